Background: an optimization exercise with open tools, aiming at small area, a short achievable clock period and few clock cycles per item. Do not read the settings as production practice. RTL that was checked went through simulation tests only; none was proved equivalent to the original. Runs are listed by start time; runs that overlapped did not see each other's results, and the first one shown may already differ from the original design. The series may have gaps, and a smaller design here may also do less where the tests do not look. Function not checked in runs 2 to 12: the RTL went through the layout flow alone. Power is estimated from default activity; no workload was simulated.

### flow/design.v
package grr_pkg;
  localparam int CFG_W = 5;
  localparam logic [CFG_W-1:0] GROUP_SIZE_RESET = 5'd2;
  typedef struct packed {
    logic valid;
    logic bank;
  } bank_rel_t;
  function automatic logic [CFG_W-1:0] eff_group(input logic [CFG_W-1:0] gs,
                                                 input int unsigned max_group);
    if (gs == '0) begin
      eff_group = CFG_W'(1);
    end else if (32'(gs) > max_group) begin
      eff_group = CFG_W'(max_group);
    end else begin
      eff_group = gs;
    end
  endfunction
endpackage
module grr_ram #(
  parameter int WIDTH = 32,
  parameter int DEPTH = 32
) (
  input  logic                     clk,
  input  logic                     we,
  input  logic [$clog2(DEPTH)-1:0] waddr,
  input  logic [WIDTH-1:0]         wdata,
  input  logic                     re,
  input  logic [$clog2(DEPTH)-1:0] raddr,
  output logic [WIDTH-1:0]         rdata
);
  logic [WIDTH-1:0] mem [DEPTH];
  always_ff @(posedge clk) begin
    if (we) begin
      mem[waddr] <= wdata;
    end
    if (re) begin
      rdata <= mem[raddr];
    end
  end
endmodule
module grr_fifo #(
  parameter int WIDTH = 8
) (
  input  logic             clk,
  input  logic             rst,
  input  logic             push_valid,
  output logic             push_ready,
  input  logic [WIDTH-1:0] push_data,
  output logic             pop_valid,
  input  logic             pop_ready,
  output logic [WIDTH-1:0] pop_data
);
  logic [WIDTH-1:0] slot [2];
  logic             wptr;
  logic             rptr;
  logic [1:0]       cnt;
  logic             push;
  logic             pop;
  assign push_ready = (cnt != 2'd2);
  assign pop_valid  = (cnt != 2'd0);
  assign pop_data   = slot[rptr];
  assign push       = push_valid && push_ready;
  assign pop        = pop_valid && pop_ready;
  always_ff @(posedge clk) begin
    if (rst) begin
      wptr <= 1'b0;
      rptr <= 1'b0;
      cnt  <= 2'd0;
    end else begin
      if (push) begin
        wptr <= ~wptr;
      end
      if (pop) begin
        rptr <= ~rptr;
      end
      cnt <= cnt + 2'(push) - 2'(pop);
    end
  end
  always_ff @(posedge clk) begin
    if (push) begin
      slot[wptr] <= push_data;
    end
  end
endmodule
module grr_front #(
  parameter int MAX_GROUP  = 16,
  parameter int WORD_WIDTH = 32,
  parameter int AW         = 4,
  parameter int CW         = 5,
  parameter int DW         = 8
) (
  input  logic                       clk,
  input  logic                       rst,
  input  logic [grr_pkg::CFG_W-1:0]  group_size,
  input  logic                       in_valid,
  output logic                       in_ready,
  input  logic [WORD_WIDTH-1:0]      word_in,
  input  logic                       final_in,
  output logic                       ram_we,
  output logic [AW:0]                ram_waddr,
  output logic [WORD_WIDTH-1:0]      ram_wdata,
  output logic                       desc_valid,
  input  logic                       desc_ready,
  output logic [DW-1:0]              desc,
  input  grr_pkg::bank_rel_t         rel
);
  localparam int KW = (CW > grr_pkg::CFG_W) ? CW : grr_pkg::CFG_W;
  typedef struct packed {
    logic          bank;
    logic [CW-1:0] count;
    logic          rev;
    logic          fin;
  } desc_t;
  logic          wr_bank;
  logic [AW-1:0] fill;
  logic [1:0]    busy;
  logic [1:0]    busy_next;
  logic [CW-1:0] n;
  logic [grr_pkg::CFG_W-1:0] k;
  logic          full_grp;
  logic          close;
  logic          accept;
  desc_t         d_out;
  assign n        = CW'(fill) + CW'(1);
  assign k        = grr_pkg::eff_group(group_size, MAX_GROUP);
  assign full_grp = KW'(n) >= KW'(k);
  assign close    = full_grp || final_in;
  assign in_ready = !busy[wr_bank] && desc_ready;
  assign accept   = in_valid && in_ready;
  assign ram_we    = accept;
  assign ram_waddr = {wr_bank, fill};
  assign ram_wdata = word_in;
  assign desc_valid  = accept && close;
  assign d_out.bank  = wr_bank;
  assign d_out.count = n;
  assign d_out.rev   = full_grp;
  assign d_out.fin   = final_in;
  assign desc        = d_out;
  always_comb begin
    busy_next = busy;
    if (rel.valid) begin
      busy_next[rel.bank] = 1'b0;
    end
    if (accept && close) begin
      busy_next[wr_bank] = 1'b1;
    end
  end
  always_ff @(posedge clk) begin
    if (rst) begin
      wr_bank <= 1'b0;
      fill    <= '0;
      busy    <= '0;
    end else begin
      busy <= busy_next;
      if (accept) begin
        if (close) begin
          fill    <= '0;
          wr_bank <= ~wr_bank;
        end else begin
          fill <= fill + AW'(1);
        end
      end
    end
  end
endmodule
module grr_back #(
  parameter int WORD_WIDTH = 32,
  parameter int AW         = 4,
  parameter int CW         = 5,
  parameter int DW         = 8
) (
  input  logic                  clk,
  input  logic                  rst,
  input  logic                  desc_valid,
  output logic                  desc_ready,
  input  logic [DW-1:0]         desc,
  output logic                  ram_re,
  output logic [AW:0]           ram_raddr,
  input  logic [WORD_WIDTH-1:0] ram_rdata,
  output grr_pkg::bank_rel_t    rel,
  output logic                  out_valid,
  input  logic                  out_ready,
  output logic [WORD_WIDTH-1:0] word_out,
  output logic                  final_out
);
  typedef struct packed {
    logic          bank;
    logic [CW-1:0] count;
    logic          rev;
    logic          fin;
  } desc_t;
  desc_t         d_in;
  desc_t         cur;
  logic          act;
  logic [AW-1:0] idx;
  logic [CW-1:0] idx_ext;
  logic          last_rd;
  logic [AW-1:0] addr;
  logic          rd_valid;
  logic          rd_fin;
  logic          load_out;
  logic          adv;
  logic          issue;
  logic          pop;
  assign d_in     = desc_t'(desc);
  assign idx_ext  = CW'(idx);
  assign last_rd  = (idx_ext + CW'(1)) == cur.count;
  assign addr     = cur.rev ? AW'(cur.count - CW'(1) - idx_ext) : idx;
  assign load_out = !out_valid || out_ready;
  assign adv      = !rd_valid || load_out;
  assign issue    = act && adv;
  assign desc_ready = !act || (issue && last_rd);
  assign pop        = desc_valid && desc_ready;
  assign ram_re    = issue;
  assign ram_raddr = {cur.bank, addr};
  assign rel.valid = issue && last_rd;
  assign rel.bank  = cur.bank;
  always_ff @(posedge clk) begin
    if (rst) begin
      act       <= 1'b0;
      rd_valid  <= 1'b0;
      out_valid <= 1'b0;
    end else begin
      if (pop) begin
        act <= 1'b1;
      end else if (issue && last_rd) begin
        act <= 1'b0;
      end
      if (adv) begin
        rd_valid <= issue;
      end
      if (load_out) begin
        out_valid <= rd_valid;
      end
    end
  end
  always_ff @(posedge clk) begin
    if (pop) begin
      cur <= d_in;
      idx <= '0;
    end else if (issue) begin
      idx <= idx + AW'(1);
    end
    if (adv) begin
      rd_fin <= cur.fin && last_rd;
    end
    if (load_out) begin
      word_out  <= ram_rdata;
      final_out <= rd_fin;
    end
  end
endmodule
module group_reverse_reorder_unit #(
  parameter int MAX_GROUP  = 16,
  parameter int WORD_WIDTH = 32
) (
  input  logic                                     clk,
  input  logic                                     rst,
  input  logic                                     cfg_we,
  input  logic [grr_pkg::CFG_W-1:0]                cfg_data,
  input  logic                                     s_tvalid,
  output logic                                     s_tready,
  input  logic [((WORD_WIDTH + 7) / 8) * 8 - 1:0]  s_tdata,   
  input  logic                                     s_tlast,
  output logic                                     m_tvalid,
  input  logic                                     m_tready,
  output logic [((WORD_WIDTH + 7) / 8) * 8 - 1:0]  m_tdata,   
  output logic                                     m_tlast
);
  localparam int TDATA_W = ((WORD_WIDTH + 7) / 8) * 8;
  localparam int AW = (MAX_GROUP > 1) ? $clog2(MAX_GROUP) : 1;
  localparam int CW = $clog2(MAX_GROUP + 1);
  localparam int DW = CW + 3;
  logic [grr_pkg::CFG_W-1:0] group_size;
  logic                  ram_we;
  logic [AW:0]           ram_waddr;
  logic [WORD_WIDTH-1:0] ram_wdata;
  logic                  ram_re;
  logic [AW:0]           ram_raddr;
  logic [WORD_WIDTH-1:0] ram_rdata;
  logic                  push_valid;
  logic                  push_ready;
  logic [DW-1:0]         push_desc;
  logic                  pop_valid;
  logic                  pop_ready;
  logic [DW-1:0]         pop_desc;
  grr_pkg::bank_rel_t    rel;
  logic [WORD_WIDTH-1:0] word_out;
  always_ff @(posedge clk) begin
    if (rst) begin
      group_size <= grr_pkg::GROUP_SIZE_RESET;
    end else if (cfg_we) begin
      group_size <= cfg_data;
    end
  end
  grr_front #(
    .MAX_GROUP  (MAX_GROUP),
    .WORD_WIDTH (WORD_WIDTH),
    .AW         (AW),
    .CW         (CW),
    .DW         (DW)
  ) u_front (
    .clk        (clk),
    .rst        (rst),
    .group_size (group_size),
    .in_valid   (s_tvalid),
    .in_ready   (s_tready),
    .word_in    (s_tdata[WORD_WIDTH-1:0]),
    .final_in   (s_tlast),
    .ram_we     (ram_we),
    .ram_waddr  (ram_waddr),
    .ram_wdata  (ram_wdata),
    .desc_valid (push_valid),
    .desc_ready (push_ready),
    .desc       (push_desc),
    .rel        (rel)
  );
  grr_ram #(
    .WIDTH (WORD_WIDTH),
    .DEPTH (2 * (2 ** AW))
  ) u_ram (
    .clk   (clk),
    .we    (ram_we),
    .waddr (ram_waddr),
    .wdata (ram_wdata),
    .re    (ram_re),
    .raddr (ram_raddr),
    .rdata (ram_rdata)
  );
  grr_fifo #(
    .WIDTH (DW)
  ) u_queue (
    .clk        (clk),
    .rst        (rst),
    .push_valid (push_valid),
    .push_ready (push_ready),
    .push_data  (push_desc),
    .pop_valid  (pop_valid),
    .pop_ready  (pop_ready),
    .pop_data   (pop_desc)
  );
  grr_back #(
    .WORD_WIDTH (WORD_WIDTH),
    .AW         (AW),
    .CW         (CW),
    .DW         (DW)
  ) u_back (
    .clk        (clk),
    .rst        (rst),
    .desc_valid (pop_valid),
    .desc_ready (pop_ready),
    .desc       (pop_desc),
    .ram_re     (ram_re),
    .ram_raddr  (ram_raddr),
    .ram_rdata  (ram_rdata),
    .rel        (rel),
    .out_valid  (m_tvalid),
    .out_ready  (m_tready),
    .word_out   (word_out),
    .final_out  (m_tlast)
  );
  assign m_tdata = TDATA_W'(word_out);
endmodule
### flow/run.sh
#!/bin/bash
# synth_recipe.tcl (not shown) runs the flow's synth.tcl, then flattens the netlist and writes it again
# the make line also repeats each setting of config.mk as NAME=value (left out here)
make -C /OpenROAD-flow-scripts/flow DESIGN_CONFIG=/design/flow/config.mk WORK_HOME=/design/flow/orfs CLKGATE_MAP_FILE= SYNTH_SCRIPT=/design/flow/synth_recipe.tcl finish
### flow/config.mk
export PLATFORM = sky130hd
export DESIGN_NAME = group_reverse_reorder_unit
export DESIGN_NICKNAME = group_reverse_reorder_unit
export VERILOG_FILES = /design/flow/design.v
export SDC_FILE = /design/flow/constraint.sdc
export NUM_CORES = 4
export LEC_CHECK = 0
export CAP_MARGIN = 20
export CORE_MARGIN = 2
export CORE_UTILIZATION = 40
export SLEW_MARGIN = 20
### flow/constraint.sdc
create_clock -name core_clock -period 4.5 [get_ports {clk}]
set_input_delay 0.9000 -clock core_clock [delete_from_list [all_inputs] [get_ports {clk}]]
set_output_delay 0.9000 -clock core_clock [all_outputs]
set_load 0.01 [all_outputs]
==> results_dict.tcl, run 1 <==
set metrics [dict create \
    min_period_ns 4.05 \
    finalHoldViolations 0 \
    slowest_stage "fa_4" \
    ctsHoldBuffers 0 \
    p_per_area_nw_per_um2 729 \
    critPathLaunchType "flop" \
    critPathKind "reg2reg" \
    ys_seq_area_frac 0.706 \
    grt_pass1_vias 29665 \
    nFillCells 10384 \
    vias 30400 \
    cts_tree "done" \
    cts_buffers 114 \
    netlist_area_um2 48000 \
    p_leak_nw 17.4 \
    path_clk_slew_ns 0.06 \
    skew_ns 0.0382 \
    cpPeakStageDelay_ns 0.86 \
    die_y_um 351 \
    grt_pass1_wl_um 200000 \
    synth_fp_nets 3278 \
    fin_util 0.462 \
    synth_edf_count 1114 \
    netlist_instances 3220 \
    synth.distinct_cells 72 \
    wl_per_cell_um 27.0 \
    drive_gt1_frac 0.157 \
    max_cap_violations 0 \
    drt_iter0_drc 3694 \
    setup_violations 0 \
    dieWidth_um 351 \
    fmax_mhz 247 \
    p_total_mw 40.3 \
    cp_top_family "simple AND/OR/NAND/NOR gates" \
    path_buf_inv 3 \
    min_path_type "reg2reg" \
    ant_nets 0 \
    core_area_um2 119000 \
    ys_ff_latch 1137 \
    cts_max_path_buffers 3 \
    required_ns 4.87 \
    wl_um 136000 \
    status "complete, no violations" \
    rsz0062_at_grt "no" \
    grt_util_all_layers 0.220 \
    antenna_found_initial 7 \
    cts_sinks 1137 \
    dp.cells 4843 \
    fin_cells 5050 \
    crit_chain "inv_1 > fa_4 > and2_1 > buf_4 > a22oi_1 > o221ai_1 > a32oi_1 > nor4b_1 > buf_4 > a221oi_1" \
    grt_max_degree 122 \
    drc 0 \
    post-route-period-util 0.901 \
    reg2reg_slack_ns 0.45 \
    cp_max_fo 16 \
    portBuffers 77 \
    initial_core_util 0.402 \
    fin_nets 3405 \
    ir_worst_vdd_uv 514 \
    htree_levels 3 \
    vias_per_cell 6.02 \
    worstSkewPairLatency_ns 0.71 \
    std_cell_rows 127 \
    end_kind "flop" \
    drv_slew 0 \
    async_flop_share 0 \
    root_buffer "clkbuf_16" \
    cts_setup_buffers 0 \
    area_growth_pct 14.9 \
    dieArea_um2 123000 \
    dr.pass1.iters 6 \
    grt-ovfl-total 0 \
    crit_top_cell "buf_4" \
    place.gp.congestion 0.819 \
    yosys_warnings 5 \
    synth-main-ff-cell "edfxtp_1" \
    place.detailed.hpwl_um 78600 \
    slew_headroom 0.308 \
    fin_tns_setup_ns 0 \
    crit_arrival_ns 4.43 \
    yosys.area.top_type "edfxtp_1" \
    synth_area_leaders "edfxtp_1, mux4_2, nor2_1, a211oi_1, o21ai_0" \
    ios 78 \
    worstMarginPinSlew_ns 1.04 \
    avgSynthCellArea_um2 14.9 \
    netlist.area_leader.share 0.697 \
]
==> what timing repair did <==
action | 4_1_cts | 5_1_grt
resized for setup | 0 | 1
hold endpoints to repair | 0 | 0
endpoints found under the setup margin | 0 | 1
==> metal layers <==
| metal | routed length [um] | global-route usage | vias to the layer above |
|---|---|---|---|
| li1 | - | - | 13114 |
| met1 | 56900 | 0.307 | 15694 |
| met5 | 10 | 0 | - |
| met4 | 3770 | 0.0669 | 2 |
| met3 | 10700 | 0.0311 | 222 |
| met2 | 65100 | 0.358 | 1368 |
==> cells in the final DEF (no fill, tap or decap), types with 11 or more instances in the layout <==
cell / netlist / routed
o221ai_1: 19 / 19
nand2b_1: 66 / 66
o22ai_1: 85 / 85
a21oi_1: 42 / 42
nor2_1: 351 / 319
ha_1: 14 / 13
a211oi_1: 136 / 134
a311oi_1: 22 / 22
inv_1: 13 / 11
a22oi_1: 19 / 19
o21a_1: 43 / 43
clkinv_1: 1 / 28
nor3_1: 161 / 161
clkbuf_16: 0 / 115
a31oi_1: 11 / 11
a32oi_1: 20 / 20
nor2_4: 0 / 33
o211a_1: 42 / 42
a221oi_1: 12 / 12
o31a_1: 22 / 22
clkbuf_1: 139 / 20
clkdlybuf4s50_1: 0 / 69
buf_12: 0 / 22
dfxtp_1: 23 / 21
buf_4: 15 / 166
nor2b_1: 35 / 34
mux4_2: 106 / 106
clkinv_2: 0 / 22
mux2i_1: 31 / 31
nor4_1: 65 / 65
o211ai_1: 71 / 71
and2_1: 44 / 44
a2111oi_1: 19 / 15
nand2_1: 74 / 72
a221o_1: 21 / 21
o21ai_0: 178 / 178
edfxtp_1: 1114 / 1114
==> path summary, 6_finish.rpt <==
path | start | to | depth (start not counted)
setup / recovery | u_back.idx[1] | u_ram.rdata[23] | 10
hold / removal | u_ram.rdata[22] | u_back.word_out[22] | 0
hold reg to reg | u_ram.rdata[22] | u_back.word_out[22] | 0
setup reg to reg | u_back.idx[1] | u_ram.rdata[23] | 10
==> kinds of logic (layout without fill, tap and decap cells) <==
logic type,after synthesis,after routing,share of synthesized area
other,0,2,0
buffers and inverters,271,487,0.0264
adder cells (fa/ha/maj),15,15,0.00406
multiplexers,148,148,0.0590
XOR/XNOR,13,13,0.00237
AND/OR/NAND/NOR,838,838,0.0835
AO/OA/AOI/OAI,798,798,0.118
flip-flops,1137,1137,0.706
==> worst register-to-register path, stage by stage (launching register included) <==
cell      delay [ns]
dfxtp_4         0.44
inv_1           0.15
fa_4            0.86
and2_1          0.45
buf_4           0.28
a22oi_1         0.20
o221ai_1        0.14
a32oi_1         0.26
nor4b_1         0.68
buf_4           0.25
a221oi_1        0.05
==> metrics by stage <==
stage	setup WS (ns)	instance area (um2)	hold WS [ns]
finish	0.446	55200	0.419
global route	0.183	55200	0.427
CTS	0.241	55200	0.422
detailed placement	0.272	51700	0.407
global placement	0.0816	51600	0.404
floorplan	0.286	48000	0.400
==> synthesized netlist by cell type (all sizes together), types with 12 or more instances <==
library cell and number:
a22oi 19, mux2i 33, nor2 352, o21a 43, dfxtp 23, mux4 106, a211oi 137, nor2b 35
edfxtp 1114, o21ai 188, a221oi 12, ha 14, inv 15, o221ai 19, a21oi 43, o211ai 71
a32oi 20, a311oi 22, a2111oi 23, a221o 21, nand2 75, and2 44, clkbuf 139, nor3 161
o22ai 85, buf 116, nor4 65, o211a 42, nand2b 66, o31a 22
==> registers in the layout, indices dropped and copies added (netlist names), 2 cells and up <==
| signal | cells |
|---|---|
| u_back.cur | 8 |
| u_back.idx | 4 |
| u_queue.cnt | 2 |
| u_ram.rdata | 32 |
| u_front.fill | 4 |
| u_ram.mem | 1024 |
| group_size | 5 |
| u_front.busy | 2 |
| u_queue.slot | 16 |
| u_back.word_out | 32 |
==> area by class of cell <==
type / instances / area [um2] / area share
timing repair buffer: 266 / 2420 / 0.0439
antenna: 2 / 5.00 / 0.0000907
inverter: 16 / 68.8 / 0.00125
clock inverter: 70 / 587 / 0.0106
clock buffer: 135 / 2950 / 0.0535
sequential: 1137 / 33900 / 0.615
multi-input combinational: 1812 / 13200 / 0.240
tap: 1612 / 2020 / 0.0365
==> power breakdown <==
group          total (mW)  switching [mW]  internal, mW
Sequential           12.9           0.375          12.5
Clock                9.13            4.01          5.12
Combinational        18.2            11.4          6.80
Total                40.3            15.8          24.4
Testbench counts, summed over its fixed seeds: cycles 13,755, items 11,992.
==> run 2: changes to the inputs <==
==> flow/design.v (replaced) <==
package grr_pkg;
  localparam int CFG_W = 5;
  localparam logic [CFG_W-1:0] GROUP_SIZE_RESET = 5'd2;
  typedef struct packed {
    logic valid;
    logic bank;
  } bank_rel_t;
  function automatic logic [CFG_W-1:0] eff_group(input logic [CFG_W-1:0] gs,
                                                 input int unsigned max_group);
    if (gs == '0) begin
      eff_group = CFG_W'(1);
    end else if (32'(gs) > max_group) begin
      eff_group = CFG_W'(max_group);
    end else begin
      eff_group = gs;
    end
  endfunction
endpackage
module group_reverse_reorder_unit #(
  parameter int MAX_GROUP  = 16,
  parameter int WORD_WIDTH = 32
) (
  input  logic                                     clk,
  input  logic                                     rst,
  input  logic                                     cfg_we,
  input  logic [grr_pkg::CFG_W-1:0]                cfg_data,
  input  logic                                     s_tvalid,
  output logic                                     s_tready,
  input  logic [((WORD_WIDTH + 7) / 8) * 8 - 1:0]  s_tdata,   
  input  logic                                     s_tlast,
  output logic                                     m_tvalid,
  input  logic                                     m_tready,
  output logic [((WORD_WIDTH + 7) / 8) * 8 - 1:0]  m_tdata,   
  output logic                                     m_tlast
);
  localparam int TDATA_W = ((WORD_WIDTH + 7) / 8) * 8;
  localparam int NS      = (MAX_GROUP > 1) ? MAX_GROUP : 2;
  localparam int AW      = $clog2(NS);
  localparam int KW      = ($clog2(MAX_GROUP + 1) > grr_pkg::CFG_W) ?
                           $clog2(MAX_GROUP + 1) : grr_pkg::CFG_W;
  logic [grr_pkg::CFG_W-1:0] group_size;
  logic [WORD_WIDTH-1:0] mem [NS];
  logic [NS-1:0]         occ;        
  logic [AW-1:0]         wp;         
  logic                  wd;         
  logic [AW-1:0]         gstart;     
  logic [AW-1:0]         fill;       
  logic                  rdy;
  logic                  ract;
  logic [AW-1:0]         rp;
  logic                  rdir;
  logic [AW-1:0]         rleft;      
  logic                  rfin;
  logic                  pv;
  logic [AW-1:0]         pstart;
  logic                  pdir;
  logic [AW-1:0]         pleft;
  logic                  pfin;
  logic                  ov;
  logic [WORD_WIDTH-1:0] odata;
  logic                  olast;
  logic [KW-1:0]         k;
  logic [KW-1:0]         n;
  logic                  full_grp;
  logic                  close;
  logic                  accept;
  logic                  oload;
  logic                  rd_fire;
  logic                  r_last;
  logic                  take;
  logic                  bypass;
  logic                  newd_v;
  logic [AW-1:0]         newd_start;
  logic                  newd_dir;
  logic [AW-1:0]         newd_left;
  logic [AW-1:0]         wp_step;
  logic [AW-1:0]         wp_n;
  logic [NS-1:0]         occ_n;
  logic                  pv_n;
  assign k        = KW'(grr_pkg::eff_group(group_size, MAX_GROUP));
  assign n        = KW'(fill) + KW'(1);
  assign full_grp = n >= k;
  assign close    = full_grp || s_tlast;
  assign accept   = s_tvalid && rdy;
  assign oload    = !ov || m_tready;
  assign rd_fire  = oload && ract;
  assign r_last   = (rleft == '0);
  assign take     = !ract || (rd_fire && r_last);
  assign bypass   = accept && close && (full_grp || fill == '0) && !ract && oload;
  assign wp_step  = wd ? (wp - AW'(1)) : (wp + AW'(1));
  always_comb begin
    newd_v     = accept && close && !(bypass && fill == '0);
    newd_start = gstart;
    newd_dir   = wd;
    newd_left  = fill;
    if (full_grp) begin
      newd_dir = !wd;
      if (bypass) begin
        newd_start = wd ? (wp + AW'(1)) : (wp - AW'(1));
        newd_left  = fill - AW'(1);
      end else begin
        newd_start = wp;
      end
    end
  end
  always_comb begin
    wp_n = wp;
    if (accept) begin
      if (close && full_grp && bypass) begin
        wp_n = wp;
      end else begin
        wp_n = wp_step;
      end
    end
  end
  always_comb begin
    occ_n = occ;
    if (rd_fire) begin
      occ_n[rp] = 1'b0;
    end
    if (accept && !bypass) begin
      occ_n[wp] = 1'b1;
    end
  end
  always_comb begin
    pv_n = pv;
    if (take) begin
      pv_n = pv && newd_v;
    end else if (newd_v) begin
      pv_n = 1'b1;
    end
  end
  always_ff @(posedge clk) begin
    if (rst) begin
      group_size <= grr_pkg::GROUP_SIZE_RESET;
    end else if (cfg_we) begin
      group_size <= cfg_data;
    end
  end
  always_ff @(posedge clk) begin
    if (accept) begin
      mem[wp] <= s_tdata[WORD_WIDTH-1:0];
    end
  end
  always_ff @(posedge clk) begin
    if (rst) begin
      occ    <= '0;
      wp     <= '0;
      wd     <= 1'b0;
      gstart <= '0;
      fill   <= '0;
      rdy    <= 1'b1;
      ract   <= 1'b0;
      pv     <= 1'b0;
      ov     <= 1'b0;
    end else begin
      occ <= occ_n;
      wp  <= wp_n;
      rdy <= !occ_n[wp_n] && !pv_n;
      pv  <= pv_n;
      if (accept) begin
        if (close) begin
          fill   <= '0;
          gstart <= wp_n;
          if (full_grp && bypass) begin
            wd <= !wd;
          end
        end else begin
          fill <= fill + AW'(1);
        end
      end
      if (take) begin
        ract <= pv || newd_v;
      end
      if (oload) begin
        ov <= ract || bypass;
      end
    end
  end
  always_ff @(posedge clk) begin
    if (take) begin
      if (pv) begin
        rp    <= pstart;
        rdir  <= pdir;
        rleft <= pleft;
        rfin  <= pfin;
      end else begin
        rp    <= newd_start;
        rdir  <= newd_dir;
        rleft <= newd_left;
        rfin  <= s_tlast;
      end
    end else if (rd_fire) begin
      rp    <= rdir ? (rp - AW'(1)) : (rp + AW'(1));
      rleft <= rleft - AW'(1);
    end
    if (newd_v && (!take || pv)) begin
      pstart <= newd_start;
      pdir   <= newd_dir;
      pleft  <= newd_left;
      pfin   <= s_tlast;
    end
    if (rd_fire) begin
      odata <= mem[rp];
      olast <= rfin && r_last;
    end else if (bypass) begin
      odata <= s_tdata[WORD_WIDTH-1:0];
      olast <= s_tlast && (fill == '0);
    end
  end
  assign s_tready = rdy;
  assign m_tvalid = ov;
  assign m_tdata  = TDATA_W'(odata);
  assign m_tlast  = olast;
endmodule
==> run 2 against run 1 <==
Against the previous run:
- die area fell by 49%
- critical path depth fell by 2
- synthesized cell count fell by 60%
- via count fell by 60%
- critical endpoint is now pstart[1]
- first-iteration DRC count fell by 69%
- area after synthesis fell by 49%
- clock power fell by 39%
- largest power group is now sequential cells
- maximum frequency rose by 13%
- combinational power fell by 78%
- still clean on timing, DRC and antenna
- non-clock buffer count fell by 151
- register-to-register slack improved by 0.48 ns
==> results_dict.tcl, run 2 <==
set metrics [dict create \
    cts_tree "done" \
    critPathKind "reg2reg" \
    path_buf_inv 1 \
    dieArea_um2 62900 \
    netlist_instances 1273 \
    yosysMostFrequentCell "edfxtp_1" \
    place.detailed.hpwl_um 31000 \
    antenna_found_initial 1 \
    cts_max_path_buffers 3 \
    post-route-period-util 0.795 \
    drc 0 \
    place.gp.congestion 0.853 \
    internal-power_mw 12.0 \
    min_path_type "reg2reg" \
    synthTopCellsByCount "edfxtp_1, mux4_2, nand2_1" \
    worstMarginPinSlew_ns 0.906 \
    power_switching_mw 4.62 \
    reg2reg_slack_ns 0.92 \
    wl_per_cell_um 24.5 \
    ir_worst_vdd_uv 305 \
    yosys.area.top_type "edfxtp_1" \
    synth_fp_nets 1337 \
    dp.cells 2106 \
    grt_max_degree 42 \
    switching_share 0.278 \
    setup_violations 0 \
    path_clk_slew_ns 0.05 \
    core_area_um2 60200 \
    nFillCells 4966 \
    drv_slew 0 \
    dieWidth_um 251 \
    ant_nets 0 \
    worstSkewPairLatency_ns 0.61 \
    vias 12293 \
    ctsHoldBuffers 0 \
    fin_tns_setup_ns 0 \
    cp_top_family "compound AO/OA/AOI/OAI gates" \
    cpPeakStageDelay_ns 0.74 \
    synth_area_leaders "edfxtp_1, mux4_2, dfxtp_1, nand2_1, mux2i_1" \
    status "complete, no violations" \
    wl_met1_um 24300 \
    drt_iter0_drc 1143 \
    final.setup.worst_slack_ns 0.925 \
    cp_max_fo 12 \
    slowest_stage "nor2_1" \
    p_per_area_nw_per_um2 582 \
    seqPwrFrac 0.422 \
    crit_arrival_ns 3.79 \
    reg_top3 "mem x512, odata x32, occ x16" \
    area_growth_pct 17.5 \
    synth.distinct_cells 62 \
    async_flop_share 0 \
    ys_seq_area_frac 0.731 \
    finalHoldViolations 0 \
    dr.pass1.iters 5 \
    grt-ovfl-total 0 \
    met2RoutedLength_um 26800 \
    avgSynthCellArea_um2 19.1 \
    slew_headroom 0.395 \
    portBuffers 77 \
    htree_levels 3 \
    pwr-share-clk 0.335 \
    grt_pass1_vias 12878 \
    final_cell_mix "edfxtp_1, mux4_2, nand2_1" \
    skew_ns 0.0224 \
    netlist_area_um2 24400 \
    grt_pass1_wl_um 82900 \
    initial_core_util 0.404 \
    max_cap_violations 0 \
    wl_um 54700 \
    critPathLaunchType "flop" \
    p_leak_nw 9.26 \
    required_ns 4.72 \
    netlist.area_leader.share 0.696 \
    ys_ff_latch 607 \
    dr_wl_met3_um 2670 \
    post_cts_resized 0 \
    fmax_mhz 280 \
    cts_sinks 607 \
    min_period_ns 3.58 \
    crit_top_cell "ha_1" \
    yosys_warnings 1 \
    power_frac_comb 0.242 \
    cts_buffers 67 \
    std_cell_rows 90 \
    largest_register_ffs 512 \
    end_kind "flop" \
    synth-main-ff-cell "edfxtp_1" \
    antenna_cells 0 \
    drive_gt1_frac 0.240 \
    ios 78 \
    rsz0062_at_grt "no" \
    top_layer_used "met5" \
    die_y_um 251 \
    root_buffer "clkbuf_16" \
    final_common_cell "edfxtp_1" \
    grt_util_all_layers 0.178 \
    synth_edf_count 565 \
    p_total_mw 16.6 \
    fin_nets 1457 \
    cts_setup_buffers 0 \
    vias_per_cell 5.52 \
    largest-register "mem" \
    crit_chain "inv_1 > ha_1 > ha_1 > nand2_1 > o21a_1 > o21ai_1 > o221ai_1 > nor2_1" \
    fin_cells 2229 \
    dp_slack_ns 0.912 \
]
==> run 2: per-layer routing <==
metal	track usage	up-vias
met3	0.0305	74
li1	-	5378
met1	0.247	6495
met4	0.0436	2
met2	0.294	344
met5	0	-
==> run 2: worst reg2reg max path: cells and delay by family (launching register included) <==
| kind | cells | cell delay [ns] |
|---|---|---|
| compound gates | 3 | 1.19 |
| simple gates | 2 | 0.80 |
| fa+ha+maj | 2 | 0.65 |
| flops | 1 | 0.45 |
| buf+inv | 1 | 0.11 |
==> run 2: through the flow <==
step	cell area [um2]	utilization	hold slack, ns
after floorplan	24400	-	0.437
after global placement	26400	0.437	0.457
after detailed placement	26400	0.437	0.457
after CTS	28600	0.475	0.465
after global routing	28600	0.475	0.480
final	28600	0.475	0.464
==> run 2: area by class of cell <==
class / count / area (um2) / share of cell area
inverters: 18 / 67.6 / 0.00236
well taps: 782 / 978 / 0.0342
flip-flops and latches: 607 / 17800 / 0.623
clock inverters: 46 / 556 / 0.0194
multi-input cells: 584 / 6330 / 0.221
repair buffers: 115 / 1160 / 0.0404
clock buffers: 77 / 1710 / 0.0599
==> run 2: cells by family after synthesis <==
family | share of synthesized area
xor gates and xnor gates | 0.0109
DFF | 0.731
muxes | 0.163
and+or+nand+nor | 0.0462
buffers and inverters | 0.0140
AOI/OAI and AO/OA | 0.0241
adders and majority gates | 0.0111
==> run 2: final timing paths <==
kind,from,end,cells after the start
setup / recovery,fill[0],pstart[1],8
hold / removal,occ[7],occ[7],2
setup reg to reg,fill[0],pstart[1],8
hold reg to reg,occ[7],occ[7],2
==> run 2: power groups by stage <==
stage / sequential (mW) / clock [mW] / combinational (mW)
after global routing: 7.09 / 5.93 / 4.35
final: 7.03 / 5.58 / 4.03
after detailed placement: 7.17 / 0 / 4.10
after floorplan: 6.92 / 0 / 2.96
after CTS: 7.05 / 5.70 / 4.11
after global placement: 7.15 / 0 / 4.06
==> run 3: changes to the inputs <==
==> flow/design.v (replaced) <==
package grr_pkg;
  localparam int CFG_W = 5;
  localparam logic [CFG_W-1:0] GROUP_SIZE_RESET = 5'd2;
  typedef struct packed {
    logic valid;
    logic bank;
  } bank_rel_t;
  function automatic logic [CFG_W-1:0] eff_group(input logic [CFG_W-1:0] gs,
                                                 input int unsigned max_group);
    if (gs == '0) begin
      eff_group = CFG_W'(1);
    end else if (32'(gs) > max_group) begin
      eff_group = CFG_W'(max_group);
    end else begin
      eff_group = gs;
    end
  endfunction
endpackage
module group_reverse_reorder_unit #(
  parameter int MAX_GROUP  = 16,
  parameter int WORD_WIDTH = 32
) (
  input  logic                                     clk,
  input  logic                                     rst,
  input  logic                                     cfg_we,
  input  logic [grr_pkg::CFG_W-1:0]                cfg_data,
  input  logic                                     s_tvalid,
  output logic                                     s_tready,
  input  logic [((WORD_WIDTH + 7) / 8) * 8 - 1:0]  s_tdata,   
  input  logic                                     s_tlast,
  output logic                                     m_tvalid,
  input  logic                                     m_tready,
  output logic [((WORD_WIDTH + 7) / 8) * 8 - 1:0]  m_tdata,   
  output logic                                     m_tlast
);
  localparam int TDATA_W = ((WORD_WIDTH + 7) / 8) * 8;
  localparam int NS      = (MAX_GROUP > 1) ? MAX_GROUP : 2;
  localparam int AW      = $clog2(NS);
  localparam int KW      = ($clog2(MAX_GROUP + 1) > grr_pkg::CFG_W) ?
                           $clog2(MAX_GROUP + 1) : grr_pkg::CFG_W;
  typedef struct packed {
    logic [AW-1:0] start;
    logic          dir;
    logic [AW-1:0] left;
    logic          fin;
  } desc_t;
  logic [grr_pkg::CFG_W-1:0] group_size;
  logic [WORD_WIDTH-1:0] mem [NS];
  logic [NS-1:0]         occ;        
  logic [AW-1:0]         wp;         
  logic                  wd;         
  logic [AW-1:0]         gstart;     
  logic [AW-1:0]         fill;       
  logic                  fz;         
  logic                  wf;         
  logic                  rdy;
  logic                  ract;
  logic [AW-1:0]         rp;
  logic                  rdir;
  logic [AW-1:0]         rleft;      
  logic                  rl;         
  logic                  rfin;
  logic                  pv0;
  logic                  pv1;
  desc_t                 p0;
  desc_t                 p1;
  logic                  ov;
  logic [WORD_WIDTH-1:0] odata;
  logic                  olast;
  logic                  close;
  logic                  accept;
  logic                  oload;
  logic                  rd_fire;
  logic                  take;
  logic                  bypass;
  logic                  turn;
  logic                  newd_v;
  desc_t                 newd;
  desc_t                 nxt;
  logic [AW-1:0]         wp_step;
  logic [AW-1:0]         wp_back;
  logic [AW-1:0]         fill_n;
  logic [grr_pkg::CFG_W-1:0] gs_n;
  logic                  pv0_n;
  logic                  pv1_n;
  logic                  free_n;
  assign close    = wf || s_tlast;
  assign accept   = s_tvalid && rdy;
  assign oload    = !ov || m_tready;
  assign rd_fire  = oload && ract;
  assign take     = !ract || (rd_fire && rl);
  assign bypass   = accept && (wf || (s_tlast && fz)) && !ract && oload;
  assign turn     = bypass && wf;
  assign wp_step  = wd ? (wp - AW'(1)) : (wp + AW'(1));
  assign wp_back  = wd ? (wp + AW'(1)) : (wp - AW'(1));
  always_comb begin
    newd_v     = accept && close && !(bypass && fz);
    newd.start = gstart;
    newd.dir   = wd;
    newd.left  = fill;
    newd.fin   = s_tlast;
    if (wf) begin
      newd.dir = !wd;
      if (bypass) begin
        newd.start = wp_back;
        newd.left  = fill - AW'(1);
      end else begin
        newd.start = wp;
      end
    end
  end
  assign nxt = pv0 ? p0 : newd;
  always_comb begin
    pv0_n = pv0;
    pv1_n = pv1;
    if (take) begin
      if (pv0) begin
        pv0_n = pv1 || newd_v;
        pv1_n = pv1 && newd_v;
      end
    end else if (newd_v) begin
      if (pv0) begin
        pv1_n = 1'b1;
      end else begin
        pv0_n = 1'b1;
      end
    end
  end
  always_comb begin
    if (accept && !turn) begin
      free_n = !occ[wp_step] || (rd_fire && rp == wp_step);
    end else if (accept) begin
      free_n = 1'b1;
    end else begin
      free_n = !occ[wp] || (rd_fire && rp == wp);
    end
  end
  always_comb begin
    fill_n = fill;
    if (accept) begin
      fill_n = close ? '0 : (fill + AW'(1));
    end
    gs_n = cfg_we ? cfg_data : group_size;
  end
  always_ff @(posedge clk) begin
    if (rst) begin
      group_size <= grr_pkg::GROUP_SIZE_RESET;
    end else if (cfg_we) begin
      group_size <= cfg_data;
    end
  end
  always_ff @(posedge clk) begin
    if (accept) begin
      mem[wp] <= s_tdata[WORD_WIDTH-1:0];
    end
  end
  always_ff @(posedge clk) begin
    if (rst) begin
      occ    <= '0;
      wp     <= '0;
      wd     <= 1'b0;
      gstart <= '0;
      fill   <= '0;
      fz     <= 1'b1;
      wf     <= 1'b0;
      rdy    <= 1'b1;
      ract   <= 1'b0;
      pv0    <= 1'b0;
      pv1    <= 1'b0;
      ov     <= 1'b0;
    end else begin
      for (int i = 0; i < NS; i++) begin
        if (rd_fire && rp == AW'(i)) begin
          occ[i] <= 1'b0;
        end
        if (accept && !bypass && wp == AW'(i)) begin
          occ[i] <= 1'b1;
        end
      end
      if (accept && !turn) begin
        wp <= wp_step;
      end
      if (turn) begin
        wd <= !wd;
      end
      if (accept && close) begin
        gstart <= turn ? wp : wp_step;
      end
      fill <= fill_n;
      fz   <= (fill_n == '0);
      wf   <= (KW'(fill_n) + KW'(1)) >= KW'(grr_pkg::eff_group(gs_n, MAX_GROUP));
      rdy  <= free_n && !pv1_n;
      pv0  <= pv0_n;
      pv1  <= pv1_n;
      if (take) begin
        ract <= pv0 || newd_v;
      end
      if (oload) begin
        ov <= ract || bypass;
      end
    end
  end
  always_ff @(posedge clk) begin
    if (take) begin
      rp    <= nxt.start;
      rdir  <= nxt.dir;
      rleft <= nxt.left;
      rl    <= (nxt.left == '0);
      rfin  <= nxt.fin;
    end else if (rd_fire) begin
      rp    <= rdir ? (rp - AW'(1)) : (rp + AW'(1));
      rleft <= rleft - AW'(1);
      rl    <= (rleft == AW'(1));
    end
    if (take ? pv0 : (newd_v && !pv0)) begin
      p0 <= (take && pv1) ? p1 : newd;
    end
    if (newd_v) begin
      p1 <= newd;
    end
    if (rd_fire) begin
      odata <= mem[rp];
      olast <= rfin && rl;
    end else if (bypass) begin
      odata <= s_tdata[WORD_WIDTH-1:0];
      olast <= s_tlast && fz;
    end
  end
  assign s_tready = rdy;
  assign m_tvalid = ov;
  assign m_tdata  = TDATA_W'(odata);
  assign m_tlast  = olast;
endmodule
--- a/flow/config.mk
+++ b/flow/config.mk
@@ -9,3 +9,4 @@
 export CORE_MARGIN = 2
 export CORE_UTILIZATION = 40
+export SETUP_SLACK_MARGIN = 2.0
 export SLEW_MARGIN = 20
==> run 3 against run 2 <==
Against the previous run:
- critical path depth rose by 2
- clock power down 13%
- flip-flop and latch count up 14
- largest power group unchanged
- still clean
==> results_dict.tcl, run 3 <==
set metrics [dict create \
    p_leak_nw 9.09 \
    place.detailed.hpwl_um 30100 \
    stdcell_area_um2 29200 \
    vias 12171 \
    skew_ns 0.0321 \
    cts_sinks 621 \
    core_area_um2 61600 \
    largest-register "mem" \
    ys_ff_latch 621 \
    drc 0 \
    root_buffer "clkbuf_16" \
    cp_max_fo 8 \
    min_path_type "reg2reg" \
    std_cell_rows 91 \
    reg_top3 "mem x512, odata x32, occ x16" \
    post-route-period-util 0.547 \
    netlist_instances 1247 \
    reg2reg_to "wf" \
    yosys.area.top_type "edfxtp_1" \
    required_ns 4.98 \
    critPathLaunchType "input pin" \
    worstMarginPinSlew_ns 1.06 \
    worstSkewPairLatency_ns 0.65 \
    critPathKind "in2reg" \
    dieWidth_um 253 \
    grt_max_degree 49 \
    initial_core_util 0.404 \
    cts_max_path_buffers 3 \
    ios 78 \
    path_clk_slew_ns 0.07 \
    pwr-share-clk 0.348 \
    drt_iter0_drc 975 \
    seqPwrFrac 0.485 \
    place_area_um2 27000 \
    synth_area_leaders "edfxtp_1, mux4_2, dfxtp_1, mux2_2, nor2_1" \
    dr.pass1.iters 5 \
    cts_tree "done" \
    die_y_um 253 \
    end_kind "flop" \
    fmax_mhz 406 \
    antenna_cells 0 \
    power_switching_mw 3.43 \
    crit_arrival_ns 2.94 \
    final.setup.worst_slack_ns 2.04 \
    fin_tns_setup_ns 0 \
    wl_per_cell_um 24.5 \
    final_common_cell "edfxtp_1" \
    dieArea_um2 64200 \
    htree_levels 2 \
    async_flop_share 0 \
    synth_edf_count 576 \
    status "complete, no violations" \
    holdPathEnd "gstart[0]" \
    r2r-start "fill[0]" \
    avgSynthCellArea_um2 20.0 \
    place.gp.congestion 0.772 \
    largest_register_ffs 512 \
    grt-ovfl-total 0 \
    p_per_area_nw_per_um2 477 \
    grt_pass1_vias 12563 \
    reg2reg_slack_ns 2.10 \
    wl_um 55100 \
    switching_share 0.247 \
    netlist.area_leader.share 0.695 \
    synthTopCellsByCount "edfxtp_1, mux4_2, nor2_1" \
    fin_nets 1429 \
    slew_headroom 0.290 \
    finalHoldViolations 0 \
    synth-main-ff-cell "edfxtp_1" \
    dp_slack_ns 0.976 \
    drive_gt1_frac 0.285 \
    grt_util_all_layers 0.175 \
    portBuffers 77 \
    setup_violations 0 \
    antenna_found_initial 3 \
    vias_per_cell 5.42 \
    cts_buffers 60 \
    yosys_warnings 1 \
    max_cap_violations 0 \
    holdPathStages 2 \
    drv_slew 0 \
    area_growth_pct 17.2 \
    rsz0062_at_grt "yes" \
    final_cell_mix "edfxtp_1, mux4_2, clkdlybuf4s50_1" \
    grt_pass1_wl_um 82200 \
    synth.distinct_cells 51 \
    hold_start "gstart[0]" \
    ys_seq_area_frac 0.731 \
    yosysMostFrequentCell "edfxtp_1" \
    power_frac_comb 0.167 \
    ant_nets 0 \
    min_period_ns 2.46 \
    nFillCells 5119 \
    netlist_area_um2 24900 \
    synth_fp_nets 1310 \
    ir_worst_vdd_uv 307 \
    internal-power_mw 10.5 \
    reg2reg_depth 11 \
]
==> run 3: changes by cell type in the layout (fill, tap and decap cells not counted), sizes merged, moves of 10 or more <==
cell           change
buf               +11
mux2              +43
nand2             -96
nor2              +16
mux2i             -14
edfxtp            +11
clkdlybuf4s50     -10
==> run 3: cell families after synthesis <==
kind of cell / after synthesis / share of synthesized area
adders and majority gates: 20 / 0.0101
xor gates and xnor gates: 29 / 0.0102
muxes: 230 / 0.179
and+or+nand+nor: 182 / 0.0334
AOI/OAI and AO/OA: 82 / 0.0215
buffers and inverters: 83 / 0.0144
DFF: 621 / 0.731
==> run 3: critical path, stage by stage <==
cell	delay (ns)
dlygate4sd2_1	0.36
nor3_4	0.30
a22oi_2	0.13
ha_1	0.33
ha_1	0.30
a21o_1	0.18
a21o_1	0.15
a21o_1	0.15
a21oi_1	0.12
nor2_1	0.05
==> run 3: metrics by stage <==
step	instances	total power [mW]	hold slack, ns	utilization
after global placement	2129	9.12	0.471	0.439
final	2247	13.9	0.477	0.474
after global routing	2247	14.4	0.492	0.474
after floorplan	1247	8.39	0.450	-
after CTS	2246	14.1	0.483	0.473
after detailed placement	2129	9.14	0.473	0.439
==> run 3: worst max-delay path by stage <==
stage	start	to	slack (ns)
after floorplan	s_tvalid	wf	1.80
after global placement	s_tlast	p0[1]	1.07
after detailed placement	s_tlast	p0[3]	0.98
after CTS	wp[1]	rdy	1.92
after global routing	m_tready	rdy	1.93
final	s_tlast	wf	2.04
==> run 3: power groups by stage <==
| stage | registers (mW) | logic [mW] | clock network, mW |
|---|---|---|---|
| 2_1_floorplan | 6.77 | 1.62 | 0 |
| 3_3_place_gp | 6.93 | 2.19 | 0 |
| 3_5_place_dp | 6.93 | 2.21 | 0 |
| 4_1_cts | 6.75 | 2.36 | 4.96 |
| 5_1_grt | 6.77 | 2.50 | 5.16 |
| 6_report | 6.75 | 2.32 | 4.84 |
==> run 3: what timing repair did <==
action                     in CTS  in global routing
hold endpoints to repair        0                  0
pin swaps                       3                  1
hold buffers                    0                  0
setup buffers                  11                  1
gates cloned                    0                  0
gates resized for setup        27                 12
setup endpoints to repair     417                118
==> run 3: layer usage <==
metal,track usage,wire [um],vias up
met3,0.0278,2640,82
met4,0.0492,995,4
met5,0,28,-
met2,0.285,27000,307
li1,-,-,5327
met1,0.244,24400,6451
==> run 3: layout make-up <==
class	count	area, um2	share of cell area
inverters	14	58.8	0.00202
clock inverters	31	300	0.0103
multi-input cells	543	6620	0.227
clock buffers	75	1580	0.0541
repair buffers	126	1350	0.0464
well taps	837	1050	0.0359
flip-flops and latches	621	18200	0.624
==> run 4: changes to the inputs <==
--- a/flow/config.mk
+++ b/flow/config.mk
@@ -9,4 +9,4 @@
 export CORE_MARGIN = 2
 export CORE_UTILIZATION = 40
-export SETUP_SLACK_MARGIN = 2.0
+export CTS_BUF_LIST = sky130_fd_sc_hd__clkbuf_4 sky130_fd_sc_hd__clkbuf_8
 export SLEW_MARGIN = 20
==> run 4 against run 3 <==
Against the previous run:
- sequential power increased by 1%
- worst setup slack got worse by 0.57 ns
- count of clock-buffer cells in the layout increased by 61
- area after synthesis unchanged
- first-iteration DRC count decreased by 10%
- register-to-register slack got worse by 0.58 ns
- non-clock buffer count unchanged
- utilization decreased by 0.17 points
- flip-flop and latch count unchanged
- via count increased by 1.4%
==> results_dict.tcl, run 4 <==
set metrics [dict create \
    ys_seq_area_frac 0.731 \
    dp_slack_ns 0.789 \
    wl_um 54700 \
    rsz0062_at_grt "no" \
    largest_register_ffs 512 \
    pwr-share-clk 0.357 \
    core_area_um2 61600 \
    ctsHoldBuffers 0 \
    grt_pass1_vias 13196 \
    yosys.area.top_type "edfxtp_1" \
    required_ns 5.05 \
    min_period_ns 3.03 \
    drc 0 \
    fmax_mhz 330 \
    async_flop_share 0 \
    portBuffers 77 \
    root_buffer "clkbuf_8" \
    crit_top_cell "a21o_1" \
    end_kind "flop" \
    worstSkewPairLatency_ns 0.67 \
    initial_core_util 0.404 \
    dp.cells 2141 \
    crit_arrival_ns 3.58 \
    cts_max_path_buffers 3 \
    switching_share 0.248 \
    synth_area_leaders "edfxtp_1, mux4_2, dfxtp_1, mux2_2, nor2_1" \
    reg2reg_slack_ns 1.52 \
    grt_max_degree 54 \
    path_clk_slew_ns 0.07 \
    reg_top3 "mem x512, odata x32, occ x16" \
    yosys_warnings 1 \
    netlist_area_um2 24900 \
    vias_per_cell 5.30 \
    critPathLaunchType "input pin" \
    synthTopCellsByCount "edfxtp_1, mux4_2, nor2_1" \
    drive_gt1_frac 0.308 \
    finalHoldViolations 0 \
    slew_headroom 0.332 \
    final_cell_mix "edfxtp_1, mux4_2, clkbuf_8" \
    dr.pass1.iters 7 \
    crit_chain "clkdlybuf4s50_1 > nand2_1 > nor3_1 > mux2i_1 > ha_1 > ha_1 > a21o_1 > a21o_1 > a21o_1 > a21oi_1 > nor2_1" \
    synth_edf_count 576 \
    dieArea_um2 64200 \
    grt_util_all_layers 0.175 \
    cts_tree "done" \
    htree_levels 3 \
    place.detailed.hpwl_um 30600 \
    slowest_stage "clkdlybuf4s50_1" \
    nFillCells 5107 \
    final.setup.worst_slack_ns 1.47 \
    setup_violations 0 \
    largest-register "mem" \
    die_y_um 253 \
    drt_iter0_drc 876 \
    fin_cells 2328 \
    max_cap_violations 0 \
    status "complete, no violations" \
    vias 12346 \
    cts_sinks 621 \
    netlist.area_leader.share 0.695 \
    dieWidth_um 253 \
    cpPeakStageDelay_ns 0.50 \
    min_path_type "reg2reg" \
    fin_nets 1470 \
    cts_buffers 101 \
    p_per_area_nw_per_um2 480 \
    avgSynthCellArea_um2 20.0 \
    ant_nets 0 \
    grt-ovfl-total 0 \
    grt_pass1_wl_um 82700 \
    crit_start "s_tvalid" \
    yosysMostFrequentCell "edfxtp_1" \
    worstMarginPinSlew_ns 1.00 \
    regArea_um2 18200 \
    skew_ns 0.0277 \
    fin_tns_setup_ns 0 \
    netlist_instances 1247 \
    p_leak_nw 9.20 \
    synth.distinct_cells 51 \
    hold_start "gstart[0]" \
    internal-power_mw 10.5 \
    post_cts_resized 0 \
    ios 78 \
    critPathKind "in2reg" \
    power_frac_comb 0.153 \
    seqPwrFrac 0.489 \
    power_switching_mw 3.46 \
    wl_per_cell_um 23.5 \
    cp_max_fo 13 \
    area_growth_pct 16.8 \
    ys_ff_latch 621 \
    place.gp.congestion 0.799 \
    synth-main-ff-cell "edfxtp_1" \
    std_cell_rows 91 \
    synth_fp_nets 1310 \
    drv_slew 0 \
    multi_input_area_um2 6470 \
    ir_worst_vdd_uv 220 \
    cts_setup_buffers 0 \
    antenna_found_initial 2 \
    final_common_cell "edfxtp_1" \
    post-route-period-util 0.673 \
]
==> run 4: cell count changes in the layout (fill, tap and decap cells not counted), sizes merged <==
cell / change
diode: +1
clkinvlp: -3
clkdlybuf4s50: +10
bufinv: +2
dlygate4sd2: -9
dlymetal6s2s: -1
clkbuf: +61
inv: +2
clkinv: +18
==> run 4: metal layers <==
| layer | wire length, um | up-vias | share of wire | global-route usage |
|---|---|---|---|---|
| met2 | 26800 | 346 | 0.49 | 0.284 |
| met1 | 24100 | 6470 | 0.44 | 0.241 |
| met3 | 2840 | 82 | 0.052 | 0.0299 |
| li1 | - | 5446 | - | - |
| met4 | 1000 | 2 | 0.018 | 0.0560 |
| met5 | 13 | - | 0.00024 | 0 |
==> run 4: metrics by stage <==
stage	util	area, um2	hold slack (ns)	power (mW)
finish	0.472	29100	0.481	14.0
CTS	0.472	29100	0.481	14.1
floorplan	-	24900	0.450	8.38
detailed placement	0.438	27000	0.471	9.13
global placement	0.438	27000	0.468	9.11
global route	0.472	29100	0.510	14.5
==> run 4: cell type report <==
type,instances,area share
Antenna cell,1,0.0000861
Clock buffer,136,0.0579
Clock inverter,50,0.0133
Inverter,14,0.00181
Multi-Input combinational cell,543,0.223
Sequential cell,621,0.626
Tap cell,837,0.0360
Timing Repair Buffer,126,0.0418
==> run 4: power groups by stage <==
| stage | sequential (mW) | clock [mW] | combinational (mW) |
|---|---|---|---|
| 2_1_floorplan | 6.77 | 0 | 1.61 |
| 3_3_place_gp | 6.96 | 0 | 2.16 |
| 3_5_place_dp | 6.97 | 0 | 2.17 |
| 4_1_cts | 6.85 | 5.10 | 2.18 |
| 5_1_grt | 6.87 | 5.36 | 2.30 |
| 6_report | 6.83 | 4.98 | 2.14 |
==> run 4: final timing paths <==
path,end,cells after the start
setup / recovery,wf,11
hold / removal,gstart[0],2
setup reg to reg,odata[20],4
hold reg to reg,gstart[0],2
==> run 4: logic make-up after synthesis <==
group           after synthesis  synth area share
compound gates               82            0.0215
mux                         230             0.179
simple gates                182            0.0334
flops                       621             0.731
buf+inv                      83            0.0144
fa+ha+maj                    20            0.0101
xor+xnor                     29            0.0102
==> run 4: critical path: cells and delay by family <==
| family | cells | cell delay (ns) |
|---|---|---|
| multiplexers | 1 | 0.21 |
| adder cells (fa/ha/maj) | 2 | 0.61 |
| AO/OA/AOI/OAI | 4 | 0.63 |
| buffers and inverters | 1 | 0.50 |
| AND/OR/NAND/NOR | 3 | 0.73 |
==> run 5: changes to the inputs <==
--- a/flow/config.mk
+++ b/flow/config.mk
@@ -9,4 +9,5 @@
 export CORE_MARGIN = 2
 export CORE_UTILIZATION = 40
-export CTS_BUF_LIST = sky130_fd_sc_hd__clkbuf_4 sky130_fd_sc_hd__clkbuf_8
+export SETUP_SLACK_MARGIN = 2.5
 export SLEW_MARGIN = 20
+export TNS_END_PERCENT = 10
==> run 5 against run 4 <==
Against the previous run:
- global-route usage grew 0.17 points
- routed wire length grew 2.1%
- flip-flop and latch count did not move
- clock power increased by 7.6%
- register-to-register slack improved by 0.58 ns
- total power is 6.8% higher
- die area unchanged
- worst setup slack better by 0.63 ns
- largest cell class unchanged
- still clean on timing, DRC and antenna
- critical path type is now reg2reg
- clock skew fell by 0.0096 ns
- largest power group unchanged
==> results_dict.tcl, run 5 <==
set metrics [dict create \
    skew_ns 0.0182 \
    synth_area_leaders "edfxtp_1, mux4_2, dfxtp_1, mux2_2, nor2_1" \
    std_cell_rows 91 \
    netlist.area_leader.share 0.695 \
    grt-ovfl-total 0 \
    cts_tree "done" \
    drt_iter0_drc 978 \
    synth_fp_nets 1310 \
    min_period_ns 2.40 \
    fin_cells 2318 \
    antenna_found_initial 0 \
    dr.pass1.iters 5 \
    grt_util_all_layers 0.176 \
    critPathLaunchType "flop" \
    ant_nets 0 \
    finalHoldViolations 0 \
    synthTopCellsByCount "edfxtp_1, mux4_2, nor2_1" \
    largest-register "mem" \
    htree_levels 3 \
    cts_max_path_buffers 3 \
    avgSynthCellArea_um2 20.0 \
    synth_edf_count 576 \
    final_common_cell "edfxtp_1" \
    place.gp.congestion 0.795 \
    yosysMostFrequentCell "edfxtp_1" \
    yosys_warnings 1 \
    power_switching_mw 3.69 \
    die_y_um 253 \
    required_ns 4.85 \
    fin_tns_setup_ns 0 \
    path_clk_slew_ns 0.06 \
    cp_top_family "multiplexers" \
    core_area_um2 61600 \
    portBuffers 77 \
    synth.distinct_cells 51 \
    crit_arrival_ns 2.75 \
    netlist_instances 1247 \
    slew_headroom 0.258 \
    worstMarginPinSlew_ns 1.11 \
    async_flop_share 0 \
    cts_sinks 621 \
    synth-main-ff-cell "edfxtp_1" \
    p_leak_nw 9.79 \
    final_cell_mix "edfxtp_1, mux4_2, clkbuf_16" \
    dieWidth_um 253 \
    post-route-period-util 0.533 \
    drv_slew 0 \
    wl_um 55900 \
    place_area_um2 27000 \
    critPathKind "reg2reg" \
    dp.cells 2127 \
    initial_core_util 0.404 \
    rsz0062_at_grt "yes" \
    pwr-share-clk 0.360 \
    fin_nets 1496 \
    min_path_type "reg2reg" \
    drive_gt1_frac 0.352 \
    cp_max_fo 6 \
    status "complete, no violations" \
    wl_per_cell_um 24.1 \
    dieArea_um2 64200 \
    worstSkewPairLatency_ns 0.60 \
    cpPeakStageDelay_ns 0.56 \
    crit_chain "buf_12 > buf_12 > buf_12 > mux4_2 > mux4_2 > mux2_4" \
    ios 78 \
    antenna_cells 0 \
    vias 12487 \
    ir_worst_vdd_uv 255 \
    reg_top3 "mem x512, odata x32, occ x16" \
    path_buf_inv 3 \
    slowest_stage "mux4_2" \
    netlist_area_um2 24900 \
    fmax_mhz 417 \
    cts_buffers 68 \
    ctsHoldBuffers 0 \
    vias_per_cell 5.39 \
    grt_pass1_vias 13023 \
    largest_register_ffs 512 \
    drc 0 \
    seqPwrFrac 0.452 \
    p_total_mw 14.9 \
    switching_share 0.247 \
    p_per_area_nw_per_um2 491 \
    power_frac_comb 0.188 \
    setup_violations 0 \
    ys_ff_latch 621 \
    grt_max_degree 48 \
    root_buffer "clkbuf_16" \
    place.detailed.hpwl_um 30000 \
    stdcell_area_um2 30400 \
    internal-power_mw 11.2 \
    area_growth_pct 22.0 \
    grt_pass1_wl_um 83000 \
    end_kind "flop" \
    ys_seq_area_frac 0.731 \
    crit_top_cell "buf_12" \
    yosys.area.top_type "edfxtp_1" \
    max_cap_violations 0 \
]
-- run 5: area by class of cell --
cell class | instances | area, um2
clock inverter | 33 | 318
timing repair buffer | 184 | 2060
tap | 837 | 1050
inverter | 14 | 68.8
sequential | 621 | 18200
multi-input combinational | 544 | 6840
clock buffer | 85 | 1810
fill | 4963 | 31200
-- run 5: logic make-up after synthesis --
family          count (synthesis)  synth area share
flops                         621             0.731
compound gates                 82            0.0215
xor+xnor                       29            0.0102
simple gates                  182            0.0334
mux                           230             0.179
buf+inv                        83            0.0144
fa+ha+maj                      20            0.0101
-- run 5: through the flow --
step | utilization | hold WS, ns | worst slack [ns]
after floorplan | - | 0.450 | 1.80
after global placement | 0.439 | 0.467 | 1.07
after detailed placement | 0.439 | 0.478 | 1.02
after CTS | 0.488 | 0.485 | 2.10
after global routing | 0.493 | 0.505 | 2.05
final | 0.493 | 0.485 | 2.10
-- run 5: layer usage --
metal / GRT usage / up-vias / routed length [um]
met4: 0.0538 / 0 / 1090
met3: 0.0250 / 78 / 2850
met1: 0.250 / 6610 / 24600
li1: - / 5472 / -
met5: 0 / - / 0
met2: 0.284 / 327 / 27300
-- run 5: power by group through the flow --
stage / Sequential (mW) / Combinational (mW) / Clock (mW)
3_5_place_dp: 6.94 / 2.23 / 0
5_1_grt: 6.76 / 3.00 / 5.69
2_1_floorplan: 6.77 / 1.65 / 0
3_3_place_gp: 6.93 / 2.21 / 0
6_report: 6.74 / 2.81 / 5.36
4_1_cts: 6.75 / 2.73 / 5.49
-- run 5: worst paths after layout --
check | startpoint | end | slack [ns] | depth (start not counted)
min | gstart[0] | gstart[0] | 0.48 | 2
max reg2reg | flop | odata[8] | 2.10 | 6
min reg2reg | gstart[0] | gstart[0] | 0.48 | 2
max | flop | odata[8] | 2.10 | 6
-- run 5: tightest hold or removal path, delay by kind of cell, from the launching register on --
kind	cells	cell delay, ns
AOI/OAI and AO/OA	2	0.13
DFF	1	0.31
-- run 5: repair_timing --
action,CTS,global route
gates resized for setup,101,84
setup buffers,34,24
pin swaps,9,17
cloned,12,3
setup endpoints to repair,703,575
==> run 6: changes to the inputs <==
--- a/flow/config.mk
+++ b/flow/config.mk
@@ -9,5 +9,5 @@
 export CORE_MARGIN = 2
 export CORE_UTILIZATION = 40
-export SETUP_SLACK_MARGIN = 2.5
+export SETUP_SLACK_MARGIN = 3.0
 export SLEW_MARGIN = 20
 export TNS_END_PERCENT = 10
==> run 6 against run 5 <==
Against the previous run:
- clock skew is 0.00093 ns higher
- combinational power increased by 3%
- still clean
- via count increased by 1.2%
- die area did not move
- largest power group unchanged
- clock power about the same
==> results_dict.tcl, run 6 <==
set metrics [dict create \
    status "complete, no violations" \
    min_path_type "reg2reg" \
    antenna_cells 0 \
    min_period_ns 2.41 \
    grt-ovfl-total 0 \
    antenna_found_initial 0 \
    setup_violations 0 \
    stdcell_area_um2 30800 \
    post-route-period-util 0.535 \
    max_cap_violations 0 \
    die_y_um 253 \
    path_clk_slew_ns 0.06 \
    netlist_area_um2 24900 \
    dp_slack_ns 1.02 \
    final.setup.worst_slack_ns 2.09 \
    async_flop_share 0 \
    portBuffers 77 \
    grt_util_all_layers 0.181 \
    crit_arrival_ns 2.74 \
    fin_nets 1515 \
    critPathLaunchType "flop" \
    yosys_warnings 1 \
    synth_fp_nets 1310 \
    final_common_cell "edfxtp_1" \
    worstMarginPinSlew_ns 0.800 \
    grt_pass1_wl_um 85000 \
    netlist.area_leader.share 0.695 \
    ys_seq_area_frac 0.731 \
    p_leak_nw 10.0 \
    worstSkewPairLatency_ns 0.60 \
    wl_um 57400 \
    skew_ns 0.0191 \
    std_cell_rows 91 \
    yosys.area.top_type "edfxtp_1" \
    ant_nets 0 \
    largest_register_ffs 512 \
    grt_pass1_vias 13202 \
    synthTopCellsByCount "edfxtp_1, mux4_2, nor2_1" \
    initial_core_util 0.404 \
    cp_max_fo 5 \
    cts_buffers 68 \
    dieWidth_um 253 \
    synth_edf_count 576 \
    core_area_um2 61600 \
    root_buffer "clkbuf_16" \
    htree_levels 3 \
    dieArea_um2 64200 \
    avgSynthCellArea_um2 20.0 \
    slew_headroom 0.466 \
    cts_tree "done" \
    cts_sinks 621 \
    ios 78 \
    fmax_mhz 416 \
    final_cell_mix "edfxtp_1, mux4_2, clkbuf_16" \
    finalHoldViolations 0 \
    wl_per_cell_um 24.6 \
    critPathKind "reg2reg" \
    area_growth_pct 23.7 \
    fin_tns_setup_ns 0 \
    netlist_instances 1247 \
    place.detailed.hpwl_um 30000 \
    ir_worst_vdd_uv 254 \
    drv_slew 0 \
    vias 12643 \
    synth.distinct_cells 51 \
    end_kind "flop" \
    ys_ff_latch 621 \
    drive_gt1_frac 0.381 \
    rsz0062_at_grt "yes" \
    yosysMostFrequentCell "edfxtp_1" \
    synth_area_leaders "edfxtp_1, mux4_2, dfxtp_1, mux2_2, nor2_1" \
    vias_per_cell 5.41 \
    required_ns 4.83 \
    p_per_area_nw_per_um2 487 \
    cts_max_path_buffers 3 \
    grt_max_degree 48 \
    place.gp.congestion 0.795 \
    synth-main-ff-cell "edfxtp_1" \
    reg_top3 "mem x512, odata x32, occ x16" \
    drc 0 \
    nFillCells 4913 \
    drt_iter0_drc 1028 \
    dr.pass1.iters 4 \
    place_area_um2 27000 \
    largest-register "mem" \
]
-- run 6: cell counts after synthesis --
Identical to the previous run, type by type.
-- run 6: final cells by class --
class	count	area, um2	share of cell area
well taps	837	1050	0.0340
repair buffers	203	2320	0.0755
multi-input cells	544	6980	0.227
clock inverters	33	318	0.0103
clock buffers	85	1810	0.0587
flip-flops and latches	621	18200	0.593
inverters	14	71.3	0.00232
-- run 6: power breakdown --
group | total, mW | switching [mW] | leakage (nW) | internal [mW]
Sequential | 6.74 | 0.165 | 5.62 | 6.57
Combinational | 2.89 | 1.34 | 3.34 | 1.55
Clock | 5.37 | 2.22 | 1.04 | 3.15
-- run 6: path summary, 6_finish.rpt --
| path | slack (ns) | startpoint | to | cells after the start |
|---|---|---|---|---|
| hold / removal | 0.49 | gstart[0] | gstart[0] | 2 |
| hold reg to reg | 0.49 | gstart[0] | gstart[0] | 2 |
| setup / recovery | 2.09 | flop | odata[26] | 6 |
| setup reg to reg | 2.09 | flop | odata[26] | 6 |
-- run 6: logic make-up after synthesis --
family / Yosys count / synth area share
simple gates: 182 / 0.0334
mux: 230 / 0.179
fa+ha+maj: 20 / 0.0101
compound gates: 82 / 0.0215
buf+inv: 83 / 0.0144
flops: 621 / 0.731
xor+xnor: 29 / 0.0102
-- run 6: metal layers --
layer	routed length (um)	up-vias	GRT usage
met1	25000	6697	0.255
met2	28300	353	0.295
met5	0	-	0
met3	2980	75	0.0260
met4	1090	0	0.0561
li1	-	5518	-
-- run 6: worst max-delay path: stages, from the launching register on --
cell	delay, ns
dfxtp_4	0.41
buf_12	0.12
buf_12	0.14
buf_16	0.14
mux4_2	0.53
mux4_2	0.51
mux2_4	0.27
-- run 6: repair_timing --
item,in CTS,in global routing
setup buffers,53,19
cloned,16,4
gates resized for setup,148,123
pin swaps,15,17
setup endpoints to repair,717,795
hold buffers,0,0
-- run 6: metrics by stage --
step                      power (mW)  cells   util  hold slack [ns]
after floorplan                 8.41   1247      -            0.450
after global placement          9.15   2127  0.439            0.467
after detailed placement        9.17   2127  0.439            0.478
after CTS                       15.0   2314  0.495            0.485
after global routing            15.5   2337  0.500            0.503
final                           15.0   2337  0.500            0.487
==> run 7: changes to the inputs <==
--- a/flow/design.v
+++ b/flow/design.v
@@ -56,5 +56,5 @@
   logic                  rdy;
   logic                  ract;
-  logic [AW-1:0]         rp;
+  logic [NS-1:0]         rsel;       
   logic                  rdir;
   logic [AW-1:0]         rleft;      
@@ -81,8 +81,13 @@
   logic [AW-1:0]         wp_back;
   logic [AW-1:0]         fill_n;
-  logic [grr_pkg::CFG_W-1:0] gs_n;
   logic                  pv0_n;
   logic                  pv1_n;
   logic                  free_n;
+  logic [NS-1:0]         rsel_n;
+  logic [WORD_WIDTH-1:0] rd_word;
+  logic                  k1;         
+  logic                  wf2;        
+  assign k1       = (grr_pkg::eff_group(group_size, MAX_GROUP) == grr_pkg::CFG_W'(1));
+  assign wf2      = (KW'(fill) + KW'(2)) >= KW'(grr_pkg::eff_group(group_size, MAX_GROUP));
   assign close    = wf || s_tlast;
   assign accept   = s_tvalid && rdy;
@@ -129,9 +134,9 @@
   always_comb begin
     if (accept && !turn) begin
-      free_n = !occ[wp_step] || (rd_fire && rp == wp_step);
+      free_n = !occ[wp_step] || (rd_fire && rsel[wp_step]);
     end else if (accept) begin
       free_n = 1'b1;
     end else begin
-      free_n = !occ[wp] || (rd_fire && rp == wp);
+      free_n = !occ[wp] || (rd_fire && rsel[wp]);
     end
   end
@@ -141,5 +146,21 @@
       fill_n = close ? '0 : (fill + AW'(1));
     end
-    gs_n = cfg_we ? cfg_data : group_size;
+  end
+  always_comb begin
+    rsel_n = rsel;
+    if (take) begin
+      rsel_n = '0;
+      if (pv0 || newd_v) begin
+        rsel_n[nxt.start] = 1'b1;
+      end
+    end else if (rd_fire) begin
+      rsel_n = rdir ? {rsel[0], rsel[NS-1:1]} : {rsel[NS-2:0], rsel[NS-1]};
+    end
+  end
+  always_comb begin
+    rd_word = ract ? '0 : s_tdata[WORD_WIDTH-1:0];
+    for (int i = 0; i < NS; i++) begin
+      rd_word = rd_word | ({WORD_WIDTH{rsel[i]}} & mem[i]);
+    end
   end
   always_ff @(posedge clk) begin
@@ -166,4 +187,5 @@
       rdy    <= 1'b1;
       ract   <= 1'b0;
+      rsel   <= '0;
       pv0    <= 1'b0;
       pv1    <= 1'b0;
@@ -171,5 +193,5 @@
     end else begin
       for (int i = 0; i < NS; i++) begin
-        if (rd_fire && rp == AW'(i)) begin
+        if (rd_fire && rsel[i]) begin
           occ[i] <= 1'b0;
         end
@@ -189,5 +211,9 @@
       fill <= fill_n;
       fz   <= (fill_n == '0);
-      wf   <= (KW'(fill_n) + KW'(1)) >= KW'(grr_pkg::eff_group(gs_n, MAX_GROUP));
+      if (cfg_we) begin
+        wf <= (KW'(fill) + KW'(1)) >= KW'(grr_pkg::eff_group(cfg_data, MAX_GROUP));
+      end else if (accept) begin
+        wf <= close ? k1 : wf2;
+      end
       rdy  <= free_n && !pv1_n;
       pv0  <= pv0_n;
@@ -196,4 +222,5 @@
         ract <= pv0 || newd_v;
       end
+      rsel <= rsel_n;
       if (oload) begin
         ov <= ract || bypass;
@@ -203,5 +230,4 @@
   always_ff @(posedge clk) begin
     if (take) begin
-      rp    <= nxt.start;
       rdir  <= nxt.dir;
       rleft <= nxt.left;
@@ -209,5 +235,4 @@
       rfin  <= nxt.fin;
     end else if (rd_fire) begin
-      rp    <= rdir ? (rp - AW'(1)) : (rp + AW'(1));
       rleft <= rleft - AW'(1);
       rl    <= (rleft == AW'(1));
@@ -219,10 +244,7 @@
       p1 <= newd;
     end
-    if (rd_fire) begin
-      odata <= mem[rp];
-      olast <= rfin && rl;
-    end else if (bypass) begin
-      odata <= s_tdata[WORD_WIDTH-1:0];
-      olast <= s_tlast && fz;
+    if (oload && (ract || bypass)) begin
+      odata <= rd_word;
+      olast <= ract ? (rfin && rl) : (s_tlast && fz);
     end
   end
--- a/flow/config.mk
+++ b/flow/config.mk
@@ -9,5 +9,5 @@
 export CORE_MARGIN = 2
 export CORE_UTILIZATION = 40
-export SETUP_SLACK_MARGIN = 3.0
+export SETUP_SLACK_MARGIN = 2.5
 export SLEW_MARGIN = 20
 export TNS_END_PERCENT = 10
==> run 7 against run 6 <==
Against the previous run:
- hold slack improved by 0.0067 ns
- global-route usage rose by 3.2 points
- die area down 0.43%
- critical path depth grew 7
- sequential share of layout area grew 2.8 points
- maximum frequency fell by 5.8%
- count of clock-buffer cells in the layout decreased by 1
- flip-flop and latch count is 8 higher
- routed wire length rose by 20%
- largest cell class unchanged
- highest routed layer is now met5
==> results_dict.tcl, run 7 <==
set metrics [dict create \
    netlist.area_leader.share 0.693 \
    cts_buffers 69 \
    yosysMostFrequentCell "edfxtp_1" \
    cts_tree "done" \
    area_growth_pct 19.5 \
    ys_ff_latch 629 \
    async_flop_share 0 \
    netlist_instances 1591 \
    root_buffer "clkbuf_16" \
    cp_top_family "compound AO/OA/AOI/OAI gates" \
    synth_edf_count 572 \
    critPathLaunchType "flop" \
    final_cell_mix "edfxtp_1, a22oi_1, buf_4" \
    path_clk_slew_ns 0.06 \
    nFillCells 5239 \
    dieArea_um2 64000 \
    place.gp.congestion 0.843 \
    final_common_cell "edfxtp_1" \
    htree_levels 3 \
    p_total_mw 13.3 \
    synth-main-ff-cell "edfxtp_1" \
    drive_gt1_frac 0.198 \
    stdcell_area_um2 29600 \
    worstMarginPinSlew_ns 1.08 \
    portBuffers 77 \
    max_cap_violations 0 \
    finalHoldViolations 0 \
    p_leak_nw 9.66 \
    drv_slew 0 \
    largest-register "mem" \
    crit_arrival_ns 3.07 \
    ant_nets 0 \
    core_area_um2 61500 \
    wl_per_cell_um 26.7 \
    wl_um 69100 \
    synthTopCellsByCount "edfxtp_1, a22oi_1, nand2_1" \
    post-route-period-util 0.567 \
    vias_per_cell 6.01 \
    netlist_area_um2 24800 \
    vias 15538 \
    multi_input_area_um2 6330 \
    critPathKind "reg2reg" \
    cts_sinks 629 \
    drc 0 \
    reg_top3 "mem x512, odata x32" \
    largest_register_ffs 512 \
    initial_core_util 0.403 \
    crit_chain "clkinvlp_4 > ha_4 > xnor2_4 > a41oi_2 > a21oi_2 > inv_2 > ha_4 > nor2_4 > o211ai_1 > nor4_2 > buf_4 > nand2_1 > a31oi_1" \
    grt_pass1_wl_um 99900 \
    crit_top_cell "ha_4" \
    place_area_um2 26600 \
    setup_violations 0 \
    min_period_ns 2.55 \
    cpPeakStageDelay_ns 0.38 \
    cts_max_path_buffers 3 \
    dp_slack_ns 0.761 \
    slowest_stage "dfxtp_4" \
    drt_iter0_drc 1771 \
    grt_pass1_vias 15202 \
    die_y_um 253 \
    place.detailed.hpwl_um 36000 \
    status "complete, no violations" \
    end_kind "flop" \
    ctsHoldBuffers 0 \
    ys_seq_area_frac 0.739 \
    rsz0062_at_grt "yes" \
    skew_ns 0.0221 \
    path_buf_inv 3 \
    fin_tns_setup_ns 0 \
    regArea_um2 18400 \
    antenna_found_initial 1 \
    yosys_warnings 1 \
    synth.distinct_cells 70 \
    p_per_area_nw_per_um2 450 \
    fin_util 0.482 \
    cp_max_fo 4 \
    grt_max_degree 52 \
    fin_nets 1809 \
    synth_fp_nets 1656 \
    ios 78 \
    synth_area_leaders "edfxtp_1, a22oi_1, dfxtp_1, a221oi_1, nand2_1" \
    dieWidth_um 253 \
    worstSkewPairLatency_ns 0.61 \
    avgSynthCellArea_um2 15.6 \
    ir_worst_vdd_uv 379 \
    grt_util_all_layers 0.213 \
    fmax_mhz 392 \
    std_cell_rows 91 \
    dr.pass1.iters 6 \
    min_path_type "reg2reg" \
    final.setup.worst_slack_ns 1.95 \
    grt-ovfl-total 0 \
    required_ns 5.01 \
    slew_headroom 0.280 \
    yosys.area.top_type "edfxtp_1" \
]
[run 7: worst paths after layout]
path / cells after the start / slack, ns / to / from
max: 13 / 1.95 / rsel[4] / wp[0]
min: 2 / 0.49 / gstart[1] / gstart[1]
max reg2reg: 13 / 1.95 / rsel[4] / wp[0]
min reg2reg: 2 / 0.49 / gstart[1] / gstart[1]
[run 7: layer usage]
layer  track usage  part of all wire  vias up
met4        0.0588             0.025        2
met1         0.293              0.41     8007
li1              -                 -     6712
met3        0.0444             0.091      117
met2         0.344              0.47      700
met5             0           0.00019        -
[run 7: cells by family after synthesis]
| kind of cell | after synthesis | share of synthesized area |
|---|---|---|
| AND/OR/NAND/NOR | 343 | 0.0666 |
| buffers and inverters | 129 | 0.0230 |
| multiplexers | 64 | 0.0342 |
| AO/OA/AOI/OAI | 383 | 0.118 |
| adder cells (fa/ha/maj) | 22 | 0.0111 |
| flip-flops | 629 | 0.739 |
| XOR/XNOR | 21 | 0.00848 |
[run 7: repair_timing]
action	4_1_cts	5_1_grt
pin swaps	26	25
setup buffers	37	28
cloned	1	1
endpoints found under the hold margin	0	0
gates resized for setup	59	56
setup endpoints to repair	642	559
[run 7: report_power, final]
group	switching [mW]	internal, mW	total [mW]
Sequential	0.118	6.63	6.75
Clock	2.29	2.96	5.25
Combinational	0.772	0.554	1.33
[run 7: metrics by stage]
stage,cells,hold slack (ns)
final,2586,0.494
after global routing,2585,0.514
after CTS,2556,0.495
after detailed placement,2396,0.484
after global placement,2396,0.479
after floorplan,1591,0.456
[run 7: worst min-delay path: stages, from the launching register on]
cell,delay [ns]
dfxtp_1,0.32
mux2i_1,0.06
nor2_1,0.07
[run 7: final cells by class]
type / count / share of cell area
antenna: 1 / 0.0000845
clock buffer: 84 / 0.0602
clock inverter: 38 / 0.0104
inverter: 17 / 0.00258
multi-input combinational: 835 / 0.214
sequential: 629 / 0.620
tap: 790 / 0.0334
timing repair buffer: 192 / 0.0590
==> run 8: changes to the inputs <==
--- a/flow/design.v
+++ b/flow/design.v
@@ -56,5 +56,5 @@
   logic                  rdy;
   logic                  ract;
-  logic [NS-1:0]         rsel;       
+  logic [AW-1:0]         rp;
   logic                  rdir;
   logic [AW-1:0]         rleft;      
@@ -84,6 +84,4 @@
   logic                  pv1_n;
   logic                  free_n;
-  logic [NS-1:0]         rsel_n;
-  logic [WORD_WIDTH-1:0] rd_word;
   logic                  k1;         
   logic                  wf2;        
@@ -134,9 +132,9 @@
   always_comb begin
     if (accept && !turn) begin
-      free_n = !occ[wp_step] || (rd_fire && rsel[wp_step]);
+      free_n = !occ[wp_step] || (rd_fire && rp == wp_step);
     end else if (accept) begin
       free_n = 1'b1;
     end else begin
-      free_n = !occ[wp] || (rd_fire && rsel[wp]);
+      free_n = !occ[wp] || (rd_fire && rp == wp);
     end
   end
@@ -145,21 +143,4 @@
     if (accept) begin
       fill_n = close ? '0 : (fill + AW'(1));
-    end
-  end
-  always_comb begin
-    rsel_n = rsel;
-    if (take) begin
-      rsel_n = '0;
-      if (pv0 || newd_v) begin
-        rsel_n[nxt.start] = 1'b1;
-      end
-    end else if (rd_fire) begin
-      rsel_n = rdir ? {rsel[0], rsel[NS-1:1]} : {rsel[NS-2:0], rsel[NS-1]};
-    end
-  end
-  always_comb begin
-    rd_word = ract ? '0 : s_tdata[WORD_WIDTH-1:0];
-    for (int i = 0; i < NS; i++) begin
-      rd_word = rd_word | ({WORD_WIDTH{rsel[i]}} & mem[i]);
     end
   end
@@ -187,5 +168,4 @@
       rdy    <= 1'b1;
       ract   <= 1'b0;
-      rsel   <= '0;
       pv0    <= 1'b0;
       pv1    <= 1'b0;
@@ -193,5 +173,5 @@
     end else begin
       for (int i = 0; i < NS; i++) begin
-        if (rd_fire && rsel[i]) begin
+        if (rd_fire && rp == AW'(i)) begin
           occ[i] <= 1'b0;
         end
@@ -222,5 +202,4 @@
         ract <= pv0 || newd_v;
       end
-      rsel <= rsel_n;
       if (oload) begin
         ov <= ract || bypass;
@@ -230,4 +209,5 @@
   always_ff @(posedge clk) begin
     if (take) begin
+      rp    <= nxt.start;
       rdir  <= nxt.dir;
       rleft <= nxt.left;
@@ -235,4 +215,5 @@
       rfin  <= nxt.fin;
     end else if (rd_fire) begin
+      rp    <= rdir ? (rp - AW'(1)) : (rp + AW'(1));
       rleft <= rleft - AW'(1);
       rl    <= (rleft == AW'(1));
@@ -244,7 +225,10 @@
       p1 <= newd;
     end
-    if (oload && (ract || bypass)) begin
-      odata <= rd_word;
-      olast <= ract ? (rfin && rl) : (s_tlast && fz);
+    if (rd_fire) begin
+      odata <= mem[rp];
+      olast <= rfin && rl;
+    end else if (bypass) begin
+      odata <= s_tdata[WORD_WIDTH-1:0];
+      olast <= s_tlast && fz;
     end
   end
==> run 8 against run 7 <==
Against the previous run:
- die area up 0.93%
- final cell count down 8.4%
- area after synthesis increased by 0.94%
- total power grew 12%
- clock power barely moved
- maximum frequency is 11% higher
- non-clock buffer count decreased by 27
- synthesized cell count fell by 17%
- utilization increased by 0.87 points
==> results_dict.tcl, run 8 <==
set metrics [dict create \
    netlist_instances 1318 \
    fin_nets 1554 \
    reg_top3 "mem x512, odata x32, occ x16" \
    finalHoldViolations 0 \
    crit_top_cell "buf_12" \
    fin_tns_setup_ns 0 \
    grt_pass1_vias 13342 \
    cts_max_path_buffers 3 \
    dp.cells 2179 \
    grt-ovfl-total 0 \
    final.setup.worst_slack_ns 2.19 \
    synthAdderAreaFrac 0.0130 \
    wl_per_cell_um 25.5 \
    place.gp.congestion 0.753 \
    crit_arrival_ns 2.66 \
    reg2reg_depth 8 \
    synth_comb_area_leader "multiplexers" \
    cpPeakStageDelay_ns 0.50 \
    ant_nets 0 \
    path_clk_slew_ns 0.06 \
    ir_worst_vdd_uv 236 \
    std_cell_rows 91 \
    synth-simple-area-share 0.0506 \
    stdcell_area_um2 30300 \
    avgSynthCellArea_um2 19.0 \
    drt_iter0_drc 1304 \
    cp_max_fo 5 \
    fin_util 0.490 \
    status "complete, no violations" \
    post-route-period-util 0.513 \
    min_period_ns 2.31 \
    htree_levels 3 \
    required_ns 4.85 \
    cts_tree "done" \
    yosys_warnings 1 \
    drv_slew 0 \
    critPathKind "reg2reg" \
    slew_headroom 0.503 \
    final_cell_mix "edfxtp_1, mux4_2, nand2_1" \
    largest-register "mem" \
    async_flop_share 0 \
    slowest_stage "mux4_2" \
    max_cap_violations 0 \
    synth_area_leaders "edfxtp_1, mux4_2, dfxtp_1, nand2_1, ha_1" \
    ys_seq_area_frac 0.727 \
    end_kind "flop" \
    die_y_um 254 \
    rsz0062_at_grt "yes" \
    synth-main-ff-cell "edfxtp_1" \
    yosys.area.top_type "edfxtp_1" \
    grt_util_all_layers 0.185 \
    synth_fp_nets 1387 \
    portBuffers 77 \
    dr.pass1.iters 7 \
    crit_chain "buf_12 > buf_12 > buf_12 > buf_16 > mux4_2 > mux4_2 > nand2_2 > nand2_2" \
    vias 12998 \
    yosysMostFrequentCell "edfxtp_1" \
    largest_register_ffs 512 \
    dp_slack_ns 1.12 \
    initial_core_util 0.405 \
    drc 0 \
    cts_buffers 66 \
    netlist_area_um2 25000 \
    fmax_mhz 433 \
    synth_mux_area_frac 0.166 \
    hold_ws_ns 0.465 \
    dieWidth_um 254 \
    antenna_found_initial 1 \
    synth.distinct_cells 54 \
    hold_start "gstart[1]" \
    final_common_cell "edfxtp_1" \
    vias_per_cell 5.49 \
    dieArea_um2 64600 \
    core_area_um2 61800 \
    synth_edf_count 576 \
    holdPathStages 2 \
    antenna_cells 0 \
    critPathLaunchType "flop" \
    synth_compound_area_frac 0.0193 \
    p_leak_nw 9.90 \
    cts_sinks 621 \
    p_per_area_nw_per_um2 494 \
    skew_ns 0.0238 \
    synth-xor-area-share 0.0101 \
    place_area_um2 26900 \
    grt_max_degree 34 \
    worstMarginPinSlew_ns 0.746 \
    root_buffer "clkbuf_16" \
    ys_ff_latch 621 \
    min_path_type "reg2reg" \
    setup_violations 0 \
    drive_gt1_frac 0.297 \
    p_total_mw 15.0 \
    synthTopCellsByCount "edfxtp_1, mux4_2, nand2_1" \
    grt_pass1_wl_um 87000 \
    fin_cells 2369 \
    place.detailed.hpwl_um 29800 \
    wl_um 60400 \
    netlist.area_leader.share 0.691 \
    area_growth_pct 21.1 \
    ios 78 \
    worstSkewPairLatency_ns 0.60 \
]
-- run 8: changes by cell type in the layout (fill, tap and decap cells not counted), sizes merged, moves of 18 or more --
cell / delta
a221oi: -49
a222oi: -32
a22oi: -159
buf: -26
clkdlybuf4s50: -28
clkinv: -18
dlygate4sd2: +32
mux2i: -22
mux4: +154
nand2: +31
nand3: -22
nor2: -26
o21ai: -22
-- run 8: path summary, 6_finish.rpt --
path	endpoint	slack, ns
max	odata[15]	2.19
min	gstart[1]	0.46
max reg2reg	odata[15]	2.19
min reg2reg	gstart[1]	0.46
-- run 8: cells by family (layout without fill, tap and decap cells) --
logic type	Yosys count	in the layout
compound gates	74	74
xor+xnor	28	28
buf+inv	85	294
simple gates	283	288
fa+ha+maj	26	26
mux	201	201
flops	621	621
-- run 8: power by group --
group | total [mW] | internal, mW | switching, mW
registers | 6.80 | 6.61 | 0.195
clock network | 5.25 | 3.03 | 2.22
logic | 2.91 | 1.56 | 1.35
-- run 8: layer usage --
layer  global-route usage  vias to the layer above  part of all wire
met4               0.0521                        2             0.019
met3               0.0296                       90             0.052
met2                0.307                      348              0.50
met5                    0                        -           0.00013
met1                0.255                     6918              0.43
li1                     -                     5640                 -
-- run 8: cell type report --
class	instances	area, um2
Fill cell	5045	31500
Sequential cell	621	18200
Multi-Input combinational cell	617	6860
Timing Repair Buffer	165	2040
Clock buffer	89	1820
Tap cell	837	1050
Clock inverter	26	244
Inverter	14	58.8
-- run 8: what timing repair did --
item                                    4_1_cts  5_1_grt
hold buffers                                  0        0
endpoints found under the setup margin      693      565
gates cloned                                 17        6
resized for setup                           132       34
pin swaps                                    15       10
setup buffers                                47        5
-- run 8: worst max-delay path, delay by kind of cell, from the launching register on --
kind,cells,cell delay [ns]
mux,2,0.99
buf+inv,4,0.52
flops,1,0.41
simple gates,2,0.14
==> run 9: changes to the inputs <==
--- a/flow/config.mk
+++ b/flow/config.mk
@@ -8,5 +8,6 @@
 export CAP_MARGIN = 20
 export CORE_MARGIN = 2
-export CORE_UTILIZATION = 40
+export CORE_UTILIZATION = 60
+export PLACE_DENSITY = 0.72
 export SETUP_SLACK_MARGIN = 2.5
 export SLEW_MARGIN = 20
==> run 9 against run 8 <==
Against the previous run:
- combinational power grew 2%
- total power is 0.23% lower
- utilization up 24 points
- critical path depth shrank 2
- final cell count is 13% lower
- count of clock-buffer cells in the layout is 18 lower
- global-route usage is 8.6 points higher
- critical path type unchanged
- first-iteration DRC count rose by 11%
- synthesized cell count stayed put
- register-to-register slack better by 0.02 ns
- area after synthesis unchanged
==> results_dict.tcl, run 9 <==
set metrics [dict create \
    grt_pass1_wl_um 86100 \
    internal-power_mw 11.2 \
    end_kind "flop" \
    htree_levels 2 \
    place.detailed.hpwl_um 27000 \
    cts_sinks 621 \
    ios 78 \
    r2r-start "wp[0]" \
    holdPathStages 2 \
    ant_nets 0 \
    p_per_area_nw_per_um2 498 \
    cts_max_path_buffers 3 \
    cts_buffers 60 \
    core_area_um2 41000 \
    synth-main-ff-cell "edfxtp_1" \
    ys_ff_latch 621 \
    dp.cells 1869 \
    root_buffer "clkbuf_16" \
    dieWidth_um 208 \
    wl_per_cell_um 28.8 \
    critPathKind "reg2reg" \
    cts_tree "done" \
    die_y_um 208 \
    ir_worst_vdd_uv 331 \
    required_ns 4.86 \
    wl_um 59300 \
    p_leak_nw 9.91 \
    finalHoldViolations 0 \
    grt_max_degree 42 \
    worstSkewPairLatency_ns 0.62 \
    fin_tns_setup_ns 0 \
    ys_seq_area_frac 0.727 \
    crit_arrival_ns 2.65 \
    yosysMostFrequentCell "edfxtp_1" \
    critPathLaunchType "flop" \
    drt_iter0_drc 1452 \
    switching_share 0.250 \
    place.gp.congestion 0.794 \
    area_growth_pct 19.8 \
    skew_ns 0.0144 \
    netlist.area_leader.share 0.691 \
    seqPwrFrac 0.455 \
    grt_pass1_vias 13625 \
    final_common_cell "edfxtp_1" \
    avgSynthCellArea_um2 19.0 \
    std_cell_rows 74 \
    max_cap_violations 0 \
    holdPathEnd "gstart[0]" \
    yosys_warnings 1 \
    portBuffers 77 \
    fin_nets 1547 \
    yosys.area.top_type "edfxtp_1" \
    antenna_found_initial 1 \
    largest-register "mem" \
    synth_fp_nets 1387 \
    ctsHoldBuffers 0 \
    path_clk_slew_ns 0.07 \
    async_flop_share 0 \
    dieArea_um2 43300 \
    cp_max_fo 5 \
    netlist_instances 1318 \
    fin_cells 2061 \
    vias 13255 \
    reg2reg_slack_ns 2.22 \
    power_frac_comb 0.199 \
    drive_gt1_frac 0.301 \
    pwr-share-clk 0.345 \
    fmax_mhz 438 \
    post-route-period-util 0.508 \
    reg2reg_depth 6 \
    initial_core_util 0.610 \
    antenna_cells 0 \
    synthTopCellsByCount "edfxtp_1, mux4_2, nand2_1" \
    reg_top3 "mem x512, odata x32, occ x16" \
    min_period_ns 2.28 \
    reg2reg_to "p0[9]" \
    worstMarginPinSlew_ns 0.771 \
    synth_area_leaders "edfxtp_1, mux4_2, dfxtp_1, nand2_1, ha_1" \
    min_path_type "reg2reg" \
    largest_register_ffs 512 \
    netlist_area_um2 25000 \
    grt_util_all_layers 0.271 \
    power_switching_mw 3.74 \
    status "complete, no violations" \
    grt-ovfl-total 0 \
    setup_violations 0 \
    synth_edf_count 576 \
    dr.pass1.iters 5 \
    drc 0 \
    drv_slew 0 \
    slew_headroom 0.486 \
    hold_start "gstart[0]" \
    synth.distinct_cells 54 \
    rsz0062_at_grt "yes" \
    final_cell_mix "edfxtp_1, mux4_2, nand2_1" \
    vias_per_cell 6.43 \
]
-- run 9: cell counts after synthesis --
No cell type changed its count.
-- run 9: final cells by class --
cell class	count	area [um2]
inverters	14	58.8
repair buffers	166	2160
fillers	2356	11000
clock inverters	42	429
multi-input cells	615	6850
flip-flops and latches	621	18200
well taps	532	666
clock buffers	71	1590
-- run 9: worst max-delay path by stage --
stage | to | startpoint | slack [ns]
final | p0[9] | wp[0] | 2.22
after global routing | wf | cfg_data[1] | 2.16
after CTS | flop | wp[0] | 2.25
after detailed placement | rl | s_tvalid | 1.10
after global placement | rl | s_tvalid | 1.21
after floorplan | p0[0] | m_tready | 2.19
-- run 9: logic make-up (layout without fill, tap and decap cells) --
logic type / after synthesis / after routing / synth area share
xor gates and xnor gates: 28 / 28 / 0.0101
and+or+nand+nor: 283 / 286 / 0.0506
adders and majority gates: 26 / 26 / 0.0130
DFF: 621 / 621 / 0.727
muxes: 201 / 201 / 0.166
AOI/OAI and AO/OA: 74 / 74 / 0.0193
buffers and inverters: 85 / 293 / 0.0139
-- run 9: repair_timing --
| action | in CTS | in global routing |
|---|---|---|
| cloned | 17 | 5 |
| pin swaps | 14 | 10 |
| setup endpoints to repair | 692 | 627 |
| resized for setup | 135 | 22 |
| setup buffers | 45 | 12 |
-- run 9: power groups by stage --
stage	combinational [mW]	sequential, mW	clock, mW
6_report	2.98	6.80	5.15
5_1_grt	3.14	6.82	5.40
4_1_cts	2.86	6.79	5.19
3_5_place_dp	2.14	7.02	0
3_3_place_gp	2.10	7.02	0
2_1_floorplan	1.67	6.81	0
-- run 9: worst max-delay path: stages (launching register included) --
cell       delay (ns)
dfxtp_4          0.38
or4_4            0.55
a2111oi_4        0.32
xor2_1           0.13
mux2i_1          0.29
inv_1            0.10
mux2_4           0.26
-- run 9: metal layers --
metal,share of wire,GRT usage
met1,0.40,0.394
met2,0.49,0.441
met5,0.00013,0
met4,0.026,0.0734
met3,0.080,0.0403
-- run 9: metrics by stage --
step,total power [mW],hold slack [ns],worst slack [ns],utilization,area (um2)
2_1_floorplan,8.48,0.432,2.19,-,25200
3_3_place_gp,9.12,0.444,1.21,0.646,26500
3_5_place_dp,9.16,0.448,1.10,0.646,26500
4_1_cts,14.8,0.457,2.25,0.724,29700
5_1_grt,15.4,0.491,2.16,0.731,30000
6_report,14.9,0.456,2.22,0.731,30000
==> run 10: changes to the inputs <==
--- a/flow/design.v
+++ b/flow/design.v
@@ -56,5 +56,5 @@
   logic                  rdy;
   logic                  ract;
-  logic [AW-1:0]         rp;
+  logic [NS-1:0]         rsel;       
   logic                  rdir;
   logic [AW-1:0]         rleft;      
@@ -84,4 +84,6 @@
   logic                  pv1_n;
   logic                  free_n;
+  logic [NS-1:0]         rsel_n;
+  logic [WORD_WIDTH-1:0] rd_word;
   logic                  k1;         
   logic                  wf2;        
@@ -132,9 +134,9 @@
   always_comb begin
     if (accept && !turn) begin
-      free_n = !occ[wp_step] || (rd_fire && rp == wp_step);
+      free_n = !occ[wp_step] || (rd_fire && rsel[wp_step]);
     end else if (accept) begin
       free_n = 1'b1;
     end else begin
-      free_n = !occ[wp] || (rd_fire && rp == wp);
+      free_n = !occ[wp] || (rd_fire && rsel[wp]);
     end
   end
@@ -143,4 +145,31 @@
     if (accept) begin
       fill_n = close ? '0 : (fill + AW'(1));
+    end
+  end
+  logic [NS-1:0] dec_wp;
+  logic [NS-1:0] dec_back;
+  logic [NS-1:0] dec_gs;
+  logic [NS-1:0] dec_p0;
+  logic [NS-1:0] dec_new;
+  always_comb begin
+    dec_wp = '0;
+    dec_wp[wp] = 1'b1;
+    dec_gs = '0;
+    dec_gs[gstart] = 1'b1;
+    dec_p0 = '0;
+    dec_p0[p0.start] = 1'b1;
+    dec_back = wd ? {dec_wp[NS-2:0], dec_wp[NS-1]} : {dec_wp[0], dec_wp[NS-1:1]};
+    dec_new = !wf ? dec_gs : (bypass ? dec_back : dec_wp);
+    rsel_n = rsel;
+    if (take) begin
+      rsel_n = pv0 ? dec_p0 : (newd_v ? dec_new : '0);
+    end else if (rd_fire) begin
+      rsel_n = rdir ? {rsel[0], rsel[NS-1:1]} : {rsel[NS-2:0], rsel[NS-1]};
+    end
+  end
+  always_comb begin
+    rd_word = ract ? '0 : s_tdata[WORD_WIDTH-1:0];
+    for (int i = 0; i < NS; i++) begin
+      rd_word = rd_word | ({WORD_WIDTH{rsel[i]}} & mem[i]);
     end
   end
@@ -168,4 +197,5 @@
       rdy    <= 1'b1;
       ract   <= 1'b0;
+      rsel   <= '0;
       pv0    <= 1'b0;
       pv1    <= 1'b0;
@@ -173,5 +203,5 @@
     end else begin
       for (int i = 0; i < NS; i++) begin
-        if (rd_fire && rp == AW'(i)) begin
+        if (rd_fire && rsel[i]) begin
           occ[i] <= 1'b0;
         end
@@ -202,4 +232,5 @@
         ract <= pv0 || newd_v;
       end
+      rsel <= rsel_n;
       if (oload) begin
         ov <= ract || bypass;
@@ -209,5 +240,4 @@
   always_ff @(posedge clk) begin
     if (take) begin
-      rp    <= nxt.start;
       rdir  <= nxt.dir;
       rleft <= nxt.left;
@@ -215,5 +245,4 @@
       rfin  <= nxt.fin;
     end else if (rd_fire) begin
-      rp    <= rdir ? (rp - AW'(1)) : (rp + AW'(1));
       rleft <= rleft - AW'(1);
       rl    <= (rleft == AW'(1));
@@ -225,10 +254,7 @@
       p1 <= newd;
     end
-    if (rd_fire) begin
-      odata <= mem[rp];
-      olast <= rfin && rl;
-    end else if (bypass) begin
-      odata <= s_tdata[WORD_WIDTH-1:0];
-      olast <= s_tlast && fz;
+    if (oload && (ract || bypass)) begin
+      odata <= rd_word;
+      olast <= ract ? (rfin && rl) : (s_tlast && fz);
     end
   end
--- a/flow/config.mk
+++ b/flow/config.mk
@@ -9,4 +9,6 @@
 export CORE_MARGIN = 2
 export CORE_UTILIZATION = 60
+export CTS_CLUSTER_DIAMETER = 60
+export CTS_CLUSTER_SIZE = 30
 export PLACE_DENSITY = 0.72
 export SETUP_SLACK_MARGIN = 2.5
==> run 10 against run 9 <==
Against the previous run:
- total power fell by 13%
- sequential share of layout area up 0.19 points
- clock skew increased by 0.039 ns
- critical path depth grew 2
- highest routed layer unchanged
==> results_dict.tcl, run 10 <==
set metrics [dict create \
    rsz0062_at_grt "yes" \
    nFillCells 2644 \
    die_y_um 210 \
    async_flop_share 0 \
    drv_slew 0 \
    avgSynthCellArea_um2 15.0 \
    end_kind "flop" \
    finalHoldViolations 0 \
    grt_max_degree 38 \
    htree_levels 2 \
    critPathKind "reg2reg" \
    fin_util 0.719 \
    crit_arrival_ns 2.76 \
    reg2reg_to "rdy" \
    cts_sinks 629 \
    antenna_found_initial 1 \
    synth-main-ff-cell "edfxtp_1" \
    r2r-start "wp[2]" \
    synth_area_leaders "edfxtp_1, a22oi_1, dfxtp_1, a221oi_1, nand2_1" \
    yosys.area.top_type "edfxtp_1" \
    max_cap_violations 0 \
    reg2reg_depth 8 \
    vias_per_cell 7.08 \
    holdPathEnd "group_size[0]" \
    synth_fp_nets 1773 \
    setup_violations 0 \
    synthTopCellsByCount "edfxtp_1, a22oi_1, nand2_1" \
    fin_nets 1908 \
    drc 0 \
    p_total_mw 13.0 \
    netlist_area_um2 25500 \
    initial_core_util 0.607 \
    ctsHoldBuffers 0 \
    cp_max_fo 4 \
    worstMarginPinSlew_ns 0.960 \
    ir_worst_vdd_uv 454 \
    drt_iter0_drc 2294 \
    hold_ws_ns 0.511 \
    fin_cells 2402 \
    grt_pass1_vias 16342 \
    critPathLaunchType "flop" \
    yosysMostFrequentCell "edfxtp_1" \
    vias 16997 \
    netlist.area_leader.share 0.675 \
    required_ns 4.94 \
    dr.pass1.iters 6 \
    wl_per_cell_um 30.2 \
    min_path_type "reg2reg" \
    min_period_ns 2.31 \
    hold_start "group_size[0]" \
    place.detailed.hpwl_um 38100 \
    cts_buffers 39 \
    dieWidth_um 210 \
    largest-register "mem" \
    p_leak_nw 9.77 \
    synth_edf_count 572 \
    grt_util_all_layers 0.328 \
    wl_um 72500 \
    post-route-period-util 0.514 \
    reg_top3 "mem x512, odata x32" \
    portBuffers 77 \
    fmax_mhz 432 \
    ys_ff_latch 629 \
    std_cell_rows 75 \
    fin_tns_setup_ns 0 \
    cts_max_path_buffers 3 \
    grt-ovfl-total 0 \
    reg2reg_slack_ns 2.19 \
    area_growth_pct 18.4 \
    place.gp.congestion 1.04 \
    p_per_area_nw_per_um2 432 \
    ant_nets 0 \
    status "complete, no violations" \
    ios 78 \
    dp.cells 2245 \
    slew_headroom 0.360 \
    core_area_um2 41900 \
    final_cell_mix "edfxtp_1, a22oi_1, nand2_1" \
    dieArea_um2 44100 \
    skew_ns 0.0537 \
    ys_seq_area_frac 0.719 \
    largest_register_ffs 512 \
    path_clk_slew_ns 0.09 \
    grt_pass1_wl_um 105000 \
    yosys_warnings 1 \
    root_buffer "clkbuf_16" \
    drive_gt1_frac 0.230 \
    final_common_cell "edfxtp_1" \
    synth.distinct_cells 64 \
    worstSkewPairLatency_ns 0.62 \
    cts_tree "done" \
    netlist_instances 1699 \
    holdPathStages 2 \
]
[run 10: cell types whose count changed in the layout (fill, tap and decap cells not counted), moves of 32 or more]
cell and delta:
a22oi_1 +158, mux4_2 -158, a221oi_1 +58, buf_4 +51
a222oi_1 +32, nand3_1 +32
[run 10: metal layers]
metal  wire length, um  track usage
met2             34000        0.513
met5                13            0
met4              2940        0.144
met3              8300       0.0642
met1             27200        0.456
[run 10: cells by family (layout without fill, tap and decap cells)]
kind of cell             Yosys count  count (layout)  synth area share
XOR/XNOR                          30              30            0.0111
AND/OR/NAND/NOR                  367             369            0.0687
other                              0               1                 0
buffers and inverters            138             299            0.0214
AO/OA/AOI/OAI                    442             442             0.130
flip-flops                       629             629             0.719
adder cells (fa/ha/maj)           31              31            0.0152
multiplexers                      62              62            0.0344
[run 10: how the worst max path moves through the flow]
stage	from	to	cells past startpoint
final	wp[2]	rdy	8
after global placement	s_tvalid	p0[9]	8
after floorplan	m_tready	rsel[2]	9
after detailed placement	s_tvalid	p0[9]	8
after global routing	wp[2]	rdy	9
after CTS	odata[22]	m_tdata[22]	1
[run 10: final cells by class]
class	instances	area (um2)	area share
flip-flops and latches	629	18400	0.610
multi-input cells	934	7580	0.251
repair buffers	209	2010	0.0668
clock buffers	39	976	0.0324
well taps	539	674	0.0224
clock inverters	30	418	0.0139
inverters	20	87.6	0.00290
repair inverters	1	7.51	0.000249
diodes	1	2.50	0.0000830
[run 10: worst max-delay path: stages (launching register included)]
cell      delay, ns
dfxtp_4        0.36
buf_12         0.13
or3_4          0.39
mux2i_4        0.22
xor2_4         0.25
buf_6          0.15
mux4_2         0.31
a211oi_2       0.22
a41oi_2        0.14
[run 10: what timing repair did]
item / 4_1_cts / 5_1_grt
resized for setup: 140 / 194
endpoints found under the setup margin: 670 / 526
pin swaps: 15 / 45
gates cloned: 5 / 0
setup buffers: 48 / 34
[run 10: metrics by stage]
| step | cell area (um2) | worst slack [ns] |
|---|---|---|
| 4_1_cts | 29300 | 2.19 |
| 6_report | 30200 | 2.19 |
| 3_3_place_gp | 27100 | 1.11 |
| 5_1_grt | 30100 | 2.16 |
| 3_5_place_dp | 27100 | 1.06 |
| 2_1_floorplan | 25800 | 2.15 |
[run 10: power by group]
part / total [mW] / internal [mW] / leakage (nW) / switching (mW)
Sequential: 6.86 / 6.67 / 5.68 / 0.186
Combinational: 2.16 / 0.885 / 3.42 / 1.27
Clock: 4.00 / 1.82 / 0.678 / 2.17
Total: 13.0 / 9.38 / 9.77 / 3.63
==> run 11: changes to the inputs <==
--- a/flow/config.mk
+++ b/flow/config.mk
@@ -8,8 +8,5 @@
 export CAP_MARGIN = 20
 export CORE_MARGIN = 2
-export CORE_UTILIZATION = 60
-export CTS_CLUSTER_DIAMETER = 60
-export CTS_CLUSTER_SIZE = 30
-export PLACE_DENSITY = 0.72
+export CORE_UTILIZATION = 40
 export SETUP_SLACK_MARGIN = 2.5
 export SLEW_MARGIN = 20
==> run 11 against run 10 <==
Against the previous run:
- sequential share of layout area down 2.1 points
- utilization shrank 22 points
- critical path type unchanged
- total power up 14%
- register-to-register slack hardly changed
- area after synthesis did not move
- sequential power barely moved
- non-clock buffer count down 17
- flip-flop and latch count unchanged
==> results_dict.tcl, run 11 <==
set metrics [dict create \
    status "complete, no violations" \
    drc 0 \
    min_period_ns 2.31 \
    area_growth_pct 22.5 \
    cp_max_fo 8 \
    yosys_warnings 1 \
    fmax_mhz 432 \
    grt_max_degree 38 \
    crit_chain "buf_6 > or3_4 > mux2i_4 > xor2_4 > buf_12 > mux4_2 > nor3_4 > a41oi_2 > a41oi_2" \
    synth_fp_nets 1773 \
    root_buffer "clkbuf_16" \
    worstMarginPinSlew_ns 0.939 \
    portBuffers 77 \
    nFillCells 5272 \
    synth_edf_count 572 \
    crit_arrival_ns 2.85 \
    die_y_um 256 \
    yosys.area.top_type "edfxtp_1" \
    grt_pass1_vias 16372 \
    required_ns 5.03 \
    ys_ff_latch 629 \
    post-route-period-util 0.514 \
    fin_tns_setup_ns 0 \
    place.detailed.hpwl_um 39500 \
    htree_levels 3 \
    synthTopCellsByCount "edfxtp_1, a22oi_1, nand2_1" \
    initial_core_util 0.404 \
    largest-register "mem" \
    p_total_mw 14.8 \
    reg_top3 "mem x512, odata x32" \
    fin_nets 1919 \
    avgSynthCellArea_um2 15.0 \
    core_area_um2 63000 \
    path_clk_slew_ns 0.06 \
    netlist_instances 1699 \
    ant_nets 0 \
    grt-ovfl-total 0 \
    drt_iter0_drc 2189 \
    p_per_area_nw_per_um2 474 \
    drive_gt1_frac 0.210 \
    slowest_stage "or3_4" \
    rsz0062_at_grt "yes" \
    antenna_cells 0 \
    crit_top_cell "a41oi_2" \
    stdcell_area_um2 31200 \
    end_kind "flop" \
    cpPeakStageDelay_ns 0.38 \
    netlist_area_um2 25500 \
    grt_util_all_layers 0.227 \
    fin_cells 2748 \
    cts_sinks 629 \
    dieArea_um2 65700 \
    worstSkewPairLatency_ns 0.62 \
    max_cap_violations 0 \
    dp.cells 2555 \
    vias_per_cell 6.11 \
    async_flop_share 0 \
    yosysMostFrequentCell "edfxtp_1" \
    antenna_found_initial 5 \
    cts_tree "done" \
    wl_um 76000 \
    ys_seq_area_frac 0.719 \
    min_path_type "reg2reg" \
    dr.pass1.iters 7 \
    finalHoldViolations 0 \
    cts_max_path_buffers 3 \
    fin_util 0.495 \
    largest_register_ffs 512 \
    cts_buffers 69 \
    place.gp.congestion 0.915 \
    netlist.area_leader.share 0.675 \
    critPathKind "reg2reg" \
    final_common_cell "edfxtp_1" \
    grt_pass1_wl_um 111000 \
    dieWidth_um 256 \
    ios 78 \
    critPathLaunchType "flop" \
    synth-main-ff-cell "edfxtp_1" \
    synth_area_leaders "edfxtp_1, a22oi_1, dfxtp_1, a221oi_1, nand2_1" \
    p_leak_nw 10.1 \
    ir_worst_vdd_uv 355 \
    slew_headroom 0.374 \
    skew_ns 0.0273 \
    vias 16785 \
    place_area_um2 27500 \
    std_cell_rows 92 \
    setup_violations 0 \
    final_cell_mix "edfxtp_1, a22oi_1, nand2_1" \
    ctsHoldBuffers 0 \
    wl_per_cell_um 27.7 \
    drv_slew 0 \
    synth.distinct_cells 64 \
]
[run 11: area by class of cell]
type	count	area [um2]	area share
clock inverters	42	597	0.0191
flip-flops and latches	629	18400	0.589
repair buffers	192	1920	0.0616
clock buffers	86	1810	0.0581
inverters	20	93.8	0.00301
multi-input cells	933	7330	0.235
well taps	846	1060	0.0339
[run 11: worst max-delay path, delay by kind of cell (launching register included)]
kind / cells / cell delay, ns
multiplexers: 2 / 0.57
AND/OR/NAND/NOR: 2 / 0.53
flip-flops: 1 / 0.37
AO/OA/AOI/OAI: 2 / 0.29
buffers and inverters: 2 / 0.27
XOR/XNOR: 1 / 0.18
[run 11: repair_timing]
item,4_1_cts,5_1_grt
pin swaps,27,11
resized for setup,159,59
gates cloned,4,0
endpoints found under the setup margin,684,499
setup buffers,45,16
[run 11: cells by family after synthesis]
family,Yosys count,share of synthesized area
compound gates,442,0.130
xor+xnor,30,0.0111
fa+ha+maj,31,0.0152
buf+inv,138,0.0214
flops,629,0.719
mux,62,0.0344
simple gates,367,0.0687
[run 11: routing by layer]
layer	global-route usage	vias to the layer above	routed length, um
met2	0.360	911	35700
met5	0	-	58
met4	0.0728	10	2290
met3	0.0454	170	7250
li1	-	7162	-
met1	0.316	8532	30700
[run 11: power by group]
group	internal (mW)	leakage (nW)	switching [mW]	total [mW]
combinational	0.803	3.26	1.19	1.99
sequential	6.68	5.67	0.181	6.87
clock	3.50	1.15	2.41	5.91
[run 11: through the flow]
stage	setup slack [ns]	hold WS, ns
floorplan	2.15	0.461
global placement	1.08	0.496
detailed placement	1.06	0.506
CTS	2.22	0.527
global route	2.10	0.533
finish	2.19	0.519
[run 11: final timing paths]
check | startpoint | end | depth (start not counted) | slack [ns]
worst max-delay path | wp[0] | rdy | 9 | 2.19
worst min-delay path | group_size[0] | group_size[0] | 2 | 0.52
worst min register to register | group_size[0] | group_size[0] | 2 | 0.52
worst max register to register | wp[0] | rdy | 9 | 2.19
==> run 12: changes to the inputs <==
==> flow/design.v: back to that of run 8 <==
--- a/flow/config.mk
+++ b/flow/config.mk
@@ -9,5 +9,5 @@
 export CORE_MARGIN = 2
 export CORE_UTILIZATION = 40
-export SETUP_SLACK_MARGIN = 2.5
+export SETUP_SLACK_MARGIN = 2.3
 export SLEW_MARGIN = 20
-export TNS_END_PERCENT = 10
+export TNS_END_PERCENT = 0
==> run 12 against run 11 <==
Against the previous run:
- critical path type unchanged
- largest cell class unchanged
- combinational power rose by 19%
- final cell count fell by 15%
- critical path depth did not move
- first-iteration DRC count fell by 56%
- largest power group unchanged
- total power fell by 1.8%
- area after synthesis fell by 1.7%
- hold slack got worse by 0.059 ns
- sequential share of layout area rose by 2.8 points
- register-to-register slack got worse by 0.15 ns
- still clean
- global-route usage fell by 5.4 points
==> results_dict.tcl, run 12 <==
set metrics [dict create \
    reg2reg_depth 9 \
    final_cell_mix "edfxtp_1, mux4_2, nand2_1" \
    ctsHoldBuffers 0 \
    p_per_area_nw_per_um2 492 \
    vias 12638 \
    nFillCells 5121 \
    stdcell_area_um2 29500 \
    skew_ns 0.0196 \
    post-route-period-util 0.547 \
    critPathLaunchType "flop" \
    synthTopCellsByCount "edfxtp_1, mux4_2, nand2_1" \
    synth_edf_count 576 \
    antenna_found_initial 3 \
    critPathKind "reg2reg" \
    grt_max_degree 65 \
    netlist.area_leader.share 0.691 \
    p_leak_nw 9.50 \
    async_flop_share 0 \
    grt_pass1_wl_um 82300 \
    portBuffers 77 \
    path_clk_slew_ns 0.06 \
    die_y_um 254 \
    p_total_mw 14.5 \
    synth_area_leaders "edfxtp_1, mux4_2, dfxtp_1, nand2_1, ha_1" \
    root_buffer "clkbuf_16" \
    place.detailed.hpwl_um 31400 \
    end_kind "flop" \
    crit_chain "buf_12 > buf_4 > or4_4 > a2111oi_4 > xor2_1 > mux2i_1 > o21a_1 > a21oi_2 > mux2_1" \
    wl_per_cell_um 23.3 \
    cp_max_fo 13 \
    holdPathStages 2 \
    avgSynthCellArea_um2 19.0 \
    final.setup.worst_slack_ns 2.04 \
    crit_arrival_ns 2.93 \
    max_cap_violations 0 \
    cpPeakStageDelay_ns 0.52 \
    slowest_stage "or4_4" \
    grt-ovfl-total 0 \
    std_cell_rows 91 \
    ant_nets 0 \
    fin_cells 2339 \
    min_period_ns 2.46 \
    ys_seq_area_frac 0.727 \
    dp_slack_ns 0.955 \
    drive_gt1_frac 0.254 \
    netlist_area_um2 25000 \
    min_path_type "reg2reg" \
    finalHoldViolations 0 \
    yosys_warnings 1 \
    vias_per_cell 5.40 \
    status "complete, no violations" \
    hold_start "gstart[0]" \
    fmax_mhz 406 \
    reg_top3 "mem x512, odata x32, occ x16" \
    hold_ws_ns 0.460 \
    dp.cells 2191 \
    wl_um 54500 \
    antenna_cells 0 \
    holdPathEnd "gstart[0]" \
    drt_iter0_drc 955 \
    grt_pass1_vias 13046 \
    ir_worst_vdd_uv 232 \
    synth-main-ff-cell "edfxtp_1" \
    slew_headroom 0.241 \
    ys_ff_latch 621 \
    cts_sinks 621 \
    rsz0062_at_grt "yes" \
    fin_util 0.477 \
    drv_slew 0 \
    fin_nets 1517 \
    synth.distinct_cells 54 \
    netlist_instances 1318 \
    yosysMostFrequentCell "edfxtp_1" \
    core_area_um2 61800 \
    dr.pass1.iters 5 \
    htree_levels 3 \
    dieArea_um2 64600 \
    grt_util_all_layers 0.173 \
    worstMarginPinSlew_ns 1.14 \
    yosys.area.top_type "edfxtp_1" \
    final_common_cell "edfxtp_1" \
    reg2reg_slack_ns 2.04 \
    required_ns 4.97 \
    synth_fp_nets 1387 \
    initial_core_util 0.405 \
    worstSkewPairLatency_ns 0.60 \
    largest-register "mem" \
    cts_max_path_buffers 3 \
    ios 78 \
    drc 0 \
    setup_violations 0 \
    place_area_um2 27000 \
    fin_tns_setup_ns 0 \
    cts_tree "done" \
    area_growth_pct 17.9 \
    r2r-start "wp[0]" \
    place.gp.congestion 0.802 \
    largest_register_ffs 512 \
    cts_buffers 67 \
    dieWidth_um 254 \
]
-- run 12: report_power, final --
group          switching (mW)  total [mW]  internal (mW)
Sequential              0.242        6.84           6.60
Combinational            1.13        2.37           1.24
Clock                    2.21        5.29           3.07
-- run 12: kinds of logic after synthesis --
logic type,Yosys count,synth area share
AOI/OAI and AO/OA,74,0.0193
and+or+nand+nor,283,0.0506
DFF,621,0.727
xor gates and xnor gates,28,0.0101
buffers and inverters,85,0.0139
muxes,201,0.166
adders and majority gates,26,0.0130
-- run 12: metal layers --
layer | global-route usage | routed length (um) | vias up
met4 | 0.0545 | 1060 | 6
met5 | 0 | 43 | -
met1 | 0.241 | 23900 | 6707
li1 | - | - | 5558
met3 | 0.0291 | 2650 | 79
met2 | 0.279 | 26800 | 288
-- run 12: critical path: cells and delay by family, from the launching register on --
kind	cells	cell delay, ns
xor gates and xnor gates	1	0.11
DFF	1	0.32
AOI/OAI and AO/OA	3	0.57
and+or+nand+nor	1	0.52
buffers and inverters	2	0.30
muxes	2	0.52
-- run 12: cell type report --
class                   count  area [um2]  area share
clock inverters            40         324      0.0110
repair buffers            132        1400      0.0473
clock buffers              83        1790      0.0607
multi-input cells         612        6680       0.226
flip-flops and latches    621       18200       0.617
inverters                  14        56.3     0.00191
well taps                 837        1050      0.0355
-- run 12: worst max-delay path by stage --
stage | startpoint | endpoint | slack (ns) | cells after the start
after floorplan | s_tvalid | mem[12][0] | 2.00 | 3
after global placement | s_tvalid | p0[1] | 1.01 | 6
after detailed placement | s_tvalid | p0[1] | 0.96 | 6
after CTS | m_tready | rdy | 1.91 | 9
after global routing | wp[0] | flop | 1.95 | 9
final | wp[0] | flop | 2.04 | 9
-- run 12: what timing repair did --
| action | 4_1_cts | 5_1_grt |
|---|---|---|
| pin swaps | 1 | 3 |
| endpoints found under the setup margin | 657 | 583 |
| resized for setup | 17 | 26 |
| setup buffers | 6 | 19 |
==> run 13: changes to the inputs <==
--- a/flow/design.v
+++ b/flow/design.v
@@ -49,4 +49,5 @@
   logic [NS-1:0]         occ;        
   logic [AW-1:0]         wp;         
+  logic [AW-1:0]         wp_step;    
   logic                  wd;         
   logic [AW-1:0]         gstart;     
@@ -56,5 +57,5 @@
   logic                  rdy;
   logic                  ract;
-  logic [AW-1:0]         rp;
+  logic [NS-1:0]         rsel;       
   logic                  rdir;
   logic [AW-1:0]         rleft;      
@@ -78,5 +79,4 @@
   desc_t                 newd;
   desc_t                 nxt;
-  logic [AW-1:0]         wp_step;
   logic [AW-1:0]         wp_back;
   logic [AW-1:0]         fill_n;
@@ -84,4 +84,6 @@
   logic                  pv1_n;
   logic                  free_n;
+  logic [NS-1:0]         rsel_n;
+  logic [WORD_WIDTH-1:0] rd_word;
   logic                  k1;         
   logic                  wf2;        
@@ -95,5 +97,4 @@
   assign bypass   = accept && (wf || (s_tlast && fz)) && !ract && oload;
   assign turn     = bypass && wf;
-  assign wp_step  = wd ? (wp - AW'(1)) : (wp + AW'(1));
   assign wp_back  = wd ? (wp + AW'(1)) : (wp - AW'(1));
   always_comb begin
@@ -132,9 +133,9 @@
   always_comb begin
     if (accept && !turn) begin
-      free_n = !occ[wp_step] || (rd_fire && rp == wp_step);
+      free_n = !occ[wp_step] || (rd_fire && rsel[wp_step]);
     end else if (accept) begin
       free_n = 1'b1;
     end else begin
-      free_n = !occ[wp] || (rd_fire && rp == wp);
+      free_n = !occ[wp] || (rd_fire && rsel[wp]);
     end
   end
@@ -143,4 +144,31 @@
     if (accept) begin
       fill_n = close ? '0 : (fill + AW'(1));
+    end
+  end
+  logic [NS-1:0] dec_wp;
+  logic [NS-1:0] dec_back;
+  logic [NS-1:0] dec_gs;
+  logic [NS-1:0] dec_p0;
+  logic [NS-1:0] dec_new;
+  always_comb begin
+    dec_wp = '0;
+    dec_wp[wp] = 1'b1;
+    dec_gs = '0;
+    dec_gs[gstart] = 1'b1;
+    dec_p0 = '0;
+    dec_p0[p0.start] = 1'b1;
+    dec_back = wd ? {dec_wp[NS-2:0], dec_wp[NS-1]} : {dec_wp[0], dec_wp[NS-1:1]};
+    dec_new = !wf ? dec_gs : (bypass ? dec_back : dec_wp);
+    rsel_n = rsel;
+    if (take) begin
+      rsel_n = pv0 ? dec_p0 : (newd_v ? dec_new : '0);
+    end else if (rd_fire) begin
+      rsel_n = rdir ? {rsel[0], rsel[NS-1:1]} : {rsel[NS-2:0], rsel[NS-1]};
+    end
+  end
+  always_comb begin
+    rd_word = ract ? '0 : s_tdata[WORD_WIDTH-1:0];
+    for (int i = 0; i < NS; i++) begin
+      rd_word = rd_word | ({WORD_WIDTH{rsel[i]}} & mem[i]);
     end
   end
@@ -161,4 +189,5 @@
       occ    <= '0;
       wp     <= '0;
+      wp_step <= AW'(1);
       wd     <= 1'b0;
       gstart <= '0;
@@ -168,4 +197,5 @@
       rdy    <= 1'b1;
       ract   <= 1'b0;
+      rsel   <= '0;
       pv0    <= 1'b0;
       pv1    <= 1'b0;
@@ -173,5 +203,5 @@
     end else begin
       for (int i = 0; i < NS; i++) begin
-        if (rd_fire && rp == AW'(i)) begin
+        if (rd_fire && rsel[i]) begin
           occ[i] <= 1'b0;
         end
@@ -181,8 +211,10 @@
       end
       if (accept && !turn) begin
-        wp <= wp_step;
+        wp      <= wp_step;
+        wp_step <= wd ? (wp_step - AW'(1)) : (wp_step + AW'(1));
       end
       if (turn) begin
-        wd <= !wd;
+        wd      <= !wd;
+        wp_step <= wp_back;
       end
       if (accept && close) begin
@@ -202,4 +234,5 @@
         ract <= pv0 || newd_v;
       end
+      rsel <= rsel_n;
       if (oload) begin
         ov <= ract || bypass;
@@ -209,5 +242,4 @@
   always_ff @(posedge clk) begin
     if (take) begin
-      rp    <= nxt.start;
       rdir  <= nxt.dir;
       rleft <= nxt.left;
@@ -215,5 +247,4 @@
       rfin  <= nxt.fin;
     end else if (rd_fire) begin
-      rp    <= rdir ? (rp - AW'(1)) : (rp + AW'(1));
       rleft <= rleft - AW'(1);
       rl    <= (rleft == AW'(1));
@@ -225,10 +256,7 @@
       p1 <= newd;
     end
-    if (rd_fire) begin
-      odata <= mem[rp];
-      olast <= rfin && rl;
-    end else if (bypass) begin
-      odata <= s_tdata[WORD_WIDTH-1:0];
-      olast <= s_tlast && fz;
+    if (oload && (ract || bypass)) begin
+      odata <= rd_word;
+      olast <= ract ? (rfin && rl) : (s_tlast && fz);
     end
   end
--- a/flow/config.mk
+++ b/flow/config.mk
@@ -8,6 +8,9 @@
 export CAP_MARGIN = 20
 export CORE_MARGIN = 2
-export CORE_UTILIZATION = 40
-export SETUP_SLACK_MARGIN = 2.3
+export CORE_UTILIZATION = 60
+export CTS_CLUSTER_DIAMETER = 60
+export CTS_CLUSTER_SIZE = 30
+export PLACE_DENSITY = 0.72
+export SETUP_SLACK_MARGIN = 2.5
 export SLEW_MARGIN = 20
-export TNS_END_PERCENT = 0
+export TNS_END_PERCENT = 10
==> run 13 against run 12 <==
Against the previous run:
- global-route usage grew 16 points
- sequential share of layout area shrank 1.3 points
- hold slack gained 0.055 ns
- die area shrank 31%
- area after synthesis grew 2.4%
- design area grew 3.5%
- sequential power shrank 0.9%
==> results_dict.tcl, run 13 <==
set metrics [dict create \
    status "complete, no violations" \
    portBuffers 77 \
    critPathKind "reg2reg" \
    netlist_area_um2 25600 \
    synth_area_leaders "edfxtp_1, dfxtp_1, a22oi_1, a221oi_1, ha_1" \
    p_leak_nw 10.1 \
    fin_nets 1959 \
    min_period_ns 2.23 \
    reg2reg_depth 8 \
    ys_ff_latch 633 \
    cts_sinks 633 \
    reg2reg_to "rsel[15]" \
    critPathLaunchType "flop" \
    hold_start "occ[11]" \
    netlist.area_leader.share 0.670 \
    min_path_type "reg2reg" \
    cpPeakStageDelay_ns 0.40 \
    rsz0062_at_grt "yes" \
    synth-simple-area-share 0.0676 \
    crit_arrival_ns 2.73 \
    max_cap_violations 0 \
    grt_max_degree 54 \
    synth_edf_count 572 \
    htree_levels 2 \
    synth_mux_area_frac 0.0322 \
    die_y_um 211 \
    post-route-period-util 0.496 \
    dieWidth_um 211 \
    netlist_instances 1706 \
    ir_worst_vdd_uv 461 \
    r2r-start "wp[0]" \
    cp_max_fo 7 \
    synth.distinct_cells 72 \
    synth-main-ff-cell "edfxtp_1" \
    synth_compound_area_frac 0.137 \
    cts_buffers 39 \
    antenna_found_initial 3 \
    p_per_area_nw_per_um2 412 \
    crit_top_cell "buf_6" \
    slowest_stage "dfxtp_4" \
    area_growth_pct 19.3 \
    ys_seq_area_frac 0.718 \
    fin_tns_setup_ns 0 \
    vias_per_cell 7.09 \
    worstMarginPinSlew_ns 1.02 \
    reg_top3 "mem x512, odata x32" \
    yosysMostFrequentCell "edfxtp_1" \
    final.setup.worst_slack_ns 2.27 \
    grt_pass1_vias 16589 \
    cts_tree "done" \
    fmax_mhz 448 \
    dr.pass1.iters 9 \
    worstSkewPairLatency_ns 0.60 \
    avgSynthCellArea_um2 15.0 \
    skew_ns 0.0470 \
    yosys_warnings 1 \
    std_cell_rows 75 \
    hold_ws_ns 0.516 \
    drt_iter0_drc 2753 \
    fin_cells 2450 \
    path_buf_inv 2 \
    reg2reg_slack_ns 2.27 \
    grt-ovfl-total 0 \
    largest-register "mem" \
    place_area_um2 27200 \
    place.detailed.hpwl_um 38400 \
    grt_util_all_layers 0.329 \
    largest_register_ffs 512 \
    root_buffer "clkbuf_16" \
    dp.cells 2252 \
    path_clk_slew_ns 0.08 \
    wl_um 74200 \
    synth_comb_area_leader "compound AO/OA/AOI/OAI gates" \
    grt_pass1_wl_um 107000 \
    synthTopCellsByCount "edfxtp_1, a22oi_1, nand2_1" \
    end_kind "flop" \
    final_cell_mix "edfxtp_1, a22oi_1, buf_4" \
    slew_headroom 0.318 \
    setup_violations 0 \
    place.gp.congestion 0.929 \
    holdPathStages 2 \
    drv_slew 0 \
    stdcell_area_um2 30600 \
    dp_slack_ns 1.06 \
    dieArea_um2 44400 \
    ant_nets 0 \
    crit_cells 8 \
    drive_gt1_frac 0.241 \
    ios 78 \
    required_ns 5.00 \
    synthAdderAreaFrac 0.0169 \
    initial_core_util 0.609 \
    cp_top_family "compound AO/OA/AOI/OAI gates" \
    core_area_um2 42000 \
    yosys.area.top_type "edfxtp_1" \
    final_common_cell "edfxtp_1" \
    wl_per_cell_um 30.3 \
    finalHoldViolations 0 \
    synth-xor-area-share 0.00615 \
    cts_max_path_buffers 3 \
    vias 17382 \
    drc 0 \
    async_flop_share 0 \
    crit_chain "or3_4 > and2_4 > buf_6 > o22ai_4 > buf_6 > a31oi_4 > o41ai_2 > o2111a_1" \
    synth_fp_nets 1783 \
    holdPathEnd "occ[11]" \
]
run 13: cell count changes in the layout (fill, tap and decap cells not counted), moves of 29 or more:
cell / change
buf_4: +93
dlygate4sd2_1: +29
a22oi_1: +158
a221oi_1: +48
a222oi_1: +32
nand3_1: +34
clkdlybuf4s50_1: -43
nand2_1: -42
mux4_2: -157
run 13: how the worst max path moves through the flow:
stage,startpoint,to,slack (ns)
after floorplan,m_tready,rl,2.08
after global placement,s_tvalid,rsel[9],1.04
after detailed placement,s_tvalid,rsel[9],1.06
after CTS,wp[1],rsel[11],2.26
after global routing,wp[0],rsel[15],2.24
final,wp[0],rsel[15],2.27
run 13: cell type report:
type	instances	area, um2
Antenna cell	1	2.50
Clock buffer	43	1030
Clock inverter	26	375
Fill cell	2674	11500
Inverter	25	113
Multi-Input combinational cell	928	7560
Sequential cell	633	18500
Tap cell	539	674
Timing Repair Buffer	255	2330
run 13: per-stage QoR:
stage | power [mW] | util
global route | 12.9 | 0.727
CTS | 12.4 | 0.703
global placement | 8.21 | 0.648
finish | 12.6 | 0.727
detailed placement | 8.23 | 0.648
floorplan | 7.66 | -
run 13: cells by family (layout without fill, tap and decap cells):
logic type | count (synthesis) | after routing
flip-flops | 633 | 633
XOR/XNOR | 18 | 18
other | 0 | 1
AND/OR/NAND/NOR | 354 | 355
adder cells (fa/ha/maj) | 34 | 34
AO/OA/AOI/OAI | 458 | 459
buffers and inverters | 147 | 349
multiplexers | 62 | 62
run 13: power breakdown:
part	internal (mW)	switching, mW
registers	6.63	0.156
logic	0.707	0.996
clock network	1.96	2.12
run 13: what timing repair did:
item                                    CTS  global route
pin swaps                                41            67
setup buffers                            71            53
hold buffers                              0             0
endpoints found under the setup margin  683           424
endpoints found under the hold margin     0             0
resized for setup                       143           154
gates cloned                              2             2
run 13: worst min-delay path, cell delays in order (launching register included):
cell and delay, ns:
dfxtp_1 0.35, a32oi_1 0.06, nor2_1 0.07
run 13: layer usage:
metal / track usage / share of wire
met4: 0.140 / 0.047
met5: 0 / 0.00034
met2: 0.526 / 0.47
met3: 0.0633 / 0.11
met1: 0.448 / 0.37
Testbench counts for the RTL of run 13, summed over its fixed seeds: cycles 12,252, items 11,992.
==> run 14: changes to the inputs <==
--- a/flow/config.mk
+++ b/flow/config.mk
@@ -6,4 +6,5 @@
 export NUM_CORES = 4
 export LEC_CHECK = 0
+export ABC_AREA = 1
 export CAP_MARGIN = 20
 export CORE_MARGIN = 2
==> run 14 against run 13 <==
Against the previous run:
- design area up 0.38%
- sequential share of layout area decreased by 0.24 points
- register-to-register slack improved by 0.06 ns
- sequential power increased by 3%
- via count rose by 9.2%
- area after synthesis rose by 3.4%
==> results_dict.tcl, run 14 <==
set metrics [dict create \
    status "complete, no violations" \
    yosysMostFrequentCell "nand2_1" \
    initial_core_util 0.611 \
    grt_max_degree 39 \
    slew_headroom 0.186 \
    synth-main-ff-cell "edfxtp_1" \
    place.gp.congestion 0.971 \
    rsz0062_at_grt "yes" \
    root_buffer "clkbuf_16" \
    setup_violations 0 \
    fmax_mhz 455 \
    cts_sinks 633 \
    path_buf_inv 1 \
    worstMarginPinSlew_ns 1.22 \
    crit_arrival_ns 2.51 \
    post-route-period-util 0.488 \
    synth_fp_nets 2346 \
    slowest_stage "clkdlybuf4s50_1" \
    cts_buffers 41 \
    vias_per_cell 6.34 \
    area_growth_pct 15.8 \
    worstSkewPairLatency_ns 0.61 \
    stdcell_area_um2 30700 \
    ir_worst_vdd_uv 437 \
    std_cell_rows 76 \
    crit_top_cell "nand4_1" \
    cts_tree "done" \
    cp_max_fo 17 \
    fin_nets 2453 \
    synthTopCellsByCount "nand2_1, edfxtp_1, nand3_1" \
    ys_seq_area_frac 0.695 \
    synth.distinct_cells 54 \
    htree_levels 2 \
    portBuffers 77 \
    min_period_ns 2.20 \
    critPathLaunchType "input pin" \
    ios 78 \
    async_flop_share 0 \
    max_cap_violations 0 \
    core_area_um2 43400 \
    place_area_um2 28000 \
    netlist_area_um2 26500 \
    crit_chain "clkdlybuf4s50_1 > nand2_1 > nand4_1 > a2111oi_0 > nand4_1" \
    cp_top_family "buffers and inverters" \
    ant_nets 0 \
    largest_register_ffs 512 \
    dr.pass1.iters 6 \
    fin_tns_setup_ns 0 \
    ys_ff_latch 633 \
    finalHoldViolations 0 \
    drive_gt1_frac 0.134 \
    grt_pass1_vias 17885 \
    yosys_warnings 1 \
    min_path_type "reg2reg" \
    antenna_cells 0 \
    drt_iter0_drc 2639 \
    yosys.area.top_type "edfxtp_1" \
    p_per_area_nw_per_um2 434 \
    synth_edf_count 572 \
    antenna_found_initial 1 \
    required_ns 4.81 \
    wl_um 78100 \
    end_kind "flop" \
    grt-ovfl-total 0 \
    netlist.area_leader.share 0.648 \
    grt_util_all_layers 0.326 \
    vias 18987 \
    drv_slew 0 \
    largest-register "mem" \
    critPathKind "in2reg" \
    dieWidth_um 214 \
    ctsHoldBuffers 0 \
    dieArea_um2 45800 \
    p_leak_nw 10.6 \
    final_cell_mix "nand2_1, edfxtp_1, nand3_1" \
    drc 0 \
    wl_per_cell_um 26.1 \
    reg_top3 "mem x512, odata x32" \
    cts_max_path_buffers 3 \
    place.detailed.hpwl_um 40500 \
    path_clk_slew_ns 0.10 \
    cpPeakStageDelay_ns 0.67 \
    skew_ns 0.0305 \
    synth_area_leaders "edfxtp_1, nand2_1, dfxtp_1, nand3_1, a21oi_1" \
    die_y_um 214 \
    grt_pass1_wl_um 111000 \
    final_common_cell "nand2_1" \
    netlist_instances 2269 \
    nFillCells 3024 \
    avgSynthCellArea_um2 11.7 \
]
run 14: cell count changes in the layout (fill, tap and decap cells not counted), moves of 32 or more:
| cell | before | now |
|---|---|---|
| buf_4 | 130 | 62 |
| a222oi_1 | 32 | 0 |
| nand4_1 | 1 | 66 |
| inv_1 | 18 | 90 |
| nand2_1 | 85 | 631 |
| mux2i_1 | 32 | 0 |
| o21ai_0 | 22 | 84 |
| nand3_1 | 53 | 157 |
| a21oi_1 | 39 | 100 |
| a22oi_1 | 160 | 7 |
run 14: stage by stage:
stage	setup WS, ns	power [mW]	utilization	hold slack, ns	instances
after floorplan	1.99	8.13	-	0.452	2269
after CTS	2.29	13.1	0.689	0.479	2941
after detailed placement	1.03	8.89	0.647	0.471	2856
final	2.30	13.3	0.707	0.484	2993
after global routing	2.24	13.7	0.707	0.519	2993
after global placement	1.07	8.86	0.647	0.467	2856
run 14: final cells by class:
type                    instances  area, um2  share of cell area
clock inverters                34        490              0.0160
repair inverters                3       23.8            0.000775
inverters                     112        465              0.0152
repair buffers                177       1890              0.0618
flip-flops and latches        633      18500               0.602
clock buffers                  41       1030              0.0335
multi-input cells            1408       7580               0.247
well taps                     585        732              0.0239
run 14: metal layers:
layer / up-vias / GRT usage / part of all wire / wire length [um]
met4: 2 / 0.142 / 0.042 / 3280
met1: 9268 / 0.449 / 0.39 / 30300
met2: 1155 / 0.522 / 0.47 / 36800
li1: 8327 / - / - / -
met3: 235 / 0.0487 / 0.097 / 7580
met5: - / 0 / 0.00020 / 16
run 14: final timing paths:
check               from   endpoint  slack [ns]  cells past startpoint
max          s_tdata[21]  odata[21]        2.30                      5
min              occ[15]    occ[15]        0.48                      2
max reg2reg     rsel[15]        rdy        2.33                      9
min reg2reg      occ[15]    occ[15]        0.48                      2
run 14: tightest hold or removal path, cell delays in order (launching register included):
cell     delay [ns]
dfxtp_1        0.32
o21ai_0        0.06
a21oi_1        0.06
run 14: power breakdown:
part	internal, mW	switching, mW
logic	0.667	1.38
registers	6.73	0.234
clock network	2.03	2.27
run 14: what timing repair did:
| item | 4_1_cts | 5_1_grt |
|---|---|---|
| gates resized for setup | 124 | 78 |
| setup endpoints to repair | 694 | 688 |
| pin swaps | 9 | 15 |
| gates cloned | 3 | 9 |
| setup buffers | 7 | 43 |
run 14: cell families (layout without fill, tap and decap cells):
group / count (synthesis) / after routing / share of synthesized area
xor gates and xnor gates: 12 / 12 / 0.00425
buffers and inverters: 230 / 367 / 0.0360
adders and majority gates: 34 / 34 / 0.0163
and+or+nand+nor: 1030 / 1032 / 0.168
AOI/OAI and AO/OA: 330 / 330 / 0.0806
DFF: 633 / 633 / 0.695
==> run 15: changes to the inputs <==
--- a/flow/config.mk
+++ b/flow/config.mk
@@ -6,5 +6,4 @@
 export NUM_CORES = 4
 export LEC_CHECK = 0
-export ABC_AREA = 1
 export CAP_MARGIN = 20
 export CORE_MARGIN = 2
@@ -13,5 +12,5 @@
 export CTS_CLUSTER_SIZE = 30
 export PLACE_DENSITY = 0.72
-export SETUP_SLACK_MARGIN = 2.5
+export SETUP_SLACK_MARGIN = 2.2
 export SLEW_MARGIN = 20
 export TNS_END_PERCENT = 10
==> run 15 against run 14 <==
Against the previous run:
- still clean on timing, DRC and antenna
- area after synthesis is 3.3% lower
- synthesized cell count fell by 25%
- sequential share of layout area up 2.5 points
- hold slack improved by 0.017 ns
- worst setup slack worse by 0.20 ns
- die area fell by 3.2%
- flip-flop and latch count unchanged
- combinational power fell by 29%
- non-clock buffer count increased by 4
- routed wire length shrank 10%
- clock skew grew 0.0081 ns
- critical endpoint is now m_tdata[8]
- largest cell class unchanged
- highest routed layer is now met4
==> results_dict.tcl, run 15 <==
set metrics [dict create \
    grt_pass1_vias 16051 \
    ios 78 \
    std_cell_rows 75 \
    wl_um 69900 \
    multi_input_area_um2 7140 \
    initial_core_util 0.609 \
    ir_worst_vdd_uv 281 \
    critPathLaunchType "flop" \
    cts_tree "done" \
    area_growth_pct 14.9 \
    required_ns 3.60 \
    drc 0 \
    dieArea_um2 44400 \
    p_per_area_nw_per_um2 413 \
    dieWidth_um 211 \
    grt-ovfl-total 0 \
    min_path_type "reg2reg" \
    crit_arrival_ns 1.50 \
    place.gp.congestion 0.924 \
    cpPeakStageDelay_ns 0.55 \
    largest-register "mem" \
    async_flop_share 0 \
    p_leak_nw 9.64 \
    final.setup.worst_slack_ns 2.10 \
    fin_nets 1883 \
    grt_max_degree 55 \
    final_cell_mix "edfxtp_1, a22oi_1, nand2_1" \
    holdPathStages 2 \
    netlist_instances 1706 \
    portBuffers 77 \
    core_area_um2 42000 \
    place.detailed.hpwl_um 38200 \
    ys_ff_latch 633 \
    synth.distinct_cells 72 \
    yosysMostFrequentCell "edfxtp_1" \
    dp_slack_ns 0.981 \
    path_clk_slew_ns 0.10 \
    skew_ns 0.0386 \
    reg_top3 "mem x512, odata x32" \
    crit_cells 1 \
    end_kind "primary output" \
    final_common_cell "edfxtp_1" \
    cts_sinks 633 \
    grt_util_all_layers 0.318 \
    worstMarginPinSlew_ns 1.23 \
    htree_levels 2 \
    synthTopCellsByCount "edfxtp_1, a22oi_1, nand2_1" \
    regArea_um2 18400 \
    nFillCells 2788 \
    die_y_um 211 \
    vias_per_cell 7.00 \
    cts_max_path_buffers 3 \
    setup_violations 0 \
    dr.pass1.iters 9 \
    post-route-period-util 0.532 \
    yosys_warnings 1 \
    drv_slew 0 \
    avgSynthCellArea_um2 15.0 \
    worstSkewPairLatency_ns 0.60 \
    ant_nets 0 \
    netlist_area_um2 25600 \
    finalHoldViolations 0 \
    path_buf_inv 1 \
    grt_pass1_wl_um 103000 \
    synth_fp_nets 1783 \
    drt_iter0_drc 2365 \
    critPathKind "reg2out" \
    status "complete, no violations" \
    synth_edf_count 572 \
    ys_seq_area_frac 0.718 \
    netlist.area_leader.share 0.670 \
    synth_area_leaders "edfxtp_1, dfxtp_1, a22oi_1, a221oi_1, ha_1" \
    slew_headroom 0.178 \
    slowest_stage "clkdlybuf4s50_1" \
    max_cap_violations 0 \
    synth-main-ff-cell "edfxtp_1" \
    wl_per_cell_um 29.4 \
    rsz0062_at_grt "yes" \
    cp_top_family "buffers and inverters" \
    hold_ws_ns 0.501 \
    largest_register_ffs 512 \
    antenna_found_initial 1 \
    drive_gt1_frac 0.168 \
    yosys.area.top_type "edfxtp_1" \
    root_buffer "clkbuf_16" \
    fin_tns_setup_ns 0 \
    cp_max_fo 1 \
    fmax_mhz 417 \
    crit_chain "clkdlybuf4s50_1" \
    reg2reg_depth 5 \
    vias 16629 \
    cts_buffers 38 \
    min_period_ns 2.40 \
]
run 15: cell types whose count changed in the layout (fill, tap and decap cells not counted), sizes merged, moves of 34 or more:
cell   previous run  this run
o21ai            89        36
mux2i             0        34
nand3           158        54
nand4            68         1
inv             126        36
a22oi             7       162
a21oi           112        49
nand2           651        99
run 15: cells by family after synthesis:
logic type	Yosys count	share of synthesized area
simple gates	354	0.0676
flops	633	0.718
compound gates	458	0.137
mux	62	0.0322
xor+xnor	18	0.00615
fa+ha+maj	34	0.0169
buf+inv	147	0.0224
run 15: stage by stage:
| stage | instances | power [mW] | area, um2 | util |
|---|---|---|---|---|
| 5_1_grt | 2375 | 12.5 | 29400 | 0.700 |
| 3_5_place_dp | 2248 | 8.24 | 27200 | 0.648 |
| 4_1_cts | 2361 | 12.1 | 29200 | 0.694 |
| 2_1_floorplan | 1706 | 7.65 | 25900 | - |
| 3_3_place_gp | 2248 | 8.22 | 27200 | 0.648 |
| 6_report | 2375 | 12.2 | 29400 | 0.700 |
run 15: power breakdown:
group | switching, mW | internal [mW]
combinational | 0.862 | 0.598
clock | 2.15 | 1.72
sequential | 0.201 | 6.63
run 15: worst paths after layout:
kind                                     from            end  slack, ns
worst max register to register        rsel[7]            rdy       2.12
worst min-delay path            group_size[0]  group_size[0]       0.50
worst min register to register  group_size[0]  group_size[0]       0.50
worst max-delay path                 odata[8]     m_tdata[8]       2.10
run 15: final cells by class:
| class | instances | area share |
|---|---|---|
| antenna | 1 | 0.0000850 |
| inverter | 25 | 0.00370 |
| clock buffer | 40 | 0.0329 |
| sequential | 633 | 0.627 |
| timing repair buffer | 181 | 0.0592 |
| multi-input combinational | 927 | 0.242 |
| tap | 539 | 0.0229 |
| clock inverter | 29 | 0.0124 |
run 15: timing repair:
action                                  4_1_cts  5_1_grt
endpoints found under the hold margin         0        0
setup buffers                                43       13
resized for setup                            66       39
pin swaps                                    21        3
hold buffers                                  0        0
endpoints found under the setup margin      603      178
cloned                                        1        0
run 15: metal layers:
layer,wire [um],up-vias,track usage
li1,-,7103,-
met5,0,-,0
met1,27900,8378,0.465
met3,6990,162,0.0459
met2,32800,986,0.500
met4,2220,0,0.103
==> run 16: changes to the inputs <==
--- a/flow/config.mk
+++ b/flow/config.mk
@@ -9,8 +9,8 @@
 export CORE_MARGIN = 2
 export CORE_UTILIZATION = 60
-export CTS_CLUSTER_DIAMETER = 60
-export CTS_CLUSTER_SIZE = 30
+export CTS_CLUSTER_DIAMETER = 50
+export CTS_CLUSTER_SIZE = 40
 export PLACE_DENSITY = 0.72
-export SETUP_SLACK_MARGIN = 2.2
+export SETUP_SLACK_MARGIN = 2.5
 export SLEW_MARGIN = 20
 export TNS_END_PERCENT = 10
==> run 16 against run 15 <==
Against the previous run:
- clock skew shrank 0.0068 ns
- still clean
- sequential share of layout area is 1.8 points lower
- worst setup slack better by 0.17 ns
- critical path type is now reg2reg
- sequential power down 0.7%
- non-clock buffer count grew 38
- register-to-register slack better by 0.15 ns
- via count is 2.9% higher
- die area unchanged
- critical path depth up 5
==> results_dict.tcl, run 16 <==
set metrics [dict create \
    root_buffer "clkbuf_16" \
    skew_ns 0.0318 \
    netlist.area_leader.share 0.670 \
    rsz0062_at_grt "yes" \
    reg2reg_slack_ns 2.27 \
    nFillCells 2681 \
    r2r-start "wp[0]" \
    synthTopCellsByCount "edfxtp_1, a22oi_1, nand2_1" \
    holdPathStages 2 \
    wl_met1_um 27300 \
    drc 0 \
    synth-main-ff-cell "edfxtp_1" \
    avgSynthCellArea_um2 15.0 \
    required_ns 4.74 \
    final_common_cell "edfxtp_1" \
    ir_worst_vdd_uv 337 \
    holdPathEnd "group_size[3]" \
    cp_top_family "buffers and inverters" \
    yosys.area.top_type "edfxtp_1" \
    path_clk_slew_ns 0.08 \
    cpPeakStageDelay_ns 0.55 \
    regArea_um2 18500 \
    status "complete, no violations" \
    netlist_instances 1706 \
    final.setup.worst_slack_ns 2.27 \
    antenna_found_initial 2 \
    reg2reg_depth 6 \
    fin_util 0.722 \
    async_flop_share 0 \
    largest-register "mem" \
    place.detailed.hpwl_um 38400 \
    fmax_mhz 449 \
    synth_fp_nets 1783 \
    crit_chain "inv_2 > ha_4 > buf_4 > nand2_8 > nor2_4 > buf_4" \
    fin_nets 1928 \
    netlist_area_um2 25600 \
    met2RoutedLength_um 35000 \
    multi_input_area_um2 7460 \
    cts_sinks 633 \
    largest_register_ffs 512 \
    dieArea_um2 44400 \
    vias 17113 \
    htree_levels 2 \
    dp.cells 2252 \
    std_cell_rows 75 \
    cts_max_path_buffers 3 \
    crit_cells 6 \
    grt_max_degree 54 \
    drive_gt1_frac 0.212 \
    slowest_stage "buf_4" \
    grt_pass1_vias 16529 \
    post-route-period-util 0.495 \
    core_area_um2 42000 \
    crit_arrival_ns 2.47 \
    drt_iter0_drc 2602 \
    ant_nets 0 \
    p_leak_nw 10.0 \
    end_kind "flop" \
    synth_area_leaders "edfxtp_1, dfxtp_1, a22oi_1, a221oi_1, ha_1" \
    place.gp.congestion 0.929 \
    cts_tree "done" \
    dr_wl_met3_um 7840 \
    hold_ws_ns 0.483 \
    wl_um 73200 \
    dr.pass1.iters 6 \
    synth.distinct_cells 72 \
    finalHoldViolations 0 \
    wl_per_cell_um 30.2 \
    dp_slack_ns 1.06 \
    area_growth_pct 18.5 \
    critPathLaunchType "flop" \
    drv_slew 0 \
    ios 78 \
    dieWidth_um 211 \
    yosys_warnings 1 \
    setup_violations 0 \
    final_cell_mix "edfxtp_1, a22oi_1, buf_4" \
    hold_start "rst" \
    p_per_area_nw_per_um2 422 \
    min_path_type "in2reg" \
    grt-ovfl-total 0 \
    grt_pass1_wl_um 107000 \
    fin_tns_setup_ns 0 \
    path_buf_inv 3 \
    antenna_cells 0 \
    die_y_um 211 \
    ys_seq_area_frac 0.718 \
    reg_top3 "mem x512, odata x32" \
    synth_edf_count 572 \
    fin_cells 2423 \
    worstSkewPairLatency_ns 0.62 \
    ys_ff_latch 633 \
    crit_top_cell "buf_4" \
    max_cap_violations 0 \
    portBuffers 77 \
    grt_util_all_layers 0.330 \
    min_period_ns 2.23 \
    yosysMostFrequentCell "edfxtp_1" \
    cts_buffers 44 \
    initial_core_util 0.609 \
    top_layer_used "met5" \
    critPathKind "reg2reg" \
    vias_per_cell 7.06 \
    cp_max_fo 29 \
    worstMarginPinSlew_ns 0.897 \
    reg2reg_to "mem[12][10]" \
    slew_headroom 0.401 \
]
[run 16: cell counts after synthesis]
No cell type changed its count.
[run 16: worst max path at each step]
stage | start | endpoint | slack [ns]
6_report | wp[0] | mem[12][10] | 2.27
5_1_grt | wp[0] | rsel[12] | 2.21
4_1_cts | odata[31] | m_tdata[31] | 2.24
3_5_place_dp | s_tvalid | rsel[9] | 1.06
3_3_place_gp | s_tvalid | rsel[9] | 1.04
2_1_floorplan | m_tready | rl | 2.08
[run 16: what timing repair did]
action                                  4_1_cts  5_1_grt
pin swaps                                    46       19
gates resized for setup                     156       81
setup buffers                                66       22
endpoints found under the setup margin      686      434
gates cloned                                  3        1
hold buffers                                  0        0
hold endpoints to repair                      0        0
[run 16: cell families (layout without fill, tap and decap cells)]
logic type / Yosys count / in the layout / share of synthesized area
compound gates: 458 / 459 / 0.137
xor+xnor: 18 / 18 / 0.00615
simple gates: 354 / 355 / 0.0676
flops: 633 / 633 / 0.718
buf+inv: 147 / 323 / 0.0224
mux: 62 / 62 / 0.0322
fa+ha+maj: 34 / 34 / 0.0169
[run 16: final cells by class]
class                   instances  share of cell area
flip-flops and latches        633               0.608
inverters                      25             0.00354
clock inverters                35              0.0162
repair buffers                219              0.0680
multi-input cells             928               0.246
well taps                     539              0.0222
clock buffers                  44              0.0363
[run 16: power breakdown]
part | internal (mW) | switching, mW | leakage (nW)
sequential | 6.63 | 0.154 | 5.71
clock | 2.17 | 2.23 | 0.774
combinational | 0.661 | 0.973 | 3.53
[run 16: worst register-to-register path: stages, from the launching register on]
cell and delay [ns]:
dfxtp_4 0.38, inv_2 0.14, ha_4 0.25, buf_4 0.20, nand2_8 0.11, nor2_4 0.21, buf_4 0.55
[run 16: per-layer routing]
layer,vias up,global-route usage
li1,7195,-
met4,4,0.132
met1,8568,0.451
met2,1131,0.530
met3,215,0.0604
met5,-,0
[run 16: through the flow]
step | cell area [um2] | total power [mW]
6_report | 30400 | 12.8
5_1_grt | 30400 | 13.2
4_1_cts | 29800 | 12.7
3_5_place_dp | 27200 | 8.23
3_3_place_gp | 27200 | 8.21
2_1_floorplan | 25900 | 7.66
==> run 17: changes to the inputs <==
--- a/flow/design.v
+++ b/flow/design.v
@@ -48,6 +48,5 @@
   logic [WORD_WIDTH-1:0] mem [NS];
   logic [NS-1:0]         occ;        
-  logic [AW-1:0]         wp;         
-  logic [AW-1:0]         wp_step;    
+  logic [NS-1:0]         wsel;       
   logic                  wd;         
   logic [AW-1:0]         gstart;     
@@ -79,4 +78,8 @@
   desc_t                 newd;
   desc_t                 nxt;
+  logic [NS-1:0]         wstep;      
+  logic [NS-1:0]         wback;      
+  logic [AW-1:0]         wp;
+  logic [AW-1:0]         wp_step;
   logic [AW-1:0]         wp_back;
   logic [AW-1:0]         fill_n;
@@ -97,5 +100,16 @@
   assign bypass   = accept && (wf || (s_tlast && fz)) && !ract && oload;
   assign turn     = bypass && wf;
-  assign wp_back  = wd ? (wp + AW'(1)) : (wp - AW'(1));
+  assign wstep    = wd ? {wsel[0], wsel[NS-1:1]} : {wsel[NS-2:0], wsel[NS-1]};
+  assign wback    = wd ? {wsel[NS-2:0], wsel[NS-1]} : {wsel[0], wsel[NS-1:1]};
+  always_comb begin
+    wp      = '0;
+    wp_step = '0;
+    wp_back = '0;
+    for (int i = 0; i < NS; i++) begin
+      wp      = wp      | (wsel[i]  ? AW'(i) : '0);
+      wp_step = wp_step | (wstep[i] ? AW'(i) : '0);
+      wp_back = wp_back | (wback[i] ? AW'(i) : '0);
+    end
+  end
   always_comb begin
     newd_v     = accept && close && !(bypass && fz);
@@ -133,9 +147,9 @@
   always_comb begin
     if (accept && !turn) begin
-      free_n = !occ[wp_step] || (rd_fire && rsel[wp_step]);
+      free_n = !(|(occ & wstep)) || (rd_fire && |(rsel & wstep));
     end else if (accept) begin
       free_n = 1'b1;
     end else begin
-      free_n = !occ[wp] || (rd_fire && rsel[wp]);
+      free_n = !(|(occ & wsel)) || (rd_fire && |(rsel & wsel));
     end
   end
@@ -152,11 +166,10 @@
   logic [NS-1:0] dec_new;
   always_comb begin
-    dec_wp = '0;
-    dec_wp[wp] = 1'b1;
+    dec_wp = wsel;
     dec_gs = '0;
     dec_gs[gstart] = 1'b1;
     dec_p0 = '0;
     dec_p0[p0.start] = 1'b1;
-    dec_back = wd ? {dec_wp[NS-2:0], dec_wp[NS-1]} : {dec_wp[0], dec_wp[NS-1:1]};
+    dec_back = wback;
     dec_new = !wf ? dec_gs : (bypass ? dec_back : dec_wp);
     rsel_n = rsel;
@@ -181,6 +194,8 @@
   end
   always_ff @(posedge clk) begin
-    if (accept) begin
-      mem[wp] <= s_tdata[WORD_WIDTH-1:0];
+    for (int i = 0; i < NS; i++) begin
+      if (accept && wsel[i]) begin
+        mem[i] <= s_tdata[WORD_WIDTH-1:0];
+      end
     end
   end
@@ -188,6 +203,5 @@
     if (rst) begin
       occ    <= '0;
-      wp     <= '0;
-      wp_step <= AW'(1);
+      wsel   <= NS'(1);
       wd     <= 1'b0;
       gstart <= '0;
@@ -206,15 +220,13 @@
           occ[i] <= 1'b0;
         end
-        if (accept && !bypass && wp == AW'(i)) begin
+        if (accept && !bypass && wsel[i]) begin
           occ[i] <= 1'b1;
         end
       end
       if (accept && !turn) begin
-        wp      <= wp_step;
-        wp_step <= wd ? (wp_step - AW'(1)) : (wp_step + AW'(1));
+        wsel <= wstep;
       end
       if (turn) begin
-        wd      <= !wd;
-        wp_step <= wp_back;
+        wd <= !wd;
       end
       if (accept && close) begin
==> run 17 against run 16 <==
Against the previous run:
- critical path depth down 5
- sequential power rose by 7.7%
- hold slack gained 0.027 ns
- routed wire length decreased by 1.6%
- count of clock-buffer cells in the layout is 1 higher
- critical path type is now reg2out
- highest routed layer unchanged
==> results_dict.tcl, run 17 <==
set metrics [dict create \
    status "complete, no violations" \
    grt_pass1_vias 16966 \
    grt_util_all_layers 0.323 \
    yosys.area.top_type "edfxtp_1" \
    skew_ns 0.0350 \
    worstMarginPinSlew_ns 0.878 \
    power_switching_mw 3.68 \
    fin_tns_setup_ns 0 \
    ios 78 \
    stdcell_area_um2 29700 \
    max_cap_violations 0 \
    netlist_area_um2 26000 \
    avgSynthCellArea_um2 14.6 \
    dieWidth_um 212 \
    die_y_um 212 \
    cts_tree "done" \
    crit_arrival_ns 1.28 \
    slew_headroom 0.415 \
    grt_pass1_wl_um 106000 \
    synth_edf_count 572 \
    pwr-share-clk 0.329 \
    min_period_ns 2.18 \
    internal-power_mw 9.77 \
    portBuffers 77 \
    place.gp.congestion 0.958 \
    vias_per_cell 7.03 \
    netlist.area_leader.share 0.661 \
    seqPwrFrac 0.543 \
    cp_max_fo 1 \
    ir_worst_vdd_uv 488 \
    grt-ovfl-total 0 \
    worstSkewPairLatency_ns 0.61 \
    crit_chain "dlygate4sd2_1" \
    place.detailed.hpwl_um 39500 \
    drc 0 \
    final_cell_mix "edfxtp_1, a22oi_1, nor2_1" \
    place_area_um2 27400 \
    critPathLaunchType "flop" \
    switching_share 0.273 \
    drive_gt1_frac 0.172 \
    p_per_area_nw_per_um2 453 \
    vias 17435 \
    finalHoldViolations 0 \
    end_kind "primary output" \
    dieArea_um2 45000 \
    ant_nets 0 \
    critPathKind "reg2out" \
    rsz0062_at_grt "yes" \
    initial_core_util 0.606 \
    cts_max_path_buffers 3 \
    reg_top3 "mem x512, odata x32" \
    required_ns 3.60 \
    wl_per_cell_um 29.0 \
    ctsHoldBuffers 0 \
    final_common_cell "edfxtp_1" \
    p_leak_nw 9.71 \
    cts_buffers 44 \
    largest-register "mem" \
    fin_util 0.693 \
    cts_sinks 641 \
    cp_top_family "flip-flops" \
    cpPeakStageDelay_ns 0.38 \
    netlist_instances 1781 \
    largest_register_ffs 512 \
    std_cell_rows 76 \
    min_path_type "reg2reg" \
    synthTopCellsByCount "edfxtp_1, a22oi_1, nor2_1" \
    area_growth_pct 14.4 \
    ys_ff_latch 641 \
    power_frac_comb 0.128 \
    ys_seq_area_frac 0.714 \
    path_clk_slew_ns 0.09 \
    synth_fp_nets 1849 \
    htree_levels 2 \
    yosys_warnings 2 \
    core_area_um2 42900 \
    yosysMostFrequentCell "edfxtp_1" \
    synth-main-ff-cell "edfxtp_1" \
    slowest_stage "edfxtp_1" \
    wl_um 72000 \
    drt_iter0_drc 2630 \
    async_flop_share 0 \
    root_buffer "clkbuf_16" \
    path_buf_inv 1 \
    antenna_found_initial 1 \
    post-route-period-util 0.484 \
    synth.distinct_cells 73 \
    drv_slew 0 \
    setup_violations 0 \
    dr.pass1.iters 6 \
    grt_max_degree 39 \
    fin_nets 1926 \
    synth_area_leaders "edfxtp_1, a22oi_1, dfxtp_1, a221oi_1, nor2_1" \
    fmax_mhz 459 \
]
## run 17: layout make-up
cell class	instances	area (um2)
Sequential cell	641	18700
Fill cell	2870	13200
Multi-Input combinational cell	978	7100
Timing Repair Buffer	171	1570
Clock buffer	45	1130
Tap cell	585	732
Clock inverter	37	464
Inverter	22	82.6
Antenna cell	1	2.50
## run 17: timing repair
item	4_1_cts	5_1_grt
pin swaps	17	2
gates resized for setup	165	31
setup endpoints to repair	610	187
setup buffers	52	1
## run 17: cell families after synthesis
kind of cell / count (synthesis) / synth area share
compound gates: 503 / 0.147
xor+xnor: 14 / 0.00472
fa+ha+maj: 25 / 0.0120
buf+inv: 162 / 0.0258
flops: 641 / 0.714
mux: 53 / 0.0219
simple gates: 383 / 0.0745
## run 17: per-stage QoR
stage	hold slack [ns]	total power [mW]	worst slack (ns)	instances
final	0.510	13.5	2.32	2480
after global routing	0.580	13.8	2.30	2479
after detailed placement	0.504	8.95	1.25	2344
after global placement	0.493	8.91	1.27	2344
after CTS	0.523	13.4	2.25	2478
after floorplan	0.461	8.25	2.19	1781
## run 17: worst paths after layout
check / cells past startpoint / end / from / slack [ns]
worst max register to register: 4 / mem[7][29] / rdy / 2.39
worst max-delay path: 1 / m_tdata[10] / odata[10] / 2.32
worst min-delay path: 2 / group_size[0] / group_size[0] / 0.51
worst min register to register: 2 / group_size[0] / group_size[0] / 0.51
## run 17: power by group through the flow
stage / Clock (mW) / Sequential, mW / Combinational (mW)
final: 4.43 / 7.30 / 1.73
after detailed placement: 0 / 7.46 / 1.49
after CTS: 4.44 / 7.28 / 1.68
after global routing: 4.65 / 7.33 / 1.83
after floorplan: 0 / 7.28 / 0.977
after global placement: 0 / 7.45 / 1.47
## run 17: per-layer routing
| layer | global-route usage | up-vias | wire length (um) |
|---|---|---|---|
| li1 | - | 7339 | - |
| met1 | 0.438 | 8706 | 27500 |
| met2 | 0.513 | 1159 | 34100 |
| met3 | 0.0659 | 229 | 7400 |
| met4 | 0.139 | 2 | 3060 |
| met5 | 0 | - | 18 |
Testbench counts for the RTL of run 17, summed over its fixed seeds: cycles 12,252, items 11,992.
==> run 18: changes to the inputs <==
--- a/flow/config.mk
+++ b/flow/config.mk
@@ -12,5 +12,5 @@
 export CTS_CLUSTER_SIZE = 40
 export PLACE_DENSITY = 0.72
-export SETUP_SLACK_MARGIN = 2.5
+export SETUP_SLACK_MARGIN = 2.7
 export SLEW_MARGIN = 20
 export TNS_END_PERCENT = 10
==> run 18 against run 17 <==
Against the previous run:
- still clean
- sequential share of layout area is 1.9 points lower
- final cell count grew 2.8%
- sequential power shrank 0.7%
- routed wire length grew 4.7%
- utilization rose by 2.2 points
- combinational power grew 21%
- critical endpoint is now m_tdata[24]
- largest cell class unchanged
==> results_dict.tcl, run 18 <==
set metrics [dict create \
    status "complete, no violations" \
    place.detailed.hpwl_um 39500 \
    dieArea_um2 45000 \
    p_leak_nw 10.2 \
    fin_nets 1996 \
    min_period_ns 2.18 \
    synth.distinct_cells 73 \
    antenna_found_initial 1 \
    largest-register "mem" \
    synth_fp_nets 1849 \
    ys_seq_area_frac 0.714 \
    worstSkewPairLatency_ns 0.63 \
    r2r-start "wd" \
    drv_slew 0 \
    ys_ff_latch 641 \
    ios 78 \
    cts_max_path_buffers 3 \
    synth_edf_count 572 \
    cts_buffers 44 \
    reg2reg_to "p0[6]" \
    finalHoldViolations 0 \
    crit_chain "buf_6" \
    portBuffers 77 \
    reg_top3 "mem x512, odata x32" \
    ant_nets 0 \
    cpPeakStageDelay_ns 0.50 \
    p_per_area_nw_per_um2 449 \
    antenna_cells 0 \
    post-route-period-util 0.484 \
    root_buffer "clkbuf_16" \
    grt_pass1_wl_um 111000 \
    netlist_instances 1781 \
    cts_tree "done" \
    hold_start "group_size[0]" \
    ctsHoldBuffers 0 \
    critPathLaunchType "flop" \
    hold_ws_ns 0.511 \
    synth-main-ff-cell "edfxtp_1" \
    slowest_stage "edfxtp_1" \
    critPathKind "reg2out" \
    worstMarginPinSlew_ns 0.767 \
    fin_tns_setup_ns 0 \
    switching_share 0.278 \
    avgSynthCellArea_um2 14.6 \
    max_cap_violations 0 \
    htree_levels 2 \
    path_clk_slew_ns 0.08 \
    cp_top_family "flip-flops" \
    async_flop_share 0 \
    seqPwrFrac 0.526 \
    synthTopCellsByCount "edfxtp_1, a22oi_1, nor2_1" \
    cp_max_fo 1 \
    synth_area_leaders "edfxtp_1, a22oi_1, dfxtp_1, a221oi_1, nor2_1" \
    setup_violations 0 \
    netlist.area_leader.share 0.661 \
    reg2reg_slack_ns 2.36 \
    holdPathStages 2 \
    area_growth_pct 18.1 \
    rsz0062_at_grt "yes" \
    grt_util_all_layers 0.339 \
    drt_iter0_drc 3022 \
    yosys.area.top_type "edfxtp_1" \
    grt_pass1_vias 17721 \
    power_switching_mw 3.83 \
    largest_register_ffs 512 \
    grt-ovfl-total 0 \
    netlist_area_um2 26000 \
    path_buf_inv 1 \
    vias_per_cell 7.05 \
    core_area_um2 42900 \
    yosysMostFrequentCell "edfxtp_1" \
    pwr-share-clk 0.321 \
    min_path_type "reg2reg" \
    wl_per_cell_um 29.6 \
    std_cell_rows 76 \
    power_frac_comb 0.152 \
    fmax_mhz 459 \
    drc 0 \
    end_kind "primary output" \
    final_common_cell "edfxtp_1" \
    crit_arrival_ns 1.28 \
    reg2reg_depth 9 \
    dr.pass1.iters 9 \
    internal-power_mw 9.95 \
    grt_max_degree 39 \
    holdPathEnd "group_size[0]" \
    yosys_warnings 2 \
    wl_um 75400 \
    vias 17965 \
    ir_worst_vdd_uv 484 \
    drive_gt1_frac 0.240 \
    initial_core_util 0.606 \
    cts_sinks 641 \
    place.gp.congestion 0.958 \
    fin_util 0.715 \
    required_ns 3.60 \
    slew_headroom 0.489 \
    dieWidth_um 212 \
    final_cell_mix "edfxtp_1, a22oi_1, buf_4" \
    die_y_um 212 \
    skew_ns 0.0361 \
]
-- run 18: timing repair --
item | in CTS | in global routing
gates cloned | 4 | 2
endpoints found under the setup margin | 720 | 409
pin swaps | 48 | 16
setup buffers | 108 | 9
gates resized for setup | 311 | 70
-- run 18: layer usage --
metal  global-route usage  wire (um)  part of all wire
met4                0.146       3510             0.047
met2                0.532      35300              0.47
met5                    0         67           0.00089
met3               0.0904       9020              0.12
met1                0.450      27500              0.36
-- run 18: worst max path at each step --
stage / to / from / slack, ns / cells past startpoint
2_1_floorplan: p0[0] / m_tready / 2.19 / 5
3_3_place_gp: odata[4] / s_tlast / 1.27 / 6
3_5_place_dp: odata[4] / s_tlast / 1.25 / 6
4_1_cts: m_tdata[24] / odata[24] / 2.34 / 1
5_1_grt: wf / cfg_data[0] / 2.21 / 10
6_report: m_tdata[24] / odata[24] / 2.32 / 1
-- run 18: layout make-up --
class / instances / area [um2]
inverters: 22 / 96.3
multi-input cells: 978 / 7390
repair buffers: 241 / 2200
fillers: 2706 / 12200
well taps: 585 / 732
flip-flops and latches: 641 / 18700
clock buffers: 45 / 1130
clock inverters: 37 / 464
-- run 18: cell families after synthesis --
group,Yosys count,synth area share
compound gates,503,0.147
mux,53,0.0219
xor+xnor,14,0.00472
flops,641,0.714
fa+ha+maj,25,0.0120
simple gates,383,0.0745
buf+inv,162,0.0258
-- run 18: power groups by stage --
stage / Clock [mW] / Combinational (mW) / Sequential, mW
finish: 4.42 / 2.10 / 7.25
global route: 4.66 / 2.21 / 7.28
CTS: 4.44 / 1.97 / 7.23
detailed placement: 0 / 1.49 / 7.46
global placement: 0 / 1.47 / 7.45
floorplan: 0 / 0.977 / 7.28
-- run 18: stage by stage --
| step | cell area (um2) | instances | worst slack, ns | power [mW] |
|---|---|---|---|---|
| after CTS | 30600 | 2538 | 2.34 | 13.6 |
| after global routing | 30700 | 2549 | 2.21 | 14.1 |
| after global placement | 27400 | 2344 | 1.27 | 8.91 |
| after floorplan | 26200 | 1781 | 2.19 | 8.25 |
| final | 30700 | 2549 | 2.32 | 13.8 |
| after detailed placement | 27400 | 2344 | 1.25 | 8.95 |
==> run 19: changes to the inputs <==
--- a/flow/design.v
+++ b/flow/design.v
@@ -45,5 +45,6 @@
     logic          fin;
   } desc_t;
-  logic [grr_pkg::CFG_W-1:0] group_size;
+  logic [AW-1:0]         km1;
+  logic [AW-1:0]         cfg_km1;
   logic [WORD_WIDTH-1:0] mem [NS];
   logic [NS-1:0]         occ;        
@@ -82,15 +83,17 @@
   logic [AW-1:0]         wp;
   logic [AW-1:0]         wp_step;
-  logic [AW-1:0]         wp_back;
   logic [AW-1:0]         fill_n;
   logic                  pv0_n;
   logic                  pv1_n;
   logic                  free_n;
+  logic [NS-1:0]         occ_keep;
+  logic [NS-1:0]         occ_n;
   logic [NS-1:0]         rsel_n;
   logic [WORD_WIDTH-1:0] rd_word;
   logic                  k1;         
   logic                  wf2;        
-  assign k1       = (grr_pkg::eff_group(group_size, MAX_GROUP) == grr_pkg::CFG_W'(1));
-  assign wf2      = (KW'(fill) + KW'(2)) >= KW'(grr_pkg::eff_group(group_size, MAX_GROUP));
+  assign cfg_km1  = AW'(grr_pkg::eff_group(cfg_data, MAX_GROUP) - grr_pkg::CFG_W'(1));
+  assign k1       = (km1 == '0);
+  assign wf2      = (KW'(fill) + KW'(1)) >= KW'(km1);
   assign close    = wf || s_tlast;
   assign accept   = s_tvalid && rdy;
@@ -105,9 +108,7 @@
     wp      = '0;
     wp_step = '0;
-    wp_back = '0;
     for (int i = 0; i < NS; i++) begin
       wp      = wp      | (wsel[i]  ? AW'(i) : '0);
       wp_step = wp_step | (wstep[i] ? AW'(i) : '0);
-      wp_back = wp_back | (wback[i] ? AW'(i) : '0);
     end
   end
@@ -119,10 +120,8 @@
     newd.fin   = s_tlast;
     if (wf) begin
-      newd.dir = !wd;
+      newd.dir   = !wd;
+      newd.start = wp;
       if (bypass) begin
-        newd.start = wp_back;
-        newd.left  = fill - AW'(1);
-      end else begin
-        newd.start = wp;
+        newd.left = fill - AW'(1);
       end
     end
@@ -145,11 +144,13 @@
     end
   end
+  assign occ_keep = occ & ~({NS{rd_fire}} & rsel);
+  assign occ_n    = occ_keep | ({NS{accept && !bypass}} & wsel);
   always_comb begin
     if (accept && !turn) begin
-      free_n = !(|(occ & wstep)) || (rd_fire && |(rsel & wstep));
+      free_n = !(|(occ_keep & wstep));
     end else if (accept) begin
       free_n = 1'b1;
     end else begin
-      free_n = !(|(occ & wsel)) || (rd_fire && |(rsel & wsel));
+      free_n = !(|(occ_keep & wsel));
     end
   end
@@ -188,7 +189,7 @@
   always_ff @(posedge clk) begin
     if (rst) begin
-      group_size <= grr_pkg::GROUP_SIZE_RESET;
+      km1 <= AW'(grr_pkg::GROUP_SIZE_RESET - grr_pkg::CFG_W'(1));
     end else if (cfg_we) begin
-      group_size <= cfg_data;
+      km1 <= cfg_km1;
     end
   end
@@ -216,12 +217,5 @@
       ov     <= 1'b0;
     end else begin
-      for (int i = 0; i < NS; i++) begin
-        if (rd_fire && rsel[i]) begin
-          occ[i] <= 1'b0;
-        end
-        if (accept && !bypass && wsel[i]) begin
-          occ[i] <= 1'b1;
-        end
-      end
+      occ <= occ_n;
       if (accept && !turn) begin
         wsel <= wstep;
@@ -236,5 +230,5 @@
       fz   <= (fill_n == '0);
       if (cfg_we) begin
-        wf <= (KW'(fill) + KW'(1)) >= KW'(grr_pkg::eff_group(cfg_data, MAX_GROUP));
+        wf <= fill >= cfg_km1;
       end else if (accept) begin
         wf <= close ? k1 : wf2;
--- a/flow/config.mk
+++ b/flow/config.mk
@@ -6,5 +6,5 @@
 export NUM_CORES = 4
 export LEC_CHECK = 0
-export CAP_MARGIN = 20
+export CAP_MARGIN = 5
 export CORE_MARGIN = 2
 export CORE_UTILIZATION = 60
@@ -12,5 +12,5 @@
 export CTS_CLUSTER_SIZE = 40
 export PLACE_DENSITY = 0.72
-export SETUP_SLACK_MARGIN = 2.7
-export SLEW_MARGIN = 20
+export SETUP_SLACK_MARGIN = 2.5
+export SLEW_MARGIN = 5
 export TNS_END_PERCENT = 10
==> run 19 against run 18 <==
Against the previous run:
- critical endpoint is now m_tvalid
- critical path type unchanged
- global-route usage shrank 2.3 points
- critical path depth stayed put
- die area fell by 1.6%
- clock power up 5.7%
- hold slack improved by 0.0032 ns
- maximum frequency up 2.2%
- utilization decreased by 1.6 points
- sequential power down 2%
- routed wire length down 7.5%
- flip-flop and latch count down 1
- first-iteration DRC count decreased by 37%
==> results_dict.tcl, run 19 <==
set metrics [dict create \
    yosys_warnings 2 \
    top_layer_used "met4" \
    netlist_area_um2 25600 \
    vias_per_cell 6.94 \
    fmax_mhz 469 \
    hold_start "km1[2]" \
    largest_register_ffs 512 \
    fin_nets 1869 \
    worstSkewPairLatency_ns 0.61 \
    vias 16543 \
    synth_comb_area_leader "compound AO/OA/AOI/OAI gates" \
    stdcell_area_um2 29400 \
    skew_ns 0.0427 \
    yosys.area.top_type "edfxtp_1" \
    drv_slew 0 \
    grt_max_degree 54 \
    std_cell_rows 75 \
    yosysMostFrequentCell "edfxtp_1" \
    critPathKind "reg2out" \
    cts_sinks 640 \
    dp_slack_ns 0.971 \
    dieWidth_um 210 \
    rsz0062_at_grt "yes" \
    synth_compound_area_frac 0.140 \
    path_buf_inv 1 \
    ys_seq_area_frac 0.725 \
    root_buffer "clkbuf_16" \
    dr_wl_met3_um 7540 \
    end_kind "primary output" \
    crit_arrival_ns 1.23 \
    area_growth_pct 15.0 \
    p_leak_nw 9.57 \
    drt_iter0_drc 1892 \
    netlist.area_leader.share 0.672 \
    multi_input_area_um2 6750 \
    min_path_type "reg2reg" \
    dp.cells 2257 \
    reg2reg_slack_ns 2.40 \
    synth_mux_area_frac 0.0217 \
    fin_util 0.699 \
    hold_ws_ns 0.514 \
    dr.pass1.iters 7 \
    avgSynthCellArea_um2 14.8 \
    final.setup.worst_slack_ns 2.37 \
    post-route-period-util 0.473 \
    synth_area_leaders "edfxtp_1, dfxtp_1, a22oi_1, a221oi_1, mux2i_1" \
    nFillCells 2806 \
    antenna_found_initial 1 \
    reg2reg_to "mem[8][9]" \
    async_flop_share 0 \
    synth-simple-area-share 0.0722 \
    crit_chain "clkdlybuf4s15_2" \
    min_period_ns 2.13 \
    synth_fp_nets 1793 \
    ir_worst_vdd_uv 344 \
    drive_gt1_frac 0.159 \
    fin_tns_setup_ns 0 \
    dieArea_um2 44300 \
    ios 78 \
    grt_pass1_wl_um 102000 \
    ctsHoldBuffers 0 \
    setup_violations 0 \
    synth_edf_count 572 \
    cpPeakStageDelay_ns 0.40 \
    p_total_mw 13.1 \
    synthTopCellsByCount "edfxtp_1, a22oi_1, nand2_1" \
    reg_top3 "mem x512, odata x32" \
    netlist_instances 1729 \
    cp_top_family "flip-flops" \
    status "complete, no violations" \
    required_ns 3.60 \
    wl_um 69800 \
    cts_buffers 48 \
    slowest_stage "dfxtp_4" \
    die_y_um 210 \
    synth-xor-area-share 0.00441 \
    holdPathStages 2 \
    reg2reg_depth 3 \
    final_cell_mix "edfxtp_1, a22oi_1, nand2_1" \
    holdPathEnd "km1[2]" \
    cp_max_fo 5 \
    worstMarginPinSlew_ns 1.15 \
    finalHoldViolations 0 \
    place.detailed.hpwl_um 36000 \
    critPathLaunchType "flop" \
    cts_tree "done" \
    grt-ovfl-total 0 \
    ys_ff_latch 640 \
    slew_headroom 0.234 \
    cts_max_path_buffers 3 \
    ant_nets 0 \
    max_cap_violations 0 \
    place_area_um2 27000 \
    grt_pass1_vias 15850 \
    initial_core_util 0.608 \
    met2RoutedLength_um 33200 \
    grt_util_all_layers 0.316 \
    synthAdderAreaFrac 0.0103 \
    path_clk_slew_ns 0.06 \
    p_per_area_nw_per_um2 444 \
    portBuffers 77 \
    fin_cells 2383 \
    r2r-start "wsel[8]" \
    largest-register "mem" \
    synth-main-ff-cell "edfxtp_1" \
    htree_levels 2 \
    wl_per_cell_um 29.3 \
    place.gp.congestion 0.935 \
    wl_met1_um 26200 \
    final_common_cell "edfxtp_1" \
    synth.distinct_cells 66 \
    regArea_um2 18600 \
    core_area_um2 42000 \
    drc 0 \
]
[run 19: cell types whose count changed after synthesis, sizes merged, moves of 5 or more]
cell	previous run	this run
nand2	89	103
a211oi	17	27
mux2i	29	42
o211ai	6	15
o21a	2	7
nand3	43	51
nor2	104	69
a22o	31	23
nor3b	4	10
o211a	1	10
mux2	24	12
a22oi	198	156
nand4	6	1
a21oi	54	60
[run 19: area by class of cell]
class / count / share of cell area
Antenna cell: 1 / 0.0000851
Timing Repair inverter: 2 / 0.000426
Clock buffer: 53 / 0.0426
Sequential cell: 640 / 0.632
Timing Repair Buffer: 159 / 0.0522
Multi-Input combinational cell: 932 / 0.230
Clock inverter: 35 / 0.0165
Inverter: 22 / 0.00311
Tap cell: 539 / 0.0229
[run 19: kinds of logic after synthesis]
logic type,Yosys count
AND/OR/NAND/NOR,361
XOR/XNOR,12
flip-flops,640
AO/OA/AOI/OAI,481
adder cells (fa/ha/maj),21
buffers and inverters,160
multiplexers,54
[run 19: where the power goes]
group / internal [mW] / switching, mW / leakage, nW
Combinational: 0.450 / 0.848 / 2.91
Clock: 2.35 / 2.32 / 0.847
Sequential: 6.88 / 0.211 / 5.81
[run 19: worst max path at each step]
stage                            from          to  slack (ns)  depth (start not counted)
final                              ov    m_tvalid        2.37                          1
after floorplan           cfg_data[1]          wf        2.06                          9
after global placement       s_tvalid       p0[5]        1.02                          6
after CTS                    odata[7]  m_tdata[7]        2.36                          1
after global routing        gstart[0]    rsel[11]        2.33                          8
after detailed placement     s_tvalid       p0[5]        0.97                          6
[run 19: worst register-to-register path: stages (launching register included)]
cell,delay (ns)
dfxtp_1,0.69
inv_1,0.27
nor2_4,0.49
buf_4,0.36
[run 19: metal layers]
metal,GRT usage,vias up
li1,-,7105
met2,0.510,1006
met4,0.131,0
met3,0.0550,181
met5,0,-
met1,0.432,8251
[run 19: what timing repair did]
action	in CTS	in global routing
resized for setup	183	26
pin swaps	12	4
setup endpoints to repair	633	196
setup buffers	22	9
gates cloned	3	3
Testbench counts for the RTL of run 19, summed over its fixed seeds: cycles 12,252, items 11,992.
==> run 20: changes to the inputs <==
--- a/flow/config.mk
+++ b/flow/config.mk
@@ -6,5 +6,5 @@
 export NUM_CORES = 4
 export LEC_CHECK = 0
-export CAP_MARGIN = 5
+export CAP_MARGIN = 20
 export CORE_MARGIN = 2
 export CORE_UTILIZATION = 60
@@ -13,4 +13,4 @@
 export PLACE_DENSITY = 0.72
 export SETUP_SLACK_MARGIN = 2.5
-export SLEW_MARGIN = 5
+export SLEW_MARGIN = 20
 export TNS_END_PERCENT = 10
==> run 20 against run 19 <==
Against the previous run:
- register-to-register slack barely moved
- sequential share of layout area unchanged
- via count is the same
- first-iteration DRC count unchanged
- largest cell class unchanged
- non-clock buffer count is the same
- area after synthesis unchanged
- die area did not move
- largest power group unchanged
- worst setup slack stayed put
- still clean on timing, DRC and antenna
- clock power is essentially flat
==> results_dict.tcl, run 20 <==
set metrics [dict create \
    p_per_area_nw_per_um2 444 \
    skew_ns 0.0427 \
    dieArea_um2 44300 \
    grt_pass1_vias 15850 \
    initial_core_util 0.608 \
    antenna_found_initial 1 \
    critPathLaunchType "flop" \
    fin_nets 1869 \
    place.gp.congestion 0.935 \
    portBuffers 77 \
    cpPeakStageDelay_ns 0.40 \
    std_cell_rows 75 \
    drt_iter0_drc 1892 \
    netlist_area_um2 25600 \
    grtUsageMet3 0.0550 \
    use_met1 0.432 \
    htree_levels 2 \
    cts_buffers 48 \
    synth_fp_nets 1793 \
    setup_violations 0 \
    slowest_stage "dfxtp_4" \
    worstSkewPairLatency_ns 0.61 \
    vias_per_cell 6.94 \
    drc 0 \
    cts_sinks 640 \
    synth_edf_count 572 \
    vias 16543 \
    final_cell_mix "edfxtp_1, a22oi_1, nand2_1" \
    synth_area_leaders "edfxtp_1, dfxtp_1, a22oi_1, a221oi_1, mux2i_1" \
    min_period_ns 2.13 \
    cts_tree "done" \
    yosys_warnings 2 \
    grt_max_degree 54 \
    async_flop_share 0 \
    grt_util_all_layers 0.316 \
    r2r-start "wsel[8]" \
    synthTopCellsByCount "edfxtp_1, a22oi_1, nand2_1" \
    area_growth_pct 15.0 \
    end_kind "primary output" \
    crit_chain "clkdlybuf4s15_2" \
    core_area_um2 42000 \
    cp_max_fo 5 \
    worstMarginPinSlew_ns 1.15 \
    place_area_um2 27000 \
    yosys.area.top_type "edfxtp_1" \
    place.detailed.hpwl_um 36000 \
    reg_top3 "mem x512, odata x32" \
    hold_ws_ns 0.514 \
    hold_start "km1[2]" \
    cp_top_family "flip-flops" \
    ios 78 \
    ys_ff_latch 640 \
    grt-ovfl-total 0 \
    drive_gt1_frac 0.159 \
    yosysMostFrequentCell "edfxtp_1" \
    largest_register_ffs 512 \
    grt-busiest-layer "met2" \
    path_buf_inv 1 \
    crit_start "ov" \
    wl_um 69800 \
    final_common_cell "edfxtp_1" \
    grt_pass1_wl_um 102000 \
    gr-usage-met2 0.510 \
    synth-main-ff-cell "edfxtp_1" \
    finalHoldViolations 0 \
    ys_seq_area_frac 0.725 \
    path_clk_slew_ns 0.06 \
    die_y_um 210 \
    drv_slew 0 \
    p_leak_nw 9.57 \
    crit_arrival_ns 1.23 \
    rsz0062_at_grt "yes" \
    max_cap_violations 0 \
    cts_max_path_buffers 3 \
    required_ns 3.60 \
    min_path_type "reg2reg" \
    dieWidth_um 210 \
    slew_headroom 0.234 \
    root_buffer "clkbuf_16" \
    stdcell_area_um2 29400 \
    status "complete, no violations" \
    ir_worst_vdd_uv 344 \
    fmax_mhz 469 \
    largest-register "mem" \
    dr.pass1.iters 7 \
    netlist_instances 1729 \
    wl_per_cell_um 29.3 \
    netlist.area_leader.share 0.672 \
    avgSynthCellArea_um2 14.8 \
    fin_tns_setup_ns 0 \
    synth.distinct_cells 66 \
    critPathKind "reg2out" \
    ant_nets 0 \
    post-route-period-util 0.473 \
]
==> run 20: cell counts after synthesis <==
Identical to the previous run, type by type.
==> run 20: final timing paths <==
path,end,slack (ns),cells after the start
setup reg to reg,mem[8][9],2.40,3
hold / removal,km1[2],0.51,2
hold reg to reg,km1[2],0.51,2
setup / recovery,m_tvalid,2.37,1
==> run 20: routing by layer <==
layer | routed length (um) | share of wire
met1 | 26200 | 0.38
met2 | 33200 | 0.48
met3 | 7540 | 0.11
met4 | 2820 | 0.040
met5 | 0 | 0
==> run 20: power by group <==
part           switching, mW  internal, mW  total (mW)  leakage, nW
clock network           2.32          2.35        4.67        0.847
logic                  0.848         0.450        1.30         2.91
registers              0.211          6.88        7.10         5.81
total                   3.38          9.69        13.1         9.57
==> run 20: kinds of logic after synthesis <==
| family | count (synthesis) | synth area share |
|---|---|---|
| muxes | 54 | 0.0217 |
| xor gates and xnor gates | 12 | 0.00441 |
| DFF | 640 | 0.725 |
| buffers and inverters | 160 | 0.0262 |
| adders and majority gates | 21 | 0.0103 |
| AOI/OAI and AO/OA | 481 | 0.140 |
| and+or+nand+nor | 361 | 0.0722 |
==> run 20: timing repair <==
item / in CTS / in global routing
gates cloned: 3 / 3
setup buffers: 22 / 9
endpoints found under the setup margin: 633 / 196
pin swaps: 12 / 4
gates resized for setup: 183 / 26
hold buffers: 0 / 0
==> run 20: cell type report <==
type / instances / area (um2)
fill: 2806 / 12600
timing repair buffer: 159 / 1540
sequential: 640 / 18600
inverter: 22 / 91.3
multi-input combinational: 932 / 6750
tap: 539 / 674
clock buffer: 53 / 1250
timing repair inverter: 2 / 12.5
clock inverter: 35 / 485
antenna: 1 / 2.50
==> run 20: stage by stage <==
step	total power [mW]	setup slack, ns	util	cells
3_5_place_dp	8.41	0.971	0.642	2257
4_1_cts	13.0	2.36	0.695	2370
3_3_place_gp	8.37	1.02	0.642	2257
2_1_floorplan	7.84	2.06	-	1729
6_report	13.1	2.37	0.699	2383
5_1_grt	13.4	2.33	0.699	2382
==> run 21: changes to the inputs <==
==> flow/flow/run.sh (new file) <==
#!/bin/bash
set -euo pipefail
export BUFFER_PORTS_ARGS="-buffer_cell sky130_fd_sc_hd__buf_2"
bash standard.sh > standard_flow.log 2>&1
==> flow/standard.sh (new file) <==
#!/bin/bash
# synth_recipe.tcl (not shown) runs the flow's synth.tcl, then flattens the netlist and writes it again
# the make line also repeats each setting of config.mk as NAME=value (left out here)
make -C /OpenROAD-flow-scripts/flow DESIGN_CONFIG=/design/flow/config.mk WORK_HOME=/design/flow/orfs CLKGATE_MAP_FILE= SYNTH_SCRIPT=/design/flow/synth_recipe.tcl "${@:-finish}"
removed: flow/run.sh
==> run 21 against run 20 <==
Against the previous run:
- count of clock-buffer cells in the layout fell by 8
- via count is 1.7% higher
- clock skew shrank 0.0039 ns
- critical endpoint is now mem[9][22]
- largest power group unchanged
==> results_dict.tcl, run 21 <==
set metrics [dict create \
    std_cell_rows 75 \
    yosysMostFrequentCell "edfxtp_1" \
    vias_per_cell 7.05 \
    setup_violations 0 \
    end_kind "flop" \
    max_cap_violations 0 \
    p_per_area_nw_per_um2 441 \
    internal-power_mw 9.41 \
    cp_max_fo 18 \
    avgSynthCellArea_um2 14.8 \
    grt_util_all_layers 0.314 \
    ys_seq_area_frac 0.725 \
    crit_start "wsel[9]" \
    pwr-share-clk 0.346 \
    largest_register_ffs 512 \
    reg2reg_depth 2 \
    reg_top3 "mem x512, odata x32" \
    grt-ovfl-total 0 \
    ir_worst_vdd_uv 375 \
    final_common_cell "edfxtp_1" \
    slew_headroom 0.285 \
    reg2reg_to "mem[9][22]" \
    place.gp.congestion 0.928 \
    seqPwrFrac 0.557 \
    fmax_mhz 431 \
    stdcell_area_um2 28900 \
    worstSkewPairLatency_ns 0.62 \
    portBuffers 77 \
    synth_area_leaders "edfxtp_1, dfxtp_1, a22oi_1, a221oi_1, mux2i_1" \
    netlist_instances 1729 \
    largest-register "mem" \
    antenna_found_initial 2 \
    ios 78 \
    finalHoldViolations 0 \
    area_growth_pct 13.2 \
    power_frac_comb 0.097 \
    final_cell_mix "edfxtp_1, a22oi_1, nand2_1" \
    grt_pass1_vias 16159 \
    rsz0062_at_grt "yes" \
    die_y_um 210 \
    required_ns 4.77 \
    vias 16823 \
    dieWidth_um 210 \
    cts_sinks 640 \
    wl_per_cell_um 29.5 \
    crit_path_end "mem[9][22]" \
    synth_edf_count 572 \
    cts_max_path_buffers 3 \
    critPathLaunchType "flop" \
    hold_start "occ[5]" \
    initial_core_util 0.608 \
    post-route-period-util 0.516 \
    crit_arrival_ns 2.60 \
    synth-main-ff-cell "edfxtp_1" \
    synth_fp_nets 1793 \
    drt_iter0_drc 2028 \
    status "complete, no violations" \
    path_clk_slew_ns 0.09 \
    hold_ws_ns 0.514 \
    critPathKind "reg2reg" \
    fin_nets 1872 \
    min_path_type "reg2reg" \
    ant_nets 0 \
    core_area_um2 42000 \
    drv_slew 0 \
    r2r-start "wsel[9]" \
    p_leak_nw 9.50 \
    async_flop_share 0 \
    drc 0 \
    worstMarginPinSlew_ns 1.07 \
    synth.distinct_cells 66 \
    netlist.area_leader.share 0.672 \
    htree_levels 2 \
    yosys.area.top_type "edfxtp_1" \
    place_area_um2 26500 \
    ctsHoldBuffers 0 \
    skew_ns 0.0389 \
    grt_pass1_wl_um 102000 \
    cts_buffers 45 \
    wl_um 70400 \
    drive_gt1_frac 0.196 \
    cts_tree "done" \
    yosys_warnings 2 \
    reg2reg_slack_ns 2.18 \
    netlist_area_um2 25600 \
    dieArea_um2 44300 \
    fin_tns_setup_ns 0 \
    switching_share 0.263 \
    place.detailed.hpwl_um 37400 \
    power_switching_mw 3.36 \
    synthTopCellsByCount "edfxtp_1, a22oi_1, nand2_1" \
    ys_ff_latch 640 \
    root_buffer "clkbuf_16" \
    dr.pass1.iters 5 \
    min_period_ns 2.32 \
    grt_max_degree 42 \
]
[run 21: power by group through the flow]
stage,Combinational [mW],Clock [mW],Sequential [mW]
after floorplan,0.719,0,7.12
after global placement,1.07,0,7.22
after detailed placement,1.10,0,7.24
after CTS,1.13,4.46,7.11
after global routing,1.32,4.66,7.14
final,1.24,4.42,7.11
[run 21: critical path, cell delays in order (launching register included)]
cell and delay [ns]:
dfxtp_1 0.68, and3_2 0.86, buf_4 0.44
[run 21: stage by stage]
stage          utilization  total power, mW  setup slack, ns  std cells
2_1_floorplan            -             7.84             2.06       1729
3_3_place_gp         0.630             8.30             1.43       2248
3_5_place_dp         0.630             8.34             1.40       2248
4_1_cts              0.675             12.7             2.22       2350
5_1_grt              0.688             13.1             2.19       2385
6_report             0.688             12.8             2.18       2386
[run 21: how the worst min path moves through the flow]
stage          endpoint  slack (ns)  cells after the start
6_report         occ[5]        0.51                      2
5_1_grt          occ[5]        0.54                      2
4_1_cts          km1[1]        0.51                      2
3_5_place_dp     km1[1]        0.50                      2
3_3_place_gp     km1[1]        0.49                      2
2_1_floorplan    km1[1]        0.47                      2
[run 21: logic make-up after synthesis]
| group | after synthesis | synth area share |
|---|---|---|
| DFF | 640 | 0.725 |
| AOI/OAI and AO/OA | 481 | 0.140 |
| and+or+nand+nor | 361 | 0.0722 |
| buffers and inverters | 160 | 0.0262 |
| muxes | 54 | 0.0217 |
| adders and majority gates | 21 | 0.0103 |
| xor gates and xnor gates | 12 | 0.00441 |
[run 21: final cells by class]
class | count | area [um2]
repair inverters | 1 | 7.51
flip-flops and latches | 640 | 18600
well taps | 539 | 674
diodes | 2 | 5.00
repair buffers | 167 | 1240
clock inverters | 39 | 503
inverters | 22 | 91.3
fillers | 2836 | 13100
multi-input cells | 931 | 6680
clock buffers | 45 | 1130
[run 21: repair_timing]
action	4_1_cts	5_1_grt
setup endpoints to repair	445	314
pin swaps	6	17
cloned	2	1
gates resized for setup	33	74
hold endpoints to repair	0	0
setup buffers	16	33
[run 21: routing by layer]
layer / routed length, um / up-vias / share of wire / track usage
met5: 13 / - / 0.00018 / 0
met4: 2930 / 2 / 0.042 / 0.130
met3: 7870 / 235 / 0.11 / 0.0620
met2: 33700 / 1103 / 0.48 / 0.509
met1: 25900 / 8366 / 0.37 / 0.423
li1: - / 7117 / - / -
==> run 22: changes to the inputs <==
==> flow/run.sh (new file) <==
#!/bin/bash
# synth_recipe.tcl (not shown) runs the flow's synth.tcl, then flattens the netlist and writes it again
# the make line also repeats each setting of config.mk as NAME=value (left out here)
make -C /OpenROAD-flow-scripts/flow DESIGN_CONFIG=/design/flow/config.mk WORK_HOME=/design/flow/orfs CLKGATE_MAP_FILE= SYNTH_SCRIPT=/design/flow/synth_recipe.tcl finish
--- a/flow/config.mk
+++ b/flow/config.mk
@@ -9,6 +9,6 @@
 export CORE_MARGIN = 2
 export CORE_UTILIZATION = 60
-export CTS_CLUSTER_DIAMETER = 50
-export CTS_CLUSTER_SIZE = 40
+export CTS_CLUSTER_DIAMETER = 60
+export CTS_CLUSTER_SIZE = 30
 export PLACE_DENSITY = 0.72
 export SETUP_SLACK_MARGIN = 2.5
removed: flow/flow/run.sh
removed: flow/standard.sh
==> run 22 against run 21 <==
Against the previous run:
- design area is 0.66% lower
- sequential power about the same
- still clean on timing, DRC and antenna
- clock power is 16% lower
- critical endpoint is now m_tvalid
- routed wire length is 1.9% lower
- critical path type is now reg2out
- global-route usage about the same
- utilization fell by 0.45 points
==> results_dict.tcl, run 22 <==
set metrics [dict create \
    final_cell_mix "edfxtp_1, a22oi_1, nand2_1" \
    fin_util 0.684 \
    skew_ns 0.0307 \
    critPathLaunchType "flop" \
    vias_per_cell 6.98 \
    reg2reg_slack_ns 2.42 \
    slowest_stage "dfxtp_4" \
    min_path_type "reg2reg" \
    root_buffer "clkbuf_16" \
    ctsHoldBuffers 0 \
    synth_comb_area_leader "compound AO/OA/AOI/OAI gates" \
    nFillCells 2872 \
    ant_nets 0 \
    p_leak_nw 9.25 \
    drv_slew 0 \
    post-route-period-util 0.475 \
    synth_fp_nets 1793 \
    dp_slack_ns 0.971 \
    end_kind "primary output" \
    setup_violations 0 \
    met2RoutedLength_um 32800 \
    grt_pass1_vias 15587 \
    synth_compound_area_frac 0.140 \
    synth_area_leaders "edfxtp_1, dfxtp_1, a22oi_1, a221oi_1, mux2i_1" \
    grt_pass1_wl_um 101000 \
    vias 16382 \
    reg_top3 "mem x512, odata x32" \
    cp_top_family "flip-flops" \
    crit_chain "clkdlybuf4s15_2" \
    cts_sinks 640 \
    initial_core_util 0.608 \
    p_per_area_nw_per_um2 421 \
    std_cell_rows 75 \
    synthAdderAreaFrac 0.0103 \
    cp_max_fo 5 \
    yosys_warnings 2 \
    max_cap_violations 0 \
    dieWidth_um 210 \
    top_layer_used "met4" \
    slew_headroom 0.248 \
    path_buf_inv 1 \
    antenna_found_initial 1 \
    finalHoldViolations 0 \
    final.setup.worst_slack_ns 2.36 \
    grt_util_all_layers 0.315 \
    dr.pass1.iters 8 \
    worstSkewPairLatency_ns 0.60 \
    yosysMostFrequentCell "edfxtp_1" \
    worstMarginPinSlew_ns 1.13 \
    synthTopCellsByCount "edfxtp_1, a22oi_1, nand2_1" \
    fin_tns_setup_ns 0 \
    critPathKind "reg2out" \
    place.gp.congestion 0.935 \
    wl_um 69100 \
    dr_wl_met3_um 7080 \
    area_growth_pct 12.5 \
    cts_buffers 36 \
    portBuffers 77 \
    netlist_area_um2 25600 \
    die_y_um 210 \
    synth.distinct_cells 66 \
    drc 0 \
    ios 78 \
    place.detailed.hpwl_um 36000 \
    synth-xor-area-share 0.00441 \
    final_common_cell "edfxtp_1" \
    netlist.area_leader.share 0.672 \
    avgSynthCellArea_um2 14.8 \
    synth-main-ff-cell "edfxtp_1" \
    grt-ovfl-total 0 \
    largest_register_ffs 512 \
    ys_seq_area_frac 0.725 \
    status "complete, no violations" \
    drt_iter0_drc 1980 \
    fmax_mhz 468 \
    synth_edf_count 572 \
    htree_levels 2 \
    cts_tree "done" \
    synth_mux_area_frac 0.0217 \
    path_clk_slew_ns 0.08 \
    synth-simple-area-share 0.0722 \
    wl_met1_um 26500 \
    yosys.area.top_type "edfxtp_1" \
    drive_gt1_frac 0.137 \
    core_area_um2 42000 \
    async_flop_share 0 \
    crit_arrival_ns 1.24 \
    dieArea_um2 44300 \
    fin_nets 1844 \
    required_ns 3.60 \
    wl_per_cell_um 29.4 \
    grt_max_degree 54 \
    min_period_ns 2.14 \
    cts_max_path_buffers 3 \
    cpPeakStageDelay_ns 0.41 \
    ys_ff_latch 640 \
    netlist_instances 1729 \
    rsz0062_at_grt "yes" \
    ir_worst_vdd_uv 361 \
    largest-register "mem" \
]
run 22: cell types whose count changed in the layout (fill, tap and decap cells not counted), sizes merged:
cell           change
clkdlybuf4s50     +30
clkinv            -10
and3               -1
clkdlybuf4s15     +25
clkinvlp           +1
buf               -87
dlymetal6s2s       +1
inv                -4
clkbuf             -1
diode              -1
nor2b              +2
bufinv             -1
dlygate4sd2        +7
run 22: final timing paths:
check,from,endpoint,depth (start not counted)
worst max-delay path,ov,m_tvalid,1
worst min-delay path,km1[2],km1[2],2
worst max register to register,wsel[11],mem[11][12],2
worst min register to register,km1[2],km1[2],2
run 22: repair_timing:
action | 4_1_cts | 5_1_grt
setup buffers | 16 | 4
gates resized for setup | 168 | 26
cloned | 4 | 0
setup endpoints to repair | 650 | 194
pin swaps | 11 | 9
run 22: power by group:
group	switching [mW]	internal [mW]	total, mW
combinational	0.842	0.439	1.28
sequential	0.210	6.88	7.09
clock	2.04	1.69	3.73
run 22: metrics by stage:
stage	cell area (um2)	instances	total power, mW	hold slack (ns)
after floorplan	25700	1729	7.84	0.469
after global placement	27000	2257	8.37	0.493
after detailed placement	27000	2257	8.41	0.504
after global routing	28700	2346	12.4	0.544
after CTS	28700	2342	12.1	0.515
final	28700	2347	12.1	0.518
run 22: cell families (layout without fill, tap and decap cells):
kind of cell,count (synthesis),count (layout)
simple gates,361,364
flops,640,640
other cells,0,1
mux,54,54
fa+ha+maj,21,21
compound gates,481,481
xor+xnor,12,12
buf+inv,160,235
run 22: cell type report:
cell class	count	area, um2	area share
Antenna cell	1	2.50	0.0000871
Clock buffer	40	947	0.0330
Clock inverter	25	288	0.0100
Inverter	22	96.3	0.00335
Multi-Input combinational cell	932	6720	0.234
Sequential cell	640	18600	0.647
Tap cell	539	674	0.0235
Timing Repair Buffer	147	1410	0.0492
Timing Repair inverter	1	7.51	0.000261
run 22: layer usage:
| layer | track usage | vias up |
|---|---|---|
| li1 | - | 7033 |
| met1 | 0.436 | 8224 |
| met2 | 0.506 | 970 |
| met3 | 0.0518 | 155 |
| met4 | 0.126 | 0 |
| met5 | 0 | - |
==> run 23: changes to the inputs <==
--- a/flow/config.mk
+++ b/flow/config.mk
@@ -8,8 +8,8 @@
 export CAP_MARGIN = 20
 export CORE_MARGIN = 2
-export CORE_UTILIZATION = 60
+export CORE_UTILIZATION = 70
 export CTS_CLUSTER_DIAMETER = 60
 export CTS_CLUSTER_SIZE = 30
-export PLACE_DENSITY = 0.72
+export PLACE_DENSITY = 0.8
 export SETUP_SLACK_MARGIN = 2.5
 export SLEW_MARGIN = 20
==> run 23 against run 22 <==
Against the previous run:
- sequential share of layout area down 0.67 points
- still clean on timing, DRC and antenna
- non-clock buffer count rose by 20
- critical path type is now reg2reg
- critical endpoint is now mem[9][7]
- register-to-register slack got worse by 0.23 ns
- design area rose by 1.1%
==> results_dict.tcl, run 23 <==
set metrics [dict create \
    initial_core_util 0.715 \
    netlist_instances 1729 \
    seqPwrFrac 0.575 \
    root_buffer "clkbuf_16" \
    async_flop_share 0 \
    die_y_um 195 \
    drv_slew 0 \
    synth_area_leaders "edfxtp_1, dfxtp_1, a22oi_1, a221oi_1, mux2i_1" \
    ir_worst_vdd_uv 427 \
    holdPathEnd "km1[1]" \
    drt_iter0_drc 3029 \
    synth_edf_count 572 \
    r2r-start "wsel[9]" \
    synth-xor-area-share 0.00441 \
    ant_nets 0 \
    place.gp.congestion 0.932 \
    final_cell_mix "edfxtp_1, a22oi_1, nand2_1" \
    post-route-period-util 0.513 \
    multi_input_area_um2 6700 \
    power_switching_mw 3.20 \
    area_growth_pct 13.7 \
    largest_register_ffs 512 \
    worstMarginPinSlew_ns 1.08 \
    power_frac_comb 0.105 \
    ys_ff_latch 640 \
    grt_pass1_wl_um 105000 \
    grt-ovfl-total 0 \
    final_common_cell "edfxtp_1" \
    min_path_type "reg2reg" \
    cts_buffers 38 \
    critPathLaunchType "flop" \
    switching_share 0.259 \
    regArea_um2 18600 \
    reg2reg_to "mem[9][7]" \
    synth_compound_area_frac 0.140 \
    worstSkewPairLatency_ns 0.60 \
    pwr-share-clk 0.320 \
    htree_levels 2 \
    grt_max_degree 50 \
    ys_seq_area_frac 0.725 \
    grt_pass1_vias 16735 \
    nFillCells 1918 \
    synth_comb_area_leader "compound AO/OA/AOI/OAI gates" \
    portBuffers 77 \
    cts_tree "done" \
    dieWidth_um 195 \
    dieArea_um2 38100 \
    vias 17022 \
    reg2reg_depth 2 \
    finalHoldViolations 0 \
    ios 78 \
    core_area_um2 35700 \
    netlist_area_um2 25600 \
    fin_tns_setup_ns 0 \
    synth-simple-area-share 0.0722 \
    max_cap_violations 0 \
    cts_sinks 640 \
    end_kind "flop" \
    critPathKind "reg2reg" \
    avgSynthCellArea_um2 14.8 \
    place.detailed.hpwl_um 37600 \
    cts_max_path_buffers 3 \
    netlist.area_leader.share 0.672 \
    yosys.area.top_type "edfxtp_1" \
    required_ns 4.79 \
    synth_fp_nets 1793 \
    fmax_mhz 433 \
    crit_arrival_ns 2.60 \
    largest-register "mem" \
    p_total_mw 12.4 \
    synth-main-ff-cell "edfxtp_1" \
    antenna_found_initial 3 \
    reg2reg_slack_ns 2.19 \
    std_cell_rows 69 \
    status "complete, no violations" \
    p_leak_nw 9.48 \
    synth.distinct_cells 66 \
    wl_um 72300 \
    dp_slack_ns 0.865 \
    yosysMostFrequentCell "edfxtp_1" \
    synthTopCellsByCount "edfxtp_1, a22oi_1, nand2_1" \
    min_period_ns 2.31 \
    internal-power_mw 9.15 \
    fin_nets 1866 \
    drc 0 \
    dr.pass1.iters 9 \
    wl_per_cell_um 31.5 \
    vias_per_cell 7.42 \
    reg_top3 "mem x512, odata x32" \
    final.setup.worst_slack_ns 2.19 \
    holdPathStages 2 \
    grt_util_all_layers 0.379 \
    slew_headroom 0.279 \
    cp_max_fo 17 \
    rsz0062_at_grt "yes" \
    setup_violations 0 \
    p_per_area_nw_per_um2 425 \
    path_clk_slew_ns 0.09 \
    drive_gt1_frac 0.149 \
    hold_start "km1[1]" \
    synthAdderAreaFrac 0.0103 \
    skew_ns 0.0487 \
    yosys_warnings 2 \
    synth_mux_area_frac 0.0217 \
]
[run 23: worst max-delay path by stage]
stage,slack (ns),depth (start not counted),end,start
detailed placement,0.86,5,p0[3],s_tvalid
global route,2.18,8,wf,fill[0]
floorplan,2.06,9,wf,cfg_data[1]
global placement,0.98,5,p0[4],s_tvalid
CTS,2.27,1,m_tdata[3],odata[3]
finish,2.19,2,mem[9][7],wsel[9]
[run 23: power groups by stage]
stage                     sequential (mW)  combinational, mW  clock [mW]
after floorplan                      7.12              0.719           0
after global placement               7.22               1.14           0
after detailed placement             7.24               1.17           0
after CTS                            7.09               1.23        3.96
after global routing                 7.13               1.36        4.17
final                                7.11               1.29        3.95
[run 23: metrics by stage]
step / area, um2 / util / std cells / hold slack, ns
2_1_floorplan: 25700 / - / 1729 / 0.469
3_3_place_gp: 26900 / 0.752 / 2178 / 0.496
3_5_place_dp: 26900 / 0.752 / 2178 / 0.515
4_1_cts: 28800 / 0.807 / 2285 / 0.519
5_1_grt: 29100 / 0.813 / 2293 / 0.540
6_report: 29100 / 0.813 / 2294 / 0.523
[run 23: critical path, stage by stage (launching register included)]
cell	delay, ns
dfxtp_1	0.74
and3_2	0.92
buf_4	0.36
[run 23: repair_timing]
item | CTS | global route
gates resized for setup | 131 | 51
setup endpoints to repair | 693 | 272
setup buffers | 35 | 3
hold buffers | 0 | 0
pin swaps | 16 | 6
cloned | 5 | 2
endpoints found under the hold margin | 0 | 0
[run 23: cells by family after synthesis]
| logic type | count (synthesis) |
|---|---|
| xor gates and xnor gates | 12 |
| buffers and inverters | 160 |
| adders and majority gates | 21 |
| muxes | 54 |
| DFF | 640 |
| AOI/OAI and AO/OA | 481 |
| and+or+nand+nor | 361 |
[run 23: metal layers]
layer  global-route usage  share of wire
met2                0.583           0.46
met4                0.187          0.050
met1                0.520           0.35
met5                    0              0
met3               0.0876           0.14
[run 23: layout make-up]
class | instances | area share
Antenna cell | 4 | 0.000344
Timing Repair inverter | 1 | 0.000258
Clock buffer | 39 | 0.0336
Sequential cell | 640 | 0.640
Timing Repair Buffer | 167 | 0.0586
Inverter | 22 | 0.00336
Multi-Input combinational cell | 932 | 0.230
Tap cell | 461 | 0.0198
Clock inverter | 28 | 0.0135
==> run 24: changes to the inputs <==
--- a/flow/config.mk
+++ b/flow/config.mk
@@ -8,8 +8,8 @@
 export CAP_MARGIN = 20
 export CORE_MARGIN = 2
-export CORE_UTILIZATION = 70
+export CORE_UTILIZATION = 55
 export CTS_CLUSTER_DIAMETER = 60
 export CTS_CLUSTER_SIZE = 30
-export PLACE_DENSITY = 0.8
+export PLACE_DENSITY = 0.65
 export SETUP_SLACK_MARGIN = 2.5
 export SLEW_MARGIN = 20
==> run 24 against run 23 <==
Against the previous run:
- clock power is 15% higher
- register-to-register slack better by 0.21 ns
- die area is 27% higher
- highest routed layer is now met5
==> results_dict.tcl, run 24 <==
set metrics [dict create \
    largest-register "mem" \
    post-route-period-util 0.480 \
    reg2reg_slack_ns 2.40 \
    required_ns 3.60 \
    use_met1 0.410 \
    cts_sinks 640 \
    p_per_area_nw_per_um2 439 \
    critPathLaunchType "flop" \
    reg2reg_to "mem[10][19]" \
    synth_area_leaders "edfxtp_1, dfxtp_1, a22oi_1, a221oi_1, mux2i_1" \
    yosys.area.top_type "edfxtp_1" \
    netlist_area_um2 25600 \
    path_clk_slew_ns 0.10 \
    netlist.area_leader.share 0.672 \
    antenna_found_initial 1 \
    ys_seq_area_frac 0.725 \
    end_kind "primary output" \
    grt_pass1_wl_um 104000 \
    reg2reg_depth 2 \
    critPathKind "reg2out" \
    slew_headroom 0.268 \
    drive_gt1_frac 0.155 \
    dieArea_um2 48200 \
    area_growth_pct 15.3 \
    synthAdderAreaFrac 0.0103 \
    gr-usage-met2 0.479 \
    synth-main-ff-cell "edfxtp_1" \
    std_cell_rows 78 \
    cp_top_family "flip-flops" \
    cts_max_path_buffers 3 \
    min_period_ns 2.16 \
    final_cell_mix "edfxtp_1, a22oi_1, nand2_1" \
    fmax_mhz 463 \
    grt-busiest-layer "met2" \
    holdPathEnd "km1[1]" \
    drc 0 \
    ctsHoldBuffers 0 \
    reg_top3 "mem x512, odata x32" \
    setup_violations 0 \
    r2r-start "wsel[10]" \
    cts_tree "done" \
    wl_um 71500 \
    p_leak_nw 9.57 \
    crit_arrival_ns 1.26 \
    drv_slew 0 \
    dieWidth_um 220 \
    vias_per_cell 6.75 \
    synth_comb_area_leader "compound AO/OA/AOI/OAI gates" \
    synth_mux_area_frac 0.0217 \
    ant_nets 0 \
    synth.distinct_cells 66 \
    root_buffer "clkbuf_16" \
    grt_util_all_layers 0.299 \
    core_area_um2 45600 \
    grt-ovfl-total 0 \
    slowest_stage "edfxtp_1" \
    hold_start "km1[1]" \
    crit_chain "buf_2" \
    yosys_warnings 2 \
    netlist_instances 1729 \
    place.detailed.hpwl_um 36700 \
    async_flop_share 0 \
    largest_register_ffs 512 \
    synth_compound_area_frac 0.140 \
    path_buf_inv 1 \
    ios 78 \
    synth_fp_nets 1793 \
    finalHoldViolations 0 \
    min_path_type "reg2reg" \
    yosysMostFrequentCell "edfxtp_1" \
    avgSynthCellArea_um2 14.8 \
    synth-simple-area-share 0.0722 \
    wl_per_cell_um 29.3 \
    p_total_mw 12.9 \
    place.gp.congestion 0.906 \
    initial_core_util 0.561 \
    ys_ff_latch 640 \
    fin_nets 1867 \
    final.setup.worst_slack_ns 2.34 \
    status "complete, no violations" \
    worstMarginPinSlew_ns 1.10 \
    dr.pass1.iters 9 \
    cpPeakStageDelay_ns 0.48 \
    max_cap_violations 0 \
    synth-xor-area-share 0.00441 \
    vias 16438 \
    htree_levels 2 \
    skew_ns 0.0332 \
    drt_iter0_drc 2386 \
    grt_max_degree 43 \
    dp_slack_ns 0.756 \
    cts_buffers 42 \
    holdPathStages 2 \
    rsz0062_at_grt "yes" \
    die_y_um 220 \
    grt_pass1_vias 15854 \
    nFillCells 3293 \
    worstSkewPairLatency_ns 0.61 \
    final_common_cell "edfxtp_1" \
    synth_edf_count 572 \
    ir_worst_vdd_uv 346 \
    grtUsageMet3 0.0576 \
    portBuffers 77 \
    cp_max_fo 1 \
    fin_tns_setup_ns 0 \
    synthTopCellsByCount "edfxtp_1, a22oi_1, nand2_1" \
]
## run 24: logic make-up (layout without fill, tap and decap cells)
group / Yosys count / in the layout
AOI/OAI and AO/OA: 481 / 481
and+or+nand+nor: 361 / 363
DFF: 640 / 640
buffers and inverters: 160 / 265
xor gates and xnor gates: 12 / 12
other: 0 / 1
adders and majority gates: 21 / 21
muxes: 54 / 54
## run 24: timing repair
item                                    in CTS  in global routing
endpoints found under the setup margin     722                325
resized for setup                          159                 49
setup buffers                               38                  3
cloned                                       6                  0
pin swaps                                   21                  5
## run 24: layout make-up
class	count	area [um2]	area share
Sequential cell	640	18600	0.631
Multi-Input combinational cell	931	6700	0.227
Timing Repair Buffer	165	1670	0.0567
Clock buffer	44	1080	0.0366
Tap cell	600	751	0.0255
Clock inverter	33	569	0.0193
Inverter	22	88.8	0.00301
Timing Repair inverter	1	7.51	0.000255
Antenna cell	1	2.50	0.0000849
## run 24: layer usage
| metal | vias to the layer above | part of all wire |
|---|---|---|
| li1 | 7106 | - |
| met1 | 8318 | 0.40 |
| met2 | 862 | 0.48 |
| met3 | 150 | 0.095 |
| met4 | 2 | 0.033 |
| met5 | - | 0.00015 |
## run 24: worst max-delay path by stage
| stage | start | to | slack (ns) | depth (start not counted) |
|---|---|---|---|---|
| finish | odata[6] | m_tdata[6] | 2.34 | 1 |
| CTS | odata[6] | m_tdata[6] | 2.32 | 1 |
| floorplan | cfg_data[1] | wf | 2.06 | 9 |
| global route | odata[6] | m_tdata[6] | 2.32 | 1 |
| global placement | s_tvalid | p0[3] | 0.88 | 5 |
| detailed placement | s_tvalid | p0[8] | 0.76 | 5 |
## run 24: through the flow
stage | std cells | instance area, um2 | util | hold slack [ns]
floorplan | 1729 | 25700 | - | 0.469
global placement | 2312 | 27000 | 0.593 | 0.495
detailed placement | 2312 | 27000 | 0.593 | 0.497
CTS | 2433 | 29300 | 0.644 | 0.507
global route | 2436 | 29500 | 0.647 | 0.544
finish | 2437 | 29500 | 0.647 | 0.515
## run 24: power breakdown
part           leakage, nW  internal, mW  switching [mW]
sequential            5.81          6.88           0.207
combinational         2.98         0.462           0.853
clock                0.782          2.23            2.31
==> run 25: changes to the inputs <==
--- a/flow/config.mk
+++ b/flow/config.mk
@@ -8,9 +8,9 @@
 export CAP_MARGIN = 20
 export CORE_MARGIN = 2
-export CORE_UTILIZATION = 55
+export CORE_UTILIZATION = 60
 export CTS_CLUSTER_DIAMETER = 60
 export CTS_CLUSTER_SIZE = 30
-export PLACE_DENSITY = 0.65
+export PLACE_DENSITY = 0.72
 export SETUP_SLACK_MARGIN = 2.5
 export SLEW_MARGIN = 20
-export TNS_END_PERCENT = 10
+export TNS_END_PERCENT = 25
==> run 25 against run 24 <==
Against the previous run:
- sequential share of layout area up 1.3 points
- total power down 5.1%
- clock power down 14%
- hold slack better by 0.0073 ns
- count of clock-buffer cells in the layout down 5
- still clean on timing, DRC and antenna
- first-iteration DRC count down 13%
- maximum frequency up 1.8%
- highest routed layer unchanged
- synthesized cell count unchanged
- worst setup slack better by 0.038 ns
- area after synthesis unchanged
- largest power group unchanged
- clock skew up 0.012 ns
==> results_dict.tcl, run 25 <==
set metrics [dict create \
    dr.pass1.iters 6 \
    synth_mux_area_frac 0.0217 \
    synth-xor-area-share 0.00441 \
    cts_tree "done" \
    max_cap_violations 0 \
    ctsHoldBuffers 0 \
    reg_top3 "mem x512, odata x32" \
    nFillCells 2881 \
    drive_gt1_frac 0.158 \
    p_per_area_nw_per_um2 426 \
    yosysMostFrequentCell "edfxtp_1" \
    wl_per_cell_um 29.4 \
    multi_input_area_um2 6680 \
    avgSynthCellArea_um2 14.8 \
    core_area_um2 42000 \
    synth.distinct_cells 66 \
    htree_levels 2 \
    grt_max_degree 53 \
    dieArea_um2 44300 \
    drv_slew 0 \
    use_met1 0.433 \
    grtUsageMet3 0.0577 \
    root_buffer "clkbuf_16" \
    drt_iter0_drc 2083 \
    place.detailed.hpwl_um 36300 \
    gr-usage-met2 0.504 \
    dp_slack_ns 0.848 \
    setup_violations 0 \
    yosys.area.top_type "edfxtp_1" \
    p_leak_nw 9.36 \
    critPathKind "reg2out" \
    synth_edf_count 572 \
    cts_sinks 640 \
    netlist_area_um2 25600 \
    slew_headroom 0.253 \
    fin_tns_setup_ns 0 \
    antenna_cells 0 \
    worstMarginPinSlew_ns 1.12 \
    slowest_stage "dfxtp_4" \
    netlist_instances 1729 \
    synthTopCellsByCount "edfxtp_1, a22oi_1, nand2_1" \
    ios 78 \
    synth-main-ff-cell "edfxtp_1" \
    netlist.area_leader.share 0.672 \
    worstSkewPairLatency_ns 0.61 \
    final.setup.worst_slack_ns 2.38 \
    wl_um 69500 \
    initial_core_util 0.608 \
    cp_top_family "flip-flops" \
    portBuffers 77 \
    crit_arrival_ns 1.22 \
    p_total_mw 12.3 \
    cts_max_path_buffers 3 \
    stdcell_area_um2 28900 \
    ir_worst_vdd_uv 398 \
    crit_chain "clkdlybuf4s15_2" \
    min_path_type "reg2reg" \
    regArea_um2 18600 \
    required_ns 3.60 \
    grt-ovfl-total 0 \
    final_common_cell "edfxtp_1" \
    synth_compound_area_frac 0.140 \
    grt_pass1_vias 15957 \
    path_buf_inv 1 \
    skew_ns 0.0451 \
    ant_nets 0 \
    fin_cells 2363 \
    fin_util 0.687 \
    yosys_warnings 2 \
    grt-busiest-layer "met2" \
    die_y_um 210 \
    async_flop_share 0 \
    largest_register_ffs 512 \
    synthAdderAreaFrac 0.0103 \
    status "complete, no violations" \
    ys_ff_latch 640 \
    vias 16484 \
    synth_fp_nets 1793 \
    rsz0062_at_grt "yes" \
    largest-register "mem" \
    synth_comb_area_leader "compound AO/OA/AOI/OAI gates" \
    std_cell_rows 75 \
    grt_util_all_layers 0.314 \
    fmax_mhz 471 \
    antenna_found_initial 1 \
    cp_max_fo 5 \
    min_period_ns 2.12 \
    ys_seq_area_frac 0.725 \
    dp.cells 2255 \
    fin_nets 1860 \
    path_clk_slew_ns 0.08 \
    grt_pass1_wl_um 101000 \
    critPathLaunchType "flop" \
    finalHoldViolations 0 \
    drc 0 \
    hold_ws_ns 0.522 \
    dieWidth_um 210 \
    cpPeakStageDelay_ns 0.41 \
    final_cell_mix "edfxtp_1, a22oi_1, nand2_1" \
    cts_buffers 38 \
    synth-simple-area-share 0.0722 \
    post-route-period-util 0.472 \
    synth_area_leaders "edfxtp_1, dfxtp_1, a22oi_1, a221oi_1, mux2i_1" \
    area_growth_pct 13.0 \
    place.gp.congestion 0.940 \
    vias_per_cell 6.98 \
    end_kind "primary output" \
    place_area_um2 27000 \
]
[run 25: cell count changes in the layout (fill, tap and decap cells not counted), sizes merged]
cell | before | now
dlygate4sd2 | 6 | 2
clkdlybuf4s15 | 21 | 14
nor2b | 10 | 11
bufbuf | 3 | 0
bufinv | 5 | 0
dlymetal6s2s | 3 | 1
diode | 1 | 0
clkdlybuf4s50 | 30 | 31
clkinvlp | 5 | 4
buf | 93 | 99
inv | 36 | 35
clkinv | 10 | 13
[run 25: final cells by class]
type	instances	share of cell area
flip-flops and latches	640	0.644
clock inverters	29	0.0128
repair buffers	161	0.0513
repair inverters	1	0.000260
multi-input cells	932	0.231
clock buffers	39	0.0338
inverters	22	0.00334
well taps	539	0.0234
[run 25: final timing paths]
| kind | from | cells past startpoint | to | slack [ns] |
|---|---|---|---|---|
| min | km1[1] | 2 | km1[1] | 0.52 |
| min reg2reg | km1[1] | 2 | km1[1] | 0.52 |
| max reg2reg | wsel[9] | 2 | mem[9][23] | 2.43 |
| max | ov | 1 | m_tvalid | 2.38 |
[run 25: timing repair]
item	4_1_cts	5_1_grt
pin swaps	13	13
endpoints found under the setup margin	714	193
gates cloned	4	1
setup buffers	25	10
resized for setup	177	43
endpoints found under the hold margin	0	0
[run 25: power by group]
part | internal (mW) | switching [mW]
Sequential | 6.88 | 0.216
Clock | 1.74 | 2.17
Combinational | 0.443 | 0.838
[run 25: cells by family after synthesis]
group                    after synthesis
flip-flops                           640
AO/OA/AOI/OAI                        481
AND/OR/NAND/NOR                      361
buffers and inverters                160
multiplexers                          54
adder cells (fa/ha/maj)               21
XOR/XNOR                              12
[run 25: per-layer routing]
metal | up-vias | part of all wire
met3 | 179 | 0.10
met4 | 2 | 0.038
li1 | 7084 | -
met1 | 8209 | 0.38
met5 | - | 0.00024
met2 | 1010 | 0.48
[run 25: tightest hold or removal path: stages (launching register included)]
cell	delay [ns]
dfxtp_1	0.34
nor2_1	0.09
a211oi_1	0.05
==> run 26: changes to the inputs <==
--- a/flow/config.mk
+++ b/flow/config.mk
@@ -14,3 +14,3 @@
 export SETUP_SLACK_MARGIN = 2.5
 export SLEW_MARGIN = 20
-export TNS_END_PERCENT = 25
+export TNS_END_PERCENT = 50
==> run 26 against run 25 <==
Against the previous run:
- still clean on timing, DRC and antenna
- maximum frequency is 0.70% higher
- routed wire length is 3.9% higher
- via count is 1.4% higher
- combinational power is 8% higher
- critical path depth stayed put
- flip-flop and latch count stayed put
- hold slack worse by 0.0082 ns
- sequential share of layout area is 1.1 points lower
- design area is 1.8% higher
- clock skew is 0.0059 ns lower
- register-to-register slack better by 0.05 ns
- largest cell class unchanged
==> results_dict.tcl, run 26 <==
set metrics [dict create \
    status "complete, no violations" \
    post-route-period-util 0.469 \
    p_leak_nw 9.65 \
    drv_slew 0 \
    max_cap_violations 0 \
    std_cell_rows 75 \
    cts_sinks 640 \
    finalHoldViolations 0 \
    ys_seq_area_frac 0.725 \
    path_buf_inv 1 \
    worstMarginPinSlew_ns 0.838 \
    yosysMostFrequentCell "edfxtp_1" \
    required_ns 3.60 \
    drc 0 \
    slowest_stage "edfxtp_1" \
    grt-ovfl-total 0 \
    async_flop_share 0 \
    reg_top3 "mem x512, odata x32" \
    grt_pass1_wl_um 103000 \
    fin_cells 2397 \
    worstSkewPairLatency_ns 0.61 \
    root_buffer "clkbuf_16" \
    htree_levels 2 \
    die_y_um 210 \
    dr.pass1.iters 6 \
    cp_top_family "flip-flops" \
    largest_register_ffs 512 \
    yosys.area.top_type "edfxtp_1" \
    portBuffers 77 \
    dieArea_um2 44300 \
    ir_worst_vdd_uv 406 \
    cts_buffers 38 \
    vias 16722 \
    min_path_type "reg2reg" \
    synth_area_leaders "edfxtp_1, dfxtp_1, a22oi_1, a221oi_1, mux2i_1" \
    p_total_mw 12.5 \
    grt_pass1_vias 15843 \
    avgSynthCellArea_um2 14.8 \
    critPathKind "reg2out" \
    largest-register "mem" \
    setup_violations 0 \
    crit_chain "buf_2" \
    wl_um 72200 \
    place.gp.congestion 0.921 \
    grt_util_all_layers 0.322 \
    synthTopCellsByCount "edfxtp_1, a22oi_1, nand2_1" \
    dp.cells 2249 \
    ctsHoldBuffers 0 \
    final_cell_mix "edfxtp_1, a22oi_1, nand2_1" \
    rsz0062_at_grt "yes" \
    synth_edf_count 572 \
    end_kind "primary output" \
    ios 78 \
    drt_iter0_drc 2647 \
    yosys_warnings 2 \
    place.detailed.hpwl_um 36900 \
    synth_fp_nets 1793 \
    hold_ws_ns 0.514 \
    slew_headroom 0.441 \
    cts_max_path_buffers 3 \
    min_period_ns 2.11 \
    ys_ff_latch 640 \
    fmax_mhz 474 \
    cpPeakStageDelay_ns 0.45 \
    core_area_um2 42000 \
    dieWidth_um 210 \
    area_growth_pct 15.0 \
    synth.distinct_cells 66 \
    fin_tns_setup_ns 0 \
    antenna_found_initial 2 \
    netlist_instances 1729 \
    critPathLaunchType "flop" \
    ant_nets 0 \
    cts_tree "done" \
    p_per_area_nw_per_um2 427 \
    netlist.area_leader.share 0.672 \
    crit_arrival_ns 1.21 \
    netlist_area_um2 25600 \
    final_common_cell "edfxtp_1" \
    cp_max_fo 1 \
    grt_max_degree 42 \
    wl_per_cell_um 30.1 \
    synth-main-ff-cell "edfxtp_1" \
    path_clk_slew_ns 0.10 \
    fin_nets 1889 \
    drive_gt1_frac 0.185 \
    skew_ns 0.0392 \
    initial_core_util 0.608 \
    vias_per_cell 6.98 \
]
## run 26: what timing repair did
item,4_1_cts,5_1_grt
setup buffers,30,38
pin swaps,18,26
gates cloned,6,1
setup endpoints to repair,695,155
resized for setup,158,113
## run 26: path summary, 6_finish.rpt
path                   from          end  slack [ns]  cells after the start
hold / removal       km1[2]       km1[2]        0.51                      2
hold reg to reg      km1[2]       km1[2]        0.51                      2
setup reg to reg  gstart[1]      rsel[3]        2.48                      9
setup / recovery  odata[10]  m_tdata[10]        2.39                      1
## run 26: worst min-delay path: stages (launching register included)
cell and delay, ns:
dfxtp_1 0.33, nor2_1 0.09, a211oi_1 0.05
## run 26: area by class of cell
| cell class | instances | area [um2] |
|---|---|---|
| antenna | 3 | 7.51 |
| clock buffer | 44 | 1050 |
| clock inverter | 26 | 355 |
| fill | 2777 | 12600 |
| inverter | 22 | 92.6 |
| multi-input combinational | 932 | 6820 |
| sequential | 640 | 18600 |
| tap | 539 | 674 |
| timing repair buffer | 190 | 1790 |
| timing repair inverter | 1 | 7.51 |
## run 26: through the flow
stage | worst slack, ns | util | cell area (um2)
3_3_place_gp | 0.840 | 0.641 | 26900
2_1_floorplan | 2.08 | - | 25700
4_1_cts | 2.31 | 0.689 | 29000
3_5_place_dp | 0.710 | 0.641 | 26900
5_1_grt | 2.37 | 0.699 | 29400
6_report | 2.39 | 0.699 | 29400
## run 26: cell families (layout without fill, tap and decap cells)
| logic type | after synthesis | after routing | share of synthesized area |
|---|---|---|---|
| compound gates | 481 | 481 | 0.140 |
| xor+xnor | 12 | 12 | 0.00441 |
| fa+ha+maj | 21 | 21 | 0.0103 |
| buf+inv | 160 | 283 | 0.0262 |
| flops | 640 | 640 | 0.725 |
| mux | 54 | 54 | 0.0217 |
| other cells | 0 | 3 | 0 |
| simple gates | 361 | 364 | 0.0722 |
## run 26: power breakdown
part / internal [mW] / switching (mW)
sequential: 6.88 / 0.207
combinational: 0.487 / 0.895
clock: 1.97 / 2.11
total: 9.34 / 3.21
## run 26: metal layers
| layer | share of wire | vias to the layer above | track usage | wire length (um) |
|---|---|---|---|---|
| met5 | 0 | - | 0 | 0 |
| met4 | 0.037 | 0 | 0.120 | 2670 |
| met3 | 0.12 | 160 | 0.0593 | 8560 |
| met2 | 0.47 | 1097 | 0.516 | 34100 |
| met1 | 0.37 | 8310 | 0.448 | 26900 |
| li1 | - | 7155 | - | - |

[static timing again, ports no longer ideal]
How much do the figures lean on ideal ports? The routed layouts below were timed once more, with nothing changed but the port constraints.
Step 1, drivers: a clkbuf_16 drives clk and a buf_2 each remaining input, both assumed.
Step 2 also shifts input and output timing later by t, the mid clock arrival at the registers, as if the neighbouring blocks saw the same clock.
a / b / c = ideal / step 1 / step 2; a / b = the first two.
| run | shift t [ns] | setup slack, ns | worst setup path after step 2 |
|---|---|---|---|
| run 1 | 0.762 | 0.446 / 0.446 / 0.446 | register to register |
| run 2 | 0.653 | 0.925 / 0.925 / 0.869 | input to register |
| run 3 | 0.695 | 2.037 / 1.998 / 1.380 | input to register |
| run 4 | 0.712 | 1.471 / 1.501 / 0.789 | input to register |
| run 5 | 0.647 | 2.099 / 2.099 / 1.531 | input to register |
| run 6 | 0.649 | 2.094 / 2.094 / 1.531 | input to register |
| run 7 | 0.663 | 1.947 / 1.947 / 1.348 | input to register |
| run 8 | 0.648 | 2.193 / 2.193 / 1.705 | input to register |
| run 9 | 0.663 | 2.216 / 2.216 / 1.678 | input to register |
| run 10 | 0.649 | 2.186 / 2.186 / 1.694 | input to register |
| run 11 | 0.676 | 2.185 / 2.185 / 1.629 | input to register |
| run 12 | 0.650 | 2.038 / 1.985 / 1.427 | input to register |
| run 13 | 0.641 | 2.268 / 2.236 / 1.731 | input to register |
| run 14 | 0.649 | 2.302 / 2.256 / 1.671 | input to register |
| run 15 | 0.640 | 2.104 / 2.046 / 1.545 | input to register |
| run 16 | 0.661 | 2.272 / 2.220 / 1.702 | input to register |
| run 17 | 0.653 | 2.323 / 2.266 / 1.786 | input to register |
| run 18 | 0.665 | 2.323 / 2.264 / 1.739 | input to register |
| run 19 | 0.652 | 2.370 / 2.311 / 1.796 | input to register |
| run 20 | 0.652 | 2.370 / 2.311 / 1.796 | input to register |
| run 21 | 0.651 | 2.178 / 2.178 / 1.644 | input to register |
| run 22 | 0.638 | 2.365 / 2.307 / 1.790 | input to register |
| run 23 | 0.635 | 2.193 / 2.193 / 1.690 | input to register |
| run 24 | 0.650 | 2.339 / 2.280 / 1.792 | input to register |
| run 25 | 0.643 | 2.376 / 2.320 / 1.797 | input to register |
| run 26 | 0.641 | 2.391 / 2.335 / 1.843 | input to register |
After both steps every run listed still meets setup and hold. For run 4, which loses most, drivers alone change the setup slack by +0.030 ns; drivers and shift together by -0.682 ns.
